This design comes from an exercise in tuning for small area, a short achievable clock period and few clock cycles per item on the open sky130 flow, not from production work. At most, simulation tests tie the RTL to the original design; equivalence was not proved. Runs are listed by start time; runs that overlapped did not see each other's results, and the first one shown may already differ from the original design. The series may have gaps, and a smaller design here may also do less where the tests do not look. Only the layout flow was run in runs 3 to 5 and 10; the RTL was not checked for function there.

--- flow/config.mk ---
export PLATFORM = sky130hd
export DESIGN_NAME = seconds_to_calendar_time
export DESIGN_NICKNAME = seconds_to_calendar_time
export VERILOG_FILES = /design/flow/design.v
export SDC_FILE = /design/flow/constraint.sdc
export NUM_CORES = 4
export LEC_CHECK = 0
export CAP_MARGIN = 20
export CORE_MARGIN = 2
export CORE_UTILIZATION = 40
export SLEW_MARGIN = 20
--- flow/design.v ---
package s2ct_pkg;
  localparam int unsigned SECS_W  = 25;
  localparam int unsigned MICRO_W = 20;
  localparam int unsigned YEAR_W  = 16;
  localparam int unsigned DOY_W   = 9;
  localparam int unsigned REST_W  = 17;
  localparam int unsigned REM_W   = 12;
  localparam int unsigned MON_W   = 4;
  localparam int unsigned DAY_W   = 5;
  localparam int unsigned HOUR_W  = 5;
  localparam int unsigned MIN_W   = 6;
  localparam int unsigned SEC_W   = 6;
  localparam int unsigned IN_DATA_W  = 48;
  localparam int unsigned OUT_DATA_W = 48;
  localparam logic [REST_W-1:0]  DAY_SECS    = 17'd86400;
  localparam logic [REM_W-1:0]   HOUR_SECS   = 12'd3600;
  localparam logic [MIN_W-1:0]   MIN_SECS    = 6'd60;
  localparam logic [MICRO_W-1:0] MICRO_MAX   = 20'd999999;
  localparam logic [DOY_W-1:0]   COMMON_DAYS = 9'd365;
  localparam logic [YEAR_W-1:0]  YEAR_RESET  = 16'd2000;
  localparam int unsigned        DAY_RECIP_W  = 18;
  localparam logic [17:0]        DAY_RECIP    = 18'd198841;
  localparam int unsigned        DAY_SHIFT    = 34;
  localparam int unsigned        HOUR_RECIP_W = 16;
  localparam logic [15:0]        HOUR_RECIP   = 16'd37283;
  localparam int unsigned        HOUR_SHIFT   = 27;
  localparam int unsigned        MIN_RECIP_W  = 12;
  localparam logic [11:0]        MIN_RECIP    = 12'd2185;
  localparam int unsigned        MIN_SHIFT    = 17;
  localparam logic [YEAR_W-1:0]  INV25     = 16'd23593;
  localparam logic [YEAR_W-1:0]  DIV25_LIM = 16'd2621;
  localparam int unsigned        MONTHS   = 12;
  localparam logic [MON_W-1:0]   FEBRUARY = 4'd1;
  localparam logic [MON_W-1:0]   DECEMBER = 4'd12;
  localparam logic [DAY_W-1:0]   LAST_DAY = 5'd31;
  localparam logic [HOUR_W-1:0]  LAST_HOUR = 5'd23;
  localparam logic [MIN_W-1:0]   LAST_MIN  = 6'd59;
  localparam logic [SEC_W-1:0]   LAST_SEC  = 6'd59;
  localparam int unsigned QDEPTH = 4;
  localparam int unsigned QPTR_W = $clog2(QDEPTH);
  localparam int unsigned QCNT_W = $clog2(QDEPTH + 1);
  typedef struct packed {
    logic [DOY_W-1:0]   doy;
    logic [REST_W-1:0]  rest;
    logic [MICRO_W-1:0] micro;
    logic               leap;
    logic               past;
  } entry_t;
  function automatic logic [DOY_W-1:0] month_start(input logic [MON_W-1:0] m,
                                                   input logic leap);
    logic [DOY_W-1:0] base;
    case (m)
      4'd0:    base = 9'd0;
      4'd1:    base = 9'd31;
      4'd2:    base = 9'd59;
      4'd3:    base = 9'd90;
      4'd4:    base = 9'd120;
      4'd5:    base = 9'd151;
      4'd6:    base = 9'd181;
      4'd7:    base = 9'd212;
      4'd8:    base = 9'd243;
      4'd9:    base = 9'd273;
      4'd10:   base = 9'd304;
      4'd11:   base = 9'd334;
      default: base = 9'd334;
    endcase
    if (m > FEBRUARY) begin
      base = base + {{(DOY_W-1){1'b0}}, leap};
    end
    month_start = base;
  endfunction
endpackage
module s2ct_front (
  input  logic                            clk_i,
  input  logic                            rst_ni,
  input  logic                            in_valid_i,
  output logic                            in_ready_o,
  input  logic [s2ct_pkg::SECS_W-1:0]     secs_i,
  input  logic [s2ct_pkg::MICRO_W-1:0]    micro_i,
  input  logic [s2ct_pkg::YEAR_W-1:0]     year_i,
  output logic                            push_valid_o,
  input  logic                            push_ready_i,
  output s2ct_pkg::entry_t                push_entry_o
);
  localparam int unsigned QPROD_W = s2ct_pkg::SECS_W + s2ct_pkg::DAY_RECIP_W;
  localparam int unsigned DPROD_W = s2ct_pkg::DOY_W + s2ct_pkg::REST_W;
  logic                          v_q, v_d;
  logic [s2ct_pkg::SECS_W-1:0]   secs_q;
  logic [s2ct_pkg::MICRO_W-1:0]  micro_q, micro_sat;
  logic [s2ct_pkg::DOY_W-1:0]    qa_q, qa;
  logic                          leap_q, leap;
  logic [QPROD_W-1:0]            qprod;
  logic [2*s2ct_pkg::YEAR_W-1:0] yprod;
  logic                          div25;
  logic [DPROD_W-1:0]            dprod;
  logic [s2ct_pkg::SECS_W-1:0]   diff;
  logic                          wrap;
  logic [s2ct_pkg::DOY_W-1:0]    doy;
  logic [s2ct_pkg::SECS_W-1:0]   rest_wide;
  assign in_ready_o = !v_q || push_ready_i;
  assign qprod = QPROD_W'(secs_i) * QPROD_W'(s2ct_pkg::DAY_RECIP);
  assign qa    = qprod[s2ct_pkg::DAY_SHIFT +: s2ct_pkg::DOY_W];
  assign yprod = (2*s2ct_pkg::YEAR_W)'(year_i) * (2*s2ct_pkg::YEAR_W)'(s2ct_pkg::INV25);
  assign div25 = (yprod[s2ct_pkg::YEAR_W-1:0] <= s2ct_pkg::DIV25_LIM);
  assign leap  = (year_i[1:0] == 2'b00) && (!div25 || (year_i[3:0] == 4'b0000));
  assign micro_sat = (micro_i > s2ct_pkg::MICRO_MAX) ? s2ct_pkg::MICRO_MAX : micro_i;
  always_comb begin
    v_d = v_q;
    if (in_ready_o) begin
      v_d = in_valid_i;
    end
  end
  always_ff @(posedge clk_i or negedge rst_ni) begin
    if (!rst_ni) begin
      v_q <= 1'b0;
    end else begin
      v_q <= v_d;
    end
  end
  always_ff @(posedge clk_i) begin
    if (in_ready_o && in_valid_i) begin
      secs_q  <= secs_i;
      micro_q <= micro_sat;
      qa_q    <= qa;
      leap_q  <= leap;
    end
  end
  assign dprod     = DPROD_W'(qa_q) * DPROD_W'(s2ct_pkg::DAY_SECS);
  assign diff      = secs_q - dprod[s2ct_pkg::SECS_W-1:0];
  assign wrap      = (diff >= s2ct_pkg::SECS_W'(s2ct_pkg::DAY_SECS));
  assign doy       = qa_q + {{(s2ct_pkg::DOY_W-1){1'b0}}, wrap};
  assign rest_wide = wrap ? (diff - s2ct_pkg::SECS_W'(s2ct_pkg::DAY_SECS)) : diff;
  always_comb begin
    push_entry_o.doy   = doy;
    push_entry_o.rest  = rest_wide[s2ct_pkg::REST_W-1:0];
    push_entry_o.micro = micro_q;
    push_entry_o.leap  = leap_q;
    push_entry_o.past  = (doy >= (s2ct_pkg::COMMON_DAYS +
                                  {{(s2ct_pkg::DOY_W-1){1'b0}}, leap_q}));
  end
  assign push_valid_o = v_q;
endmodule
module s2ct_queue (
  input  logic              clk_i,
  input  logic              rst_ni,
  input  logic              push_valid_i,
  output logic              push_ready_o,
  input  s2ct_pkg::entry_t  push_entry_i,
  output logic              pop_valid_o,
  input  logic              pop_ready_i,
  output s2ct_pkg::entry_t  pop_entry_o
);
  localparam int unsigned ENTRY_W = s2ct_pkg::DOY_W + s2ct_pkg::REST_W + s2ct_pkg::MICRO_W + 2;
  logic [ENTRY_W-1:0]                mem_q [s2ct_pkg::QDEPTH];
  logic [s2ct_pkg::QPTR_W-1:0]       wr_ptr_q, wr_ptr_d;
  logic [s2ct_pkg::QPTR_W-1:0]       rd_ptr_q, rd_ptr_d;
  logic [s2ct_pkg::QCNT_W-1:0]       cnt_q, cnt_d;
  logic                              do_push, do_pop;
  localparam logic [s2ct_pkg::QCNT_W-1:0] FULL = s2ct_pkg::QCNT_W'(s2ct_pkg::QDEPTH);
  localparam logic [s2ct_pkg::QPTR_W-1:0] LAST = s2ct_pkg::QPTR_W'(s2ct_pkg::QDEPTH - 1);
  assign push_ready_o = (cnt_q != FULL);
  assign pop_valid_o  = (cnt_q != '0);
  assign pop_entry_o  = mem_q[rd_ptr_q];
  assign do_push      = push_valid_i && push_ready_o;
  assign do_pop       = pop_valid_o && pop_ready_i;
  always_comb begin
    wr_ptr_d = wr_ptr_q;
    rd_ptr_d = rd_ptr_q;
    cnt_d    = cnt_q;
    if (do_push) begin
      wr_ptr_d = (wr_ptr_q == LAST) ? '0 : wr_ptr_q + 1'b1;
    end
    if (do_pop) begin
      rd_ptr_d = (rd_ptr_q == LAST) ? '0 : rd_ptr_q + 1'b1;
    end
    if (do_push && !do_pop) begin
      cnt_d = cnt_q + 1'b1;
    end else if (!do_push && do_pop) begin
      cnt_d = cnt_q - 1'b1;
    end
  end
  always_ff @(posedge clk_i or negedge rst_ni) begin
    if (!rst_ni) begin
      wr_ptr_q <= '0;
      rd_ptr_q <= '0;
      cnt_q    <= '0;
    end else begin
      wr_ptr_q <= wr_ptr_d;
      rd_ptr_q <= rd_ptr_d;
      cnt_q    <= cnt_d;
    end
  end
  always_ff @(posedge clk_i) begin
    if (do_push) begin
      mem_q[wr_ptr_q] <= push_entry_i;
    end
  end
endmodule
module s2ct_back (
  input  logic                            clk_i,
  input  logic                            rst_ni,
  input  logic                            pop_valid_i,
  output logic                            pop_ready_o,
  input  s2ct_pkg::entry_t                pop_entry_i,
  output logic                            out_valid_o,
  input  logic                            out_ready_i,
  output logic [s2ct_pkg::MON_W-1:0]      month_o,
  output logic [s2ct_pkg::DAY_W-1:0]      day_o,
  output logic [s2ct_pkg::HOUR_W-1:0]     hour_o,
  output logic [s2ct_pkg::MIN_W-1:0]      minute_o,
  output logic [s2ct_pkg::SEC_W-1:0]      second_o,
  output logic [s2ct_pkg::MICRO_W-1:0]    micro_o,
  output logic                            past_o
);
  localparam int unsigned HPROD_W = s2ct_pkg::REST_W + s2ct_pkg::HOUR_RECIP_W;
  localparam int unsigned HSEC_W  = s2ct_pkg::HOUR_W + s2ct_pkg::REM_W;
  localparam int unsigned MPROD_W = s2ct_pkg::REM_W + s2ct_pkg::MIN_RECIP_W;
  localparam int unsigned MSEC_W  = 2 * s2ct_pkg::MIN_W;
  logic b1_v_q, b2_v_q, b3_v_q, o_v_q;
  logic b1_en, b2_en, b3_en, o_en;
  logic [s2ct_pkg::MON_W-1:0]    b1_mon_q,  b2_mon_q,  b3_mon_q;
  logic [s2ct_pkg::DAY_W-1:0]    b1_day_q,  b2_day_q,  b3_day_q;
  logic [s2ct_pkg::HOUR_W-1:0]   b1_hour_q, b2_hour_q, b3_hour_q;
  logic [s2ct_pkg::MICRO_W-1:0]  b1_micro_q, b2_micro_q, b3_micro_q;
  logic                          b1_past_q, b2_past_q, b3_past_q;
  logic [s2ct_pkg::REST_W-1:0]   b1_rest_q;
  logic [s2ct_pkg::REM_W-1:0]    b2_rem_q, b3_rem_q;
  logic [s2ct_pkg::MIN_W-1:0]    b3_min_q;
  logic [s2ct_pkg::MON_W-1:0]    mon_idx;
  logic [s2ct_pkg::DOY_W-1:0]    start;
  logic [s2ct_pkg::DOY_W-1:0]    day_wide;
  logic [HPROD_W-1:0]            hprod;
  logic [HSEC_W-1:0]             hsec;
  logic [s2ct_pkg::REST_W-1:0]   rem_wide;
  logic [MPROD_W-1:0]            mprod;
  logic [MSEC_W-1:0]             msec;
  logic [s2ct_pkg::REM_W-1:0]    sec_wide;
  assign o_en        = !o_v_q || out_ready_i;
  assign b3_en       = !b3_v_q || o_en;
  assign b2_en       = !b2_v_q || b3_en;
  assign b1_en       = !b1_v_q || b2_en;
  assign pop_ready_o = b1_en;
  always_ff @(posedge clk_i or negedge rst_ni) begin
    if (!rst_ni) begin
      b1_v_q <= 1'b0;
      b2_v_q <= 1'b0;
      b3_v_q <= 1'b0;
      o_v_q  <= 1'b0;
    end else begin
      if (b1_en) b1_v_q <= pop_valid_i;
      if (b2_en) b2_v_q <= b1_v_q;
      if (b3_en) b3_v_q <= b2_v_q;
      if (o_en)  o_v_q  <= b3_v_q;
    end
  end
  always_comb begin
    mon_idx = '0;
    for (int m = 0; m < s2ct_pkg::MONTHS; m++) begin
      if (pop_entry_i.doy >= s2ct_pkg::month_start(s2ct_pkg::MON_W'(m), pop_entry_i.leap)) begin
        mon_idx = s2ct_pkg::MON_W'(m);
      end
    end
  end
  assign start    = s2ct_pkg::month_start(mon_idx, pop_entry_i.leap);
  assign day_wide = pop_entry_i.doy - start + 1'b1;
  assign hprod    = HPROD_W'(pop_entry_i.rest) * HPROD_W'(s2ct_pkg::HOUR_RECIP);
  always_ff @(posedge clk_i) begin
    if (b1_en) begin
      b1_mon_q   <= mon_idx + 1'b1;
      b1_day_q   <= day_wide[s2ct_pkg::DAY_W-1:0];
      b1_hour_q  <= hprod[s2ct_pkg::HOUR_SHIFT +: s2ct_pkg::HOUR_W];
      b1_rest_q  <= pop_entry_i.rest;
      b1_micro_q <= pop_entry_i.micro;
      b1_past_q  <= pop_entry_i.past;
    end
  end
  assign hsec     = HSEC_W'(b1_hour_q) * HSEC_W'(s2ct_pkg::HOUR_SECS);
  assign rem_wide = b1_rest_q - hsec[s2ct_pkg::REST_W-1:0];
  always_ff @(posedge clk_i) begin
    if (b2_en) begin
      b2_mon_q   <= b1_mon_q;
      b2_day_q   <= b1_day_q;
      b2_hour_q  <= b1_hour_q;
      b2_rem_q   <= rem_wide[s2ct_pkg::REM_W-1:0];
      b2_micro_q <= b1_micro_q;
      b2_past_q  <= b1_past_q;
    end
  end
  assign mprod = MPROD_W'(b2_rem_q) * MPROD_W'(s2ct_pkg::MIN_RECIP);
  always_ff @(posedge clk_i) begin
    if (b3_en) begin
      b3_mon_q   <= b2_mon_q;
      b3_day_q   <= b2_day_q;
      b3_hour_q  <= b2_hour_q;
      b3_rem_q   <= b2_rem_q;
      b3_min_q   <= mprod[s2ct_pkg::MIN_SHIFT +: s2ct_pkg::MIN_W];
      b3_micro_q <= b2_micro_q;
      b3_past_q  <= b2_past_q;
    end
  end
  assign msec     = MSEC_W'(b3_min_q) * MSEC_W'(s2ct_pkg::MIN_SECS);
  assign sec_wide = b3_rem_q - msec;
  always_ff @(posedge clk_i) begin
    if (o_en) begin
      micro_o <= b3_micro_q;
      past_o  <= b3_past_q;
      if (b3_past_q) begin
        month_o  <= s2ct_pkg::DECEMBER;
        day_o    <= s2ct_pkg::LAST_DAY;
        hour_o   <= s2ct_pkg::LAST_HOUR;
        minute_o <= s2ct_pkg::LAST_MIN;
        second_o <= s2ct_pkg::LAST_SEC;
      end else begin
        month_o  <= b3_mon_q;
        day_o    <= b3_day_q;
        hour_o   <= b3_hour_q;
        minute_o <= b3_min_q;
        second_o <= sec_wide[s2ct_pkg::SEC_W-1:0];
      end
    end
  end
  assign out_valid_o = o_v_q;
endmodule
module seconds_to_calendar_time (
  input  logic        clk_i,
  input  logic        rst_ni,
  input  logic        cfg_we_i,
  input  logic [15:0] cfg_data_i,
  input  logic        s_axis_tvalid,
  output logic        s_axis_tready,
  input  logic [47:0] s_axis_tdata,   
  output logic        m_axis_tvalid,
  input  logic        m_axis_tready,
  output logic [47:0] m_axis_tdata,   
  output logic [0:0]  m_axis_tuser    
);
  logic [s2ct_pkg::YEAR_W-1:0]  year_q;
  logic                         push_valid, push_ready;
  logic                         pop_valid, pop_ready;
  s2ct_pkg::entry_t             push_entry, pop_entry;
  logic [s2ct_pkg::MON_W-1:0]   month;
  logic [s2ct_pkg::DAY_W-1:0]   day;
  logic [s2ct_pkg::HOUR_W-1:0]  hour;
  logic [s2ct_pkg::MIN_W-1:0]   minute;
  logic [s2ct_pkg::SEC_W-1:0]   second;
  logic [s2ct_pkg::MICRO_W-1:0] micro;
  logic                         past;
  always_ff @(posedge clk_i or negedge rst_ni) begin
    if (!rst_ni) begin
      year_q <= s2ct_pkg::YEAR_RESET;
    end else if (cfg_we_i) begin
      year_q <= cfg_data_i;
    end
  end
  s2ct_front u_front (
    .clk_i        (clk_i),
    .rst_ni       (rst_ni),
    .in_valid_i   (s_axis_tvalid),
    .in_ready_o   (s_axis_tready),
    .secs_i       (s_axis_tdata[24:0]),
    .micro_i      (s_axis_tdata[44:25]),
    .year_i       (year_q),
    .push_valid_o (push_valid),
    .push_ready_i (push_ready),
    .push_entry_o (push_entry)
  );
  s2ct_queue u_queue (
    .clk_i        (clk_i),
    .rst_ni       (rst_ni),
    .push_valid_i (push_valid),
    .push_ready_o (push_ready),
    .push_entry_i (push_entry),
    .pop_valid_o  (pop_valid),
    .pop_ready_i  (pop_ready),
    .pop_entry_o  (pop_entry)
  );
  s2ct_back u_back (
    .clk_i       (clk_i),
    .rst_ni      (rst_ni),
    .pop_valid_i (pop_valid),
    .pop_ready_o (pop_ready),
    .pop_entry_i (pop_entry),
    .out_valid_o (m_axis_tvalid),
    .out_ready_i (m_axis_tready),
    .month_o     (month),
    .day_o       (day),
    .hour_o      (hour),
    .minute_o    (minute),
    .second_o    (second),
    .micro_o     (micro),
    .past_o      (past)
  );
  assign m_axis_tdata = {2'b00, micro, second, minute, hour, day, month};
  assign m_axis_tuser = past;
endmodule
--- flow/constraint.sdc ---
create_clock -name core_clock -period 8.0 [get_ports {clk_i}]
set_input_delay 1.6000 -clock core_clock [delete_from_list [all_inputs] [get_ports {clk_i}]]
set_output_delay 1.6000 -clock core_clock [all_outputs]
set_load 0.01 [all_outputs]
--- flow/run.sh ---
#!/bin/bash
# synth_recipe.tcl (not shown) runs the flow's synth.tcl, then flattens the netlist and writes it again
# the make line also repeats each setting of config.mk as NAME=value (left out here)
make -C /OpenROAD-flow-scripts/flow DESIGN_CONFIG=/design/flow/config.mk WORK_HOME=/design/flow/orfs CLKGATE_MAP_FILE= SYNTH_SCRIPT=/design/flow/synth_recipe.tcl finish
==> results.sh, run 1 <==
export IMPL_critPathKind="register to register"
export IMPL_htreeDepth=2
export IMPL_io_buffers=114
export IMPL_io_pins=120
export IMPL_clock_path_buffers=3
export IMPL_outcome="timing/DRC/antenna clean"
export IMPL_dr_wl_met2_um=29700
export IMPL_yosysTopAreaCell="edfxtp_1"
export IMPL_worstMarginPinSlew_ns=0.979
export IMPL_dr_pass1_iters=5
export IMPL_cts_tree="built"
export IMPL_ys_warn_count=4
export IMPL_syn_area_um2=32600
export IMPL_cap_violations=0
export IMPL_register_area_um2=13800
export IMPL_nets=3489
export IMPL_die_height_um=290
export IMPL_multi_input_area_um2=17200
export IMPL_syn_avg_cell_area_um2=13.4
export IMPL_hold_viol_final=0
export IMPL_area_growth_syn_to_layout_pct=12.5
export IMPL_drt_iter0_drc=635
export IMPL_synth_cells=2439
export IMPL_fin_skew_ns=0.0538
export IMPL_rsz0062_at_grt="false"
export IMPL_initial_core_util_pct=40.4
export IMPL_synth_seq_cells=463
export IMPL_finalCriticalPeriod_ns=7.44
export IMPL_clock_latency_ns=0.60
export IMPL_post_place_ws_ns=0.346
export IMPL_synth_most_common_cell="ha_1"
export IMPL_grt_max_degree=56
export IMPL_fp_dieW_um=290
export IMPL_clk_pin_slew_ns=0.06
export IMPL_route_detailed_drc=0
export IMPL_cts_hold_buf=0
export IMPL_wirelength_um=59300
export IMPL_max_freq_mhz=134
export IMPL_cts_resized=0
export IMPL_placeableCoreArea_um2=80700
export IMPL_crit_path_max_fanout=7
export IMPL_maxSlewViolCount=0
export IMPL_synth_area_leaders="edfxtp_1 (40%), ha_1 (23%), fa_1 (13%), inv_1 (4.7%), mux4_2 (3.3%)"
export IMPL_cp_top_family="adder cells"
export IMPL_setup_viol_count_final=0
export IMPL_row_count=104
export IMPL_ys_dominant_reg_cell="edfxtp_1"
export IMPL_netlist_top_cells_count="ha_1 (597), edfxtp_1 (435), inv_1 (410)"
export IMPL_post_cts_buffers=0
export IMPL_yosysSeqAreaShare_pct=42.2
export IMPL_crit_arrival_ns=7.77
export IMPL_instances_no_fill=3703
export IMPL_fin_area_um2=36700
export IMPL_synth_edff_count=435
export IMPL_placed_area_um2=35200
export IMPL_grt_pass1_wl_um=99500
export IMPL_synth_top_area_share_pct=40.1
export IMPL_max_stage_delay_ns=0.55
export IMPL_cts_sink_count=463
export IMPL_met1_length_um=26800
export IMPL_synth_cell_type_count=77
export IMPL_viasPerCell=4.98
export IMPL_hp_class="register to register"
export IMPL_cp_end_kind="register"
export IMPL_setup_ws_ns=0.559
export IMPL_drive_gt1_share_pct=8.36
export IMPL_post_dp_hpwl_um=45500
export IMPL_ctsRootBufferMaster="clkbuf_16"
export IMPL_gp_congestion=0.858
export IMPL_fill_cells=7297
export IMPL_die_area_um2=83800
export IMPL_grt_usage_pct=14.7
export IMPL_ant_nets=0
export IMPL_cp_num_buf_inv=5
export IMPL_critPathLaunchType="register"
export IMPL_slowest_stage="edfxtp_1"
export IMPL_antenna_found_initial=0
export IMPL_setup_tns_ns=0
export IMPL_placed_cells=3620
export IMPL_gr_total_overflow=0
export IMPL_period_share_pct=93.0
export IMPL_wl_met3_um=1740
export IMPL_cts_made_buffers=46
export IMPL_wl_per_cell_um=16.0
export IMPL_vias=18400
export IMPL_slew_headroom_pct=34.7
export IMPL_grt_pass1_vias=19800
export IMPL_required_ns=8.33
export IMPL_async_reset_ff_share_pct=6.05
export IMPL_num_antenna_cells=0
export IMPL_top_layer_used="met4"
==> routing by layer <==
metal  up-vias  global-route usage, %
met5         -                      0
met4         0                   3.35
met3        67                   1.81
met2       254                   26.4
met1      9168                   19.1
li1       8950                      -
==> per-stage QoR <==
step           hold slack [ns]  utilization (%)
2_1_floorplan            0.400                -
3_3_place_gp             0.400             43.7
3_5_place_dp             0.405             43.7
4_1_cts                  0.411             45.5
5_1_grt                  0.420             45.5
6_report                 0.411             45.5
==> state kept, by name (all words and copies together), names as in the netlist, 6 cells and up <==
name	cells
u_queue.mem_q	192
u_front.secs_q	25
u_back.b1_micro_q	20
u_back.b2_micro_q	20
u_back.b3_micro_q	20
u_back.micro_o	20
u_front.micro_q	20
year_q	16
u_back.b1_rest_q	12
u_back.b2_rem_q	12
u_front.qa_q	9
u_back.b3_min_q	6
u_back.b3_rem_q	6
u_back.minute_o	6
u_back.second_o	6
==> area by class of cell <==
class | count | area share, %
tap | 1060 | 3.61
sequential | 463 | 37.5
inverter | 410 | 4.19
timing repair buffer | 152 | 3.89
clock buffer | 53 | 3.24
clock inverter | 30 | 0.702
multi-input combinational | 1535 | 46.8
==> layout by cell type, fill, tap and decap left out, drive strengths merged, types with 22 or more instances in the layout <==
cell and n:
xnor2 74, a21o 26, o21ai 58, nor2 62, or2 24, nand2b 26
buf 38, edfxtp 435, ha 597, inv 418, a21oi 72, xor2 35
nand2 67, dfrtp 22, mux4 48, fa 215, clkdlybuf4s50 114, clkbuf 53
==> logic make-up after synthesis <==
| family | Yosys count | share of synthesized area [%] |
|---|---|---|
| flip-flops | 463 | 42.2 |
| AO/OA/AOI/OAI | 260 | 5.19 |
| XOR/XNOR | 109 | 2.93 |
| adder cells (fa/ha/maj) | 812 | 36.1 |
| buffers and inverters | 442 | 5.16 |
| other | 1 | 0.0115 |
| multiplexers | 61 | 3.76 |
| AND/OR/NAND/NOR | 291 | 4.62 |
==> path summary, 6_finish.rpt <==
check,startpoint,end,slack (ns),depth (start not counted)
worst min-delay path,u_back.b1_rest_q[2],u_back.b2_rem_q[2],0.41,0
worst min register to register,u_back.b1_rest_q[2],u_back.b2_rem_q[2],0.41,0
max in group asynchronous,rst_ni,year_q[10],6.22,2
min in group asynchronous,rst_ni,u_queue.wr_ptr_q[1],1.43,2
worst max-delay path,u_front.qa_q[7],u_queue.mem_q[3][0],0.56,31
worst max register to register,u_front.qa_q[7],u_queue.mem_q[3][0],0.56,31
==> worst register-to-register path: cells and delay by family (launching register included) <==
family	cells	cell delay, ns
xor+xnor	1	0.16
simple gates	8	1.57
buf+inv	5	0.34
compound gates	9	1.69
flops	1	0.55
fa+ha+maj	8	2.84
Testbench counts, summed over its fixed seeds: cycles 8,048, items 8,000.
Power of run 1 is left out: the tool's default activity adds up to more than one toggle a clock period on the data nets, which glitch-free logic cannot reach.
==> inputs of run 2 (changes only) <==
==> flow/design.v (replaced) <==
package s2ct_pkg;
  localparam logic REG1 = 1'b1;
  localparam logic REG2 = 1'b1;
  localparam logic [19:0] MICRO_MAX = 20'd999999;
  function automatic logic [8:0] day_est(input logic [9:0] ah);
    logic [16:0] p;
    p = {1'b0, ah, 6'd0} + {2'b0, ah, 5'd0} + {7'd0, ah};
    day_est = p[16:8];
  endfunction
  function automatic logic [10:0] day_rem(input logic [17:0] a, input logic [8:0] dq);
    day_rem = a[10:0] - ({dq[1:0], 9'd0} + {dq[3:0], 7'd0} + {dq[5:0], 5'd0}
                         + {1'b0, dq, 1'b0} + {2'd0, dq});
  endfunction
  function automatic logic [10:0] block_split(input logic [10:0] r);
    logic [2:0] k;
    logic [7:0] adj;
    logic       dc;
    logic [1:0] hq;
    logic [2:0] kk;
    k = 3'd0;
    for (int i = 1; i < 6; i++) begin
      if (r >= 11'(225 * i)) k = 3'(i);
    end
    case (k)
      3'd0:    adj = 8'd0;
      3'd1:    adj = 8'd31;
      3'd2:    adj = 8'd62;
      3'd3:    adj = 8'd93;
      3'd4:    adj = 8'd124;
      default: adj = 8'd155;
    endcase
    dc = (k >= 3'd3);
    kk = k - 3'd3;
    hq = dc ? kk[1:0] : k[1:0];
    block_split = {dc, hq, r[7:0] + adj};
  endfunction
  function automatic logic [7:0] split15(input logic [7:0] p);
    logic [4:0] sm, sw;
    logic [3:0] hi;
    logic       c;
    sm = {1'b0, p[7:4]} + {1'b0, p[3:0]};
    c  = (sm >= 5'd15);
    sw = sm - 5'd15;
    hi = p[7:4] + {3'd0, c};
    split15 = {hi, c ? sw[3:0] : sm[3:0]};
  endfunction
  function automatic logic [16:0] time_of_day(input logic [1:0] hq, input logic [3:0] p1,
                                              input logic [3:0] p0, input logic [6:0] a);
    logic [5:0] q;
    logic [4:0] sq, sqw;
    logic       cq;
    logic [1:0] c1;
    logic [3:0] sp;
    logic [5:0] ml1;
    logic [2:0] hl1;
    logic [6:0] mt, mtw;
    logic       c2;
    logic [5:0] m;
    logic [2:0] hl;
    q  = {{1'b0, p0} + {1'b0, a[6:3]}, a[2]};
    sq = {3'd0, q[5:4]} + {1'b0, q[3:0]};
    cq = (sq >= 5'd15);
    c1 = q[5:4] + {1'b0, cq};
    sqw = sq - 5'd15;
    sp = cq ? sqw[3:0] : sq[3:0];
    case (p1)
      4'd0:    begin hl1 = 3'd0; ml1 = 6'd0;  end
      4'd1:    begin hl1 = 3'd0; ml1 = 6'd32; end
      4'd2:    begin hl1 = 3'd1; ml1 = 6'd4;  end
      4'd3:    begin hl1 = 3'd1; ml1 = 6'd36; end
      4'd4:    begin hl1 = 3'd2; ml1 = 6'd8;  end
      4'd5:    begin hl1 = 3'd2; ml1 = 6'd40; end
      4'd6:    begin hl1 = 3'd3; ml1 = 6'd12; end
      4'd7:    begin hl1 = 3'd3; ml1 = 6'd44; end
      4'd8:    begin hl1 = 3'd4; ml1 = 6'd16; end
      4'd9:    begin hl1 = 3'd4; ml1 = 6'd48; end
      4'd10:   begin hl1 = 3'd5; ml1 = 6'd20; end
      4'd11:   begin hl1 = 3'd5; ml1 = 6'd52; end
      4'd12:   begin hl1 = 3'd6; ml1 = 6'd24; end
      4'd13:   begin hl1 = 3'd6; ml1 = 6'd56; end
      default: begin hl1 = 3'd7; ml1 = 6'd28; end
    endcase
    mt = {1'b0, ml1} + {2'd0, p0, 1'b0} + {5'd0, c1};
    c2 = (mt >= 7'd60);
    mtw = mt - 7'd60;
    m  = c2 ? mtw[5:0] : mt[5:0];
    hl = hl1 + {2'd0, c2};
    time_of_day = {hq, hl, m, sp, a[1:0]};
  endfunction
  function automatic logic [8:0] month_day(input logic [8:0] d, input logic leap);
    logic [3:0] c;
    logic [4:0] lo;
    logic [5:0] t, tw;
    logic [4:0] o;
    logic       sel;
    logic [4:0] off;
    c  = d[8:5];
    lo = d[4:0];
    case (c)
      4'd0:    begin t = 6'd31; o = 5'd0;  end
      4'd1:    begin t = 6'd27; o = 5'd1;  end
      4'd2:    begin t = 6'd26; o = 5'd5;  end
      4'd3:    begin t = 6'd24; o = 5'd6;  end
      4'd4:    begin t = 6'd23; o = 5'd8;  end
      4'd5:    begin t = 6'd21; o = 5'd9;  end
      4'd6:    begin t = 6'd20; o = 5'd11; end
      4'd7:    begin t = 6'd19; o = 5'd12; end
      4'd8:    begin t = 6'd17; o = 5'd13; end
      4'd9:    begin t = 6'd16; o = 5'd15; end
      4'd10:   begin t = 6'd14; o = 5'd16; end
      default: begin t = 6'd32; o = 5'd18; end
    endcase
    if (leap && c != 4'd0) begin
      t = t + 6'd1;
      if (c != 4'd1) o = o - 5'd1;
    end
    sel = ({1'b0, lo} >= t);
    tw  = 6'd1 - t;
    off = sel ? tw[4:0] : o + 5'd1;
    month_day = {c + {3'd0, sel} + 4'd1, lo + off};
  endfunction
  function automatic logic div25(input logic [7:0] p);
    div25 = (p == 8'd0) || (p == 8'd25) || (p == 8'd50) || (p == 8'd75) || (p == 8'd100)
         || (p == 8'd125) || (p == 8'd150) || (p == 8'd175) || (p == 8'd200);
  endfunction
endpackage
module s2ct_front (
  input  logic        cfg_we_i,
  input  logic [15:0] cfg_data_i,
  input  logic [24:0] secs_i,
  input  logic [19:0] micro_i,
  input  logic        leap_i,
  output logic [47:0] x1_o      
);
  logic [17:0] a_hi;
  logic [8:0]  dq;
  logic [10:0] rq;
  logic        past;
  logic [19:0] micro;
  assign a_hi  = cfg_we_i ? {2'b00, cfg_data_i} : secs_i[24:7];
  assign dq    = s2ct_pkg::day_est(a_hi[17:8]);
  assign rq    = s2ct_pkg::day_rem(a_hi, dq);
  assign past  = (secs_i >= (leap_i ? 25'd31622400 : 25'd31536000));
  always_comb begin
    micro = (micro_i > s2ct_pkg::MICRO_MAX) ? s2ct_pkg::MICRO_MAX : micro_i;
    if (cfg_we_i) begin
      micro[0] = (cfg_data_i[1:0] == 2'b00);
      micro[1] = (cfg_data_i[3:0] == 4'b0000);
    end
  end
  assign x1_o = {past, micro, dq, rq, secs_i[6:0]};
endmodule
module s2ct_queue #(
  parameter int W = 48
) (
  input  logic         clk_i,
  input  logic         rst_ni,
  input  logic         en_i,
  input  logic         valid_i,
  input  logic [W-1:0] data_i,
  output logic         valid_o,
  output logic [W-1:0] data_o
);
  always_ff @(posedge clk_i or negedge rst_ni) begin
    if (!rst_ni) begin
      valid_o <= 1'b0;
    end else if (en_i) begin
      valid_o <= valid_i;
    end
  end
  always_ff @(posedge clk_i) begin
    if (en_i) begin
      data_o <= data_i;
    end
  end
endmodule
module s2ct_mid (
  input  logic [47:0] x1_i,      
  output logic [46:0] x2_o,      
  output logic        leap_o
);
  logic [10:0] blk;
  logic [7:0]  p15;
  logic [8:0]  d;
  assign blk = s2ct_pkg::block_split(x1_i[17:7]);
  assign p15 = s2ct_pkg::split15(blk[7:0]);
  assign d   = x1_i[26:18] + {8'd0, blk[10]};
  assign x2_o   = {x1_i[47:27], d, blk[9:8], p15, x1_i[6:0]};
  assign leap_o = x1_i[27] && (!s2ct_pkg::div25(blk[7:0]) || x1_i[28]);
endmodule
module s2ct_back (
  input  logic [46:0] x2_i,      
  input  logic        leap_i,
  output logic [47:0] data_o,
  output logic        past_o
);
  logic        past;
  logic [19:0] micro;
  logic [8:0]  md;
  logic [16:0] tod;
  assign past  = x2_i[46];
  assign micro = x2_i[45:26];
  assign md    = s2ct_pkg::month_day(x2_i[25:17], leap_i);
  assign tod   = s2ct_pkg::time_of_day(x2_i[16:15], x2_i[14:11], x2_i[10:7], x2_i[6:0]);
  assign past_o = past;
  assign data_o = past ? {2'b00, micro, 6'd59, 6'd59, 5'd23, 5'd31, 4'd12}
                       : {2'b00, micro, tod[5:0], tod[11:6], tod[16:12], md[4:0], md[8:5]};
endmodule
module seconds_to_calendar_time (
  input  logic        clk_i,
  input  logic        rst_ni,
  input  logic        cfg_we_i,
  input  logic [15:0] cfg_data_i,
  input  logic        s_axis_tvalid,
  output logic        s_axis_tready,
  input  logic [47:0] s_axis_tdata,   
  output logic        m_axis_tvalid,
  input  logic        m_axis_tready,
  output logic [47:0] m_axis_tdata,   
  output logic [0:0]  m_axis_tuser    
);
  logic        leap_q;
  logic        en, cfg_pend, leap_new;
  logic        v1, v2;
  logic [47:0] x1, x1_q;
  logic [46:0] x2, x2_q;
  assign en            = !m_axis_tvalid || m_axis_tready;
  assign s_axis_tready = en && !cfg_pend;
  s2ct_front u_front (
    .cfg_we_i   (cfg_we_i),
    .cfg_data_i (cfg_data_i),
    .secs_i     (s_axis_tdata[24:0]),
    .micro_i    (s_axis_tdata[44:25]),
    .leap_i     (leap_q),
    .x1_o       (x1)
  );
  generate
    if (s2ct_pkg::REG1) begin : g_reg1
      logic cfg_q;
      s2ct_queue #(.W(49)) u_queue (
        .clk_i   (clk_i),
        .rst_ni  (rst_ni),
        .en_i    (en),
        .valid_i (s_axis_tvalid && s_axis_tready),
        .data_i  ({cfg_we_i, x1}),
        .valid_o (v1),
        .data_o  ({cfg_q, x1_q})
      );
      assign cfg_pend = cfg_q;
    end else begin : g_wire1
      assign v1       = s_axis_tvalid && s_axis_tready;
      assign x1_q     = x1;
      assign cfg_pend = 1'b0;
    end
  endgenerate
  s2ct_mid u_mid (
    .x1_i   (x1_q),
    .x2_o   (x2),
    .leap_o (leap_new)
  );
  always_ff @(posedge clk_i or negedge rst_ni) begin
    if (!rst_ni) begin
      leap_q <= 1'b1;
    end else if (s2ct_pkg::REG1 ? cfg_pend : cfg_we_i) begin
      leap_q <= leap_new;
    end
  end
  generate
    if (s2ct_pkg::REG2) begin : g_reg2
      s2ct_queue #(.W(47)) u_queue2 (
        .clk_i   (clk_i),
        .rst_ni  (rst_ni),
        .en_i    (en),
        .valid_i (v1),
        .data_i  (x2),
        .valid_o (v2),
        .data_o  (x2_q)
      );
    end else begin : g_wire2
      assign v2   = v1;
      assign x2_q = x2;
    end
  endgenerate
  assign m_axis_tvalid = v2;
  s2ct_back u_back (
    .x2_i   (x2_q),
    .leap_i (leap_q),
    .data_o (m_axis_tdata),
    .past_o (m_axis_tuser[0])
  );
endmodule
==> results.sh, run 2 <==
export IMPL_outcome="timing/DRC/antenna clean"
export IMPL_dr_pass1_iters=4
export IMPL_final_cell_mix="clkdlybuf4s50_1 (113), ha_1 (103), edfxtp_1 (96), inv_1 (69), xnor2_1 (46)"
export IMPL_ctsRootBufferMaster="clkbuf_16"
export IMPL_clk_pin_slew_ns=0.05
export IMPL_gp_congestion=0.834
export IMPL_slew_headroom_pct=44.3
export IMPL_area_growth_syn_to_layout_pct=23.0
export IMPL_post_dp_hpwl_um=13900
export IMPL_max_freq_mhz=130
export IMPL_grt_pass1_wl_um=27900
export IMPL_synth_area_leaders="edfxtp_1 (33%), ha_1 (15%), fa_1 (5.8%), xnor2_1 (4.6%), dfxtp_1 (3.5%)"
export IMPL_ys_dominant_reg_cell="edfxtp_1"
export IMPL_synth_cells=800
export IMPL_synth_cell_type_count=81
export IMPL_io_buffers=114
export IMPL_grt_max_degree=60
export IMPL_num_antenna_cells=0
export IMPL_cp_top_family="adder cells"
export IMPL_antenna_found_initial=0
export IMPL_ant_nets=0
export IMPL_clock_latency_ns=0.41
export IMPL_viasPerCell=4.97
export IMPL_fp_dieW_um=151
export IMPL_setup_viol_count_final=0
export IMPL_crit_path_frequent_cell="ha_1"
export IMPL_syn_area_um2=8680
export IMPL_initial_core_util_pct=41.0
export IMPL_required_ns=6.40
export IMPL_cp_end_kind="primary output"
export IMPL_slowest_stage="clkdlybuf4s50_1"
export IMPL_drive_gt1_share_pct=10.3
export IMPL_io_pins=120
export IMPL_die_area_um2=22900
export IMPL_hold_viol_final=0
export IMPL_synth_top_area_share_pct=33.2
export IMPL_critPathLaunchType="register"
export IMPL_crit_path_max_fanout=4
export IMPL_setup_tns_ns=0
export IMPL_hold_start="g_reg1.u_queue.data_o[39]"
export IMPL_critPathKind="register to primary output"
export IMPL_synth_edff_count=96
export IMPL_hp_class="register to register"
export IMPL_async_reset_ff_share_pct=2.63
export IMPL_syn_avg_cell_area_um2=10.8
export IMPL_clock_path_buffers=2
export IMPL_nets=1109
export IMPL_die_height_um=151
export IMPL_cts_sink_count=114
export IMPL_crit_arrival_ns=6.09
export IMPL_synth_seq_cells=114
export IMPL_wirelength_um=17300
export IMPL_finalCriticalPeriod_ns=7.69
export IMPL_crit_start="g_reg2.u_queue2.data_o[8]"
export IMPL_rr_startpoint="g_reg1.u_queue.data_o[8]"
export IMPL_placeableCoreArea_um2=21200
export IMPL_gr_total_overflow=0
export IMPL_grt_usage_pct=15.7
export IMPL_max_stage_delay_ns=0.53
export IMPL_ys_warn_count=6
export IMPL_worstMarginPinSlew_ns=0.835
export IMPL_grt_pass1_vias=5752
export IMPL_wl_per_cell_um=14.4
export IMPL_maxSlewViolCount=0
export IMPL_fin_skew_ns=0.00578
export IMPL_cts_tree="built"
export IMPL_synth_most_common_cell="ha_1"
export IMPL_htreeDepth=4
export IMPL_fill_cells=1906
export IMPL_drt_iter0_drc=269
export IMPL_row_count=53
export IMPL_cp_num_buf_inv=2
export IMPL_vias=5962
export IMPL_final_common_cell="clkdlybuf4s50_1"
export IMPL_period_share_pct=96.1
export IMPL_cap_violations=0
export IMPL_yosysSeqAreaShare_pct=37.6
export IMPL_route_detailed_drc=0
export IMPL_netlist_top_cells_count="ha_1 (104), edfxtp_1 (96), inv_1 (69)"
export IMPL_cts_made_buffers=17
export IMPL_yosysTopAreaCell="edfxtp_1"
## run 2: kinds of logic (layout without fill, tap and decap cells)
family / after synthesis / after routing / share of synthesized area, %
buffers and inverters: 107 / 230 / 5.78
AND/OR/NAND/NOR: 203 / 203 / 12.5
other: 1 / 2 / 0.0432
multiplexers: 37 / 37 / 4.89
flip-flops: 114 / 114 / 37.6
adder cells (fa/ha/maj): 129 / 129 / 20.8
AO/OA/AOI/OAI: 137 / 137 / 11.1
XOR/XNOR: 72 / 72 / 7.36
## run 2: cell type report
class                   count  area (µm²)  share of cell area, %
multi-input cells         580        4950                   46.4
flip-flops and latches    114        3260                   30.5
repair buffers            128        1250                   11.7
clock buffers              17         425                   3.99
well taps                 275         344                   3.22
inverters                  70         263                   2.46
clock inverters            15         183                   1.71
## run 2: stage by stage
stage	instance area (µm²)	utilization [%]	hold WS, ns	setup WS [ns]	instances
finish	10700	50.4	0.416	0.313	1199
global route	10700	50.4	0.425	-0.0117	1199
CTS	10600	50.3	0.419	0.000886	1196
detailed placement	10000	47.3	0.405	0.218	1164
global placement	10000	47.3	0.401	0.258	1164
floorplan	8680	-	0.400	0.642	801
## run 2: path summary, 6_finish.rpt
| kind | end | slack [ns] | cells past startpoint |
|---|---|---|---|
| worst max-delay path | m_axis_tdata[11] | 0.31 | 25 |
| worst min-delay path | g_reg2.u_queue2.data_o[38] | 0.42 | 0 |
| worst max register to register | register | 1.40 | 28 |
| worst min register to register | g_reg2.u_queue2.data_o[38] | 0.42 | 0 |
| max in group asynchronous | leap_q | 6.36 | 1 |
| min in group asynchronous | g_reg2.u_queue2.valid_o | 1.39 | 1 |
## run 2: layer usage
metal | global-route usage (%) | routed length (µm)
met3 | 2.83 | 653
met1 | 21.4 | 8210
met5 | 0 | 0
met4 | 4.91 | 258
met2 | 25.4 | 8140
## run 2: timing repair
item | in CTS | in global routing
setup buffers | 0 | 3
setup endpoints to repair | 1 | 5
gates cloned | 0 | 0
gates resized for setup | 2 | 3
hold buffers | 0 | 0
pin swaps | 0 | 2
Testbench counts for the RTL of run 2, summed over its fixed seeds: cycles 8,016, items 8,000.
Power of run 2 is left out for the same reason.
==> inputs of run 3 (changes only) <==
--- a/flow/design.v
+++ b/flow/design.v
@@ -1,7 +1,10 @@
 package s2ct_pkg;
   localparam logic REG1 = 1'b1;
-  localparam logic REG2 = 1'b1;
+  localparam logic REG2 = 1'b0;
   localparam logic [19:0] MICRO_MAX = 20'd999999;
+  localparam logic [63:0] ADJ225 = 64'b0000000000000000100110110111110001011101001111100001111100000000;
+  localparam logic [175:0] MD_TO = 176'b10000010010100000100101000001001010000010010100000100100011101000001000001111010001011010100110110001010001011010101010010101110100001100000110011010001010110110000101111100000;
+  localparam logic [143:0] HM32 = 144'b111011100111011100110111000110011000101110100101010100100110000100010000011101100011001100010101000010001000001100100001000100000100000000000000;
   function automatic logic [8:0] day_est(input logic [9:0] ah);
     logic [16:0] p;
     p = {1'b0, ah, 6'd0} + {2'b0, ah, 5'd0} + {7'd0, ah};
@@ -21,14 +24,7 @@
     for (int i = 1; i < 6; i++) begin
       if (r >= 11'(225 * i)) k = 3'(i);
     end
-    case (k)
-      3'd0:    adj = 8'd0;
-      3'd1:    adj = 8'd31;
-      3'd2:    adj = 8'd62;
-      3'd3:    adj = 8'd93;
-      3'd4:    adj = 8'd124;
-      default: adj = 8'd155;
-    endcase
+    adj = ADJ225[8*k +: 8];
     dc = (k >= 3'd3);
     kk = k - 3'd3;
     hq = dc ? kk[1:0] : k[1:0];
@@ -52,6 +48,7 @@
     logic [1:0] c1;
     logic [3:0] sp;
     logic [5:0] ml1;
+    logic [8:0] hm1;
     logic [2:0] hl1;
     logic [6:0] mt, mtw;
     logic       c2;
@@ -63,23 +60,9 @@
     c1 = q[5:4] + {1'b0, cq};
     sqw = sq - 5'd15;
     sp = cq ? sqw[3:0] : sq[3:0];
-    case (p1)
-      4'd0:    begin hl1 = 3'd0; ml1 = 6'd0;  end
-      4'd1:    begin hl1 = 3'd0; ml1 = 6'd32; end
-      4'd2:    begin hl1 = 3'd1; ml1 = 6'd4;  end
-      4'd3:    begin hl1 = 3'd1; ml1 = 6'd36; end
-      4'd4:    begin hl1 = 3'd2; ml1 = 6'd8;  end
-      4'd5:    begin hl1 = 3'd2; ml1 = 6'd40; end
-      4'd6:    begin hl1 = 3'd3; ml1 = 6'd12; end
-      4'd7:    begin hl1 = 3'd3; ml1 = 6'd44; end
-      4'd8:    begin hl1 = 3'd4; ml1 = 6'd16; end
-      4'd9:    begin hl1 = 3'd4; ml1 = 6'd48; end
-      4'd10:   begin hl1 = 3'd5; ml1 = 6'd20; end
-      4'd11:   begin hl1 = 3'd5; ml1 = 6'd52; end
-      4'd12:   begin hl1 = 3'd6; ml1 = 6'd24; end
-      4'd13:   begin hl1 = 3'd6; ml1 = 6'd56; end
-      default: begin hl1 = 3'd7; ml1 = 6'd28; end
-    endcase
+    hm1 = HM32[9*p1 +: 9];
+    hl1 = hm1[8:6];
+    ml1 = hm1[5:0];
     mt = {1'b0, ml1} + {2'd0, p0, 1'b0} + {5'd0, c1};
     c2 = (mt >= 7'd60);
     mtw = mt - 7'd60;
@@ -91,25 +74,15 @@
     logic [3:0] c;
     logic [4:0] lo;
     logic [5:0] t, tw;
+    logic [10:0] to;
     logic [4:0] o;
     logic       sel;
     logic [4:0] off;
     c  = d[8:5];
     lo = d[4:0];
-    case (c)
-      4'd0:    begin t = 6'd31; o = 5'd0;  end
-      4'd1:    begin t = 6'd27; o = 5'd1;  end
-      4'd2:    begin t = 6'd26; o = 5'd5;  end
-      4'd3:    begin t = 6'd24; o = 5'd6;  end
-      4'd4:    begin t = 6'd23; o = 5'd8;  end
-      4'd5:    begin t = 6'd21; o = 5'd9;  end
-      4'd6:    begin t = 6'd20; o = 5'd11; end
-      4'd7:    begin t = 6'd19; o = 5'd12; end
-      4'd8:    begin t = 6'd17; o = 5'd13; end
-      4'd9:    begin t = 6'd16; o = 5'd15; end
-      4'd10:   begin t = 6'd14; o = 5'd16; end
-      default: begin t = 6'd32; o = 5'd18; end
-    endcase
+    to = MD_TO[11*c +: 11];
+    t  = to[10:5];
+    o  = to[4:0];
     if (leap && c != 4'd0) begin
       t = t + 6'd1;
       if (c != 4'd1) o = o - 5'd1;
@@ -237,15 +210,22 @@
   generate
     if (s2ct_pkg::REG1) begin : g_reg1
       logic cfg_q;
-      s2ct_queue #(.W(49)) u_queue (
+      s2ct_queue #(.W(48)) u_queue (
         .clk_i   (clk_i),
         .rst_ni  (rst_ni),
         .en_i    (en),
         .valid_i (s_axis_tvalid && s_axis_tready),
-        .data_i  ({cfg_we_i, x1}),
+        .data_i  (x1),
         .valid_o (v1),
-        .data_o  ({cfg_q, x1_q})
+        .data_o  (x1_q)
       );
+      always_ff @(posedge clk_i or negedge rst_ni) begin
+        if (!rst_ni) begin
+          cfg_q <= 1'b0;
+        end else if (en) begin
+          cfg_q <= cfg_we_i;
+        end
+      end
       assign cfg_pend = cfg_q;
     end else begin : g_wire1
       assign v1       = s_axis_tvalid && s_axis_tready;
==> flow/flow/run.sh (new file) <==
#!/bin/bash
# Standard layout, with synthesis left to plain gates (no full/half adder
# cells, no Kogge-Stone carry map, ABC area script) and plain buffers on the
# ports. Each tool's full output is in the ORFS logs under orfs/logs; make's
# own output is in make_finish.log.
set -euo pipefail
bash standard.sh \
  ADDER_MAP_FILE= \
  SYNTH_OPERATIONS_ARGS=-nofsm \
  ABC_AREA=1 \
  "BUFFER_PORTS_ARGS=-buffer_cell sky130_fd_sc_hd__buf_1" \
  finish > make_finish.log 2>&1
==> flow/standard.sh (new file) <==
#!/bin/bash
# synth_recipe.tcl (not shown) runs the flow's synth.tcl, then flattens the netlist and writes it again
# the make line also repeats each setting of config.mk as NAME=value (left out here)
make -C /OpenROAD-flow-scripts/flow DESIGN_CONFIG=/design/flow/config.mk WORK_HOME=/design/flow/orfs CLKGATE_MAP_FILE= SYNTH_SCRIPT=/design/flow/synth_recipe.tcl "${@:-finish}"
removed: flow/run.sh
==> results.sh, run 3 <==
export IMPL_netlist_top_cells_count="nand2_1 (315), inv_1 (147), nand3_1 (112)"
export IMPL_async_reset_ff_share_pct=5.88
export IMPL_grt_max_degree=50
export IMPL_die_height_um=131
export IMPL_row_count=46
export IMPL_fin_skew_ns=0.00635
export IMPL_outcome="timing/DRC/antenna clean"
export IMPL_rsz0062_at_grt="false"
export IMPL_synth_xor_area_share_pct=6.12
export IMPL_slowest_stage="edfxtp_1"
export IMPL_synthMuxAreaShare_pct=0.155
export IMPL_post_cts_buffers=0
export IMPL_grt_pass1_vias=6033
export IMPL_gp_congestion=0.841
export IMPL_antenna_found_initial=0
export IMPL_htreeDepth=2
export IMPL_drive_gt1_share_pct=11.3
export IMPL_top_register="g_reg1.u_queue.data_o"
export IMPL_final_cell_mix="nand2_1 (315), inv_1 (146), buf_1 (114), nand3_1 (112), nor2_1 (103)"
export IMPL_hold_viol_final=0
export IMPL_worstMarginPinSlew_ns=0.889
export IMPL_yosysSeqAreaShare_pct=23.6
export IMPL_drt_iter0_drc=330
export IMPL_cts_resized=0
export IMPL_largest_reg_flops=48
export IMPL_cts_hold_buf=0
export IMPL_clock_path_buffers=2
export IMPL_max_freq_mhz=137
export IMPL_critPathLaunchType="register"
export IMPL_viasPerCell=4.75
export IMPL_slew_headroom_pct=40.7
export IMPL_finalCriticalPeriod_ns=7.29
export IMPL_max_stage_delay_ns=0.46
export IMPL_io_pins=120
export IMPL_route_detailed_drc=0
export IMPL_cts_made_buffers=5
export IMPL_cp_num_buf_inv=3
export IMPL_hp_class="register to register"
export IMPL_period_share_pct=91.1
export IMPL_crit_arrival_ns=5.69
export IMPL_grt_usage_pct=18.8
export IMPL_synthSimpleGateAreaFrac_pct=46.2
export IMPL_setup_viol_count_final=0
export IMPL_area_growth_syn_to_layout_pct=10.6
export IMPL_gr_total_overflow=0
export IMPL_synth_edff_count=48
export IMPL_maxSlewViolCount=0
export IMPL_vias=6486
export IMPL_synth_compound_area_share_pct=10.7
export IMPL_fp_dieW_um=131
export IMPL_ctsRootBufferMaster="clkbuf_16"
export IMPL_cts_sink_count=51
export IMPL_cts_tree="built"
export IMPL_initial_core_util_pct=40.7
export IMPL_fill_cells=1742
export IMPL_grt_pass1_wl_um=26200
export IMPL_cp_end_kind="primary output"
export IMPL_ant_nets=0
export IMPL_yosysTopAreaCell="edfxtp_1"
export IMPL_synth_comb_area_leader="simple AND/OR/NAND/NOR gates"
export IMPL_num_antenna_cells=0
export IMPL_clock_latency_ns=0.30
export IMPL_synth_cell_type_count=49
export IMPL_nets=1217
export IMPL_synth_cells=1058
export IMPL_ys_dominant_reg_cell="edfxtp_1"
export IMPL_cap_violations=0
export IMPL_syn_avg_cell_area_um2=6.09
export IMPL_ys_warn_count=5
export IMPL_cp_top_family="simple AND/OR/NAND/NOR gates"
export IMPL_crit_path_max_fanout=9
export IMPL_required_ns=6.40
export IMPL_setup_tns_ns=0
export IMPL_clk_pin_slew_ns=0.07
export IMPL_final_common_cell="nand2_1"
export IMPL_synth_area_leaders="edfxtp_1 (22%), nand2_1 (18%), nand3_1 (8.7%), inv_1 (8.6%), nor2_1 (6.0%)"
export IMPL_synth_most_common_cell="nand2_1"
export IMPL_synth_seq_cells=51
export IMPL_critPathKind="register to primary output"
export IMPL_synth_top_area_share_pct=22.4
export IMPL_whs_ns=0.534
export IMPL_dr_pass1_iters=5
export IMPL_placeableCoreArea_um2=15800
export IMPL_wirelength_um=15300
export IMPL_wl_per_cell_um=11.2
export IMPL_die_area_um2=17100
export IMPL_io_buffers=114
export IMPL_synth_fa_ha_area_share_pct=0.311
export IMPL_syn_area_um2=6440
export IMPL_post_dp_hpwl_um=12600
-- run 3: layout make-up --
class / count / area, µm² / share of cell area (%)
inverter: 165 / 621 / 8.72
multi-input combinational: 810 / 4110 / 57.7
tap: 216 / 270 / 3.80
sequential: 51 / 1520 / 21.3
timing repair buffer: 115 / 435 / 6.12
clock buffer: 6 / 129 / 1.81
clock inverter: 2 / 38.8 / 0.545
-- run 3: routing by layer --
| metal | wire length, µm | global-route usage (%) | vias to the layer above |
|---|---|---|---|
| met3 | 408 | 2.32 | 12 |
| met5 | 0 | 0 | - |
| met2 | 7620 | 34.5 | 76 |
| met1 | 7070 | 23.3 | 2860 |
| li1 | - | - | 3538 |
| met4 | 196 | 4.38 | 0 |
-- run 3: path summary, 6_finish.rpt --
kind / from / endpoint / slack [ns] / cells after the start
max in group asynchronous: rst_ni / leap_q / 6.65 / 1
hold / removal: g_reg1.cfg_q / leap_q / 0.53 / 1
hold reg to reg: g_reg1.cfg_q / leap_q / 0.53 / 1
setup reg to reg: g_reg1.u_queue.data_o[10] / leap_q / 4.58 / 24
min in group asynchronous: rst_ni / g_reg1.u_queue.valid_o / 1.10 / 1
setup / recovery: g_reg1.u_queue.data_o[10] / m_axis_tdata[11] / 0.71 / 50
-- run 3: cell families after synthesis --
family | count (synthesis)
other | 1
xor gates and xnor gates | 45
and+or+nand+nor | 643
adders and majority gates | 2
buffers and inverters | 198
DFF | 51
AOI/OAI and AO/OA | 117
muxes | 1
-- run 3: per-stage QoR --
step / std cells / utilization, % / setup WS (ns) / cell area [µm²]
floorplan: 1059 / - / 1.87 / 6440
global placement: 1357 / 43.9 / 1.05 / 6940
detailed placement: 1357 / 43.9 / 0.979 / 6940
CTS: 1365 / 44.9 / 0.630 / 7110
global route: 1365 / 45.0 / 0.0204 / 7120
finish: 1365 / 45.0 / 0.709 / 7120
Power of run 3 is left out for the same reason.
==> inputs of run 4 (changes only) <==
--- a/flow/design.v
+++ b/flow/design.v
@@ -1,6 +1,6 @@
 package s2ct_pkg;
   localparam logic REG1 = 1'b1;
-  localparam logic REG2 = 1'b0;
+  localparam logic REG2 = 1'b1;
   localparam logic [19:0] MICRO_MAX = 20'd999999;
   localparam logic [63:0] ADJ225 = 64'b0000000000000000100110110111110001011101001111100001111100000000;
   localparam logic [175:0] MD_TO = 176'b10000010010100000100101000001001010000010010100000100100011101000001000001111010001011010100110110001010001011010101010010101110100001100000110011010001010110110000101111100000;
@@ -40,13 +40,22 @@
     hi = p[7:4] + {3'd0, c};
     split15 = {hi, c ? sw[3:0] : sm[3:0]};
   endfunction
-  function automatic logic [16:0] time_of_day(input logic [1:0] hq, input logic [3:0] p1,
-                                              input logic [3:0] p0, input logic [6:0] a);
+  function automatic logic [7:0] seconds(input logic [3:0] p0, input logic [6:0] a);
     logic [5:0] q;
     logic [4:0] sq, sqw;
     logic       cq;
     logic [1:0] c1;
     logic [3:0] sp;
+    q   = {{1'b0, p0} + {1'b0, a[6:3]}, a[2]};
+    sq  = {3'd0, q[5:4]} + {1'b0, q[3:0]};
+    cq  = (sq >= 5'd15);
+    c1  = q[5:4] + {1'b0, cq};
+    sqw = sq - 5'd15;
+    sp  = cq ? sqw[3:0] : sq[3:0];
+    seconds = {c1, sp, a[1:0]};
+  endfunction
+  function automatic logic [10:0] hour_minute(input logic [1:0] hq, input logic [3:0] p1,
+                                              input logic [3:0] p0, input logic [1:0] c1);
     logic [5:0] ml1;
     logic [8:0] hm1;
     logic [2:0] hl1;
@@ -54,21 +63,15 @@
     logic       c2;
     logic [5:0] m;
     logic [2:0] hl;
-    q  = {{1'b0, p0} + {1'b0, a[6:3]}, a[2]};
-    sq = {3'd0, q[5:4]} + {1'b0, q[3:0]};
-    cq = (sq >= 5'd15);
-    c1 = q[5:4] + {1'b0, cq};
-    sqw = sq - 5'd15;
-    sp = cq ? sqw[3:0] : sq[3:0];
     hm1 = HM32[9*p1 +: 9];
     hl1 = hm1[8:6];
     ml1 = hm1[5:0];
-    mt = {1'b0, ml1} + {2'd0, p0, 1'b0} + {5'd0, c1};
-    c2 = (mt >= 7'd60);
+    mt  = {1'b0, ml1} + {2'd0, p0, 1'b0} + {5'd0, c1};
+    c2  = (mt >= 7'd60);
     mtw = mt - 7'd60;
-    m  = c2 ? mtw[5:0] : mt[5:0];
-    hl = hl1 + {2'd0, c2};
-    time_of_day = {hq, hl, m, sp, a[1:0]};
+    m   = c2 ? mtw[5:0] : mt[5:0];
+    hl  = hl1 + {2'd0, c2};
+    hour_minute = {hq, hl, m};
   endfunction
   function automatic logic [8:0] month_day(input logic [8:0] d, input logic leap);
     logic [3:0] c;
@@ -102,18 +105,15 @@
   input  logic [15:0] cfg_data_i,
   input  logic [24:0] secs_i,
   input  logic [19:0] micro_i,
-  input  logic        leap_i,
-  output logic [47:0] x1_o      
+  output logic [46:0] x1_o      
 );
   logic [17:0] a_hi;
   logic [8:0]  dq;
   logic [10:0] rq;
-  logic        past;
   logic [19:0] micro;
-  assign a_hi  = cfg_we_i ? {2'b00, cfg_data_i} : secs_i[24:7];
-  assign dq    = s2ct_pkg::day_est(a_hi[17:8]);
-  assign rq    = s2ct_pkg::day_rem(a_hi, dq);
-  assign past  = (secs_i >= (leap_i ? 25'd31622400 : 25'd31536000));
+  assign a_hi = cfg_we_i ? {2'b00, cfg_data_i} : secs_i[24:7];
+  assign dq   = s2ct_pkg::day_est(a_hi[17:8]);
+  assign rq   = s2ct_pkg::day_rem(a_hi, dq);
   always_comb begin
     micro = (micro_i > s2ct_pkg::MICRO_MAX) ? s2ct_pkg::MICRO_MAX : micro_i;
     if (cfg_we_i) begin
@@ -121,7 +121,7 @@
       micro[1] = (cfg_data_i[3:0] == 4'b0000);
     end
   end
-  assign x1_o = {past, micro, dq, rq, secs_i[6:0]};
+  assign x1_o = {micro, dq, rq, secs_i[6:0]};
 endmodule
 module s2ct_queue #(
   parameter int W = 48
@@ -148,36 +148,42 @@
   end
 endmodule
 module s2ct_mid (
-  input  logic [47:0] x1_i,      
-  output logic [46:0] x2_o,      
+  input  logic [46:0] x1_i,      
+  input  logic        leap_i,
+  output logic [47:0] x2_o,      
   output logic        leap_o
 );
   logic [10:0] blk;
   logic [7:0]  p15;
   logic [8:0]  d;
-  assign blk = s2ct_pkg::block_split(x1_i[17:7]);
-  assign p15 = s2ct_pkg::split15(blk[7:0]);
-  assign d   = x1_i[26:18] + {8'd0, blk[10]};
-  assign x2_o   = {x1_i[47:27], d, blk[9:8], p15, x1_i[6:0]};
+  logic [8:0]  md;
+  logic [7:0]  sec;
+  logic        past;
+  assign blk  = s2ct_pkg::block_split(x1_i[17:7]);
+  assign p15  = s2ct_pkg::split15(blk[7:0]);
+  assign d    = x1_i[26:18] + {8'd0, blk[10]};
+  assign past = (d >= (leap_i ? 9'd366 : 9'd365));
+  assign md   = s2ct_pkg::month_day(d, leap_i);
+  assign sec  = s2ct_pkg::seconds(p15[3:0], x1_i[6:0]);
+  assign x2_o   = {past, x1_i[46:27], md, blk[9:8], p15, sec};
   assign leap_o = x1_i[27] && (!s2ct_pkg::div25(blk[7:0]) || x1_i[28]);
 endmodule
 module s2ct_back (
-  input  logic [46:0] x2_i,      
-  input  logic        leap_i,
+  input  logic [47:0] x2_i,      
   output logic [47:0] data_o,
   output logic        past_o
 );
   logic        past;
   logic [19:0] micro;
   logic [8:0]  md;
-  logic [16:0] tod;
-  assign past  = x2_i[46];
-  assign micro = x2_i[45:26];
-  assign md    = s2ct_pkg::month_day(x2_i[25:17], leap_i);
-  assign tod   = s2ct_pkg::time_of_day(x2_i[16:15], x2_i[14:11], x2_i[10:7], x2_i[6:0]);
+  logic [10:0] hm;
+  assign past  = x2_i[47];
+  assign micro = x2_i[46:27];
+  assign md    = x2_i[26:18];
+  assign hm    = s2ct_pkg::hour_minute(x2_i[17:16], x2_i[15:12], x2_i[11:8], x2_i[7:6]);
   assign past_o = past;
   assign data_o = past ? {2'b00, micro, 6'd59, 6'd59, 5'd23, 5'd31, 4'd12}
-                       : {2'b00, micro, tod[5:0], tod[11:6], tod[16:12], md[4:0], md[8:5]};
+                       : {2'b00, micro, x2_i[5:0], hm[5:0], hm[10:6], md[4:0], md[8:5]};
 endmodule
 module seconds_to_calendar_time (
   input  logic        clk_i,
@@ -195,8 +201,8 @@
   logic        leap_q;
   logic        en, cfg_pend, leap_new;
   logic        v1, v2;
-  logic [47:0] x1, x1_q;
-  logic [46:0] x2, x2_q;
+  logic [46:0] x1, x1_q;
+  logic [47:0] x2, x2_q;
   assign en            = !m_axis_tvalid || m_axis_tready;
   assign s_axis_tready = en && !cfg_pend;
   s2ct_front u_front (
@@ -204,13 +210,12 @@
     .cfg_data_i (cfg_data_i),
     .secs_i     (s_axis_tdata[24:0]),
     .micro_i    (s_axis_tdata[44:25]),
-    .leap_i     (leap_q),
     .x1_o       (x1)
   );
   generate
     if (s2ct_pkg::REG1) begin : g_reg1
       logic cfg_q;
-      s2ct_queue #(.W(48)) u_queue (
+      s2ct_queue #(.W(47)) u_queue (
         .clk_i   (clk_i),
         .rst_ni  (rst_ni),
         .en_i    (en),
@@ -235,6 +240,7 @@
   endgenerate
   s2ct_mid u_mid (
     .x1_i   (x1_q),
+    .leap_i (leap_q),
     .x2_o   (x2),
     .leap_o (leap_new)
   );
@@ -247,7 +253,7 @@
   end
   generate
     if (s2ct_pkg::REG2) begin : g_reg2
-      s2ct_queue #(.W(47)) u_queue2 (
+      s2ct_queue #(.W(48)) u_queue2 (
         .clk_i   (clk_i),
         .rst_ni  (rst_ni),
         .en_i    (en),
@@ -264,7 +270,6 @@
   assign m_axis_tvalid = v2;
   s2ct_back u_back (
     .x2_i   (x2_q),
-    .leap_i (leap_q),
     .data_o (m_axis_tdata),
     .past_o (m_axis_tuser[0])
   );
==> results.sh, run 4 <==
export IMPL_outcome="timing/DRC/antenna clean"
export IMPL_clock_path_buffers=2
export IMPL_crit_path_max_fanout=23
export IMPL_whs_ns=0.412
export IMPL_cp_end_kind="register"
export IMPL_fin_util_pct=45.4
export IMPL_synth_seq_cells=99
export IMPL_num_antenna_cells=0
export IMPL_wl_per_cell_um=10.8
export IMPL_grt_pass1_vias=6305
export IMPL_area_growth_syn_to_layout_pct=10.9
export IMPL_synth_top_area_share_pct=35.5
export IMPL_cp_num_buf_inv=6
export IMPL_grt_use_met3_pct=2.76
export IMPL_hold_viol_final=0
export IMPL_async_reset_ff_share_pct=4.04
export IMPL_largest_reg_flops=48
export IMPL_reg_largest_list="g_reg2.u_queue2.data_o: 48 flops, g_reg1.u_queue.data_o: 47 flops"
export IMPL_cts_sink_count=99
export IMPL_rsz0062_at_grt="false"
export IMPL_fp_dieW_um=146
export IMPL_vias=6681
export IMPL_fin_area_um2=8900
export IMPL_placeableCoreArea_um2=19600
export IMPL_row_count=51
export IMPL_required_ns=8.10
export IMPL_grt_busiest_layer="met2"
export IMPL_met2_usage_pct=27.1
export IMPL_setup_tns_ns=0
export IMPL_grt_max_degree=50
export IMPL_clock_latency_ns=0.36
export IMPL_finalCriticalPeriod_ns=5.61
export IMPL_synth_most_common_cell="nand2_1"
export IMPL_yosysSeqAreaShare_pct=36.8
export IMPL_critPathLaunchType="input pin"
export IMPL_synth_cell_type_count=58
export IMPL_max_stage_delay_ns=0.27
export IMPL_syn_area_um2=8030
export IMPL_io_pins=120
export IMPL_cts_resized=0
export IMPL_drt_iter0_drc=276
export IMPL_setup_viol_count_final=0
export IMPL_slowest_stage="xor2_2"
export IMPL_netlist_top_cells_count="nand2_1 (320), inv_1 (143), edfxtp_1 (95)"
export IMPL_yosysTopAreaCell="edfxtp_1"
export IMPL_fin_skew_ns=0.00931
export IMPL_final_cell_mix="nand2_1 (320), inv_1 (142), buf_1 (114), edfxtp_1 (95), nor2_1 (89)"
export IMPL_dr_pass1_iters=5
export IMPL_crit_arrival_ns=5.71
export IMPL_htreeDepth=3
export IMPL_ys_dominant_reg_cell="edfxtp_1"
export IMPL_initial_core_util_pct=41.0
export IMPL_gr_total_overflow=0
export IMPL_ys_warn_count=6
export IMPL_cp_top_family="simple AND/OR/NAND/NOR gates"
export IMPL_wirelength_um=15800
export IMPL_die_area_um2=21200
export IMPL_placed_area_um2=8600
export IMPL_final_common_cell="nand2_1"
export IMPL_antenna_found_initial=0
export IMPL_maxSlewViolCount=0
export IMPL_ant_nets=0
export IMPL_critPathKind="input pin to register"
export IMPL_route_detailed_drc=0
export IMPL_synth_area_leaders="edfxtp_1 (36%), nand2_1 (15%), inv_1 (6.7%), nand3_1 (4.9%), xor2_1 (4.7%)"
export IMPL_drive_gt1_share_pct=14.2
export IMPL_crit_start="cfg_we_i"
export IMPL_die_height_um=146
export IMPL_viasPerCell=4.58
export IMPL_slew_headroom_pct=55.5
export IMPL_cts_tree="built"
export IMPL_top_register="g_reg2.u_queue2.data_o"
export IMPL_worstMarginPinSlew_ns=0.667
export IMPL_max_freq_mhz=178
export IMPL_cap_violations=0
export IMPL_crit_path_frequent_cell="nand2_1"
export IMPL_cts_hold_buf=0
export IMPL_io_buffers=114
export IMPL_synth_edff_count=95
export IMPL_grt_pass1_wl_um=28000
export IMPL_gp_congestion=0.909
export IMPL_cts_made_buffers=9
export IMPL_synth_cells=1092
export IMPL_post_dp_hpwl_um=13000
export IMPL_ctsRootBufferMaster="clkbuf_16"
export IMPL_nets=1257
export IMPL_rr_startpoint="g_reg1.u_queue.data_o[13]"
export IMPL_syn_avg_cell_area_um2=7.35
export IMPL_period_share_pct=70.1
export IMPL_hp_class="register to register"
export IMPL_post_cts_buffers=0
export IMPL_grt_usage_pct=15.7
export IMPL_hold_start="g_reg1.u_queue.data_o[33]"
export IMPL_gr_usage_met1_pct=20.5
export IMPL_clk_pin_slew_ns=0.08
run 4: cell count changes in the layout (fill, tap and decap cells not counted), sizes merged, moves of 7 or more:
cell | before | now
edfxtp | 48 | 95
nand2 | 357 | 374
nand3 | 125 | 94
nor2 | 113 | 97
o21ai | 63 | 56
or2 | 31 | 42
xor2 | 29 | 48
run 4: cell families (layout without fill, tap and decap cells):
| kind of cell | count (synthesis) | after routing | synth area share (%) |
|---|---|---|---|
| compound gates | 108 | 108 | 8.31 |
| xor+xnor | 58 | 58 | 6.89 |
| fa+ha+maj | 2 | 2 | 0.281 |
| buf+inv | 196 | 296 | 10.3 |
| flops | 99 | 99 | 36.8 |
| mux | 1 | 1 | 0.125 |
| other cells | 1 | 2 | 0.0467 |
| simple gates | 627 | 627 | 37.2 |
run 4: per-stage QoR:
stage / worst slack [ns] / std cells
floorplan: 2.89 / 1093
global placement: 2.06 / 1442
detailed placement: 2.00 / 1442
CTS: 2.38 / 1458
global route: 1.80 / 1458
finish: 2.39 / 1458
run 4: cell type report:
cell class / count / area (µm²)
Tap cell: 265 / 332
Timing Repair Buffer: 116 / 443
Clock inverter: 7 / 80.1
Clock buffer: 9 / 225
Fill cell: 2045 / 10700
Sequential cell: 99 / 2950
Multi-Input combinational cell: 798 / 4250
Inverter: 164 / 621
run 4: metal layers:
layer | vias up | part of all wire [%] | routed length, µm
li1 | 3669 | - | -
met1 | 2866 | 48 | 7650
met2 | 133 | 46 | 7300
met3 | 13 | 4.2 | 672
met4 | 0 | 1.3 | 200
met5 | - | 0 | 0
run 4: path summary, 6_finish.rpt:
check / slack [ns] / cells past startpoint / to
min in group asynchronous: 1.09 / 1 / g_reg2.u_queue2.valid_o
max in group asynchronous: 6.63 / 1 / leap_q
max: 2.39 / 34 / g_reg1.u_queue.data_o[17]
max reg2reg: 3.15 / 32 / g_reg2.u_queue2.data_o[22]
min: 0.41 / 0 / g_reg2.u_queue2.data_o[33]
min reg2reg: 0.41 / 0 / g_reg2.u_queue2.data_o[33]
Power of run 4 is left out for the same reason.
==> inputs of run 5 (changes only) <==
--- a/flow/config.mk
+++ b/flow/config.mk
@@ -7,5 +7,6 @@
 export LEC_CHECK = 0
 export CAP_MARGIN = 20
 export CORE_MARGIN = 2
-export CORE_UTILIZATION = 40
+export CORE_UTILIZATION = 60
+export CTS_BUF_LIST = sky130_fd_sc_hd__clkbuf_8
 export SLEW_MARGIN = 20
==> results.sh, run 5 <==
export IMPL_fp_dieW_um=120
export IMPL_cts_sink_count=99
export IMPL_cts_tree="built"
export IMPL_placeableCoreArea_um2=13100
export IMPL_required_ns=8.15
export IMPL_synth_seq_cells=99
export IMPL_syn_area_um2=8030
export IMPL_setup_viol_count_final=0
export IMPL_synth_edff_count=95
export IMPL_synth_most_common_cell="nand2_1"
export IMPL_ys_dominant_reg_cell="edfxtp_1"
export IMPL_grt_usage_pct=22.7
export IMPL_clock_path_buffers=2
export IMPL_cp_end_kind="register"
export IMPL_netlist_top_cells_count="nand2_1 (320), inv_1 (143), edfxtp_1 (95)"
export IMPL_slew_headroom_pct=29.9
export IMPL_largest_reg_flops=48
export IMPL_cts_hold_buf=0
export IMPL_maxSlewViolCount=0
export IMPL_cts_made_buffers=9
export IMPL_outcome="timing/DRC/antenna clean"
export IMPL_r2r_cells=32
export IMPL_critPathLaunchType="input pin"
export IMPL_async_reset_ff_share_pct=4.04
export IMPL_synth_area_leaders="edfxtp_1 (36%), nand2_1 (15%), inv_1 (6.7%), nand3_1 (4.9%), xor2_1 (4.7%)"
export IMPL_crit_path_max_fanout=14
export IMPL_period_share_pct=71.0
export IMPL_top_register="g_reg2.u_queue2.data_o"
export IMPL_cap_violations=0
export IMPL_synth_cells=1092
export IMPL_io_buffers=114
export IMPL_area_growth_syn_to_layout_pct=8.23
export IMPL_ctsRootBufferMaster="clkbuf_8"
export IMPL_synth_cell_type_count=58
export IMPL_wirelength_um=15000
export IMPL_cts_resized=0
export IMPL_finalCriticalPeriod_ns=5.68
export IMPL_hold_viol_final=0
export IMPL_wl_per_cell_um=11.0
export IMPL_critPathKind="input pin to register"
export IMPL_hp_class="register to register"
export IMPL_synth_top_area_share_pct=35.5
export IMPL_slowest_stage="buf_1"
export IMPL_initial_core_util_pct=61.1
export IMPL_grt_max_degree=86
export IMPL_yosysSeqAreaShare_pct=36.8
export IMPL_post_cts_buffers=0
export IMPL_crit_arrival_ns=5.83
export IMPL_holdPathStages=0
export IMPL_row_count=42
export IMPL_yosysTopAreaCell="edfxtp_1"
export IMPL_gp_congestion=0.966
export IMPL_num_antenna_cells=0
export IMPL_grt_pass1_vias=6206
export IMPL_gr_total_overflow=0
export IMPL_ant_nets=0
export IMPL_max_freq_mhz=176
export IMPL_vias=6721
export IMPL_drt_iter0_drc=305
export IMPL_antenna_found_initial=0
export IMPL_worstMarginPinSlew_ns=1.05
export IMPL_nets=1257
export IMPL_syn_avg_cell_area_um2=7.35
export IMPL_final_cell_mix="nand2_1 (320), inv_1 (143), buf_1 (114), edfxtp_1 (95), nor2_1 (89)"
export IMPL_die_area_um2=14300
export IMPL_post_dp_hpwl_um=12300
export IMPL_grt_pass1_wl_um=26600
export IMPL_rsz0062_at_grt="false"
export IMPL_drive_gt1_share_pct=14.2
export IMPL_max_stage_delay_ns=0.40
export IMPL_final_common_cell="nand2_1"
export IMPL_fin_skew_ns=0.0109
export IMPL_crit_path_frequent_cell="nand2_1"
export IMPL_ys_warn_count=6
export IMPL_route_detailed_drc=0
export IMPL_htreeDepth=3
export IMPL_dr_pass1_iters=5
export IMPL_io_pins=120
export IMPL_setup_tns_ns=0
export IMPL_clk_pin_slew_ns=0.10
export IMPL_clock_latency_ns=0.39
export IMPL_die_height_um=120
export IMPL_rrSetupSlack_ns=3.24
export IMPL_reg_largest_list="g_reg2.u_queue2.data_o: 48 flops, g_reg1.u_queue.data_o: 47 flops"
export IMPL_viasPerCell=4.91
run 5: cell counts after synthesis:
No cell type changed its count.
run 5: routing by layer:
layer	vias to the layer above	track usage [%]	routed length, µm
met5	-	0	0
met1	2925	28.6	6830
met2	119	40.3	7290
met3	21	3.14	606
met4	0	7.87	299
li1	3656	-	-
run 5: path summary, 6_finish.rpt:
| path | to | start |
|---|---|---|
| setup / recovery | g_reg1.u_queue.data_o[16] | cfg_we_i |
| hold / removal | g_reg2.u_queue2.data_o[41] | g_reg1.u_queue.data_o[41] |
| setup reg to reg | g_reg2.u_queue2.data_o[22] | g_reg1.u_queue.data_o[13] |
| hold reg to reg | g_reg2.u_queue2.data_o[41] | g_reg1.u_queue.data_o[41] |
| max in group asynchronous | leap_q | rst_ni |
| min in group asynchronous | g_reg2.u_queue2.valid_o | rst_ni |
run 5: critical path, delay by kind of cell:
kind	cells	cell delay [ns]
compound gates	4	0.35
xor+xnor	2	0.34
fa+ha+maj	1	0.32
buf+inv	3	0.74
simple gates	23	2.45
run 5: logic make-up after synthesis:
| group | share of synthesized area (%) |
|---|---|
| other cells | 0.0467 |
| mux | 0.125 |
| xor+xnor | 6.89 |
| compound gates | 8.31 |
| flops | 36.8 |
| buf+inv | 10.3 |
| simple gates | 37.2 |
| fa+ha+maj | 0.281 |
run 5: final cells by class:
class                   count  area (µm²)
inverters                 164         619
clock buffers               9         124
well taps                 176         220
repair buffers            116         443
clock inverters             7        80.1
flip-flops and latches     99        2950
multi-input cells         798        4250
fillers                  1238        4450
run 5: metrics by stage:
| step | hold slack, ns | instance area [µm²] | cells | utilization (%) | worst slack, ns |
|---|---|---|---|---|---|
| floorplan | 0.400 | 8030 | 1093 | - | 2.89 |
| global placement | 0.401 | 8480 | 1353 | 64.6 | 1.92 |
| detailed placement | 0.406 | 8480 | 1353 | 64.6 | 1.88 |
| CTS | 0.429 | 8690 | 1369 | 66.1 | 2.30 |
| global route | 0.435 | 8690 | 1369 | 66.1 | 1.70 |
| finish | 0.430 | 8690 | 1369 | 66.1 | 2.32 |
Power of run 5 is left out for the same reason.
==> inputs of run 6 (changes only) <==
--- a/flow/design.v
+++ b/flow/design.v
@@ -40,22 +40,13 @@
     hi = p[7:4] + {3'd0, c};
     split15 = {hi, c ? sw[3:0] : sm[3:0]};
   endfunction
-  function automatic logic [7:0] seconds(input logic [3:0] p0, input logic [6:0] a);
+  function automatic logic [16:0] time_of_day(input logic [1:0] hq, input logic [3:0] p1,
+                                              input logic [3:0] p0, input logic [6:0] a);
     logic [5:0] q;
     logic [4:0] sq, sqw;
     logic       cq;
     logic [1:0] c1;
     logic [3:0] sp;
-    q   = {{1'b0, p0} + {1'b0, a[6:3]}, a[2]};
-    sq  = {3'd0, q[5:4]} + {1'b0, q[3:0]};
-    cq  = (sq >= 5'd15);
-    c1  = q[5:4] + {1'b0, cq};
-    sqw = sq - 5'd15;
-    sp  = cq ? sqw[3:0] : sq[3:0];
-    seconds = {c1, sp, a[1:0]};
-  endfunction
-  function automatic logic [10:0] hour_minute(input logic [1:0] hq, input logic [3:0] p1,
-                                              input logic [3:0] p0, input logic [1:0] c1);
     logic [5:0] ml1;
     logic [8:0] hm1;
     logic [2:0] hl1;
@@ -63,15 +54,21 @@
     logic       c2;
     logic [5:0] m;
     logic [2:0] hl;
+    q  = {{1'b0, p0} + {1'b0, a[6:3]}, a[2]};
+    sq = {3'd0, q[5:4]} + {1'b0, q[3:0]};
+    cq = (sq >= 5'd15);
+    c1 = q[5:4] + {1'b0, cq};
+    sqw = sq - 5'd15;
+    sp = cq ? sqw[3:0] : sq[3:0];
     hm1 = HM32[9*p1 +: 9];
     hl1 = hm1[8:6];
     ml1 = hm1[5:0];
-    mt  = {1'b0, ml1} + {2'd0, p0, 1'b0} + {5'd0, c1};
-    c2  = (mt >= 7'd60);
+    mt = {1'b0, ml1} + {2'd0, p0, 1'b0} + {5'd0, c1};
+    c2 = (mt >= 7'd60);
     mtw = mt - 7'd60;
-    m   = c2 ? mtw[5:0] : mt[5:0];
-    hl  = hl1 + {2'd0, c2};
-    hour_minute = {hq, hl, m};
+    m  = c2 ? mtw[5:0] : mt[5:0];
+    hl = hl1 + {2'd0, c2};
+    time_of_day = {hq, hl, m, sp, a[1:0]};
   endfunction
   function automatic logic [8:0] month_day(input logic [8:0] d, input logic leap);
     logic [3:0] c;
@@ -105,15 +102,18 @@
   input  logic [15:0] cfg_data_i,
   input  logic [24:0] secs_i,
   input  logic [19:0] micro_i,
-  output logic [46:0] x1_o      
+  input  logic        leap_i,
+  output logic [47:0] x1_o      
 );
   logic [17:0] a_hi;
   logic [8:0]  dq;
   logic [10:0] rq;
+  logic        past;
   logic [19:0] micro;
-  assign a_hi = cfg_we_i ? {2'b00, cfg_data_i} : secs_i[24:7];
-  assign dq   = s2ct_pkg::day_est(a_hi[17:8]);
-  assign rq   = s2ct_pkg::day_rem(a_hi, dq);
+  assign a_hi  = cfg_we_i ? {2'b00, cfg_data_i} : secs_i[24:7];
+  assign dq    = s2ct_pkg::day_est(a_hi[17:8]);
+  assign rq    = s2ct_pkg::day_rem(a_hi, dq);
+  assign past  = (secs_i >= (leap_i ? 25'd31622400 : 25'd31536000));
   always_comb begin
     micro = (micro_i > s2ct_pkg::MICRO_MAX) ? s2ct_pkg::MICRO_MAX : micro_i;
     if (cfg_we_i) begin
@@ -121,7 +121,7 @@
       micro[1] = (cfg_data_i[3:0] == 4'b0000);
     end
   end
-  assign x1_o = {micro, dq, rq, secs_i[6:0]};
+  assign x1_o = {past, micro, dq, rq, secs_i[6:0]};
 endmodule
 module s2ct_queue #(
   parameter int W = 48
@@ -148,42 +148,36 @@
   end
 endmodule
 module s2ct_mid (
-  input  logic [46:0] x1_i,      
-  input  logic        leap_i,
-  output logic [47:0] x2_o,      
+  input  logic [47:0] x1_i,      
+  output logic [46:0] x2_o,      
   output logic        leap_o
 );
   logic [10:0] blk;
   logic [7:0]  p15;
   logic [8:0]  d;
-  logic [8:0]  md;
-  logic [7:0]  sec;
-  logic        past;
-  assign blk  = s2ct_pkg::block_split(x1_i[17:7]);
-  assign p15  = s2ct_pkg::split15(blk[7:0]);
-  assign d    = x1_i[26:18] + {8'd0, blk[10]};
-  assign past = (d >= (leap_i ? 9'd366 : 9'd365));
-  assign md   = s2ct_pkg::month_day(d, leap_i);
-  assign sec  = s2ct_pkg::seconds(p15[3:0], x1_i[6:0]);
-  assign x2_o   = {past, x1_i[46:27], md, blk[9:8], p15, sec};
+  assign blk = s2ct_pkg::block_split(x1_i[17:7]);
+  assign p15 = s2ct_pkg::split15(blk[7:0]);
+  assign d   = x1_i[26:18] + {8'd0, blk[10]};
+  assign x2_o   = {x1_i[47:27], d, blk[9:8], p15, x1_i[6:0]};
   assign leap_o = x1_i[27] && (!s2ct_pkg::div25(blk[7:0]) || x1_i[28]);
 endmodule
 module s2ct_back (
-  input  logic [47:0] x2_i,      
+  input  logic [46:0] x2_i,      
+  input  logic        leap_i,
   output logic [47:0] data_o,
   output logic        past_o
 );
   logic        past;
   logic [19:0] micro;
   logic [8:0]  md;
-  logic [10:0] hm;
-  assign past  = x2_i[47];
-  assign micro = x2_i[46:27];
-  assign md    = x2_i[26:18];
-  assign hm    = s2ct_pkg::hour_minute(x2_i[17:16], x2_i[15:12], x2_i[11:8], x2_i[7:6]);
+  logic [16:0] tod;
+  assign past  = x2_i[46];
+  assign micro = x2_i[45:26];
+  assign md    = s2ct_pkg::month_day(x2_i[25:17], leap_i);
+  assign tod   = s2ct_pkg::time_of_day(x2_i[16:15], x2_i[14:11], x2_i[10:7], x2_i[6:0]);
   assign past_o = past;
   assign data_o = past ? {2'b00, micro, 6'd59, 6'd59, 5'd23, 5'd31, 4'd12}
-                       : {2'b00, micro, x2_i[5:0], hm[5:0], hm[10:6], md[4:0], md[8:5]};
+                       : {2'b00, micro, tod[5:0], tod[11:6], tod[16:12], md[4:0], md[8:5]};
 endmodule
 module seconds_to_calendar_time (
   input  logic        clk_i,
@@ -201,8 +195,8 @@
   logic        leap_q;
   logic        en, cfg_pend, leap_new;
   logic        v1, v2;
-  logic [46:0] x1, x1_q;
-  logic [47:0] x2, x2_q;
+  logic [47:0] x1, x1_q;
+  logic [46:0] x2, x2_q;
   assign en            = !m_axis_tvalid || m_axis_tready;
   assign s_axis_tready = en && !cfg_pend;
   s2ct_front u_front (
@@ -210,12 +204,13 @@
     .cfg_data_i (cfg_data_i),
     .secs_i     (s_axis_tdata[24:0]),
     .micro_i    (s_axis_tdata[44:25]),
+    .leap_i     (leap_q),
     .x1_o       (x1)
   );
   generate
     if (s2ct_pkg::REG1) begin : g_reg1
       logic cfg_q;
-      s2ct_queue #(.W(47)) u_queue (
+      s2ct_queue #(.W(48)) u_queue (
         .clk_i   (clk_i),
         .rst_ni  (rst_ni),
         .en_i    (en),
@@ -240,7 +235,6 @@
   endgenerate
   s2ct_mid u_mid (
     .x1_i   (x1_q),
-    .leap_i (leap_q),
     .x2_o   (x2),
     .leap_o (leap_new)
   );
@@ -253,7 +247,7 @@
   end
   generate
     if (s2ct_pkg::REG2) begin : g_reg2
-      s2ct_queue #(.W(48)) u_queue2 (
+      s2ct_queue #(.W(47)) u_queue2 (
         .clk_i   (clk_i),
         .rst_ni  (rst_ni),
         .en_i    (en),
@@ -270,6 +264,7 @@
   assign m_axis_tvalid = v2;
   s2ct_back u_back (
     .x2_i   (x2_q),
+    .leap_i (leap_q),
     .data_o (m_axis_tdata),
     .past_o (m_axis_tuser[0])
   );
--- a/flow/config.mk
+++ b/flow/config.mk
@@ -7,6 +7,5 @@
 export LEC_CHECK = 0
 export CAP_MARGIN = 20
 export CORE_MARGIN = 2
-export CORE_UTILIZATION = 60
-export CTS_BUF_LIST = sky130_fd_sc_hd__clkbuf_8
+export CORE_UTILIZATION = 40
 export SLEW_MARGIN = 20
==> results.sh, run 6 <==
export IMPL_outcome="timing/DRC/antenna clean"
export IMPL_netlist_top_cells_count="nand2_1 (377), inv_1 (172), nand3_1 (97)"
export IMPL_drt_iter0_drc=298
export IMPL_ctsRootBufferMaster="clkbuf_16"
export IMPL_cts_hold_buf=0
export IMPL_cts_tree="built"
export IMPL_row_count=52
export IMPL_cp_end_kind="primary output"
export IMPL_synth_most_common_cell="nand2_1"
export IMPL_gp_congestion=0.885
export IMPL_finalCriticalPeriod_ns=5.42
export IMPL_setup_tns_ns=0
export IMPL_htreeDepth=3
export IMPL_synth_top_area_share_pct=34.6
export IMPL_async_reset_ff_share_pct=4.04
export IMPL_num_antenna_cells=0
export IMPL_r2r_cells=29
export IMPL_final_cell_mix="nand2_1 (377), inv_1 (171), buf_1 (114), nand3_1 (97), edfxtp_1 (95)"
export IMPL_placeableCoreArea_um2=20200
export IMPL_reg_largest_list="g_reg1.u_queue.data_o: 48 flops, g_reg2.u_queue2.data_o: 47 flops"
export IMPL_rr_startpoint="g_reg1.u_queue.data_o[10]"
export IMPL_slew_headroom_pct=45.0
export IMPL_maxSlewViolCount=0
export IMPL_fin_skew_ns=0.0135
export IMPL_syn_area_um2=8240
export IMPL_synth_area_leaders="edfxtp_1 (35%), nand2_1 (17%), inv_1 (7.8%), nand3_1 (5.9%), nor2_1 (4.2%)"
export IMPL_largest_reg_flops=48
export IMPL_synth_seq_cells=99
export IMPL_cts_made_buffers=9
export IMPL_nets=1356
export IMPL_area_growth_syn_to_layout_pct=10.2
export IMPL_hold_viol_final=0
export IMPL_grt_pass1_vias=6674
export IMPL_grt_max_degree=95
export IMPL_die_height_um=147
export IMPL_reg2reg_to="g_reg2.u_queue2.data_o[14]"
export IMPL_critPathLaunchType="register"
export IMPL_crit_arrival_ns=3.82
export IMPL_required_ns=6.40
export IMPL_grt_usage_pct=16.6
export IMPL_critPathKind="register to primary output"
export IMPL_setup_viol_count_final=0
export IMPL_worstMarginPinSlew_ns=0.824
export IMPL_period_share_pct=67.7
export IMPL_cp_num_buf_inv=3
export IMPL_hp_class="register to register"
export IMPL_vias=7327
export IMPL_crit_end="m_axis_tdata[7]"
export IMPL_antenna_found_initial=0
export IMPL_synth_cell_type_count=49
export IMPL_ys_dominant_reg_cell="edfxtp_1"
export IMPL_yosysSeqAreaShare_pct=35.9
export IMPL_wl_per_cell_um=11.1
export IMPL_wirelength_um=17300
export IMPL_clock_path_buffers=2
export IMPL_rsz0062_at_grt="false"
export IMPL_cp_top_family="simple AND/OR/NAND/NOR gates"
export IMPL_gr_total_overflow=0
export IMPL_route_detailed_drc=0
export IMPL_fp_dieW_um=147
export IMPL_max_stage_delay_ns=0.50
export IMPL_clock_latency_ns=0.35
export IMPL_syn_avg_cell_area_um2=6.88
export IMPL_io_pins=120
export IMPL_final_common_cell="nand2_1"
export IMPL_synth_edff_count=95
export IMPL_ant_nets=0
export IMPL_drive_gt1_share_pct=11.0
export IMPL_grt_pass1_wl_um=30100
export IMPL_initial_core_util_pct=40.7
export IMPL_cap_violations=0
export IMPL_top_register="g_reg1.u_queue.data_o"
export IMPL_dr_pass1_iters=6
export IMPL_rrSetupSlack_ns=4.19
export IMPL_clk_pin_slew_ns=0.07
export IMPL_cts_resized=0
export IMPL_synth_cells=1197
export IMPL_post_cts_buffers=0
export IMPL_crit_path_frequent_cell="nand2_1"
export IMPL_crit_start="g_reg2.u_queue2.data_o[24]"
export IMPL_crit_path_max_fanout=9
export IMPL_yosysTopAreaCell="edfxtp_1"
export IMPL_die_area_um2=21800
export IMPL_viasPerCell=4.69
export IMPL_crit_cells=21
export IMPL_max_freq_mhz=185
export IMPL_post_dp_hpwl_um=14100
export IMPL_slowest_stage="edfxtp_1"
export IMPL_ys_warn_count=6
export IMPL_path_cells="nor2_1, a21oi_1, a21oi_1, inv_1, nor2_1, nand2_1, nand2_1, nand2_1, o21ai_1, o21ai_0, o21ai_1, o211ai_1, nand2_1, inv_2, nand3_1, o21ai_0, maj3_1, a21oi_1, xor2_1, nand2_1, buf_1"
export IMPL_io_buffers=114
export IMPL_cts_sink_count=99
run 6: how the worst min path moves through the flow:
stage                              start                    endpoint  depth (start not counted)
6_report       g_reg1.u_queue.data_o[31]  g_reg2.u_queue2.data_o[30]                          0
2_1_floorplan   g_reg1.u_queue.data_o[0]   g_reg2.u_queue2.data_o[0]                          0
4_1_cts         g_reg1.u_queue.data_o[4]   g_reg2.u_queue2.data_o[4]                          0
3_5_place_dp   g_reg1.u_queue.data_o[31]  g_reg2.u_queue2.data_o[30]                          0
3_3_place_gp    g_reg1.u_queue.data_o[5]   g_reg2.u_queue2.data_o[5]                          0
5_1_grt         g_reg1.u_queue.data_o[4]   g_reg2.u_queue2.data_o[4]                          0
run 6: kinds of logic (layout without fill, tap and decap cells):
family / after synthesis / in the layout / share of synthesized area (%)
other: 1 / 2 / 0.0455
adders and majority gates: 1 / 1 / 0.122
buffers and inverters: 229 / 323 / 11.8
DFF: 99 / 99 / 35.9
AOI/OAI and AO/OA: 128 / 128 / 8.99
xor gates and xnor gates: 41 / 41 / 4.36
and+or+nand+nor: 698 / 698 / 38.8
run 6: cell type report:
type                    instances  area, µm²
clock buffers                  10        229
clock inverters                 6       78.8
fillers                      2111      11200
inverters                     191        721
multi-input cells             870       4310
flip-flops and latches         99       2950
well taps                     270        338
repair buffers                116        447
run 6: routing by layer:
| metal | track usage, % | share of wire, % |
|---|---|---|
| met4 | 4.47 | 1.5 |
| met2 | 29.3 | 48 |
| met3 | 2.31 | 3.2 |
| met5 | 0 | 0 |
| met1 | 21.5 | 48 |
run 6: per-stage QoR:
step | std cells | area [µm²] | util [%] | setup slack (ns) | hold WS [ns]
after global placement | 1546 | 8770 | 43.3 | 2.53 | 0.400
final | 1562 | 9080 | 44.9 | 2.58 | 0.418
after detailed placement | 1546 | 8770 | 43.3 | 2.48 | 0.405
after CTS | 1562 | 9080 | 44.9 | 2.56 | 0.421
after global routing | 1562 | 9080 | 44.9 | 2.07 | 0.424
after floorplan | 1198 | 8240 | - | 3.43 | 0.400
Testbench counts for the RTL of run 6, summed over its fixed seeds: cycles 8,016, items 8,000.
Power of run 6 is not shown: the default activity estimate is doubtful for this run.
==> inputs of run 7 (changes only) <==
==> flow/design.v (replaced) <==
package s2ct_pkg;
  localparam logic [19:0] MICRO_MAX = 20'd999999;
  localparam logic [63:0] ADJ225 = 64'b0000000000000000100110110111110001011101001111100001111100000000;
  localparam logic [175:0] MD_TO = 176'b10000010010100000100101000001001010000010010100000100100011101000001000001111010001011010100110110001010001011010101010010101110100001100000110011010001010110110000101111100000;
  localparam logic [143:0] HM32 = 144'b111011100111011100110111000110011000101110100101010100100110000100010000011101100011001100010101000010001000001100100001000100000100000000000000;
  function automatic logic [8:0] day_est(input logic [9:0] ah);
    logic [16:0] p;
    p = {1'b0, ah, 6'd0} + {2'b0, ah, 5'd0} + {7'd0, ah};
    day_est = p[16:8];
  endfunction
  function automatic logic [10:0] day_rem(input logic [17:0] a, input logic [8:0] dq);
    day_rem = a[10:0] - ({dq[1:0], 9'd0} + {dq[3:0], 7'd0} + {dq[5:0], 5'd0}
                         + {1'b0, dq, 1'b0} + {2'd0, dq});
  endfunction
  function automatic logic [10:0] block_split(input logic [10:0] r);
    logic [2:0] k;
    logic [7:0] adj;
    logic       dc;
    logic [1:0] hq;
    logic [2:0] kk;
    k = 3'd0;
    for (int i = 1; i < 6; i++) begin
      if (r >= 11'(225 * i)) k = 3'(i);
    end
    adj = ADJ225[8*k +: 8];
    dc = (k >= 3'd3);
    kk = k - 3'd3;
    hq = dc ? kk[1:0] : k[1:0];
    block_split = {dc, hq, r[7:0] + adj};
  endfunction
  function automatic logic [7:0] split15(input logic [7:0] p);
    logic [4:0] sm, sw;
    logic [3:0] hi;
    logic       c;
    sm = {1'b0, p[7:4]} + {1'b0, p[3:0]};
    c  = (sm >= 5'd15);
    sw = sm - 5'd15;
    hi = p[7:4] + {3'd0, c};
    split15 = {hi, c ? sw[3:0] : sm[3:0]};
  endfunction
  function automatic logic [7:0] seconds(input logic [3:0] p0, input logic [6:0] a);
    logic [5:0] q;
    logic [4:0] sq, sqw;
    logic       cq;
    logic [1:0] c1;
    logic [3:0] sp;
    q   = {{1'b0, p0} + {1'b0, a[6:3]}, a[2]};
    sq  = {3'd0, q[5:4]} + {1'b0, q[3:0]};
    cq  = (sq >= 5'd15);
    c1  = q[5:4] + {1'b0, cq};
    sqw = sq - 5'd15;
    sp  = cq ? sqw[3:0] : sq[3:0];
    seconds = {c1, sp, a[1:0]};
  endfunction
  function automatic logic [10:0] hour_minute(input logic [1:0] hq, input logic [3:0] p1,
                                              input logic [3:0] p0, input logic [1:0] c1);
    logic [5:0] ml1;
    logic [8:0] hm1;
    logic [2:0] hl1;
    logic [6:0] mt, mtw;
    logic       c2;
    logic [5:0] m;
    logic [2:0] hl;
    hm1 = HM32[9*p1 +: 9];
    hl1 = hm1[8:6];
    ml1 = hm1[5:0];
    mt  = {1'b0, ml1} + {2'd0, p0, 1'b0} + {5'd0, c1};
    c2  = (mt >= 7'd60);
    mtw = mt - 7'd60;
    m   = c2 ? mtw[5:0] : mt[5:0];
    hl  = hl1 + {2'd0, c2};
    hour_minute = {hq, hl, m};
  endfunction
  function automatic logic [8:0] month_day(input logic [8:0] d, input logic leap);
    logic [3:0] c;
    logic [4:0] lo;
    logic [5:0] t, tw;
    logic [10:0] to;
    logic [4:0] o;
    logic       sel;
    logic [4:0] off;
    c  = d[8:5];
    lo = d[4:0];
    to = MD_TO[11*c +: 11];
    t  = to[10:5];
    o  = to[4:0];
    if (leap && c != 4'd0) begin
      t = t + 6'd1;
      if (c != 4'd1) o = o - 5'd1;
    end
    sel = ({1'b0, lo} >= t);
    tw  = 6'd1 - t;
    off = sel ? tw[4:0] : o + 5'd1;
    month_day = {c + {3'd0, sel} + 4'd1, lo + off};
  endfunction
  function automatic logic div25(input logic [7:0] p);
    div25 = (p == 8'd0) || (p == 8'd25) || (p == 8'd50) || (p == 8'd75) || (p == 8'd100)
         || (p == 8'd125) || (p == 8'd150) || (p == 8'd175) || (p == 8'd200);
  endfunction
endpackage
module s2ct_front (
  input  logic        cfg_we_i,
  input  logic [15:0] cfg_data_i,
  input  logic        cfg_run_i,    
  input  logic [15:0] cfg_year_i,
  input  logic [24:0] secs_i,
  input  logic [19:0] micro_i,
  output logic [46:0] x1_o      
);
  logic [17:0] a_hi;
  logic [8:0]  dq;
  logic [10:0] rq;
  logic [19:0] micro;
  assign a_hi = cfg_run_i ? {2'b00, cfg_year_i} : secs_i[24:7];
  assign dq   = s2ct_pkg::day_est(a_hi[17:8]);
  assign rq   = s2ct_pkg::day_rem(a_hi, dq);
  always_comb begin
    if (cfg_we_i) begin
      micro = {2'b00, (cfg_data_i[3:0] == 4'b0000), (cfg_data_i[1:0] == 2'b00), cfg_data_i};
    end else begin
      micro = (micro_i > s2ct_pkg::MICRO_MAX) ? s2ct_pkg::MICRO_MAX : micro_i;
    end
  end
  assign x1_o = {micro, dq, rq, secs_i[6:0]};
endmodule
module s2ct_queue #(
  parameter int W = 48
) (
  input  logic         clk_i,
  input  logic         rst_ni,
  input  logic         en_i,
  input  logic         valid_i,
  input  logic [W-1:0] data_i,
  output logic         valid_o,
  output logic [W-1:0] data_o
);
  always_ff @(posedge clk_i or negedge rst_ni) begin
    if (!rst_ni) begin
      valid_o <= 1'b0;
    end else if (en_i) begin
      valid_o <= valid_i;
    end
  end
  always_ff @(posedge clk_i) begin
    if (en_i) begin
      data_o <= data_i;
    end
  end
endmodule
module s2ct_mid (
  input  logic [46:0] x1_i,      
  input  logic        leap_i,
  output logic [47:0] x2_o,      
  output logic        leap_o
);
  logic [10:0] blk;
  logic [7:0]  p15;
  logic [8:0]  d;
  logic [8:0]  md;
  logic [7:0]  sec;
  logic        past;
  assign blk  = s2ct_pkg::block_split(x1_i[17:7]);
  assign p15  = s2ct_pkg::split15(blk[7:0]);
  assign d    = x1_i[26:18] + {8'd0, blk[10]};
  assign past = (d >= (leap_i ? 9'd366 : 9'd365));
  assign md   = s2ct_pkg::month_day(d, leap_i);
  assign sec  = s2ct_pkg::seconds(p15[3:0], x1_i[6:0]);
  assign x2_o   = {past, x1_i[46:27], md, blk[9:8], p15, sec};
  assign leap_o = x1_i[43] && (!s2ct_pkg::div25(blk[7:0]) || x1_i[44]);
endmodule
module s2ct_back (
  input  logic [47:0] x2_i,      
  output logic [47:0] data_o,
  output logic        past_o
);
  logic        past;
  logic [19:0] micro;
  logic [8:0]  md;
  logic [10:0] hm;
  assign past  = x2_i[47];
  assign micro = x2_i[46:27];
  assign md    = x2_i[26:18];
  assign hm    = s2ct_pkg::hour_minute(x2_i[17:16], x2_i[15:12], x2_i[11:8], x2_i[7:6]);
  assign past_o = past;
  assign data_o = past ? {2'b00, micro, 6'd59, 6'd59, 5'd23, 5'd31, 4'd12}
                       : {2'b00, micro, x2_i[5:0], hm[5:0], hm[10:6], md[4:0], md[8:5]};
endmodule
module seconds_to_calendar_time (
  input  logic        clk_i,
  input  logic        rst_ni,
  input  logic        cfg_we_i,
  input  logic [15:0] cfg_data_i,
  input  logic        s_axis_tvalid,
  output logic        s_axis_tready,
  input  logic [47:0] s_axis_tdata,   
  output logic        m_axis_tvalid,
  input  logic        m_axis_tready,
  output logic [47:0] m_axis_tdata,   
  output logic [0:0]  m_axis_tuser    
);
  logic        leap_q;
  logic        en, leap_new;
  logic        cfg1_q, cfg2_q;
  logic        v1, v2;
  logic [46:0] x1, x1_q;
  logic [47:0] x2, x2_q;
  assign en            = !m_axis_tvalid || m_axis_tready;
  assign s_axis_tready = en && !cfg1_q && !cfg2_q;
  always_ff @(posedge clk_i or negedge rst_ni) begin
    if (!rst_ni) begin
      cfg1_q <= 1'b0;
      cfg2_q <= 1'b0;
    end else if (en) begin
      cfg1_q <= cfg_we_i;
      cfg2_q <= cfg1_q;
    end
  end
  s2ct_front u_front (
    .cfg_we_i   (cfg_we_i),
    .cfg_data_i (cfg_data_i),
    .cfg_run_i  (cfg1_q),
    .cfg_year_i (x1_q[42:27]),
    .secs_i     (s_axis_tdata[24:0]),
    .micro_i    (s_axis_tdata[44:25]),
    .x1_o       (x1)
  );
  s2ct_queue #(.W(27)) u_queue (
    .clk_i   (clk_i),
    .rst_ni  (rst_ni),
    .en_i    (en),
    .valid_i (s_axis_tvalid && s_axis_tready),
    .data_i  (x1[26:0]),
    .valid_o (v1),
    .data_o  (x1_q[26:0])
  );
  always_ff @(posedge clk_i) begin
    if (en && (!cfg1_q || cfg_we_i)) begin
      x1_q[46:27] <= x1[46:27];
    end
  end
  s2ct_mid u_mid (
    .x1_i   (x1_q),
    .leap_i (leap_q),
    .x2_o   (x2),
    .leap_o (leap_new)
  );
  always_ff @(posedge clk_i or negedge rst_ni) begin
    if (!rst_ni) begin
      leap_q <= 1'b1;
    end else if (cfg2_q) begin
      leap_q <= leap_new;
    end
  end
  s2ct_queue #(.W(48)) u_queue2 (
    .clk_i   (clk_i),
    .rst_ni  (rst_ni),
    .en_i    (en),
    .valid_i (v1),
    .data_i  (x2),
    .valid_o (v2),
    .data_o  (x2_q)
  );
  assign m_axis_tvalid = v2;
  s2ct_back u_back (
    .x2_i   (x2_q),
    .data_o (m_axis_tdata),
    .past_o (m_axis_tuser[0])
  );
endmodule
==> results.sh, run 7 <==
export IMPL_outcome="timing/DRC/antenna clean"
export IMPL_post_place_ws_ns=2.44
export IMPL_cts_resized=0
export IMPL_yosysSeqAreaShare_pct=36.6
export IMPL_async_reset_ff_share_pct=5.00
export IMPL_setup_ws_ns=2.78
export IMPL_clock_path_buffers=2
export IMPL_yosysTopAreaCell="edfxtp_1"
export IMPL_syn_avg_cell_area_um2=7.18
export IMPL_final_common_cell="nand2_1"
export IMPL_synthSimpleGateAreaFrac_pct=39.9
export IMPL_fill_cells=2065
export IMPL_wirelength_um=17700
export IMPL_ys_dominant_reg_cell="edfxtp_1"
export IMPL_hold_viol_final=0
export IMPL_cap_violations=0
export IMPL_reg_largest_list="u_queue2.data_o: 48 flops, u_queue.data_o: 27 flops, x1_q: 20 flops"
export IMPL_netlist_top_cells_count="nand2_1 (329), inv_1 (133), nor2_1 (103)"
export IMPL_synth_seq_cells=100
export IMPL_min_to="u_queue2.data_o[1]"
export IMPL_rr_startpoint="cfg1_q"
export IMPL_cts_made_buffers=9
export IMPL_antenna_found_initial=0
export IMPL_synth_comb_area_leader="simple AND/OR/NAND/NOR gates"
export IMPL_drt_iter0_drc=316
export IMPL_dr_pass1_iters=5
export IMPL_fin_skew_ns=0.0125
export IMPL_post_cts_buffers=0
export IMPL_htreeDepth=3
export IMPL_die_height_um=147
export IMPL_slowest_stage="or2_1"
export IMPL_die_area_um2=21500
export IMPL_syn_area_um2=8140
export IMPL_r2r_cells=34
export IMPL_worstMarginPinSlew_ns=1.02
export IMPL_io_buffers=114
export IMPL_critPathLaunchType="input pin"
export IMPL_setup_tns_ns=0
export IMPL_max_stage_delay_ns=0.24
export IMPL_final_cell_mix="nand2_1 (329), inv_1 (132), buf_1 (114), nor2_1 (103), nand3_1 (101)"
export IMPL_rrSetupSlack_ns=2.88
export IMPL_synthMuxAreaShare_pct=0.246
export IMPL_ys_warn_count=6
export IMPL_crit_arrival_ns=5.31
export IMPL_grt_usage_pct=17.0
export IMPL_period_share_pct=65.2
export IMPL_grt_max_degree=79
export IMPL_synth_xor_area_share_pct=5.02
export IMPL_gr_total_overflow=0
export IMPL_synth_cell_type_count=58
export IMPL_setup_viol_count_final=0
export IMPL_synth_cells=1134
export IMPL_num_antenna_cells=0
export IMPL_cp_end_kind="register"
export IMPL_largest_reg_flops=48
export IMPL_fp_dieW_um=147
export IMPL_cts_tree="built"
export IMPL_top_register="u_queue2.data_o"
export IMPL_grt_pass1_wl_um=30000
export IMPL_maxSlewViolCount=0
export IMPL_reg2reg_to="u_queue.data_o[16]"
export IMPL_cts_sink_count=100
export IMPL_grt_pass1_vias=6639
export IMPL_vias=7205
export IMPL_viasPerCell=4.79
export IMPL_initial_core_util_pct=40.5
export IMPL_slew_headroom_pct=32.2
export IMPL_synth_top_area_share_pct=35.0
export IMPL_ctsRootBufferMaster="clkbuf_16"
export IMPL_hp_class="register to register"
export IMPL_route_detailed_drc=0
export IMPL_required_ns=8.10
export IMPL_clk_pin_slew_ns=0.08
export IMPL_gp_congestion=0.902
export IMPL_synth_most_common_cell="nand2_1"
export IMPL_crit_path_frequent_cell="nand2_1"
export IMPL_rsz0062_at_grt="false"
export IMPL_nets=1299
export IMPL_crit_path_max_fanout=4
export IMPL_cts_hold_buf=0
export IMPL_synth_area_leaders="edfxtp_1 (35%), nand2_1 (15%), nand3_1 (6.2%), inv_1 (6.1%), nor2_1 (4.7%)"
export IMPL_clock_latency_ns=0.35
export IMPL_area_growth_syn_to_layout_pct=10.6
export IMPL_synth_edff_count=95
export IMPL_placeableCoreArea_um2=20100
export IMPL_finalCriticalPeriod_ns=5.22
export IMPL_io_pins=120
export IMPL_holdPathStages=0
export IMPL_post_dp_hpwl_um=14200
export IMPL_drive_gt1_share_pct=13.9
export IMPL_synth_fa_ha_area_share_pct=0.277
export IMPL_hold_start="u_queue.data_o[1]"
export IMPL_critPathKind="input pin to register"
export IMPL_synth_compound_area_share_pct=8.05
export IMPL_row_count=52
export IMPL_wl_per_cell_um=11.8
export IMPL_max_freq_mhz=192
export IMPL_ant_nets=0
-- run 7: changes by cell type after synthesis, sizes merged, moves of 4 or more --
cell / delta
buf: -6
a21oi: -10
or2: +24
xor2: +5
a31oi: -5
nand2: -53
a21boi: -7
o22ai: +4
nor2: +14
nand3b: -4
inv: -36
-- run 7: metrics by stage --
step           util [%]  instances  instance area (µm²)  hold slack [ns]
6_report           44.8       1505                 9000            0.433
5_1_grt            44.8       1505                 9000            0.436
4_1_cts            44.8       1505                 9000            0.436
3_5_place_dp       43.3       1489                 8710            0.412
3_3_place_gp       43.3       1489                 8710            0.401
2_1_floorplan         -       1135                 8150            0.400
-- run 7: area by class of cell --
| type | instances | area [µm²] | area share [%] |
|---|---|---|---|
| Tap cell | 270 | 338 | 3.75 |
| Multi-Input combinational cell | 846 | 4360 | 48.5 |
| Sequential cell | 100 | 2980 | 33.1 |
| Clock buffer | 9 | 225 | 2.50 |
| Timing Repair Buffer | 115 | 435 | 4.84 |
| Clock inverter | 7 | 67.6 | 0.750 |
| Inverter | 158 | 594 | 6.60 |
-- run 7: worst max path at each step --
| stage | end | from | cells past startpoint |
|---|---|---|---|
| 3_5_place_dp | u_queue.data_o[16] | s_axis_tdata[17] | 38 |
| 6_report | u_queue.data_o[16] | s_axis_tdata[17] | 38 |
| 5_1_grt | u_queue.data_o[16] | s_axis_tdata[17] | 38 |
| 3_3_place_gp | u_queue.data_o[16] | s_axis_tdata[17] | 32 |
| 4_1_cts | u_queue.data_o[16] | s_axis_tdata[17] | 38 |
| 2_1_floorplan | u_queue.data_o[16] | s_axis_tdata[18] | 34 |
-- run 7: kinds of logic (layout without fill, tap and decap cells) --
family                   after synthesis  after routing
XOR/XNOR                              45             45
multiplexers                           2              2
AO/OA/AOI/OAI                        108            108
AND/OR/NAND/NOR                      687            687
adder cells (fa/ha/maj)                2              2
other                                  1              2
flip-flops                           100            100
buffers and inverters                189            289
-- run 7: critical path: cells and delay by family --
| family | cells | cell delay [ns] |
|---|---|---|
| buf+inv | 7 | 0.52 |
| xor+xnor | 2 | 0.30 |
| simple gates | 26 | 2.55 |
| compound gates | 3 | 0.37 |
-- run 7: layer usage --
metal,part of all wire (%),up-vias,GRT usage [%]
met1,46,3232,20.9
met2,49,117,30.6
met3,3.5,23,2.69
met4,2.0,0,4.90
li1,-,3833,-
met5,0,-,0
Testbench counts for the RTL of run 7, summed over its fixed seeds: cycles 8,024, items 8,000.
Power of run 7 is not shown: default switching activity piles up to over one toggle a cycle in this logic, so the estimate is an artifact.
==> inputs of run 8 (changes only) <==
--- a/flow/design.v
+++ b/flow/design.v
@@ -1,31 +1,39 @@
 package s2ct_pkg;
   localparam logic [19:0] MICRO_MAX = 20'd999999;
-  localparam logic [63:0] ADJ225 = 64'b0000000000000000100110110111110001011101001111100001111100000000;
   localparam logic [175:0] MD_TO = 176'b10000010010100000100101000001001010000010010100000100100011101000001000001111010001011010100110110001010001011010101010010101110100001100000110011010001010110110000101111100000;
   localparam logic [143:0] HM32 = 144'b111011100111011100110111000110011000101110100101010100100110000100010000011101100011001100010101000010001000001100100001000100000100000000000000;
-  function automatic logic [8:0] day_est(input logic [9:0] ah);
-    logic [16:0] p;
-    p = {1'b0, ah, 6'd0} + {2'b0, ah, 5'd0} + {7'd0, ah};
-    day_est = p[16:8];
-  endfunction
-  function automatic logic [10:0] day_rem(input logic [17:0] a, input logic [8:0] dq);
-    day_rem = a[10:0] - ({dq[1:0], 9'd0} + {dq[3:0], 7'd0} + {dq[5:0], 5'd0}
-                         + {1'b0, dq, 1'b0} + {2'd0, dq});
-  endfunction
-  function automatic logic [10:0] block_split(input logic [10:0] r);
+  localparam logic [287:0] Q13 = 288'b101111000101101100101011111101010011101000111100111011100101111100100011100010111100001010011111110011110010011100110011011010011001110011000010010110110010101001010011101010010001010000101001111001001101101001100001001010100001001000000111100000110000000100100000011000000001100000000000;
+  localparam logic [319:0] R13 = 320'b00100110000000111100101000001110001001110111001011010110111101000100110010110111000101101110101000101001000110011110101001100011100100110010001101011000011110100000011110100110010110000010010110101101010101000100111101010010011001000011110110100001001000101000011100110001011100000100010100001011100000010111000000000000;
+  localparam logic [63:0]  Q9  = 64'b1011101010011001100001110110011001010100001100110010000100000000;
+  localparam logic [159:0] R9  = 160'b0011111111011010001010010001010001000101001110100001100010111000101110000010111000110100010101110100100001011100000101110010111010010101110110000000000000000000;
+  function automatic logic [19:0] day_split(input logic [17:0] a);
+    logic [8:0]  dq;
+    logic [10:0] sq;
+    dq = Q13[9*a[17:13] +: 9] + {5'd0, Q9[4*a[12:9] +: 4]};
+    sq = {1'b0, R13[10*a[17:13] +: 10]} + {1'b0, R9[10*a[12:9] +: 10]} + {2'd0, a[8:0]};
+    day_split = {dq, sq};
+  endfunction
+  localparam logic [63:0] ADJ225 = 64'b1101100110111010100110110111110001011101001111100001111100000000;
+  function automatic logic [11:0] block_split(input logic [10:0] r);
     logic [2:0] k;
     logic [7:0] adj;
-    logic       dc;
+    logic [1:0] dc;
     logic [1:0] hq;
-    logic [2:0] kk;
     k = 3'd0;
-    for (int i = 1; i < 6; i++) begin
+    for (int i = 1; i < 8; i++) begin
       if (r >= 11'(225 * i)) k = 3'(i);
     end
     adj = ADJ225[8*k +: 8];
-    dc = (k >= 3'd3);
-    kk = k - 3'd3;
-    hq = dc ? kk[1:0] : k[1:0];
+    case (k)
+      3'd0, 3'd1, 3'd2: dc = 2'd0;
+      3'd3, 3'd4, 3'd5: dc = 2'd1;
+      default:          dc = 2'd2;
+    endcase
+    case (k)
+      3'd0, 3'd3, 3'd6: hq = 2'd0;
+      3'd1, 3'd4, 3'd7: hq = 2'd1;
+      default:          hq = 2'd2;
+    endcase
     block_split = {dc, hq, r[7:0] + adj};
   endfunction
   function automatic logic [7:0] split15(input logic [7:0] p);
@@ -112,8 +120,7 @@
   logic [10:0] rq;
   logic [19:0] micro;
   assign a_hi = cfg_run_i ? {2'b00, cfg_year_i} : secs_i[24:7];
-  assign dq   = s2ct_pkg::day_est(a_hi[17:8]);
-  assign rq   = s2ct_pkg::day_rem(a_hi, dq);
+  assign {dq, rq} = s2ct_pkg::day_split(a_hi);
   always_comb begin
     if (cfg_we_i) begin
       micro = {2'b00, (cfg_data_i[3:0] == 4'b0000), (cfg_data_i[1:0] == 2'b00), cfg_data_i};
@@ -153,7 +160,7 @@
   output logic [47:0] x2_o,      
   output logic        leap_o
 );
-  logic [10:0] blk;
+  logic [11:0] blk;
   logic [7:0]  p15;
   logic [8:0]  d;
   logic [8:0]  md;
@@ -161,7 +168,7 @@
   logic        past;
   assign blk  = s2ct_pkg::block_split(x1_i[17:7]);
   assign p15  = s2ct_pkg::split15(blk[7:0]);
-  assign d    = x1_i[26:18] + {8'd0, blk[10]};
+  assign d    = x1_i[26:18] + {7'd0, blk[11:10]};
   assign past = (d >= (leap_i ? 9'd366 : 9'd365));
   assign md   = s2ct_pkg::month_day(d, leap_i);
   assign sec  = s2ct_pkg::seconds(p15[3:0], x1_i[6:0]);
==> results.sh, run 8 <==
export IMPL_outcome="timing/DRC/antenna clean"
export IMPL_top_register="u_queue2.data_o"
export IMPL_io_buffers=114
export IMPL_antenna_found_initial=0
export IMPL_htreeDepth=3
export IMPL_vias=6886
export IMPL_fin_skew_ns=0.0117
export IMPL_cts_tree="built"
export IMPL_synth_cell_type_count=55
export IMPL_crit_path_frequent_cell="nand2_1"
export IMPL_wirelength_um=16800
export IMPL_yosysSeqAreaShare_pct=37.7
export IMPL_final_common_cell="nand2_1"
export IMPL_slowest_stage="o21ai_0"
export IMPL_synth_most_common_cell="nand2_1"
export IMPL_largest_reg_flops=48
export IMPL_max_stage_delay_ns=0.49
export IMPL_die_height_um=145
export IMPL_rsz0062_at_grt="false"
export IMPL_drive_gt1_share_pct=11.2
export IMPL_crit_path_max_fanout=5
export IMPL_final_cell_mix="nand2_1 (281), inv_1 (142), buf_1 (114), nor2_1 (107), edfxtp_1 (95)"
export IMPL_ctsRootBufferMaster="clkbuf_16"
export IMPL_ys_warn_count=6
export IMPL_grt_usage_pct=16.4
export IMPL_hold_start="u_queue.data_o[1]"
export IMPL_area_growth_syn_to_layout_pct=11.1
export IMPL_grt_max_degree=78
export IMPL_cts_sink_count=100
export IMPL_min_to="u_queue2.data_o[1]"
export IMPL_async_reset_ff_share_pct=5.00
export IMPL_dr_pass1_iters=7
export IMPL_max_freq_mhz=190
export IMPL_viasPerCell=4.74
export IMPL_setup_tns_ns=0
export IMPL_grt_pass1_wl_um=27200
export IMPL_post_cts_buffers=0
export IMPL_finalCriticalPeriod_ns=5.25
export IMPL_netlist_top_cells_count="nand2_1 (281), inv_1 (143), nor2_1 (107)"
export IMPL_synth_seq_cells=100
export IMPL_ys_dominant_reg_cell="edfxtp_1"
export IMPL_clock_path_buffers=2
export IMPL_reg2reg_to="u_queue2.data_o[22]"
export IMPL_num_antenna_cells=0
export IMPL_syn_avg_cell_area_um2=7.25
export IMPL_synth_cells=1091
export IMPL_worstMarginPinSlew_ns=0.958
export IMPL_required_ns=8.11
export IMPL_placeableCoreArea_um2=19400
export IMPL_synth_area_leaders="edfxtp_1 (36%), nand2_1 (13%), inv_1 (6.8%), nand3_1 (5.6%), nor2_1 (5.1%)"
export IMPL_io_pins=120
export IMPL_slew_headroom_pct=36.1
export IMPL_row_count=51
export IMPL_fill_cells=2060
export IMPL_clk_pin_slew_ns=0.07
export IMPL_rrSetupSlack_ns=3.04
export IMPL_drt_iter0_drc=356
export IMPL_period_share_pct=65.7
export IMPL_rr_startpoint="u_queue.data_o[11]"
export IMPL_wl_per_cell_um=11.6
export IMPL_cap_violations=0
export IMPL_crit_arrival_ns=5.36
export IMPL_hp_class="register to register"
export IMPL_gr_total_overflow=0
export IMPL_reg_largest_list="u_queue2.data_o: 48 flops, u_queue.data_o: 27 flops, x1_q: 20 flops"
export IMPL_critPathKind="input pin to register"
export IMPL_fp_dieW_um=145
export IMPL_post_dp_hpwl_um=13500
export IMPL_cts_resized=0
export IMPL_setup_viol_count_final=0
export IMPL_initial_core_util_pct=40.8
export IMPL_cts_hold_buf=0
export IMPL_synth_edff_count=95
export IMPL_yosysTopAreaCell="edfxtp_1"
export IMPL_synth_top_area_share_pct=36.1
export IMPL_ant_nets=0
export IMPL_critPathLaunchType="input pin"
export IMPL_holdPathStages=0
export IMPL_nets=1253
export IMPL_clock_latency_ns=0.36
export IMPL_cp_end_kind="register"
export IMPL_syn_area_um2=7910
export IMPL_r2r_cells=32
export IMPL_hold_viol_final=0
export IMPL_grt_pass1_vias=6037
export IMPL_route_detailed_drc=0
export IMPL_maxSlewViolCount=0
export IMPL_die_area_um2=20900
export IMPL_cts_made_buffers=9
export IMPL_gp_congestion=0.903
-- run 8: changes by cell type after synthesis, sizes merged, moves of 4 or more --
cell / change
a21o: +4
nand2: -55
nand4: -7
or2: -12
nand3: -20
a31oi: +8
clkbuf: +4
xnor2: +8
nor2: +4
a21oi: +13
o211ai: +4
-- run 8: per-layer routing --
layer	share of wire (%)	GRT usage, %	vias to the layer above
met5	0	0	-
met4	1.6	4.75	0
met3	5.4	4.01	19
met2	46	27.6	180
met1	47	20.8	2967
li1	-	-	3720
-- run 8: final cells by class --
| cell class | instances | area (µm²) | area share, % |
|---|---|---|---|
| inverters | 158 | 593 | 6.75 |
| multi-input cells | 798 | 4120 | 46.9 |
| flip-flops and latches | 100 | 2980 | 33.9 |
| clock inverters | 7 | 86.3 | 0.983 |
| well taps | 265 | 332 | 3.78 |
| repair buffers | 117 | 450 | 5.13 |
| clock buffers | 9 | 225 | 2.56 |
-- run 8: logic make-up after synthesis --
family	count (synthesis)	synth area share, %
compound gates	145	11.2
xor+xnor	55	6.19
fa+ha+maj	1	0.127
buf+inv	194	10.3
flops	100	37.7
mux	1	0.127
other cells	1	0.0474
simple gates	594	34.3
-- run 8: worst max-delay path by stage --
stage	startpoint	endpoint	slack, ns	cells past startpoint
floorplan	s_axis_tdata[20]	u_queue.data_o[16]	3.16	26
global placement	s_axis_tdata[21]	u_queue.data_o[17]	2.37	30
detailed placement	s_axis_tdata[21]	u_queue.data_o[17]	2.35	30
CTS	s_axis_tdata[21]	u_queue.data_o[17]	2.74	30
global route	s_axis_tdata[20]	u_queue.data_o[16]	2.25	27
finish	s_axis_tdata[21]	u_queue.data_o[17]	2.75	30
-- run 8: critical path: cells and delay by family --
kind | cells | cell delay [ns]
buffers and inverters | 6 | 0.60
AOI/OAI and AO/OA | 5 | 1.18
and+or+nand+nor | 19 | 2.00
-- run 8: stage by stage --
step | util [%] | worst slack (ns) | instance area (µm²) | hold WS, ns | instances
2_1_floorplan | - | 3.16 | 7910 | 0.400 | 1092
3_3_place_gp | 43.7 | 2.37 | 8470 | 0.402 | 1438
3_5_place_dp | 43.7 | 2.35 | 8470 | 0.406 | 1438
4_1_cts | 45.3 | 2.74 | 8780 | 0.425 | 1454
5_1_grt | 45.3 | 2.25 | 8780 | 0.431 | 1454
6_report | 45.3 | 2.75 | 8780 | 0.421 | 1454
Testbench counts for the RTL of run 8, summed over its fixed seeds: cycles 8,024, items 8,000.
Power of run 8 is left out for the same reason.
==> inputs of run 9 (changes only) <==
==> flow/flow/run.sh (replaced) <==
#!/bin/bash
# Standard layout, with synthesis left to plain gates (no full/half adder
# cells, no Kogge-Stone carry map, ABC area script), plain buffers on the
# ports, and clock tree synthesis without dummy loads. Each tool's full
# output is in the ORFS logs under orfs/logs; make's own output is in
# make_finish.log.
set -euo pipefail
bash standard.sh \
  ADDER_MAP_FILE= \
  SYNTH_OPERATIONS_ARGS=-nofsm \
  ABC_AREA=1 \
  "BUFFER_PORTS_ARGS=-buffer_cell sky130_fd_sc_hd__buf_1" \
  "CTS_ARGS=-sink_clustering_enable -repair_clock_nets -dont_use_dummy_load -buf_list sky130_fd_sc_hd__clkbuf_8 -sink_clustering_size 10" \
  finish > make_finish.log 2>&1
--- a/flow/config.mk
+++ b/flow/config.mk
@@ -7,5 +7,5 @@
 export LEC_CHECK = 0
 export CAP_MARGIN = 20
 export CORE_MARGIN = 2
-export CORE_UTILIZATION = 40
+export CORE_UTILIZATION = 55
 export SLEW_MARGIN = 20
==> results.sh, run 9 <==
export IMPL_outcome="timing/DRC/antenna clean"
export IMPL_ctsRootBufferMaster="clkbuf_8"
export IMPL_io_pins=120
export IMPL_holdPathStages=0
export IMPL_setup_tns_ns=0
export IMPL_row_count=43
export IMPL_ys_dominant_reg_cell="edfxtp_1"
export IMPL_fill_cells=1335
export IMPL_die_area_um2=15300
export IMPL_period_share_pct=64.5
export IMPL_grt_usage_pct=21.9
export IMPL_slowest_stage="o21ai_0"
export IMPL_cap_violations=0
export IMPL_post_cts_buffers=0
export IMPL_async_reset_ff_share_pct=5.00
export IMPL_instances_no_fill=1362
export IMPL_fin_util_pct=60.9
export IMPL_post_dp_hpwl_um=12800
export IMPL_cts_sink_count=100
export IMPL_top_register="u_queue2.data_o"
export IMPL_cp_top_family="simple AND/OR/NAND/NOR gates"
export IMPL_synth_cell_type_count=55
export IMPL_wl_met3_um=857
export IMPL_wl_per_cell_um=11.9
export IMPL_synth_area_leaders="edfxtp_1 (36%), nand2_1 (13%), inv_1 (6.8%), nand3_1 (5.6%), nor2_1 (5.1%)"
export IMPL_placed_cells=1353
export IMPL_synth_top_area_share_pct=36.1
export IMPL_post_place_ws_ns=2.45
export IMPL_nets=1253
export IMPL_yosysTopAreaCell="edfxtp_1"
export IMPL_ys_warn_count=6
export IMPL_htreeDepth=3
export IMPL_synth_cells=1091
export IMPL_hold_viol_final=0
export IMPL_max_freq_mhz=194
export IMPL_clock_path_buffers=2
export IMPL_maxSlewViolCount=0
export IMPL_met1_length_um=7310
export IMPL_required_ns=8.11
export IMPL_num_antenna_cells=0
export IMPL_grt_pass1_wl_um=26600
export IMPL_viasPerCell=5.06
export IMPL_critPathLaunchType="input pin"
export IMPL_multi_input_area_um2=4120
export IMPL_finalCriticalPeriod_ns=5.16
export IMPL_yosysSeqAreaShare_pct=37.7
export IMPL_reg2reg_to="u_queue2.data_o[21]"
export IMPL_slew_headroom_pct=36.7
export IMPL_route_detailed_drc=0
export IMPL_cts_tree="built"
export IMPL_vias=6893
export IMPL_synth_seq_cells=100
export IMPL_synth_most_common_cell="nand2_1"
export IMPL_max_stage_delay_ns=0.44
export IMPL_min_to="u_queue2.data_o[0]"
export IMPL_register_area_um2=2980
export IMPL_final_cell_mix="nand2_1 (281), inv_1 (142), buf_1 (114), nor2_1 (107), edfxtp_1 (95)"
export IMPL_top_layer_used="met4"
export IMPL_rr_startpoint="u_queue.data_o[11]"
export IMPL_dr_pass1_iters=5
export IMPL_crit_path_max_fanout=5
export IMPL_antenna_found_initial=0
export IMPL_io_buffers=114
export IMPL_cts_resized=0
export IMPL_syn_avg_cell_area_um2=7.25
export IMPL_crit_path_frequent_cell="nand2_1"
export IMPL_fin_skew_ns=0.0419
export IMPL_cts_hold_buf=0
export IMPL_initial_core_util_pct=56.7
export IMPL_r2r_cells=32
export IMPL_netlist_top_cells_count="nand2_1 (281), inv_1 (143), nor2_1 (107)"
export IMPL_hp_class="register to register"
export IMPL_syn_area_um2=7910
export IMPL_largest_reg_flops=48
export IMPL_grt_max_degree=78
export IMPL_gr_total_overflow=0
export IMPL_gp_congestion=0.900
export IMPL_drt_iter0_drc=320
export IMPL_crit_arrival_ns=5.27
export IMPL_clock_latency_ns=0.39
export IMPL_hold_start="u_queue.data_o[0]"
export IMPL_worstMarginPinSlew_ns=0.950
export IMPL_synth_edff_count=95
export IMPL_reg_largest_list="u_queue2.data_o: 48 flops, u_queue.data_o: 27 flops, x1_q: 20 flops"
export IMPL_setup_ws_ns=2.84
export IMPL_fp_dieW_um=124
export IMPL_critPathKind="input pin to register"
export IMPL_wirelength_um=16200
export IMPL_ant_nets=0
export IMPL_cp_num_buf_inv=6
export IMPL_rsz0062_at_grt="false"
export IMPL_die_height_um=124
export IMPL_dr_wl_met2_um=7780
export IMPL_grt_pass1_vias=6030
export IMPL_area_growth_syn_to_layout_pct=7.39
export IMPL_clk_pin_slew_ns=0.08
export IMPL_cts_made_buffers=9
export IMPL_cp_end_kind="register"
export IMPL_final_common_cell="nand2_1"
export IMPL_drive_gt1_share_pct=10.7
export IMPL_setup_viol_count_final=0
export IMPL_rrSetupSlack_ns=3.05
export IMPL_placeableCoreArea_um2=13900
[run 9: area by class of cell]
cell class | instances | area share [%]
well taps | 180 | 2.65
clock buffers | 9 | 1.46
multi-input cells | 798 | 48.5
repair buffers | 117 | 5.31
flip-flops and latches | 100 | 35.1
inverters | 158 | 7.00
[run 9: logic make-up after synthesis]
logic type / after synthesis / synth area share [%]
other cells: 1 / 0.0474
mux: 1 / 0.127
simple gates: 594 / 34.3
xor+xnor: 55 / 6.19
buf+inv: 194 / 10.3
fa+ha+maj: 1 / 0.127
flops: 100 / 37.7
compound gates: 145 / 11.2
[run 9: metal layers]
layer  up-vias  track usage [%]
li1       3703                -
met1      2988             27.6
met3        17             4.17
met2       185             38.2
met4         0             6.82
met5         -                0
[run 9: worst max path at each step]
stage                      from                 end  cells after the start
6_report       s_axis_tdata[21]  u_queue.data_o[17]                     30
5_1_grt        s_axis_tdata[21]  u_queue.data_o[17]                     30
4_1_cts        s_axis_tdata[21]  u_queue.data_o[17]                     30
3_5_place_dp   s_axis_tdata[21]  u_queue.data_o[17]                     30
3_3_place_gp   s_axis_tdata[21]  u_queue.data_o[17]                     30
2_1_floorplan  s_axis_tdata[20]  u_queue.data_o[16]                     26
[run 9: worst reg2reg max path: cells and delay by family (launching register included)]
kind / cells / cell delay, ns
buf+inv: 3 / 0.38
flops: 1 / 0.50
compound gates: 5 / 0.73
simple gates: 23 / 2.53
xor+xnor: 1 / 0.55
[run 9: stage by stage]
step           cell area (µm²)  hold slack (ns)
2_1_floorplan             7910            0.400
3_3_place_gp              8370            0.401
3_5_place_dp              8370            0.406
4_1_cts                   8490            0.426
5_1_grt                   8490            0.434
6_report                  8490            0.426
Power of run 9 is left out for the same reason.
==> inputs of run 10 (changes only) <==
--- a/flow/design.v
+++ b/flow/design.v
@@ -110,17 +110,22 @@
   input  logic        cfg_we_i,
   input  logic [15:0] cfg_data_i,
   input  logic        cfg_run_i,    
-  input  logic [15:0] cfg_year_i,
+  input  logic [17:0] cfg_year_i,   
   input  logic [24:0] secs_i,
   input  logic [19:0] micro_i,
-  output logic [46:0] x1_o      
+  output logic [45:0] x1_o,         
+  output logic        leap_o
 );
   logic [17:0] a_hi;
   logic [8:0]  dq;
   logic [10:0] rq;
+  logic [11:0] blk;
+  logic [8:0]  d;
   logic [19:0] micro;
-  assign a_hi = cfg_run_i ? {2'b00, cfg_year_i} : secs_i[24:7];
+  assign a_hi     = cfg_run_i ? {2'b00, cfg_year_i[15:0]} : secs_i[24:7];
   assign {dq, rq} = s2ct_pkg::day_split(a_hi);
+  assign blk      = s2ct_pkg::block_split(rq);
+  assign d        = dq + {7'd0, blk[11:10]};
   always_comb begin
     if (cfg_we_i) begin
       micro = {2'b00, (cfg_data_i[3:0] == 4'b0000), (cfg_data_i[1:0] == 2'b00), cfg_data_i};
@@ -128,7 +133,8 @@
       micro = (micro_i > s2ct_pkg::MICRO_MAX) ? s2ct_pkg::MICRO_MAX : micro_i;
     end
   end
-  assign x1_o = {micro, dq, rq, secs_i[6:0]};
+  assign x1_o   = {micro, d, blk[9:0], secs_i[6:0]};
+  assign leap_o = cfg_year_i[16] && (!s2ct_pkg::div25(blk[7:0]) || cfg_year_i[17]);
 endmodule
 module s2ct_queue #(
   parameter int W = 48
@@ -154,43 +160,33 @@
     end
   end
 endmodule
-module s2ct_mid (
-  input  logic [46:0] x1_i,      
+module s2ct_back (
+  input  logic [45:0] x1_i,      
   input  logic        leap_i,
-  output logic [47:0] x2_o,      
-  output logic        leap_o
-);
-  logic [11:0] blk;
+  output logic [47:0] data_o,
+  output logic        past_o
+);
+  logic [19:0] micro;
+  logic [8:0]  d;
+  logic [1:0]  hq;
   logic [7:0]  p15;
-  logic [8:0]  d;
+  logic [6:0]  a;
   logic [8:0]  md;
   logic [7:0]  sec;
+  logic [10:0] hm;
   logic        past;
-  assign blk  = s2ct_pkg::block_split(x1_i[17:7]);
-  assign p15  = s2ct_pkg::split15(blk[7:0]);
-  assign d    = x1_i[26:18] + {7'd0, blk[11:10]};
-  assign past = (d >= (leap_i ? 9'd366 : 9'd365));
-  assign md   = s2ct_pkg::month_day(d, leap_i);
-  assign sec  = s2ct_pkg::seconds(p15[3:0], x1_i[6:0]);
-  assign x2_o   = {past, x1_i[46:27], md, blk[9:8], p15, sec};
-  assign leap_o = x1_i[43] && (!s2ct_pkg::div25(blk[7:0]) || x1_i[44]);
-endmodule
-module s2ct_back (
-  input  logic [47:0] x2_i,      
-  output logic [47:0] data_o,
-  output logic        past_o
-);
-  logic        past;
-  logic [19:0] micro;
-  logic [8:0]  md;
-  logic [10:0] hm;
-  assign past  = x2_i[47];
-  assign micro = x2_i[46:27];
-  assign md    = x2_i[26:18];
-  assign hm    = s2ct_pkg::hour_minute(x2_i[17:16], x2_i[15:12], x2_i[11:8], x2_i[7:6]);
+  assign micro = x1_i[45:26];
+  assign d     = x1_i[25:17];
+  assign hq    = x1_i[16:15];
+  assign p15   = s2ct_pkg::split15(x1_i[14:7]);
+  assign a     = x1_i[6:0];
+  assign past  = (d >= (leap_i ? 9'd366 : 9'd365));
+  assign md    = s2ct_pkg::month_day(d, leap_i);
+  assign sec   = s2ct_pkg::seconds(p15[3:0], a);
+  assign hm    = s2ct_pkg::hour_minute(hq, p15[7:4], p15[3:0], sec[7:6]);
   assign past_o = past;
   assign data_o = past ? {2'b00, micro, 6'd59, 6'd59, 5'd23, 5'd31, 4'd12}
-                       : {2'b00, micro, x2_i[5:0], hm[5:0], hm[10:6], md[4:0], md[8:5]};
+                       : {2'b00, micro, sec[5:0], hm[5:0], hm[10:6], md[4:0], md[8:5]};
 endmodule
 module seconds_to_calendar_time (
   input  logic        clk_i,
@@ -205,71 +201,47 @@
   output logic [47:0] m_axis_tdata,   
   output logic [0:0]  m_axis_tuser    
 );
-  logic        leap_q;
-  logic        en, leap_new;
-  logic        cfg1_q, cfg2_q;
-  logic        v1, v2;
-  logic [46:0] x1, x1_q;
-  logic [47:0] x2, x2_q;
+  logic        leap_q, leap_new;
+  logic        en, cfg_q;
+  logic [45:0] x1, x1_q;
   assign en            = !m_axis_tvalid || m_axis_tready;
-  assign s_axis_tready = en && !cfg1_q && !cfg2_q;
+  assign s_axis_tready = en && !cfg_q;
   always_ff @(posedge clk_i or negedge rst_ni) begin
     if (!rst_ni) begin
-      cfg1_q <= 1'b0;
-      cfg2_q <= 1'b0;
+      cfg_q <= 1'b0;
     end else if (en) begin
-      cfg1_q <= cfg_we_i;
-      cfg2_q <= cfg1_q;
+      cfg_q <= cfg_we_i;
     end
   end
   s2ct_front u_front (
     .cfg_we_i   (cfg_we_i),
     .cfg_data_i (cfg_data_i),
-    .cfg_run_i  (cfg1_q),
-    .cfg_year_i (x1_q[42:27]),
+    .cfg_run_i  (cfg_q),
+    .cfg_year_i (x1_q[43:26]),
     .secs_i     (s_axis_tdata[24:0]),
     .micro_i    (s_axis_tdata[44:25]),
-    .x1_o       (x1)
+    .x1_o       (x1),
+    .leap_o     (leap_new)
   );
-  s2ct_queue #(.W(27)) u_queue (
+  s2ct_queue #(.W(46)) u_queue (
     .clk_i   (clk_i),
     .rst_ni  (rst_ni),
     .en_i    (en),
     .valid_i (s_axis_tvalid && s_axis_tready),
-    .data_i  (x1[26:0]),
-    .valid_o (v1),
-    .data_o  (x1_q[26:0])
-  );
-  always_ff @(posedge clk_i) begin
-    if (en && (!cfg1_q || cfg_we_i)) begin
-      x1_q[46:27] <= x1[46:27];
-    end
-  end
-  s2ct_mid u_mid (
-    .x1_i   (x1_q),
-    .leap_i (leap_q),
-    .x2_o   (x2),
-    .leap_o (leap_new)
+    .data_i  (x1),
+    .valid_o (m_axis_tvalid),
+    .data_o  (x1_q)
   );
   always_ff @(posedge clk_i or negedge rst_ni) begin
     if (!rst_ni) begin
       leap_q <= 1'b1;
-    end else if (cfg2_q) begin
+    end else if (cfg_q) begin
       leap_q <= leap_new;
     end
   end
-  s2ct_queue #(.W(48)) u_queue2 (
-    .clk_i   (clk_i),
-    .rst_ni  (rst_ni),
-    .en_i    (en),
-    .valid_i (v1),
-    .data_i  (x2),
-    .valid_o (v2),
-    .data_o  (x2_q)
-  );
-  assign m_axis_tvalid = v2;
   s2ct_back u_back (
-    .x2_i   (x2_q),
+    .x1_i   (x1_q),
+    .leap_i (leap_q),
     .data_o (m_axis_tdata),
     .past_o (m_axis_tuser[0])
   );
--- a/flow/flow/run.sh
+++ b/flow/flow/run.sh
@@ -10,5 +10,5 @@
   SYNTH_OPERATIONS_ARGS=-nofsm \
   ABC_AREA=1 \
   "BUFFER_PORTS_ARGS=-buffer_cell sky130_fd_sc_hd__buf_1" \
-  "CTS_ARGS=-sink_clustering_enable -repair_clock_nets -dont_use_dummy_load -buf_list sky130_fd_sc_hd__clkbuf_8 -sink_clustering_size 10" \
+  "CTS_ARGS=-sink_clustering_enable -repair_clock_nets -dont_use_dummy_load -buf_list sky130_fd_sc_hd__clkbuf_8" \
   finish > make_finish.log 2>&1
==> results.sh, run 10 <==
export IMPL_outcome="timing/DRC/antenna clean"
export IMPL_drive_gt1_share_pct=8.65
export IMPL_cts_hold_buf=0
export IMPL_grt_pass1_wl_um=25000
export IMPL_rrSetupSlack_ns=2.84
export IMPL_area_growth_syn_to_layout_pct=6.07
export IMPL_hp_class="register to register"
export IMPL_viasPerCell=5.05
export IMPL_crit_path_max_fanout=6
export IMPL_fin_skew_ns=0.0170
export IMPL_critPathLaunchType="register"
export IMPL_final_cell_mix="nand2_1 (396), inv_1 (143), buf_1 (114), nand3_1 (104), nor2_1 (103)"
export IMPL_synth_most_common_cell="nand2_1"
export IMPL_post_dp_hpwl_um=12200
export IMPL_setup_viol_count_final=0
export IMPL_setup_tns_ns=0
export IMPL_crit_end="m_axis_tdata[10]"
export IMPL_ctsRootBufferMaster="clkbuf_8"
export IMPL_row_count=39
export IMPL_synthSimpleGateAreaFrac_pct=48.1
export IMPL_ys_warn_count=4
export IMPL_top_register="u_queue.data_o"
export IMPL_syn_avg_cell_area_um2=5.86
export IMPL_cp_top_family="simple AND/OR/NAND/NOR gates"
export IMPL_hold_viol_final=0
export IMPL_synth_cell_type_count=60
export IMPL_grt_pass1_vias=5722
export IMPL_htreeDepth=2
export IMPL_setup_ws_ns=1.50
export IMPL_slew_headroom_pct=35.4
export IMPL_maxSlewViolCount=0
export IMPL_yosysTopAreaCell="nand2_1"
export IMPL_grt_max_degree=48
export IMPL_crit_start="u_queue.data_o[11]"
export IMPL_required_ns=6.40
export IMPL_post_cts_buffers=0
export IMPL_ant_nets=0
export IMPL_synth_area_leaders="nand2_1 (23%), edfxtp_1 (21%), inv_1 (8.3%), nand3_1 (8.0%), nor2_1 (5.9%)"
export IMPL_synth_cells=1111
export IMPL_drt_iter0_drc=559
export IMPL_reg2reg_to="leap_q"
export IMPL_io_pins=120
export IMPL_max_stage_delay_ns=0.45
export IMPL_max_freq_mhz=154
export IMPL_cts_resized=0
export IMPL_final_common_cell="nand2_1"
export IMPL_vias=6732
export IMPL_synthMuxAreaShare_pct=0.461
export IMPL_instances_no_fill=1334
export IMPL_fp_dieW_um=113
export IMPL_cts_sink_count=49
export IMPL_slowest_stage="edfxtp_1"
export IMPL_whs_ns=0.528
export IMPL_cp_num_buf_inv=5
export IMPL_die_height_um=113
export IMPL_die_area_um2=12700
export IMPL_crit_arrival_ns=4.90
export IMPL_yosysSeqAreaShare_pct=22.4
export IMPL_crit_cells=37
export IMPL_wl_per_cell_um=11.2
export IMPL_finalCriticalPeriod_ns=6.50
export IMPL_gr_total_overflow=0
export IMPL_synth_comb_area_leader="simple AND/OR/NAND/NOR gates"
export IMPL_nets=1262
export IMPL_worstMarginPinSlew_ns=0.967
export IMPL_period_share_pct=81.2
export IMPL_netlist_top_cells_count="nand2_1 (396), inv_1 (144), nand3_1 (104)"
export IMPL_clock_latency_ns=0.30
export IMPL_dr_pass1_iters=8
export IMPL_cap_violations=0
export IMPL_io_buffers=114
export IMPL_grt_usage_pct=23.4
export IMPL_critPathKind="register to primary output"
export IMPL_r2r_cells=41
export IMPL_post_place_ws_ns=1.81
export IMPL_cp_end_kind="primary output"
export IMPL_placed_cells=1329
export IMPL_clock_path_buffers=2
export IMPL_rr_startpoint="cfg_q"
export IMPL_largest_reg_flops=46
export IMPL_synth_xor_area_share_pct=4.27
export IMPL_synth_top_area_share_pct=22.8
export IMPL_async_reset_ff_share_pct=6.12
export IMPL_synth_edff_count=46
export IMPL_route_detailed_drc=0
export IMPL_ys_dominant_reg_cell="edfxtp_1"
export IMPL_crit_path_frequent_cell="nand2_1"
export IMPL_rsz0062_at_grt="false"
export IMPL_cts_tree="built"
export IMPL_num_antenna_cells=0
export IMPL_synth_compound_area_share_pct=10.9
export IMPL_initial_core_util_pct=56.8
export IMPL_clk_pin_slew_ns=0.09
export IMPL_synth_seq_cells=49
export IMPL_synth_fa_ha_area_share_pct=0
export IMPL_cts_made_buffers=5
export IMPL_syn_area_um2=6510
export IMPL_antenna_found_initial=0
export IMPL_gp_congestion=0.893
export IMPL_placeableCoreArea_um2=11500
export IMPL_wirelength_um=14900
## run 10: worst min path at each step
stage / start / endpoint / slack, ns / cells past startpoint
after floorplan: leap_q / leap_q / 0.45 / 2
after global placement: leap_q / leap_q / 0.51 / 2
after detailed placement: leap_q / leap_q / 0.51 / 2
after CTS: leap_q / leap_q / 0.52 / 2
after global routing: leap_q / leap_q / 0.57 / 2
final: leap_q / leap_q / 0.53 / 2
## run 10: layer usage
| metal | routed length (µm) | part of all wire [%] | global-route usage [%] |
|---|---|---|---|
| met5 | 0 | 0 | 0 |
| met3 | 920 | 6.2 | 3.00 |
| met2 | 6570 | 44 | 39.8 |
| met1 | 7180 | 48 | 32.1 |
| met4 | 204 | 1.4 | 5.04 |
## run 10: per-stage QoR
step	util, %	area, µm²
2_1_floorplan	-	6520
3_3_place_gp	59.6	6840
3_5_place_dp	59.6	6840
4_1_cts	60.2	6910
5_1_grt	60.2	6910
6_report	60.2	6910
## run 10: area by class of cell
class                   instances  area [µm²]
inverters                     160         603
fillers                      1157        4560
flip-flops and latches         49        1460
multi-input cells             861        4160
clock buffers                   5        68.8
repair buffers                116         443
well taps                     143         179
## run 10: worst reg2reg max path, delay by kind of cell, from the launching register on
kind | cells | cell delay (ns)
xor gates and xnor gates | 1 | 0.24
AOI/OAI and AO/OA | 2 | 0.41
buffers and inverters | 4 | 0.57
DFF | 1 | 0.39
and+or+nand+nor | 34 | 3.48
## run 10: kinds of logic (layout without fill, tap and decap cells)
kind of cell	count (synthesis)	after routing
buf+inv	202	281
simple gates	706	706
xor+xnor	30	30
flops	49	49
mux	3	3
other cells	1	2
compound gates	120	120
Power of run 10 is left out for the same reason.
==> inputs of run 11 (changes only) <==
==> flow/design.v: back to that of run 8 <==
==> results.sh, run 11 <==
export IMPL_critPathLaunchType="input pin"
export IMPL_io_pins=120
export IMPL_synth_cell_type_count=55
export IMPL_slew_headroom_pct=36.7
export IMPL_whs_ns=0.426
export IMPL_top_register="u_queue2.data_o"
export IMPL_ys_warn_count=6
export IMPL_row_count=43
export IMPL_critPathKind="input pin to register"
export IMPL_io_buffers=114
export IMPL_cap_violations=0
export IMPL_drt_iter0_drc=320
export IMPL_max_freq_mhz=194
export IMPL_synth_top_area_share_pct=36.1
export IMPL_reg_largest_list="u_queue2.data_o: 48 flops, u_queue.data_o: 27 flops, x1_q: 20 flops"
export IMPL_cts_sink_count=100
export IMPL_cp_num_buf_inv=6
export IMPL_async_reset_ff_share_pct=5.00
export IMPL_dr_pass1_iters=5
export IMPL_synth_seq_cells=100
export IMPL_fp_dieW_um=124
export IMPL_gr_total_overflow=0
export IMPL_synth_edff_count=95
export IMPL_drive_gt1_share_pct=10.7
export IMPL_slowest_stage="o21ai_0"
export IMPL_cts_resized=0
export IMPL_placeableCoreArea_um2=13900
export IMPL_cts_tree="built"
export IMPL_die_area_um2=15300
export IMPL_max_stage_delay_ns=0.44
export IMPL_post_cts_buffers=0
export IMPL_cp_end_kind="register"
export IMPL_wl_per_cell_um=11.9
export IMPL_yosysSeqAreaShare_pct=37.7
export IMPL_antenna_found_initial=0
export IMPL_worstMarginPinSlew_ns=0.950
export IMPL_num_antenna_cells=0
export IMPL_syn_avg_cell_area_um2=7.25
export IMPL_initial_core_util_pct=56.7
export IMPL_dr_wl_met2_um=7780
export IMPL_required_ns=8.11
export IMPL_maxSlewViolCount=0
export IMPL_period_share_pct=64.5
export IMPL_htreeDepth=3
export IMPL_viasPerCell=5.06
export IMPL_ant_nets=0
export IMPL_grt_pass1_wl_um=26600
export IMPL_nets=1253
export IMPL_fin_skew_ns=0.0419
export IMPL_outcome="timing/DRC/antenna clean"
export IMPL_grt_max_degree=78
export IMPL_synth_most_common_cell="nand2_1"
export IMPL_final_common_cell="nand2_1"
export IMPL_synth_area_leaders="edfxtp_1 (36%), nand2_1 (13%), inv_1 (6.8%), nand3_1 (5.6%), nor2_1 (5.1%)"
export IMPL_ys_dominant_reg_cell="edfxtp_1"
export IMPL_crit_path_max_fanout=5
export IMPL_final_cell_mix="nand2_1 (281), inv_1 (142), buf_1 (114), nor2_1 (107), edfxtp_1 (95)"
export IMPL_grt_usage_pct=21.9
export IMPL_route_detailed_drc=0
export IMPL_vias=6893
export IMPL_gp_congestion=0.900
export IMPL_top_layer_used="met4"
export IMPL_setup_tns_ns=0
export IMPL_synth_cells=1091
export IMPL_clk_pin_slew_ns=0.08
export IMPL_cts_hold_buf=0
export IMPL_clock_latency_ns=0.39
export IMPL_crit_path_frequent_cell="nand2_1"
export IMPL_setup_viol_count_final=0
export IMPL_netlist_top_cells_count="nand2_1 (281), inv_1 (143), nor2_1 (107)"
export IMPL_area_growth_syn_to_layout_pct=7.39
export IMPL_hold_viol_final=0
export IMPL_grt_pass1_vias=6030
export IMPL_finalCriticalPeriod_ns=5.16
export IMPL_cts_made_buffers=9
export IMPL_syn_area_um2=7910
export IMPL_wirelength_um=16200
export IMPL_die_height_um=124
export IMPL_wl_met3_um=857
export IMPL_ctsRootBufferMaster="clkbuf_8"
export IMPL_cp_top_family="simple AND/OR/NAND/NOR gates"
export IMPL_clock_path_buffers=2
export IMPL_largest_reg_flops=48
export IMPL_yosysTopAreaCell="edfxtp_1"
export IMPL_post_dp_hpwl_um=12800
export IMPL_met1_length_um=7310
export IMPL_fill_cells=1335
export IMPL_hp_class="register to register"
export IMPL_rsz0062_at_grt="false"
export IMPL_crit_arrival_ns=5.27
run 11: cell count changes after synthesis, moves of 6 or more:
cell | previous run | this run
xnor2_1 | 5 | 16
xor2_1 | 23 | 38
or2_2 | 12 | 30
edfxtp_1 | 46 | 95
nand2_1 | 396 | 281
nand3_1 | 104 | 88
buf_4 | 28 | 22
o21ai_0 | 45 | 52
run 11: cells by family (layout without fill, tap and decap cells):
group,after synthesis,after routing,synth area share [%]
AND/OR/NAND/NOR,594,594,34.3
flip-flops,100,100,37.7
buffers and inverters,194,284,10.3
other,1,2,0.0474
XOR/XNOR,55,55,6.19
multiplexers,1,1,0.127
adder cells (fa/ha/maj),1,1,0.127
AO/OA/AOI/OAI,145,145,11.2
run 11: worst paths after layout:
kind,startpoint,to,slack (ns),cells after the start
setup reg to reg,u_queue.data_o[11],u_queue2.data_o[21],3.05,32
max in group asynchronous,rst_ni,leap_q,6.66,1
hold reg to reg,u_queue.data_o[0],u_queue2.data_o[0],0.43,0
min in group asynchronous,rst_ni,u_queue.valid_o,1.07,1
setup / recovery,s_axis_tdata[21],u_queue.data_o[17],2.84,30
hold / removal,u_queue.data_o[0],u_queue2.data_o[0],0.43,0
run 11: per-layer routing:
metal  up-vias  global-route usage (%)
met5         -                       0
met4         0                    6.82
met3        17                    4.17
met2       185                    38.2
met1      2988                    27.6
li1       3703                       -
run 11: worst register-to-register path: cells and delay by family (launching register included):
kind	cells	cell delay [ns]
compound gates	5	0.73
buf+inv	3	0.38
simple gates	23	2.53
xor+xnor	1	0.55
flops	1	0.50
run 11: cell type report:
| type | count | area (µm²) | area share (%) |
|---|---|---|---|
| Tap cell | 180 | 225 | 2.65 |
| Multi-Input combinational cell | 798 | 4120 | 48.5 |
| Timing Repair Buffer | 117 | 450 | 5.31 |
| Inverter | 158 | 594 | 7.00 |
| Clock buffer | 9 | 124 | 1.46 |
| Sequential cell | 100 | 2980 | 35.1 |
run 11: stage by stage:
stage                     area [µm²]  utilization [%]  setup slack [ns]  instances
after detailed placement        8370             60.0              2.45       1353
after floorplan                 7910                -              3.16       1092
after CTS                       8490             60.9              2.84       1362
after global routing            8490             60.9              2.27       1362
final                           8490             60.9              2.84       1362
after global placement          8370             60.0              2.46       1353
Testbench counts for the RTL of run 11, summed over its fixed seeds: cycles 8,024, items 8,000.
Power of run 11 is left out for the same reason.

## afterwards: timing with drivers on the ports
How much do the figures lean on ideal ports? The routed layouts below were timed once more, with nothing changed but the port constraints. Step 1: set_driving_cell puts a clkbuf_16 on clk_i and a buf_2 on each other input, an assumption about the parent block. Step 2 adds t to the input delays and takes it off the output delays; t is the mean of the earliest and latest rising clock arrival at the registers after step 1. Input paths then give back, and output paths get back, about the clock's delay inside the block. a / b / c = ideal / step 1 / step 2; a / b = the first two.
run | t (ns) | setup slack, ns | hold slack, ns | worst data-port slew with drivers (ns) | cell pins on the clock port's net
run 1 | 0.635 | 0.559 / 0.559 / 0.413 | 0.411 / 0.411 / 0.411 | 0.07 | 1
run 2 | 0.451 | 0.313 / 0.273 / 0.253 | 0.416 / 0.416 / 0.416 | 0.04 | 1
run 3 | 0.338 | 0.709 / 0.669 / 1.007 | 0.534 / 0.534 / 0.534 | 0.05 | 1
run 4 | 0.392 | 2.392 / 2.414 / 2.022 | 0.412 / 0.412 / 0.412 | 0.04 | 1
run 5 | 0.417 | 2.319 / 2.331 / 1.913 | 0.430 / 0.430 / 0.430 | 0.04 | 1
run 6 | 0.384 | 2.582 / 2.538 / 2.489 | 0.418 / 0.418 / 0.418 | 0.06 | 1
run 7 | 0.390 | 2.783 / 2.805 / 2.415 | 0.433 / 0.433 / 0.433 | 0.05 | 1
run 8 | 0.398 | 2.746 / 2.769 / 2.372 | 0.421 / 0.421 / 0.421 | 0.06 | 1
run 9 | 0.403 | 2.843 / 2.858 / 2.455 | 0.426 / 0.426 / 0.426 | 0.05 | 1
run 10 | 0.334 | 1.502 / 1.468 / 1.801 | 0.528 / 0.528 / 0.528 | 0.05 | 1
run 11 | 0.403 | 2.843 / 2.858 / 2.455 | 0.426 / 0.426 / 0.426 | 0.05 | 1
After both steps setup and hold are still met in every run listed. For run 5, which loses most, drivers alone change the setup slack by +0.012 ns; drivers and shift together by -0.406 ns.
